Source: an optimization exercise on an open RTL-to-GDS flow (aim: small area and a short achievable clock period). Production flows keep margins and buffers that such runs may drop. Where RTL was checked, it was by simulation tests only, not by an equivalence proof against the original. Order is by start time. A run may have started before the one above it ended, and the first run may already hold edits. Some runs may be left out. An edit can pass the tests and still lose a function that they never use. No functional check of the RTL was part of runs 2 to 8 and 10 to 12. Power and IR drop assume default switching activity.

==> config.mk <==
export PLATFORM = sky130hd
export DESIGN_NAME = lrm_sample_feeder
export DESIGN_NICKNAME = lrm_sample_feeder
export VERILOG_FILES = /design/flow/design.v
export SDC_FILE = /design/flow/constraint.sdc
export NUM_CORES = 4
export LEC_CHECK = 0
export CAP_MARGIN = 20
export CORE_MARGIN = 2
export CORE_UTILIZATION = 40
export PLACE_DENSITY = 0.6
export SLEW_MARGIN = 20
==> constraint.sdc <==
create_clock -name core_clock -period 5.0 [get_ports {CLK}]
set_input_delay 1.0000 -clock core_clock [delete_from_list [all_inputs] [get_ports {CLK}]]
set_output_delay 1.0000 -clock core_clock [all_outputs]
set_load 0.01 [all_outputs]
==> design.v <==
package lrm_pkg;
    localparam int unsigned DATA_W    = 8;
    localparam int unsigned SAMPLE_W  = 17;
    localparam int unsigned RESULT_W  = 25;
    localparam int unsigned CYCLE_W   = 32;
    localparam int unsigned X_MSB     = 16;
    localparam int unsigned Y_MSB     = 8;
    localparam int unsigned PRED_BIT  = 0;
    localparam int unsigned MIN_TRAIN = 2;
    localparam logic [1:0] ST_IDLE   = 2'd0;
    localparam logic [1:0] ST_STREAM = 2'd1;
    localparam logic [1:0] ST_DRAIN  = 2'd2;
    typedef struct packed {
        logic              fit_ok;
        logic [DATA_W-1:0] yp;
        logic [DATA_W-1:0] a;
        logic [DATA_W-1:0] b;
    } result_t;
endpackage
module lrm_sync_fifo #(
    parameter int unsigned WIDTH = 17,
    parameter int unsigned DEPTH = 64
) (
    input  logic             clk,
    input  logic             rst_n,
    input  logic             push,
    input  logic [WIDTH-1:0] din,
    input  logic             pop,
    output logic [WIDTH-1:0] dout,
    output logic             full,
    output logic             empty
);
    localparam int unsigned AW = $clog2(DEPTH);
    localparam int unsigned CW = AW + 1;
    logic [WIDTH-1:0] mem [DEPTH];
    logic [AW-1:0]    wr_ptr;
    logic [AW-1:0]    rd_ptr;
    logic [CW-1:0]    count;
    logic [CW-1:0]    count_next;
    logic             push_ok;
    logic             pop_ok;
    assign push_ok = push && !full;
    assign pop_ok  = pop && !empty;
    assign dout    = empty ? '0 : mem[rd_ptr];
    always_comb begin
        count_next = count;
        case ({push_ok, pop_ok})
            2'b10:   count_next = count + CW'(1);
            2'b01:   count_next = count - CW'(1);
            default: count_next = count;
        endcase
    end
    always_ff @(posedge clk) begin
        if (push_ok) begin
            mem[wr_ptr] <= din;
        end
    end
    always_ff @(posedge clk or negedge rst_n) begin
        if (!rst_n) begin
            wr_ptr <= '0;
            rd_ptr <= '0;
            count  <= '0;
            empty  <= 1'b1;
            full   <= 1'b0;
        end else begin
            if (push_ok) begin
                wr_ptr <= wr_ptr + AW'(1);
            end
            if (pop_ok) begin
                rd_ptr <= rd_ptr + AW'(1);
            end
            count <= count_next;
            empty <= (count_next == CW'(0));
            full  <= (count_next == CW'(DEPTH));
        end
    end
endmodule
module lrm_sample_feeder #(
    parameter int unsigned DEPTH     = 64,
    parameter int unsigned RES_DEPTH = 8
) (
    input  logic                 CLK,
    input  logic                 RESET_N,
    input  logic                 START,
    input  logic                 WR_EN,
    input  logic [lrm_pkg::SAMPLE_W-1:0]  WR_DATA,
    output logic                 FULL,
    input  logic                 LRM_READY,
    output logic [lrm_pkg::DATA_W-1:0]    LRM_XI,
    output logic [lrm_pkg::DATA_W-1:0]    LRM_YI,
    output logic                 LRM_PREDICT,
    output logic                 LRM_VALID,
    input  logic                 LRM_DONE,
    input  logic [lrm_pkg::DATA_W-1:0]    LRM_YP,
    input  logic [lrm_pkg::DATA_W-1:0]    LRM_A,
    input  logic [lrm_pkg::DATA_W-1:0]    LRM_B,
    input  logic                 RD_EN,
    output logic [lrm_pkg::RESULT_W-1:0]  RD_DATA,
    output logic                 RES_EMPTY,
    output logic [lrm_pkg::DATA_W-1:0]    TRAIN_CNT,
    output logic [lrm_pkg::DATA_W-1:0]    OUTSTANDING,
    output logic [lrm_pkg::CYCLE_W-1:0]   CYCLES,
    output logic                 BUSY,
    output logic                 FINISHED,
    output logic                 ERR
);
    logic [1:0]          state;
    logic [1:0]          state_next;
    logic                finished_next;
    logic [lrm_pkg::SAMPLE_W-1:0] s_head;
    logic                s_empty;
    logic                r_full;
    logic                valid_c;
    logic                xfer_c;
    logic                start_c;
    logic                fit_ok_c;
    logic [lrm_pkg::DATA_W-1:0]   head_xi;
    logic [lrm_pkg::DATA_W-1:0]   head_yi;
    logic                head_pred;
    lrm_pkg::result_t             res_word;
    assign head_xi   = s_head[lrm_pkg::X_MSB -: lrm_pkg::DATA_W];
    assign head_yi   = s_head[lrm_pkg::Y_MSB -: lrm_pkg::DATA_W];
    assign head_pred = s_head[lrm_pkg::PRED_BIT];
    assign valid_c  = (state == lrm_pkg::ST_STREAM) && !s_empty;
    assign xfer_c   = valid_c && LRM_READY;
    assign start_c  = START && (state == lrm_pkg::ST_IDLE);
    assign fit_ok_c = (TRAIN_CNT >= lrm_pkg::DATA_W'(lrm_pkg::MIN_TRAIN));
    assign res_word = {fit_ok_c, LRM_YP, LRM_A, LRM_B};
    assign LRM_VALID = valid_c;
    assign LRM_XI      = valid_c ? head_xi   : '0;
    assign LRM_YI      = valid_c ? head_yi   : '0;
    assign LRM_PREDICT = valid_c ? head_pred : 1'b0;
    lrm_sync_fifo #(
        .WIDTH (lrm_pkg::SAMPLE_W),
        .DEPTH (DEPTH)
    ) u_sample_fifo (
        .clk   (CLK),
        .rst_n (RESET_N),
        .push  (WR_EN),
        .din   (WR_DATA),
        .pop   (xfer_c),
        .dout  (s_head),
        .full  (FULL),
        .empty (s_empty)
    );
    lrm_sync_fifo #(
        .WIDTH (lrm_pkg::RESULT_W),
        .DEPTH (RES_DEPTH)
    ) u_result_fifo (
        .clk   (CLK),
        .rst_n (RESET_N),
        .push  (LRM_DONE),
        .din   (res_word),
        .pop   (RD_EN),
        .dout  (RD_DATA),
        .full  (r_full),
        .empty (RES_EMPTY)
    );
    always_comb begin
        state_next    = state;
        finished_next = 1'b0;
        case (state)
            lrm_pkg::ST_IDLE: begin
                if (START) begin
                    state_next = lrm_pkg::ST_STREAM;
                end
            end
            lrm_pkg::ST_STREAM: begin
                if (s_empty) begin
                    state_next = lrm_pkg::ST_DRAIN;
                end
            end
            lrm_pkg::ST_DRAIN: begin
                if ((OUTSTANDING == '0) && !LRM_DONE) begin
                    state_next    = lrm_pkg::ST_IDLE;
                    finished_next = 1'b1;
                end
            end
            default: begin
                state_next = lrm_pkg::ST_IDLE;
            end
        endcase
    end
    always_ff @(posedge CLK or negedge RESET_N) begin
        if (!RESET_N) begin
            state    <= lrm_pkg::ST_IDLE;
            BUSY     <= 1'b0;
            FINISHED <= 1'b0;
            ERR      <= 1'b0;
        end else begin
            state    <= state_next;
            BUSY     <= (state_next != lrm_pkg::ST_IDLE);
            FINISHED <= finished_next;
            if ((WR_EN && FULL) || (LRM_DONE && r_full)) begin
                ERR <= 1'b1;
            end
        end
    end
    always_ff @(posedge CLK or negedge RESET_N) begin
        if (!RESET_N) begin
            CYCLES      <= '0;
            TRAIN_CNT   <= '0;
            OUTSTANDING <= '0;
        end else if (start_c) begin
            CYCLES      <= '0;
            TRAIN_CNT   <= '0;
            OUTSTANDING <= '0;
        end else begin
            if (state != lrm_pkg::ST_IDLE) begin
                CYCLES <= CYCLES + lrm_pkg::CYCLE_W'(1);
            end
            if (xfer_c && !head_pred && (TRAIN_CNT != {lrm_pkg::DATA_W{1'b1}})) begin
                TRAIN_CNT <= TRAIN_CNT + lrm_pkg::DATA_W'(1);
            end
            case ({xfer_c && head_pred, LRM_DONE})
                2'b10: OUTSTANDING <= OUTSTANDING + lrm_pkg::DATA_W'(1);
                2'b01: begin
                    if (OUTSTANDING != '0) begin
                        OUTSTANDING <= OUTSTANDING - lrm_pkg::DATA_W'(1);
                    end
                end
                default: begin
                end
            endcase
        end
    end
endmodule
==> run.sh <==
#!/bin/bash
# synth_recipe.tcl (not shown) runs the flow's synth.tcl, then flattens the netlist and writes it again
# the make line also repeats each setting of config.mk as NAME=value (left out here)
make -C /OpenROAD-flow-scripts/flow DESIGN_CONFIG=/design/flow/config.mk WORK_HOME=/design/flow/orfs CLKGATE_MAP_FILE= SYNTH_SCRIPT=/design/flow/synth_recipe.tcl finish
==> results of run 1 <==
==> repair_timing <==
action	CTS	global route
gates cloned	5	1
gates resized for setup	48	23
endpoints found under the setup margin	16	14
setup buffers	18	30
==> synth_stat cells, drive strengths merged, types with 10 or more instances <==
cell type	count	area, um^2
edfxtp	1288	38700
mux4	397	8940
nor2	126	473
dfrtp	84	2100
clkbuf	82	308
nand2	66	248
buf	52	245
mux2i	51	510
o21ai	43	215
nand3	42	210
xnor2	22	193
and2	21	131
ha	18	225
nand4	14	87.6
xor2	14	123
and3	11	68.8
inv	11	41.3
a21oi	10	53.8
==> flip-flops by register name, summed over array words and instances (netlist names), 4 cells and up <==
signal / cells
TRAIN_CNT: 8
u_sample_fifo.mem: 1088
OUTSTANDING: 8
u_sample_fifo.wr_ptr: 6
u_result_fifo.count: 4
u_sample_fifo.count: 7
CYCLES: 32
u_sample_fifo.rd_ptr: 6
u_result_fifo.mem: 200
==> critical path, cell delays in order (launching register included) <==
cell and delay (ns):
dfrtp_4 0.48, buf_12 0.12, buf_12 0.16, buf_16 0.17, buf_4 0.12, mux4_2 0.48, mux4_2 0.53, mux4_2 0.60
and2_1 0.21, dlygate4sd2_1 0.28
==> metrics by stage <==
stage / setup TNS [ns] / setup WS [ns] / cells / hold slack [ns]
3_5_place_dp: 0 / 0.334 / 4364 / 0.475
4_1_cts: -0.746 / -0.143 / 4651 / 0.282
3_3_place_gp: 0 / 0.366 / 4363 / 0.461
6_report: 0 / 0.0333 / 4681 / 0.293
2_1_floorplan: 0 / 0.996 / 2457 / 0.446
5_1_grt: -0.107 / -0.0620 / 4680 / 0.337
==> logic make-up (layout without fill, tap and decap cells) <==
kind of cell	Yosys count	in the layout	synth area share (%)
AOI/OAI and AO/OA	89	89	1.03
xor gates and xnor gates	36	36	0.587
adders and majority gates	20	20	0.494
buffers and inverters	145	600	1.11
DFF	1374	1374	76.0
muxes	454	454	17.7
other	0	1	0
and+or+nand+nor	339	339	3.01
==> worst min path at each step <==
stage / to / slack [ns] / depth (start not counted)
3_5_place_dp: ERR / 0.48 / 1
5_1_grt: CYCLES[29] / 0.34 / 1
2_1_floorplan: u_result_fifo.count[3] / 0.45 / 1
3_3_place_gp: u_result_fifo.count[3] / 0.46 / 1
6_report: CYCLES[28] / 0.29 / 1
4_1_cts: CYCLES[28] / 0.28 / 1
==> metal layers <==
metal	wire length (um)	vias to the layer above	part of all wire, %
met2	63000	1044	48
met4	3110	8	2.4
met1	54500	14200	42
li1	-	10900	-
met5	57	-	0.044
met3	10000	198	7.7
==> report_power, final <==
part	switching (mW)	internal (mW)	leakage, nW	total, mW
clock	4.44	5.86	2.23	10.3
sequential	0.775	13.4	12.7	14.2
combinational	5.85	5.98	5.60	11.8
total	11.1	25.3	20.5	36.3
==> cell type report <==
class / count / area share [%]
antenna: 1 / 0.00395
tap: 1768 / 3.49
clock buffer: 187 / 6.02
inverter: 11 / 0.0651
clock inverter: 77 / 1.16
multi-input combinational: 938 / 19.6
timing repair buffer: 325 / 5.20
sequential: 1374 / 64.4
==> results by group, run 1 <==
Status
  – Outcome: finished clean

Setup path
  – Required time of the critical path: 4.00 ns
  – Worst reg2reg path depth: 19
  – Capturing point of the worst reg2reg path: OUTSTANDING[7]
  – Crit-path max FO: 16
  – Crit path from: u_sample_fifo.rd_ptr[0]
  – Reg-to-reg startpoint: u_sample_fifo.rd_ptr[1]
  – Setup crit end kind: primary output
  – Setup CP Type: reg -> out
  – Worst Path Arrival: 3.97 ns
  – Worst Setup Start Kind: flop
  – Worst Setup EP: LRM_YI[1]
  – Flop-to-flop setup slack: 0.41 ns

Run
  – Maxcap violations: 0

Route
  – Routed vias/inst: between 5 and 6
  – Wire per inst: 27.9 um
  – Drt total wl: 131000 um
  – Iteration-0 DRC Markers: 2884
  – Detailed-route via count: 26400
  – DRT Pass-1 Iters: 5
  – Number of nets with antenna violations after routing: 0
  – # DRC: 0

Layout
  – Number of fill cells in the layout: between 10000 and 15000
  – Most frequent cells in the layout: 1288 x edfxtp_1, 397 x mux4_2, 155 x buf_4, 147 x clkbuf_16, 109 x clkdlybuf4s50_1
  – Final instance area: 63400 um^2
  – FF+latch area: slightly above 40000 um^2
  – Core Util, Final: between 40% and 50%
  – Commonest non-fill, non-tap cell in the layout: edfxtp_1
  – Area Overhead vs Synth: 18.1%
  – Multi-input gate area: 12400 um^2
  – Nets: 2863
  – Ratio of cells with drive above 1 in the final layout: 30.4%

Clocking
  – Worst-path clk slew: 0.06 ns
  – Max clock buf depth: 3
  – Sink Count: 1374
  – Root buffer cell: clkbuf_16
  – CTS tree: done
  – Clk Latency, worst-skew pair: slightly below 0.8 ns
  – Total CTS buffers: 145
  – Hold_buf cts: 0
  – H-tree levels: 4

Global route
  – Top Usage Layer GRT: met2
  – Overall routing resource usage: 19.0%
  – Met3 Track Usage GR: 4.05%
  – M2 GR Usage: 30.0%
  – Largest net degree at the start of global routing: 65
  – Grt met1 use: 26.6%
  – First-pass GRT wire length: ~190000 um
  – Antenna violations before repair: 9
  – Grt ovf: 0
  – Vias in the first global route: between 20000 and 30000

Floorplanning
  – Total core area: between 100000 and 150000 um^2
  – Die X: ~370 um
  – Starting Density: between 40% and 50%
  – Die ar.: 137000 um^2
  – IO Pins: 144
  – Row count: 134
  – Die H: about 370 um

Place
  – Dpl hpwl: 75400 um
  – Global placer's final weighted congestion: a little under 0.8
  – IO Port Bufs: ~140
  – Placed cell area: approximately 58000 um^2

Power and ir drop
  – VDD IR-drop max: between 0.0003 and 0.0004 V
  – Total leakage power: 20.5 nW
  – PD cells: between 500 and 600 nW/um^2
  – Power, Total: ~36 mW

Hold path
  – Path category of the worst min-delay check: in -> async

Timing
  – F_max: 201 MHz
  – Final setup violation count: 0
  – RSZ-0062 raised after global routing: true
  – Count of final max-slew check failures: 0
  – Max Clock Skew: between 0.03 and 0.04 ns
  – Worst-Margin Slew: 1.04 ns
  – Slew headroom: 30.6%
  – Final Hold Fails: 0
  – Fin crit period: around 5.0 ns
  – Tcrit/Tclk final: 99.3%

Yosys
  – Post-synthesis register bit count: 1374
  – Synth unique cells: 58
  – Sequential fraction of the synthesis area: roughly 76%
  – Yosys warnings: 3
  – Dominant synthesized flop cell: edfxtp_1
  – Avg Cell Area, Syn: 21.9 um^2
  – Syn Inst Count: roughly 2500
  – Post-synth EDFFs: 1288
  – Synthesized area: 53700 um^2
  – Syn nets: 2525
  – Post-synth ARST share: 6.26%
==> run 2, diff against run 1 <==
==> design.v (replaced) <==
package lrm_pkg;
    localparam int unsigned DATA_W    = 8;
    localparam int unsigned SAMPLE_W  = 17;
    localparam int unsigned RESULT_W  = 25;
    localparam int unsigned CYCLE_W   = 32;
    localparam int unsigned X_MSB     = 16;
    localparam int unsigned Y_MSB     = 8;
    localparam int unsigned PRED_BIT  = 0;
    localparam int unsigned MIN_TRAIN = 2;
    localparam logic [1:0] ST_IDLE   = 2'd0;
    localparam logic [1:0] ST_STREAM = 2'd1;
    localparam logic [1:0] ST_DRAIN  = 2'd2;
    typedef struct packed {
        logic              fit_ok;
        logic [DATA_W-1:0] yp;
        logic [DATA_W-1:0] a;
        logic [DATA_W-1:0] b;
    } result_t;
endpackage
module lrm_sync_fifo #(
    parameter int unsigned WIDTH = 17,
    parameter int unsigned DEPTH = 62,
    parameter int unsigned AW    = $clog2(DEPTH)
) (
    input  logic             clk,
    input  logic             we,
    input  logic [AW-1:0]    wa,
    input  logic [WIDTH-1:0] din,
    input  logic [AW-1:0]    ra,
    output logic [WIDTH-1:0] dout
);
    logic [WIDTH-1:0] mem [DEPTH];
    always_ff @(posedge clk) begin
        if (we) begin
            mem[wa] <= din;
        end
    end
    always_comb begin
        dout = '0;
        for (int i = 0; i < DEPTH; i++) begin
            dout = dout | (mem[i] & {WIDTH{ra == AW'(i)}});
        end
    end
endmodule
module lrm_sample_feeder #(
    parameter int unsigned DEPTH     = 64,
    parameter int unsigned RES_DEPTH = 8
) (
    input  logic                 CLK,
    input  logic                 RESET_N,
    input  logic                 START,
    input  logic                 WR_EN,
    input  logic [lrm_pkg::SAMPLE_W-1:0]  WR_DATA,
    output logic                 FULL,
    input  logic                 LRM_READY,
    output logic [lrm_pkg::DATA_W-1:0]    LRM_XI,
    output logic [lrm_pkg::DATA_W-1:0]    LRM_YI,
    output logic                 LRM_PREDICT,
    output logic                 LRM_VALID,
    input  logic                 LRM_DONE,
    input  logic [lrm_pkg::DATA_W-1:0]    LRM_YP,
    input  logic [lrm_pkg::DATA_W-1:0]    LRM_A,
    input  logic [lrm_pkg::DATA_W-1:0]    LRM_B,
    input  logic                 RD_EN,
    output logic [lrm_pkg::RESULT_W-1:0]  RD_DATA,
    output logic                 RES_EMPTY,
    output logic [lrm_pkg::DATA_W-1:0]    TRAIN_CNT,
    output logic [lrm_pkg::DATA_W-1:0]    OUTSTANDING,
    output logic [lrm_pkg::CYCLE_W-1:0]   CYCLES,
    output logic                 BUSY,
    output logic                 FINISHED,
    output logic                 ERR
);
    localparam int unsigned SW  = lrm_pkg::SAMPLE_W;
    localparam int unsigned RW  = lrm_pkg::RESULT_W;
    localparam int unsigned SMD = DEPTH - 2;        
    localparam int unsigned RMD = RES_DEPTH - 1;    
    localparam int unsigned SAW = $clog2(SMD);
    localparam int unsigned RAW = $clog2(RMD);
    localparam int unsigned SCW = $clog2(DEPTH + 1);
    localparam int unsigned RCW = $clog2(RES_DEPTH + 1);
    logic stream;                  
    logic stream_next, busy_next, finished_next;
    logic s_empty;                 
    logic r_full;                  
    logic out_zero;
    assign out_zero = (OUTSTANDING == '0);
    always_comb begin
        stream_next   = (!BUSY && START) || (stream && !s_empty);
        finished_next = BUSY && !stream && out_zero && !LRM_DONE;
        busy_next     = (!BUSY && START) || stream || (BUSY && !finished_next);
    end
    always_ff @(posedge CLK or negedge RESET_N) begin
        if (!RESET_N) begin
            stream   <= 1'b0;
            BUSY     <= 1'b0;
            FINISHED <= 1'b0;
            ERR      <= 1'b0;
        end else begin
            stream   <= stream_next;
            BUSY     <= busy_next;
            FINISHED <= finished_next;
            if ((WR_EN && FULL) || (LRM_DONE && r_full)) begin
                ERR <= 1'b1;
            end
        end
    end
    logic [SCW-1:0] s_cnt;
    logic [SW-1:0]  s_h, s_n, s_mhead;
    logic [SAW-1:0] s_wp, s_rp;
    logic           s_push, s_pop, s_mwe;
    logic           s_ge2, s_ge3;
    logic           s_empty_next, s_full_next, valid_next;
    logic [SW-1:0]  s_h_next;
    assign s_push = WR_EN && !FULL;
    assign s_pop  = LRM_VALID && LRM_READY;
    assign s_ge2  = (s_cnt >= SCW'(2));
    assign s_ge3  = (s_cnt >= SCW'(3));
    assign s_mwe  = s_push && (s_ge3 || (s_ge2 && !s_pop));
    lrm_sync_fifo #(
        .WIDTH (SW),
        .DEPTH (SMD)
    ) u_sample_mem (
        .clk  (CLK),
        .we   (s_mwe),
        .wa   (s_wp),
        .din  (WR_DATA),
        .ra   (s_rp),
        .dout (s_mhead)
    );
    always_comb begin
        if (s_pop) begin
            s_h_next     = s_ge2 ? s_n : WR_DATA;
            s_empty_next = !s_ge2 && !s_push;
        end else begin
            s_h_next     = s_empty ? WR_DATA : s_h;
            s_empty_next = s_empty && !s_push;
        end
        s_full_next = s_pop ? 1'b0 : (FULL || (s_cnt == SCW'(DEPTH - 1) && s_push));
        valid_next  = stream_next && !s_empty_next;
    end
    always_ff @(posedge CLK) begin
        s_h <= s_h_next;
        if (s_pop) begin
            s_n <= s_ge3 ? s_mhead : WR_DATA;
        end else if (!s_ge2) begin
            s_n <= WR_DATA;
        end
    end
    always_ff @(posedge CLK or negedge RESET_N) begin
        if (!RESET_N) begin
            s_cnt       <= '0;
            s_wp        <= '0;
            s_rp        <= '0;
            s_empty     <= 1'b1;
            FULL        <= 1'b0;
            LRM_VALID   <= 1'b0;
            LRM_XI      <= '0;
            LRM_YI      <= '0;
            LRM_PREDICT <= 1'b0;
        end else begin
            s_cnt   <= s_cnt + SCW'(s_push) - SCW'(s_pop);
            if (s_mwe) begin
                s_wp <= (s_wp == SAW'(SMD - 1)) ? '0 : s_wp + SAW'(1);
            end
            if (s_pop && s_ge3) begin
                s_rp <= (s_rp == SAW'(SMD - 1)) ? '0 : s_rp + SAW'(1);
            end
            s_empty   <= s_empty_next;
            FULL      <= s_full_next;
            LRM_VALID <= valid_next;
            {LRM_XI, LRM_YI, LRM_PREDICT} <= valid_next ? s_h_next : '0;
        end
    end
    logic [RCW-1:0] r_cnt;
    logic [RW-1:0]  r_din, r_mhead;
    logic [RAW-1:0] r_wp, r_rp;
    logic           r_push, r_pop, r_mwe, r_ge2;
    logic           fit_ok_c;
    assign fit_ok_c = (TRAIN_CNT >= lrm_pkg::DATA_W'(lrm_pkg::MIN_TRAIN));
    assign r_din    = {fit_ok_c, LRM_YP, LRM_A, LRM_B};
    assign r_push   = LRM_DONE && !r_full;
    assign r_pop    = RD_EN && !RES_EMPTY;
    assign r_ge2    = (r_cnt >= RCW'(2));
    assign r_mwe    = r_push && (r_ge2 || (!RES_EMPTY && !r_pop));
    lrm_sync_fifo #(
        .WIDTH (RW),
        .DEPTH (RMD)
    ) u_result_mem (
        .clk  (CLK),
        .we   (r_mwe),
        .wa   (r_wp),
        .din  (r_din),
        .ra   (r_rp),
        .dout (r_mhead)
    );
    always_ff @(posedge CLK or negedge RESET_N) begin
        if (!RESET_N) begin
            r_cnt     <= '0;
            r_wp      <= '0;
            r_rp      <= '0;
            RES_EMPTY <= 1'b1;
            r_full    <= 1'b0;
            RD_DATA   <= '0;
        end else begin
            r_cnt <= r_cnt + RCW'(r_push) - RCW'(r_pop);
            if (r_mwe) begin
                r_wp <= (r_wp == RAW'(RMD - 1)) ? '0 : r_wp + RAW'(1);
            end
            if (r_pop && r_ge2) begin
                r_rp <= (r_rp == RAW'(RMD - 1)) ? '0 : r_rp + RAW'(1);
            end
            if (r_pop) begin
                RES_EMPTY <= !r_ge2 && !r_push;
                r_full    <= 1'b0;
                if (r_ge2) begin
                    RD_DATA <= r_mhead;
                end else begin
                    RD_DATA <= r_push ? r_din : '0;
                end
            end else begin
                RES_EMPTY <= RES_EMPTY && !r_push;
                r_full    <= r_full || (r_cnt == RCW'(RES_DEPTH - 1) && r_push);
                if (RES_EMPTY) begin
                    RD_DATA <= r_push ? r_din : '0;
                end
            end
        end
    end
    always_ff @(posedge CLK or negedge RESET_N) begin
        if (!RESET_N) begin
            CYCLES      <= '0;
            TRAIN_CNT   <= '0;
            OUTSTANDING <= '0;
        end else if (!BUSY && START) begin
            CYCLES      <= '0;
            TRAIN_CNT   <= '0;
            OUTSTANDING <= '0;
        end else begin
            if (BUSY) begin
                CYCLES <= CYCLES + lrm_pkg::CYCLE_W'(1);
            end
            if (s_pop && !s_h[0] && (TRAIN_CNT != {lrm_pkg::DATA_W{1'b1}})) begin
                TRAIN_CNT <= TRAIN_CNT + lrm_pkg::DATA_W'(1);
            end
            case ({s_pop && s_h[0], LRM_DONE})
                2'b10: OUTSTANDING <= OUTSTANDING + lrm_pkg::DATA_W'(1);
                2'b01: begin
                    if (!out_zero) begin
                        OUTSTANDING <= OUTSTANDING - lrm_pkg::DATA_W'(1);
                    end
                end
                default: begin
                end
            endcase
        end
    end
endmodule
==> results by group, run 2 <==
Route
  – # DRC: 0 (unchanged)
  – Drt total wl: 223000 um (+70%)
  – Iteration-0 DRC Markers: 7556 (+160%)
  – Detailed-route via count: 37400 (+42%)
  – Number of nets with antenna violations after routing: 0 (unchanged)
  – Wire per inst: 39.2 um (+40%)
  – Routed vias/inst: 6.59 (+17%)
  – DRT Pass-1 Iters: 6 (+1)

Layout
  – FF+latch area: 40800 um^2 (-0.14%)
  – Final instance area: 63600 um^2 (+0.31%)
  – Multi-input gate area: 12000 um^2 (-3.8%)
  – Largest regs: u_sample_mem.mem x1054, u_result_mem.mem x175, CYCLES x32
  – Number of fill cells in the layout: 11200 (+3.5%)
  – Largest register by flop count: u_sample_mem.mem
  – Nets: 3883 (+36%)
  – Ratio of cells with drive above 1 in the final layout: 17.7% (-13 points)
  – Largest register FFs: 1054 (-3.1%)
  – Commonest non-fill, non-tap cell in the layout: edfxtp_1
  – Cell Count, Final, Fillers Out: 5674 (+21%)
  – Area Overhead vs Synth: 19.3%
  – Most frequent cells in the layout: 1229 x edfxtp_1, 355 x a22oi_1, 300 x buf_4, 213 x and3_1, 150 x nor2_1

Clocking
  – Hold_buf cts: 0 (unchanged)
  – Worst-path clk slew: 0.06 ns (about the same)
  – Post-CTS Setup Bufs: 0 (-18)
  – H-tree levels: 4 (unchanged)
  – Sink Count: 1391 (+1.2%)
  – CTS tree: done
  – Max clock buf depth: 3 (unchanged)
  – Resized cells post-CTS: 0 (-100%)
  – Total CTS buffers: 144 (-0.69%)
  – Clk Latency, worst-skew pair: 0.80 ns (+0.03 ns)
  – Root buffer cell: clkbuf_16

Yosys
  – Leading area contributor after synthesis: edfxtp_1
  – Xor-xnor portion of the synthesized cell area: 0.378% (-0.21 points)
  – Simple logic cell fraction of the synthesized area: 9.07% (+6.1 points)
  – Synthesized area: 53300 um^2 (-0.71%)
  – Compound-Gate Fraction of Synth Area: 10.0% (+9.0 points)
  – Commonest cells in the netlist: 1229 x edfxtp_1, 355 x a22oi_1, 232 x nor2_1
  – Yosys top cell area share: 69.2% (-2.8 points)
  – Most instantiated library cell after synthesis: edfxtp_1
  – Post-synthesis register bit count: 1391 (+1.2%)
  – Avg Cell Area, Syn: 15.8 um^2 (-28%)
  – Post-synthesis mux area share: 1.32% (-16 points)
  – Post-synth EDFFs: 1229 (-4.6%)
  – Post-synthesis adder-cell area fraction: 1.00% (+0.51 points)
  – Largest cells by area after synthesis: edfxtp_1 69%, dfrtp_1 5.9%, a22oi_1 5.0%
  – Dominant synthesized flop cell: edfxtp_1
  – Yosys warnings: 3 (unchanged)
  – Synth unique cells: 84 (+45%)
  – Sequential fraction of the synthesis area: 76.5% (+0.47 points)
  – Post-synth ARST share: 9.20% (+2.9 points)
  – Syn nets: 3462 (+37%)
  – Main combinational cell family by area after synthesis: compound AO/OA/AOI/OAI gates
  – Syn Inst Count: 3373 (+37%)

Global route
  – Overall routing resource usage: 32.1% (+13 points)
  – Grt ovf: 0 (unchanged)
  – Vias in the first global route: 34400 (+28%)
  – Largest net degree at the start of global routing: 65 (unchanged)
  – First-pass GRT wire length: 296000 um (+59%)
  – Antenna violations before repair: 20 (+11)

Setup path
  – Most used cell, CP: and3_1
  – Crit path from: s_rp[0]
  – Worst Path Arrival: 4.78 ns (+0.81 ns)
  – Required time of the critical path: 5.64 ns (+1.64 ns)
  – Crit path max-delay family: simple AND/OR/NAND/NOR gates
  – CP max stage delay: 0.88 ns (+0.28 ns)
  – Reg-to-reg startpoint: s_rp[0]
  – Worst Setup Start Kind: flop
  – Crit-path max FO: 10 (-6)
  – Cell Chain, Critical Path: ha_1, buf_4, and3_1, and3_1, a2111oi_0, nand3_1, nor4_2, a31oi_1
  – Crit path buffers/inverters: 1 (-4)
  – Setup crit end kind: flop
  – Setup CP Type: reg -> reg
  – Slowest library cell on the worst path: a2111oi_0

Place
  – Dpl hpwl: 147000 um (+95%)
  – DP Worst Slack: 0.966 ns (+0.632 ns)
  – Placed cell area: 58900 um^2 (+1.5%)
  – Global placer's final weighted congestion: 1.03 (+31%)
  – IO Port Bufs: 143 (unchanged)
  – Post-Place Cells: 5402 (+24%)

Timing
  – Final setup violation count: 0 (unchanged)
  – Worst setup margin: 0.863 ns (+0.830 ns)
  – Count of final max-slew check failures: 0 (unchanged)
  – Slew headroom: 18.8% (-12 points)
  – Max Clock Skew: 0.0307 ns (-0.00491 ns)
  – F_max: 242 MHz (+20%)
  – Sum Neg Setup Slack: 0 ns (unchanged)
  – Final Hold Fails: 0 (unchanged)
  – Tcrit/Tclk final: 82.7% (-17 points)
  – Fin crit period: 4.14 ns (-0.830 ns)
  – Worst-Margin Slew: 1.19 ns (+0.147 ns)
  – RSZ-0062 raised after global routing: false

Power and ir drop
  – P_sw: 10.9 mW (-1.8%)
  – Switching Share: 32.4% (+2.0 points)
  – PD cells: 527 nW/um^2 (-8.1%)
  – Proportion of power drawn by the clock network: 32.5% (+4.1 points)
  – Power share of the combinational group: 24.1% (-8.5 points)
  – Power, Total: 33.5 mW (-7.8%)
  – VDD IR-drop max: 0.000406 V (+6.1%)
  – Internal cell power: 22.6 mW (-10%)
  – Flop pwr share: 43.4% (+4.3 points)
  – Total leakage power: 22.2 nW (+8.2%)

Floorplanning
  – Die ar.: 136000 um^2 (-0.70%)
  – Starting Density: 40.4% (+0.17 points)
  – Row count: 133 (-0.75%)
  – Die X: 369 um (-0.35%)
  – Total core area: 132000 um^2 (-1.1%)
  – Die H: 369 um (-0.35%)
  – IO Pins: 144 (unchanged)

Status
  – Outcome: finished clean

Hold path
  – Path category of the worst min-delay check: in -> async

Run
  – Maxcap violations: 0 (unchanged)
==> run 2: worst reg2reg max path: stages, from the launching register on <==
cell       delay [ns]
dfrtp_1          0.42
ha_1             0.41
buf_4            0.27
and3_1           0.45
and3_1           0.32
a2111oi_0        0.88
nand3_1          0.38
nor4_2           0.68
a31oi_1          0.18
==> run 2: power groups by stage <==
| stage | Sequential (mW) | Clock [mW] | Combinational, mW |
|---|---|---|---|
| floorplan | 14.5 | 0 | 3.71 |
| global placement | 14.7 | 0 | 7.68 |
| detailed placement | 14.8 | 0 | 7.72 |
| CTS | 14.5 | 10.9 | 7.75 |
| global route | 14.6 | 11.3 | 8.32 |
| finish | 14.5 | 10.9 | 8.07 |
==> run 2: area by class of cell <==
| class | instances | share of cell area [%] |
|---|---|---|
| Clock inverter | 79 | 1.23 |
| Inverter | 41 | 0.242 |
| Antenna cell | 5 | 0.0197 |
| Timing Repair Buffer | 453 | 5.95 |
| Clock buffer | 187 | 6.15 |
| Multi-Input combinational cell | 1763 | 18.8 |
| Tap cell | 1755 | 3.45 |
| Sequential cell | 1391 | 64.2 |
==> run 2: final timing paths <==
path | end | slack [ns] | depth (start not counted)
max reg2reg | s_n[3] | 0.86 | 8
min | RD_DATA[12] | 0.19 | 1
min in group core_clock | FINISHED | 0.45 | 1
max | s_n[3] | 0.86 | 8
max in group asynchronous | LRM_PREDICT | 3.80 | 2
min reg2reg | FINISHED | 0.45 | 1
==> run 2: cell families (layout without fill, tap and decap cells) <==
logic type	after synthesis	after routing
AND/OR/NAND/NOR	915	915
multiplexers	63	63
XOR/XNOR	23	23
AO/OA/AOI/OAI	721	721
adder cells (fa/ha/maj)	41	41
flip-flops	1391	1391
other	0	5
buffers and inverters	219	760
==> run 2: per-layer routing <==
metal  share of wire (%)  global-route usage, %
met5               0.041                      0
met4                 7.1                   18.6
met3                  17                   13.8
met2                  41                   45.1
met1                  35                   41.2
==> run 2: stage by stage <==
stage	hold slack (ns)	utilization, %
finish	0.186	48.2
global route	0.194	48.2
CTS	0.156	48.2
detailed placement	0.421	44.7
global placement	0.422	44.7
floorplan	0.407	-
==> run 3, diff against run 2 <==
--- a/design.v
+++ b/design.v
@@ -116,13 +116,13 @@
     assign s_pop  = LRM_VALID && LRM_READY;
     assign s_ge2  = (s_cnt >= SCW'(2));
     assign s_ge3  = (s_cnt >= SCW'(3));
-    assign s_mwe  = s_push && (s_ge3 || (s_ge2 && !s_pop));
+    assign s_mwe  = s_push && (s_ge3 || (s_ge2 && !s_pop));    
     lrm_sync_fifo #(
         .WIDTH (SW),
         .DEPTH (SMD)
     ) u_sample_mem (
         .clk  (CLK),
-        .we   (s_mwe),
+        .we   (s_push),
         .wa   (s_wp),
         .din  (WR_DATA),
         .ra   (s_rp),
@@ -159,7 +159,11 @@
             LRM_YI      <= '0;
             LRM_PREDICT <= 1'b0;
         end else begin
-            s_cnt   <= s_cnt + SCW'(s_push) - SCW'(s_pop);
+            case ({s_push, s_pop})
+                2'b10:   s_cnt <= s_cnt + SCW'(1);
+                2'b01:   s_cnt <= s_cnt - SCW'(1);
+                default: s_cnt <= s_cnt;
+            endcase
             if (s_mwe) begin
                 s_wp <= (s_wp == SAW'(SMD - 1)) ? '0 : s_wp + SAW'(1);
             end
@@ -188,7 +192,7 @@
         .DEPTH (RMD)
     ) u_result_mem (
         .clk  (CLK),
-        .we   (r_mwe),
+        .we   (r_push),
         .wa   (r_wp),
         .din  (r_din),
         .ra   (r_rp),
@@ -203,7 +207,11 @@
             r_full    <= 1'b0;
             RD_DATA   <= '0;
         end else begin
-            r_cnt <= r_cnt + RCW'(r_push) - RCW'(r_pop);
+            case ({r_push, r_pop})
+                2'b10:   r_cnt <= r_cnt + RCW'(1);
+                2'b01:   r_cnt <= r_cnt - RCW'(1);
+                default: r_cnt <= r_cnt;
+            endcase
             if (r_mwe) begin
                 r_wp <= (r_wp == RAW'(RMD - 1)) ? '0 : r_wp + RAW'(1);
             end
==> flow/run.sh (new file) <==
#!/bin/bash
# The standard layout, with the port buffers made from plain buffers
# (buf_2) instead of the delay buffer buffer_ports picks by default.
set -euo pipefail
bash standard.sh BUFFER_PORTS_ARGS="-buffer_cell sky130_fd_sc_hd__buf_2" finish > standard_flow.log 2>&1
==> standard.sh (new file) <==
#!/bin/bash
# synth_recipe.tcl (not shown) runs the flow's synth.tcl, then flattens the netlist and writes it again
# the make line also repeats each setting of config.mk as NAME=value (left out here)
make -C /OpenROAD-flow-scripts/flow DESIGN_CONFIG=/design/flow/config.mk WORK_HOME=/design/flow/orfs CLKGATE_MAP_FILE= SYNTH_SCRIPT=/design/flow/synth_recipe.tcl "${@:-finish}"
removed: run.sh
==> results by group, run 3 <==
Place
  – Dpl hpwl: 144000 um (-2.4%)
  – DP Worst Slack: 0.775 ns (-0.191 ns)
  – IO Port Bufs: 143 (unchanged)
  – Global placer's final weighted congestion: 1.03 (about the same)
  – Placed cell area: 57200 um^2 (-2.9%)
  – Post-Place Cells: 5232 (-3.1%)

Clocking
  – CTS tree: done
  – Post-CTS Setup Bufs: 0 (unchanged)
  – Root buffer cell: clkbuf_16
  – Max clock buf depth: 3 (unchanged)
  – Hold_buf cts: 0 (unchanged)
  – Sink Count: 1391 (unchanged)
  – Clk Latency, worst-skew pair: 0.82 ns (+0.02 ns)
  – Worst-path clk slew: 0.06 ns (about the same)
  – Resized cells post-CTS: 0 (unchanged)
  – Total CTS buffers: 144 (unchanged)
  – H-tree levels: 4 (unchanged)

Layout
  – Largest register FFs: 1054 (unchanged)
  – Largest regs: u_sample_mem.mem x1054, u_result_mem.mem x175, CYCLES x32
  – Commonest non-fill, non-tap cell in the layout: edfxtp_1
  – Cell Count, Final, Fillers Out: 5510 (-2.9%)
  – Final instance area: 61900 um^2 (-2.6%)
  – Largest register by flop count: u_sample_mem.mem
  – Ratio of cells with drive above 1 in the final layout: 20.4% (+2.7 points)
  – Most frequent cells in the layout: 1229 x edfxtp_1, 412 x a22oi_1, 234 x buf_4, 186 x and3_1, 149 x clkbuf_16
  – Nets: 3700 (-4.7%)
  – Area Overhead vs Synth: 17.4%
  – Core Util, Final: 47.2% (-1.0 points)

Floorplanning
  – Die H: 367 um (-0.51%)
  – Die ar.: 135000 um^2 (-1.0%)
  – IO Pins: 144 (unchanged)
  – Die X: 367 um (-0.51%)
  – Row count: 133 (unchanged)
  – Total core area: 131000 um^2 (-0.50%)
  – Starting Density: 40.2% (-0.21 points)

Yosys
  – Most instantiated library cell after synthesis: edfxtp_1
  – Synthesized area: 52800 um^2 (-1.0%)
  – Leading area contributor after synthesis: edfxtp_1
  – Commonest cells in the netlist: 1229 x edfxtp_1, 412 x a22oi_1, 196 x nor2_1
  – Avg Cell Area, Syn: 16.2 um^2 (+2.3%)
  – Syn Inst Count: 3263 (-3.3%)
  – Sequential fraction of the synthesis area: 77.3% (+0.79 points)
  – Xor-xnor portion of the synthesized cell area: 0.365% (-0.013 points)
  – Dominant synthesized flop cell: edfxtp_1
  – Post-synth EDFFs: 1229 (unchanged)
  – Largest cells by area after synthesis: edfxtp_1 70%, dfrtp_1 6.0%, a22oi_1 5.9%
  – Synth unique cells: 70 (-17%)
  – Post-synth ARST share: 9.20% (unchanged)
  – Yosys top cell area share: 69.9% (+0.71 points)
  – Post-synthesis register bit count: 1391 (unchanged)
  – Post-synthesis mux area share: 1.28% (-0.039 points)
  – Yosys warnings: 3 (unchanged)
  – Compound-Gate Fraction of Synth Area: 10.6% (+0.62 points)
  – Main combinational cell family by area after synthesis: compound AO/OA/AOI/OAI gates
  – Post-synthesis adder-cell area fraction: 0.707% (-0.30 points)
  – Syn nets: 3339 (-3.6%)
  – Simple logic cell fraction of the synthesized area: 7.86% (-1.2 points)

Route
  – Number of nets with antenna violations after routing: 0 (unchanged)
  – # DRC: 0 (unchanged)
  – Routed vias/inst: 6.60 (+0.22%)
  – DRT Pass-1 Iters: 16 (+10)
  – Wire per inst: 40.6 um (+3.5%)
  – Detailed-route via count: 36400 (-2.7%)
  – Drt total wl: 224000 um (+0.49%)
  – Iteration-0 DRC Markers: 7235 (-4.2%)

Timing
  – RSZ-0062 raised after global routing: false
  – Sum Neg Setup Slack: 0 ns (unchanged)
  – Tcrit/Tclk final: 91.5% (+8.8 points)
  – Fin crit period: 4.58 ns (+0.440 ns)
  – Slew headroom: 8.53% (-10 points)
  – Count of final max-slew check failures: 0 (unchanged)
  – Final setup violation count: 0 (unchanged)
  – Hold WS: 0.163 ns (-0.0238 ns)
  – Max Clock Skew: 0.0319 ns (+0.00121 ns)
  – Worst-Margin Slew: 1.36 ns (+0.174 ns)
  – Final Hold Fails: 0 (unchanged)
  – F_max: 218 MHz (-9.6%)
  – Worst setup margin: 0.423 ns (-0.440 ns)

Global route
  – Largest net degree at the start of global routing: 71 (+9.2%)
  – Grt ovf: 0 (unchanged)
  – Antenna violations before repair: 10 (-50%)
  – Overall routing resource usage: 32.6% (+0.54 points)
  – Vias in the first global route: 33800 (-1.6%)
  – First-pass GRT wire length: 297000 um (+0.36%)

Power and ir drop
  – VDD IR-drop max: 0.000369 V (-9.3%)
  – Power, Total: 32.6 mW (-2.6%)
  – Proportion of power drawn by the clock network: 33.1% (+0.6 points)
  – Power share of the combinational group: 22.3% (-1.8 points)
  – PD cells: 527 nW/um^2 (about the same)
  – Switching Share: 32.5% (+0.14 points)
  – Flop pwr share: 44.6% (+1.2 points)
  – Internal cell power: 22.0 mW (-2.8%)
  – Total leakage power: 21.5 nW (-2.9%)
  – P_sw: 10.6 mW (-2.2%)

Setup path
  – Crit-path max FO: 16 (+6)
  – Worst Setup Start Kind: flop
  – Setup crit end kind: flop
  – Required time of the critical path: 5.64 ns (about the same)
  – Setup CP Type: reg -> reg
  – Worst Path Arrival: 5.22 ns (+0.44 ns)
  – Reg-to-reg startpoint: s_rp[0]
  – Crit path from: s_rp[0]

Status
  – Outcome: finished clean

Hold path
  – Path category of the worst min-delay check: in -> async

Run
  – Maxcap violations: 0 (unchanged)
[run 3: routing by layer]
layer | global-route usage, % | up-vias | part of all wire [%]
li1 | - | 14000 | -
met1 | 41.8 | 18300 | 35
met2 | 46.4 | 3363 | 42
met3 | 12.4 | 751 | 16
met4 | 20.6 | 12 | 7.6
met5 | 0 | - | 0.13
[run 3: path summary, 6_finish.rpt]
check / end / slack [ns] / depth (start not counted)
worst max-delay path: s_n[0] / 0.42 / 7
worst min-delay path: RD_DATA[15] / 0.16 / 1
worst max register to register: s_n[0] / 0.42 / 7
worst min register to register: FINISHED / 0.44 / 1
max in group asynchronous: LRM_XI[5] / 3.87 / 2
min in group core_clock: FINISHED / 0.44 / 1
[run 3: power groups by stage]
stage | Combinational (mW) | Sequential (mW) | Clock [mW]
after global placement | 6.92 | 14.7 | 0
after floorplan | 3.51 | 14.5 | 0
after detailed placement | 6.95 | 14.8 | 0
after CTS | 6.97 | 14.5 | 10.8
final | 7.28 | 14.5 | 10.8
after global routing | 7.49 | 14.6 | 11.3
[run 3: kinds of logic (layout without fill, tap and decap cells)]
group	after synthesis	after routing
adder cells (fa/ha/maj)	28	28
buffers and inverters	237	720
multiplexers	58	58
other	0	9
XOR/XNOR	22	22
AND/OR/NAND/NOR	787	787
flip-flops	1391	1391
AO/OA/AOI/OAI	740	740
[run 3: cell type report]
cell class              instances  area, um^2
diodes                          9        22.5
clock buffers                 192        3980
clock inverters                76         718
fillers                     11400       69200
inverters                      69         259
multi-input cells            1635       11400
flip-flops and latches       1391       40800
well taps                    1755        2200
repair buffers                383        2580
[run 3: critical path: stages (launching register included)]
cell       delay, ns
dfrtp_1         0.44
ha_1            0.48
and3b_1         0.70
and3_1          0.40
a2111oi_0       0.94
nand3_1         0.16
nor4_1          1.11
a21oi_1         0.16
==> run 4, diff against run 3 <==
==> run.sh (new file) <==
#!/bin/bash
# synth_recipe.tcl (not shown) runs the flow's synth.tcl, then flattens the netlist and writes it again
# the make line also repeats each setting of config.mk as NAME=value (left out here)
make -C /OpenROAD-flow-scripts/flow DESIGN_CONFIG=/design/flow/config.mk WORK_HOME=/design/flow/orfs CLKGATE_MAP_FILE= SYNTH_SCRIPT=/design/flow/synth_recipe.tcl finish
removed: flow/run.sh
removed: standard.sh
==> results by group, run 4 <==
Place
  – Global placer's final weighted congestion: 1.03 (-0.60%)
  – IO Port Bufs: 143 (unchanged)
  – Post-Place Cells: 5252 (+0.38%)
  – Dpl hpwl: 143000 um (-0.58%)
  – Placed cell area: 58000 um^2 (+1.4%)

Timing
  – RSZ-0062 raised after global routing: false
  – Worst-Margin Slew: 1.23 ns (-0.128 ns)
  – Final Hold Fails: 0 (unchanged)
  – Final setup violation count: 0 (unchanged)
  – Hold WS: 0.218 ns (+0.0557 ns)
  – F_max: 229 MHz (+4.7%)
  – Sum Neg Setup Slack: 0 ns (unchanged)
  – Slew headroom: 17.7% (+9.2 points)
  – Max Clock Skew: 0.0408 ns (+0.00890 ns)
  – Count of final max-slew check failures: 0 (unchanged)
  – Tcrit/Tclk final: 87.4% (-4.1 points)
  – Fin crit period: 4.37 ns (-0.206 ns)

Clocking
  – Clk Latency, worst-skew pair: 0.80 ns (-0.02 ns)
  – Hold_buf cts: 0 (unchanged)
  – Total CTS buffers: 141 (-2.1%)
  – Post-CTS Setup Bufs: 0 (unchanged)
  – CTS tree: done
  – Sink Count: 1391 (unchanged)
  – H-tree levels: 4 (unchanged)
  – Resized cells post-CTS: 0 (unchanged)
  – Worst-path clk slew: 0.06 ns (about the same)
  – Root buffer cell: clkbuf_16
  – Max clock buf depth: 3 (unchanged)

Floorplanning
  – Die ar.: 135000 um^2 (unchanged)
  – Die H: 367 um (unchanged)
  – Row count: 133 (unchanged)
  – IO Pins: 144 (unchanged)
  – Starting Density: 40.2% (unchanged)
  – Die X: 367 um (unchanged)
  – Total core area: 131000 um^2 (unchanged)

Layout
  – Area Overhead vs Synth: 18.4%
  – Largest register FFs: 1054 (unchanged)
  – Final instance area: 62500 um^2 (+0.85%)
  – Nets: 3717 (+0.46%)
  – Most frequent cells in the layout: 1229 x edfxtp_1, 412 x a22oi_1, 253 x buf_4, 186 x and3_1, 146 x clkbuf_16
  – Number of fill cells in the layout: 11300 (-0.32%)
  – Largest regs: u_sample_mem.mem x1054, u_result_mem.mem x175, CYCLES x32
  – Largest register by flop count: u_sample_mem.mem
  – Ratio of cells with drive above 1 in the final layout: 17.0% (-3.4 points)
  – Commonest non-fill, non-tap cell in the layout: edfxtp_1
  – Cell Count, Final, Fillers Out: 5511 (+0.018%)

Setup path
  – Worst Setup Start Kind: flop
  – Worst Path Arrival: 5.06 ns (-0.16 ns)
  – Crit path from: s_rp[2]
  – Setup crit end kind: flop
  – Crit-path max FO: 19 (+3)
  – Setup CP Type: reg -> reg
  – Required time of the critical path: 5.69 ns (+0.05 ns)
  – Reg-to-reg startpoint: s_rp[2]

Power and ir drop
  – Total leakage power: 21.5 nW (-0.25%)
  – PD cells: 524 nW/um^2 (-0.47%)
  – VDD IR-drop max: 0.000346 V (-6.1%)

Yosys
  – Most instantiated library cell after synthesis: edfxtp_1
  – Synth unique cells: 70 (unchanged)
  – Yosys top cell area share: 69.9% (unchanged)
  – Leading area contributor after synthesis: edfxtp_1
  – Post-synthesis register bit count: 1391 (unchanged)
  – Largest cells by area after synthesis: edfxtp_1 70%, dfrtp_1 6.0%, a22oi_1 5.9%
  – Syn Inst Count: 3263 (unchanged)
  – Commonest cells in the netlist: 1229 x edfxtp_1, 412 x a22oi_1, 196 x nor2_1
  – Post-synth EDFFs: 1229 (unchanged)
  – Dominant synthesized flop cell: edfxtp_1
  – Avg Cell Area, Syn: 16.2 um^2 (unchanged)
  – Syn nets: 3339 (unchanged)
  – Post-synth ARST share: 9.20% (unchanged)
  – Sequential fraction of the synthesis area: 77.3% (unchanged)
  – Synthesized area: 52800 um^2 (unchanged)
  – Yosys warnings: 3 (unchanged)

Route
  – Wire per inst: 40.0 um (-1.5%)
  – Routed vias/inst: 6.65 (+0.73%)
  – DRT Pass-1 Iters: 10 (-6)
  – # DRC: 0 (unchanged)
  – Detailed-route via count: 36700 (+0.74%)
  – Number of nets with antenna violations after routing: 0 (unchanged)
  – Drt total wl: 220000 um (-1.5%)
  – Iteration-0 DRC Markers: 7341 (+1.5%)

Global route
  – Overall routing resource usage: 32.0% (-0.63 points)
  – Vias in the first global route: 33700 (-0.32%)
  – First-pass GRT wire length: 293000 um (-1.3%)
  – Largest net degree at the start of global routing: 72 (+1.4%)
  – Grt ovf: 0 (unchanged)
  – Antenna violations before repair: 22 (+12)

Status
  – Outcome: finished clean

Run
  – Maxcap violations: 0 (unchanged)

Hold path
  – Path category of the worst min-delay check: in -> async
==> run 4: per-stage QoR <==
step / total power, mW / setup slack [ns] / util (%)
after CTS: 32.4 / 0.874 / 47.6
after floorplan: 18.0 / 0.753 / -
after detailed placement: 22.2 / 0.795 / 44.2
after global routing: 33.4 / 0.655 / 47.6
final: 32.7 / 0.629 / 47.6
after global placement: 22.1 / 0.331 / 44.2
==> run 4: logic make-up after synthesis <==
| group | after synthesis | share of synthesized area (%) |
|---|---|---|
| buffers and inverters | 237 | 1.86 |
| xor gates and xnor gates | 22 | 0.365 |
| DFF | 1391 | 77.3 |
| adders and majority gates | 28 | 0.707 |
| muxes | 58 | 1.28 |
| and+or+nand+nor | 787 | 7.86 |
| AOI/OAI and AO/OA | 740 | 10.6 |
==> run 4: worst paths after layout <==
check | slack [ns] | cells past startpoint | end
setup / recovery | 0.63 | 8 | s_n[10]
hold / removal | 0.22 | 1 | RD_DATA[21]
setup reg to reg | 0.63 | 8 | s_n[10]
hold reg to reg | 0.44 | 1 | FINISHED
max in group asynchronous | 3.76 | 2 | CYCLES[5]
min in group core_clock | 0.44 | 1 | FINISHED
==> run 4: area by class of cell <==
class	count	area [um^2]	area share [%]
sequential	1391	40800	65.3
multi-input combinational	1635	11400	18.2
clock buffer	179	3850	6.16
timing repair buffer	403	3380	5.42
tap	1755	2200	3.52
clock inverter	71	612	0.979
inverter	69	259	0.415
antenna	8	20.0	0.0320
==> run 4: power breakdown <==
group	internal, mW	total, mW	switching (mW)
Sequential	13.7	14.7	0.951
Clock	5.83	10.4	4.59
Combinational	2.48	7.67	5.19
==> run 4: critical path, stage by stage (launching register included) <==
cell and delay (ns):
dfrtp_1 0.86, or2_2 0.69, nor2_1 0.38, buf_4 0.32, a2111oi_1 0.92, nand3_1 0.51, nor4_1 0.39, buf_4 0.15
a21oi_1 0.05
==> run 4: per-layer routing <==
| layer | GRT usage, % | vias to the layer above | share of wire (%) |
|---|---|---|---|
| met4 | 19.6 | 16 | 7.3 |
| met3 | 13.7 | 732 | 16 |
| li1 | - | 14000 | - |
| met2 | 44.8 | 3435 | 42 |
| met1 | 40.9 | 18500 | 35 |
| met5 | 0 | - | 0.046 |
==> run 5, diff against run 4 <==
--- a/design.v
+++ b/design.v
@@ -26,7 +26,7 @@
     input  logic             we,
     input  logic [AW-1:0]    wa,
     input  logic [WIDTH-1:0] din,
-    input  logic [AW-1:0]    ra,
+    input  logic [DEPTH-1:0] rsel,
     output logic [WIDTH-1:0] dout
 );
     logic [WIDTH-1:0] mem [DEPTH];
@@ -38,7 +38,7 @@
     always_comb begin
         dout = '0;
         for (int i = 0; i < DEPTH; i++) begin
-            dout = dout | (mem[i] & {WIDTH{ra == AW'(i)}});
+            dout = dout | (mem[i] & {WIDTH{rsel[i]}});
         end
     end
 endmodule
@@ -107,7 +107,8 @@
     end
     logic [SCW-1:0] s_cnt;
     logic [SW-1:0]  s_h, s_n, s_mhead;
-    logic [SAW-1:0] s_wp, s_rp;
+    logic [SAW-1:0] s_wp;
+    logic [SMD-1:0] s_rsel;        
     logic           s_push, s_pop, s_mwe;
     logic           s_ge2, s_ge3;
     logic           s_empty_next, s_full_next, valid_next;
@@ -125,7 +126,7 @@
         .we   (s_push),
         .wa   (s_wp),
         .din  (WR_DATA),
-        .ra   (s_rp),
+        .rsel (s_rsel),
         .dout (s_mhead)
     );
     always_comb begin
@@ -151,7 +152,7 @@
         if (!RESET_N) begin
             s_cnt       <= '0;
             s_wp        <= '0;
-            s_rp        <= '0;
+            s_rsel      <= SMD'(1);
             s_empty     <= 1'b1;
             FULL        <= 1'b0;
             LRM_VALID   <= 1'b0;
@@ -168,7 +169,7 @@
                 s_wp <= (s_wp == SAW'(SMD - 1)) ? '0 : s_wp + SAW'(1);
             end
             if (s_pop && s_ge3) begin
-                s_rp <= (s_rp == SAW'(SMD - 1)) ? '0 : s_rp + SAW'(1);
+                s_rsel <= {s_rsel[SMD-2:0], s_rsel[SMD-1]};
             end
             s_empty   <= s_empty_next;
             FULL      <= s_full_next;
@@ -178,7 +179,8 @@
     end
     logic [RCW-1:0] r_cnt;
     logic [RW-1:0]  r_din, r_mhead;
-    logic [RAW-1:0] r_wp, r_rp;
+    logic [RAW-1:0] r_wp;
+    logic [RMD-1:0] r_rsel;        
     logic           r_push, r_pop, r_mwe, r_ge2;
     logic           fit_ok_c;
     assign fit_ok_c = (TRAIN_CNT >= lrm_pkg::DATA_W'(lrm_pkg::MIN_TRAIN));
@@ -195,14 +197,14 @@
         .we   (r_push),
         .wa   (r_wp),
         .din  (r_din),
-        .ra   (r_rp),
+        .rsel (r_rsel),
         .dout (r_mhead)
     );
     always_ff @(posedge CLK or negedge RESET_N) begin
         if (!RESET_N) begin
             r_cnt     <= '0;
             r_wp      <= '0;
-            r_rp      <= '0;
+            r_rsel    <= RMD'(1);
             RES_EMPTY <= 1'b1;
             r_full    <= 1'b0;
             RD_DATA   <= '0;
@@ -216,7 +218,7 @@
                 r_wp <= (r_wp == RAW'(RMD - 1)) ? '0 : r_wp + RAW'(1);
             end
             if (r_pop && r_ge2) begin
-                r_rp <= (r_rp == RAW'(RMD - 1)) ? '0 : r_rp + RAW'(1);
+                r_rsel <= {r_rsel[RMD-2:0], r_rsel[RMD-1]};
             end
             if (r_pop) begin
                 RES_EMPTY <= !r_ge2 && !r_push;
==> flow/run.sh (new file) <==
#!/bin/bash
# The standard layout, with the port buffers made from plain buffers
# (buf_2) instead of the delay buffer buffer_ports picks by default.
set -euo pipefail
bash standard.sh BUFFER_PORTS_ARGS="-buffer_cell sky130_fd_sc_hd__buf_2" finish > standard_flow.log 2>&1
==> standard.sh (new file) <==
#!/bin/bash
# synth_recipe.tcl (not shown) runs the flow's synth.tcl, then flattens the netlist and writes it again
# the make line also repeats each setting of config.mk as NAME=value (left out here)
make -C /OpenROAD-flow-scripts/flow DESIGN_CONFIG=/design/flow/config.mk WORK_HOME=/design/flow/orfs CLKGATE_MAP_FILE= SYNTH_SCRIPT=/design/flow/synth_recipe.tcl "${@:-finish}"
--- a/config.mk
+++ b/config.mk
@@ -9,4 +9,6 @@
 export CORE_MARGIN = 2
 export CORE_UTILIZATION = 40
 export PLACE_DENSITY = 0.6
+export SETUP_SLACK_MARGIN = 2.5
 export SLEW_MARGIN = 20
+export TNS_END_PERCENT = 10
removed: run.sh
==> results by group, run 5 <==
Hold path
  – Path category of the worst min-delay check: in -> async

Route
  – # DRC: 0 (unchanged)
  – DRT Pass-1 Iters: 8 (-2)
  – Drt total wl: 202000 um (-8.4%)
  – Number of nets with antenna violations after routing: 0 (unchanged)
  – Iteration-0 DRC Markers: 6744 (-8.1%)
  – Wire per inst: 38.2 um (-4.3%)
  – Detailed-route via count: 35000 (-4.6%)
  – Routed vias/inst: 6.63 (-0.31%)

Global route
  – Largest net degree at the start of global routing: 81 (+13%)
  – Antenna violations before repair: 15 (-32%)
  – Vias in the first global route: 32300 (-4.3%)
  – First-pass GRT wire length: 272000 um (-7.2%)
  – Grt ovf: 0 (unchanged)
  – Overall routing resource usage: 29.0% (-3.0 points)

Place
  – Dpl hpwl: 123000 um (-14%)
  – Global placer's final weighted congestion: 0.983 (-4.4%)
  – IO Port Bufs: 143 (unchanged)
  – Placed cell area: 57400 um^2 (-1.1%)
  – Post-Place Cells: 4964 (-5.5%)
  – DP Worst Slack: 1.22 ns (+0.423 ns)

Floorplanning
  – Die H: 370 um (+0.82%)
  – Starting Density: 40.2% (about the same)
  – Die X: 370 um (+0.82%)
  – IO Pins: 144 (unchanged)
  – Row count: 134 (+0.75%)
  – Die ar.: 137000 um^2 (+1.7%)
  – Total core area: 133000 um^2 (+1.6%)

Yosys
  – Post-synth EDFFs: 1229 (unchanged)
  – Syn nets: 3160 (-5.4%)
  – Largest cells by area after synthesis: edfxtp_1 69%, dfrtp_1 8.6%, a22oi_1 3.3%
  – Synth unique cells: 78 (+11%)
  – Avg Cell Area, Syn: 17.4 um^2 (+7.4%)
  – Post-synth ARST share: 13.0% (+3.8 points)
  – Dominant synthesized flop cell: edfxtp_1
  – Leading area contributor after synthesis: edfxtp_1
  – Commonest cells in the netlist: 1229 x edfxtp_1, 233 x a22oi_1, 184 x dfrtp_1
  – Synthesized area: 53600 um^2 (+1.7%)
  – Yosys warnings: 3 (unchanged)
  – Most instantiated library cell after synthesis: edfxtp_1
  – Yosys top cell area share: 68.8% (-1.2 points)
  – Syn Inst Count: 3089 (-5.3%)
  – Sequential fraction of the synthesis area: 78.8% (+1.5 points)
  – Post-synthesis register bit count: 1451 (+4.3%)

Setup path
  – Crit-path max FO: 17 (-2)
  – Setup crit end kind: flop
  – Crit path max-delay family: simple AND/OR/NAND/NOR gates
  – Worst Setup Start Kind: flop
  – Worst reg2reg path depth: 3 (-5)
  – Slowest library cell on the worst path: nor2_4
  – Cell Chain, Critical Path: nor2b_1, nand2_1, nor2_4
  – Crit path buffers/inverters: 0 (-2)
  – Worst Path Arrival: 3.31 ns (-1.75 ns)
  – CP max stage delay: 0.91 ns (about the same)
  – Required time of the critical path: 5.40 ns (-0.29 ns)
  – Setup CP Type: reg -> reg
  – Critical Path Stages: 3 (-5)
  – Crit path from: s_wp[0]
  – Reg-to-reg startpoint: s_wp[0]

Power and ir drop
  – Switching Share: 27.2% (-5.5 points)
  – PD cells: 478 nW/um^2 (-8.8%)
  – Proportion of power drawn by the clock network: 37.0% (+5.2 points)
  – Power share of the combinational group: 13.1% (-10 points)
  – Flop pwr share: 49.9% (+5.1 points)
  – Power, Total: 30.1 mW (-8.1%)
  – Internal cell power: 21.9 mW (-0.49%)
  – VDD IR-drop max: 0.000389 V (+12%)
  – P_sw: 8.20 mW (-24%)
  – Total leakage power: 21.2 nW (-1.3%)

Timing
  – Count of final max-slew check failures: 0 (unchanged)
  – Tcrit/Tclk final: 58.0% (-29 points)
  – Sum Neg Setup Slack: 0 ns (unchanged)
  – Max Clock Skew: 0.0432 ns (+0.00245 ns)
  – RSZ-0062 raised after global routing: true
  – Worst-Margin Slew: 1.21 ns (-0.0280 ns)
  – Final Hold Fails: 0 (unchanged)
  – Hold WS: 0.199 ns (-0.0199 ns)
  – Worst setup margin: 2.10 ns (+1.47 ns)
  – Fin crit period: 2.90 ns (-1.47 ns)
  – Slew headroom: 19.6% (+1.9 points)
  – Final setup violation count: 0 (unchanged)
  – F_max: 345 MHz (+51%)

Layout
  – Commonest non-fill, non-tap cell in the layout: edfxtp_1
  – Largest register FFs: 1054 (unchanged)
  – Largest regs: u_sample_mem.mem x1054, u_result_mem.mem x175, s_rsel x62
  – Number of fill cells in the layout: 11200 (-1.1%)
  – Area Overhead vs Synth: 17.4%
  – Ratio of cells with drive above 1 in the final layout: 22.5% (+5.5 points)
  – Core Util, Final: 47.2% (-0.40 points)
  – Cell Count, Final, Fillers Out: 5274 (-4.3%)
  – Nets: 3445 (-7.3%)
  – Largest register by flop count: u_sample_mem.mem
  – Final instance area: 63000 um^2 (+0.79%)
  – Most frequent cells in the layout: 1229 x edfxtp_1, 232 x a22oi_1, 176 x a22o_1, 166 x buf_4, 165 x dfrtp_1

Clocking
  – Worst-path clk slew: 0.06 ns (about the same)
  – H-tree levels: 4 (unchanged)
  – Hold_buf cts: 0 (unchanged)
  – CTS tree: done
  – Sink Count: 1451 (+4.3%)
  – Max clock buf depth: 3 (unchanged)
  – Total CTS buffers: 147 (+4.3%)
  – Root buffer cell: clkbuf_16
  – Clk Latency, worst-skew pair: 0.80 ns (about the same)

Run
  – Maxcap violations: 0 (unchanged)

Status
  – Outcome: finished clean
[run 5: cell count changes after synthesis, sizes merged, moves of 27 or more]
cell     change
nor3        +29
a22o       +167
nor2        -67
inv         -45
clkbuf      +52
dfrtp       +58
a22oi      -179
mux2        +45
a221oi     +152
and3       -179
nand3       -49
a2111oi     -57
buf         -27
[run 5: logic make-up after synthesis]
family	after synthesis	share of synthesized area, %
muxes	81	1.69
buffers and inverters	218	1.75
and+or+nand+nor	461	4.56
adders and majority gates	23	0.578
AOI/OAI and AO/OA	832	12.2
DFF	1451	78.8
xor gates and xnor gates	23	0.376
[run 5: area by class of cell]
| type | count | area [um^2] | area share, % |
|---|---|---|---|
| multi-input combinational | 1420 | 11100 | 17.6 |
| antenna | 7 | 17.5 | 0.0278 |
| timing repair buffer | 329 | 2350 | 3.73 |
| clock buffer | 208 | 4130 | 6.57 |
| inverter | 25 | 106 | 0.169 |
| sequential | 1451 | 42300 | 67.2 |
| tap | 1768 | 2210 | 3.51 |
| clock inverter | 66 | 744 | 1.18 |
[run 5: layer usage]
metal	vias to the layer above	wire length [um]	track usage (%)
li1	13400	-	-
met1	17800	71700	38.3
met2	3203	84900	40.9
met3	602	32100	11.3
met4	22	12700	15.8
met5	-	161	0
[run 5: timing repair]
item | CTS | global route
setup endpoints to repair | 876 | 946
cloned | 0 | 1
setup buffers | 11 | 17
pin swaps | 10 | 15
gates resized for setup | 24 | 49
[run 5: power by group through the flow]
stage          Sequential [mW]  Clock, mW  Combinational (mW)
6_report                  15.0       11.2                3.94
4_1_cts                   15.0       11.2                3.83
5_1_grt                   15.1       11.7                4.25
3_3_place_gp              15.2          0                3.69
2_1_floorplan             15.0          0                2.18
3_5_place_dp              15.2          0                3.76
[run 5: final timing paths]
kind / end / slack (ns)
min reg2reg: FINISHED / 0.46
max reg2reg: u_sample_mem.mem[45][15] / 2.10
max in group asynchronous: s_rsel[21] / 3.60
max: u_sample_mem.mem[45][15] / 2.10
min: RD_DATA[16] / 0.20
min in group core_clock: FINISHED / 0.46
==> run 6, diff against run 5 <==
==> design.v: back to that of run 3 <==
==> results by group, run 6 <==
Power and ir drop
  – P_sw: 11.1 mW (+35%)
  – Total leakage power: 22.8 nW (+7.4%)
  – Internal cell power: 22.9 mW (+4.6%)
  – Proportion of power drawn by the clock network: 31.7% (-5.3 points)
  – Switching Share: 32.5% (+5.3 points)
  – Flop pwr share: 42.9% (-7.0 points)
  – PD cells: 522 nW/um^2 (+9.1%)
  – VDD IR-drop max: 0.000275 V (-29%)
  – Power share of the combinational group: 25.4% (+12 points)

Timing
  – Tcrit/Tclk final: 58.9% (+0.90 points)
  – Fin crit period: 2.95 ns (+0.0452 ns)
  – Hold WS: 0.187 ns (-0.0112 ns)
  – Slew headroom: 21.0% (+1.4 points)
  – RSZ-0062 raised after global routing: true
  – Final setup violation count: 0 (unchanged)
  – Worst-Margin Slew: 1.18 ns (-0.0209 ns)
  – F_max: 339 MHz (-1.5%)
  – Sum Neg Setup Slack: 0 ns (unchanged)
  – Final Hold Fails: 0 (unchanged)
  – Max Clock Skew: 0.0390 ns (-0.00423 ns)
  – Count of final max-slew check failures: 0 (unchanged)

Yosys
  – Yosys warnings: 3 (unchanged)
  – Yosys top cell area share: 69.9% (+1.2 points)
  – Post-synthesis adder-cell area fraction: 0.707% (+0.13 points)
  – Syn nets: 3339 (+5.7%)
  – Xor-xnor portion of the synthesized cell area: 0.365% (-0.010 points)
  – Post-synthesis mux area share: 1.28% (-0.40 points)
  – Synthesized area: 52800 um^2 (-1.6%)
  – Synth unique cells: 70 (-10%)
  – Post-synth ARST share: 9.20% (-3.8 points)
  – Most instantiated library cell after synthesis: edfxtp_1
  – Commonest cells in the netlist: 1229 x edfxtp_1, 412 x a22oi_1, 196 x nor2_1
  – Compound-Gate Fraction of Synth Area: 10.6% (-1.6 points)
  – Avg Cell Area, Syn: 16.2 um^2 (-6.9%)
  – Main combinational cell family by area after synthesis: compound AO/OA/AOI/OAI gates
  – Dominant synthesized flop cell: edfxtp_1
  – Post-synth EDFFs: 1229 (unchanged)
  – Sequential fraction of the synthesis area: 77.3% (-1.5 points)
  – Largest cells by area after synthesis: edfxtp_1 70%, dfrtp_1 6.0%, a22oi_1 5.9%
  – Leading area contributor after synthesis: edfxtp_1
  – Simple logic cell fraction of the synthesized area: 7.86% (+3.3 points)
  – Post-synthesis register bit count: 1391 (-4.1%)
  – Syn Inst Count: 3263 (+5.6%)

Floorplanning
  – Die H: 367 um (-0.82%)
  – Die ar.: 135000 um^2 (-1.6%)
  – Starting Density: 40.2% (about the same)
  – Total core area: 131000 um^2 (-1.6%)
  – Die X: 367 um (-0.82%)
  – Row count: 133 (-0.75%)
  – IO Pins: 144 (unchanged)

Layout
  – Ratio of cells with drive above 1 in the final layout: 27.5% (+5.0 points)
  – FF+latch area: 40800 um^2 (-3.6%)
  – Number of fill cells in the layout: 10900 (-2.4%)
  – Area Overhead vs Synth: 23.4%
  – Core Util, Final: 49.6% (+2.4 points)
  – Multi-input gate area: 12900 um^2 (+17%)
  – Commonest non-fill, non-tap cell in the layout: edfxtp_1
  – Largest regs: u_sample_mem.mem x1054, u_result_mem.mem x175, CYCLES x32
  – Largest register FFs: 1054 (unchanged)
  – Cell Count, Final, Fillers Out: 5642 (+7.0%)
  – Most frequent cells in the layout: 1229 x edfxtp_1, 382 x a22oi_1, 290 x buf_4, 180 x and3_1, 151 x clkbuf_16
  – Largest register by flop count: u_sample_mem.mem
  – Final instance area: 65100 um^2 (+3.4%)
  – Nets: 3838 (+11%)

Hold path
  – Path category of the worst min-delay check: in -> async

Setup path
  – Flop-to-flop setup slack: 2.05 ns (-0.05 ns)
  – Worst Setup Start Kind: flop
  – Setup CP Type: reg -> reg
  – Required time of the critical path: 5.61 ns (+0.21 ns)
  – Worst Path Arrival: 3.55 ns (+0.24 ns)
  – Crit-path max FO: 7 (-10)
  – Worst reg2reg path depth: 11 (+8)
  – Setup crit end kind: flop

Place
  – IO Port Bufs: 143 (unchanged)
  – Dpl hpwl: 133000 um (+8.5%)
  – Placed cell area: 57200 um^2 (-0.19%)
  – Global placer's final weighted congestion: 1.01 (+2.6%)
  – Post-Place Cells: 5212 (+5.0%)

Global route
  – Overall routing resource usage: 32.0% (+3.1 points)
  – Grt ovf: 0 (unchanged)
  – Antenna violations before repair: 15 (unchanged)
  – Vias in the first global route: 34300 (+6.2%)
  – First-pass GRT wire length: 295000 um (+8.2%)
  – Largest net degree at the start of global routing: 129 (+59%)

Clocking
  – Worst-path clk slew: 0.06 ns (about the same)
  – H-tree levels: 4 (unchanged)
  – Max clock buf depth: 3 (unchanged)
  – CTS tree: done
  – Root buffer cell: clkbuf_16
  – Clk Latency, worst-skew pair: 0.77 ns (-0.03 ns)
  – Total CTS buffers: 145 (-1.4%)
  – Sink Count: 1391 (-4.1%)
  – Hold_buf cts: 0 (unchanged)

Status
  – Outcome: finished clean

Route
  – DRT Pass-1 Iters: 7 (-1)
  – Routed vias/inst: 6.67 (+0.62%)
  – Iteration-0 DRC Markers: 7597 (+13%)
  – Drt total wl: 222000 um (+9.9%)
  – Wire per inst: 39.3 um (+2.7%)
  – Detailed-route via count: 37600 (+7.6%)
  – # DRC: 0 (unchanged)
  – Number of nets with antenna violations after routing: 0 (unchanged)

Run
  – Maxcap violations: 0 (unchanged)
## run 6: changes by cell type after synthesis, moves of 23 or more
cell	change
dfrtp_1	-58
a221oi_1	-152
o21ai_0	+23
buf_2	+50
and3_1	+179
a22oi_1	+179
clkbuf_1	-51
nand3_1	+50
inv_1	+46
a222oi_1	+23
mux2_2	-44
a2111oi_0	+48
nor2_1	+77
a22o_1	-167
## run 6: kinds of logic after synthesis
logic type / Yosys count
flip-flops: 1391
AND/OR/NAND/NOR: 787
AO/OA/AOI/OAI: 740
buffers and inverters: 237
multiplexers: 58
adder cells (fa/ha/maj): 28
XOR/XNOR: 22
## run 6: worst paths after layout
kind                              start         end
worst max-delay path            s_rp[1]      s_n[1]
worst min-delay path            RESET_N  RD_DATA[9]
worst max register to register  s_rp[1]      s_n[1]
worst min register to register   stream    FINISHED
max in group asynchronous       RESET_N     s_rp[3]
min in group core_clock          stream    FINISHED
## run 6: power groups by stage
stage	clock network, mW	registers [mW]	logic (mW)
final	10.8	14.6	8.62
after global routing	11.2	14.6	8.81
after CTS	10.8	14.5	7.96
after detailed placement	0	14.8	6.85
after global placement	0	14.8	6.75
after floorplan	0	14.5	3.57
## run 6: final cells by class
type / count / area share (%)
clock buffer: 206 / 6.20
sequential: 1391 / 62.7
inverter: 69 / 0.406
tap: 1755 / 3.37
clock inverter: 60 / 0.999
timing repair buffer: 518 / 6.43
antenna: 6 / 0.0231
multi-input combinational: 1637 / 19.9
## run 6: through the flow
step           setup WS, ns  total power [mW]
6_report               2.05              34.0
5_1_grt                2.07              34.7
4_1_cts                2.23              33.3
3_5_place_dp          0.594              21.6
3_3_place_gp          0.181              21.5
2_1_floorplan          2.20              18.0
## run 6: worst max-delay path: stages, from the launching register on
cell and delay, ns:
dfrtp_2 0.46, buf_6 0.14, ha_4 0.20, nand3b_1 0.20, buf_6 0.15, buf_6 0.10
nor2_4 0.06, buf_12 0.15, a22oi_2 0.37, nand4_1 0.29, nor4_4 0.58, a21oi_1 0.12
## run 6: timing repair
item,4_1_cts,5_1_grt
pin swaps,91,55
gates resized for setup,312,73
cloned,4,2
setup buffers,118,34
setup endpoints to repair,340,528
endpoints found under the hold margin,0,0
## run 6: layer usage
metal  global-route usage (%)  wire (um)
met2                     45.9      92800
met1                     41.2      75900
met3                     11.8      35200
met5                    0.356        161
met4                     19.9      17400
==> run 7, diff against run 6 <==
==> design.v: back to that of run 5 <==
==> flow/run.sh (replaced) <==
#!/bin/bash
# The standard layout with three changes: plain buffers (buf_2) on the ports
# instead of the delay buffer buffer_ports picks by default, and timing repair
# free to change a cell's footprint while it resizes.
set -euo pipefail
bash standard.sh BUFFER_PORTS_ARGS="-buffer_cell sky130_fd_sc_hd__buf_2" MATCH_CELL_FOOTPRINT=0 finish > standard_flow.log 2>&1
--- a/config.mk
+++ b/config.mk
@@ -7,8 +7,8 @@
 export LEC_CHECK = 0
 export CAP_MARGIN = 20
 export CORE_MARGIN = 2
-export CORE_UTILIZATION = 40
-export PLACE_DENSITY = 0.6
-export SETUP_SLACK_MARGIN = 2.5
+export CORE_UTILIZATION = 55
+export PLACE_DENSITY = 0.75
+export SETUP_SLACK_MARGIN = 2.7
 export SLEW_MARGIN = 20
-export TNS_END_PERCENT = 10
+export TNS_END_PERCENT = 100
==> results by group, run 7 <==
Timing
  – Slew headroom: 20.6% (-0.43 points)
  – Sum Neg Setup Slack: 0 ns (unchanged)
  – Final Hold Fails: 0 (unchanged)
  – Worst-Margin Slew: 1.19 ns (+0.00650 ns)
  – Final setup violation count: 0 (unchanged)
  – Hold WS: 0.0644 ns (-0.123 ns)
  – Max Clock Skew: 0.0310 ns (-0.00799 ns)
  – F_max: 386 MHz (+14%)
  – Tcrit/Tclk final: 51.9% (-7.1 points)
  – Count of final max-slew check failures: 0 (unchanged)
  – Fin crit period: 2.59 ns (-0.353 ns)
  – RSZ-0062 raised after global routing: true
  – Worst setup margin: 2.41 ns (+0.353 ns)

Clocking
  – Worst-path clk slew: 0.07 ns (about the same)
  – CTS tree: done
  – Clk Latency, worst-skew pair: 0.77 ns (about the same)
  – Total CTS buffers: 143 (-1.4%)
  – Max clock buf depth: 3 (unchanged)
  – Hold_buf cts: 0 (unchanged)
  – H-tree levels: 4 (unchanged)
  – Root buffer cell: clkbuf_16
  – Sink Count: 1451 (+4.3%)

Yosys
  – Syn nets: 3160 (-5.4%)
  – Leading area contributor after synthesis: edfxtp_1
  – Most instantiated library cell after synthesis: edfxtp_1
  – Syn Inst Count: 3089 (-5.3%)
  – Yosys top cell area share: 68.8% (-1.2 points)
  – Post-synth EDFFs: 1229 (unchanged)
  – Synthesized area: 53600 um^2 (+1.7%)
  – Synth unique cells: 78 (+11%)
  – Sequential fraction of the synthesis area: 78.8% (+1.5 points)
  – Dominant synthesized flop cell: edfxtp_1
  – Yosys warnings: 3 (unchanged)
  – Commonest cells in the netlist: 1229 x edfxtp_1, 233 x a22oi_1, 184 x dfrtp_1
  – Avg Cell Area, Syn: 17.4 um^2 (+7.4%)
  – Post-synth ARST share: 13.0% (+3.8 points)
  – Post-synthesis register bit count: 1451 (+4.3%)
  – Largest cells by area after synthesis: edfxtp_1 69%, dfrtp_1 8.6%, a22oi_1 3.3%

Global route
  – Grt ovf: 0 (unchanged)
  – Antenna violations before repair: 17 (+2)
  – Vias in the first global route: 34300 (-0.082%)
  – Largest net degree at the start of global routing: 122 (-5.4%)
  – First-pass GRT wire length: 266000 um (-9.8%)
  – Overall routing resource usage: 38.9% (+6.9 points)

Layout
  – Nets: 3618 (-5.7%)
  – Area Overhead vs Synth: 22.1%
  – Largest register by flop count: u_sample_mem.mem
  – Largest register FFs: 1054 (unchanged)
  – Largest regs: u_sample_mem.mem x1054, u_result_mem.mem x175, s_rsel x62
  – Commonest non-fill, non-tap cell in the layout: edfxtp_1
  – Ratio of cells with drive above 1 in the final layout: 29.3% (+1.8 points)
  – Most frequent cells in the layout: 1229 x edfxtp_1, 260 x buf_4, 232 x a22oi_1, 173 x a22o_1, 149 x clkbuf_16
  – Final instance area: 65500 um^2 (+0.62%)
  – Core Util, Final: 67.7% (+18 points)

Setup path
  – Worst reg2reg path depth: 6 (-5)
  – Crit-path max FO: 19 (+12)
  – Crit path from: s_rsel[56]
  – Required time of the critical path: 5.63 ns (+0.02 ns)
  – Setup crit end kind: flop
  – Setup CP Type: reg -> reg
  – Reg-to-reg startpoint: s_rsel[56]
  – Worst Setup EP: s_n[4]
  – Flop-to-flop setup slack: 2.41 ns (+0.35 ns)
  – Worst Path Arrival: 3.22 ns (-0.33 ns)
  – Worst Setup Start Kind: flop
  – Capturing point of the worst reg2reg path: s_n[4]

Power and ir drop
  – Total leakage power: 22.5 nW (-1.5%)
  – Internal cell power: 22.2 mW (-3.3%)
  – Switching Share: 27.4% (-5.2 points)
  – Proportion of power drawn by the clock network: 34.7% (+3.0 points)
  – P_sw: 8.35 mW (-24%)
  – Flop pwr share: 49.0% (+6.1 points)
  – VDD IR-drop max: 0.000406 V (+48%)
  – PD cells: 466 nW/um^2 (-11%)
  – Power share of the combinational group: 16.3% (-9.1 points)

Run
  – Maxcap violations: 0 (unchanged)

Route
  – DRT Pass-1 Iters: 9 (+2)
  – Iteration-0 DRC Markers: 7866 (+3.5%)
  – # DRC: 0 (unchanged)
  – Routed vias/inst: 7.44 (+12%)
  – Wire per inst: 39.8 um (+1.4%)
  – Detailed-route via count: 36900 (-2.0%)
  – Number of nets with antenna violations after routing: 0 (unchanged)
  – Drt total wl: 197000 um (-11%)

Place
  – DP Worst Slack: 1.54 ns (+0.941 ns)
  – IO Port Bufs: 143 (unchanged)
  – Global placer's final weighted congestion: 1.02 (+0.90%)
  – Placed cell area: 56600 um^2 (-1.1%)
  – Dpl hpwl: 112000 um (-16%)

Floorplanning
  – Die ar.: 100000 um^2 (-26%)
  – Row count: 114 (-14%)
  – IO Pins: 144 (unchanged)
  – Total core area: 96700 um^2 (-26%)
  – Starting Density: 55.5% (+15 points)
  – Die X: 316 um (-14%)
  – Die H: 316 um (-14%)

Hold path
  – Path category of the worst min-delay check: in -> async

Status
  – Outcome: finished clean
run 7: cell types whose count changed after synthesis, sizes merged, moves of 23 or more:
cell     change
a2111oi     -57
and3       -179
a22oi      -179
a221oi     +152
mux2        +45
a22o       +167
buf         -27
clkbuf      +52
dfrtp       +58
inv         -45
a222oi      -23
nor2        -67
nand3       -49
nor3        +29
run 7: layer usage:
metal  vias up  wire [um]  track usage [%]  part of all wire [%]
li1      13700          -                -                     -
met1     18200      61700             48.7                    31
met2      4050      83600             55.2                    42
met3       900      36000             17.2                    18
met4        20      15700             25.3                   8.0
met5         -        238                0                  0.12
run 7: worst min-delay path by stage:
stage | from | end
3_5_place_dp | stream | FINISHED
4_1_cts | RESET_N | RD_DATA[10]
6_report | RESET_N | RD_DATA[3]
3_3_place_gp | stream | FINISHED
2_1_floorplan | stream | FINISHED
5_1_grt | RESET_N | RD_DATA[10]
run 7: layout make-up:
type	count	area, um^2
sequential	1451	42400
clock buffer	203	4020
antenna	12	30.0
clock inverter	62	568
inverter	25	113
multi-input combinational	1421	12000
timing repair buffer	505	4770
tap	1276	1600
fill	5962	31200
run 7: worst max-delay path, stage by stage, from the launching register on:
cell and delay (ns):
dfrtp_1 0.37, buf_4 0.27, a22o_1 0.27, a221oi_1 0.44, nand4_1 0.48, nor3_2 0.45
a21oi_1 0.17
run 7: power groups by stage:
| stage | Combinational, mW | Sequential [mW] | Clock (mW) |
|---|---|---|---|
| after floorplan | 2.32 | 15.0 | 0 |
| after global placement | 3.65 | 15.1 | 0 |
| after detailed placement | 3.78 | 15.2 | 0 |
| after CTS | 4.53 | 14.9 | 10.5 |
| after global routing | 5.26 | 15.0 | 11.0 |
| final | 4.99 | 14.9 | 10.6 |
run 7: cells by family (layout without fill, tap and decap cells):
group | Yosys count | count (layout) | synth area share (%)
AO/OA/AOI/OAI | 832 | 832 | 12.2
flip-flops | 1451 | 1451 | 78.8
AND/OR/NAND/NOR | 461 | 462 | 4.56
multiplexers | 81 | 81 | 1.69
XOR/XNOR | 23 | 23 | 0.376
other | 0 | 12 | 0
buffers and inverters | 218 | 795 | 1.75
adder cells (fa/ha/maj) | 23 | 23 | 0.578
run 7: timing repair:
action | 4_1_cts | 5_1_grt
setup buffers | 187 | 61
gates resized for setup | 174 | 130
gates cloned | 1 | 1
setup endpoints to repair | 1244 | 544
pin swaps | 75 | 41
run 7: metrics by stage:
step / total power [mW] / std cells
floorplan: 17.4 / 3089
finish: 30.5 / 4955
global placement: 18.8 / 4427
detailed placement: 19.0 / 4428
CTS: 29.9 / 4881
global route: 31.3 / 4944
==> run 8, diff against run 7 <==
--- a/config.mk
+++ b/config.mk
@@ -7,8 +7,8 @@
 export LEC_CHECK = 0
 export CAP_MARGIN = 20
 export CORE_MARGIN = 2
-export CORE_UTILIZATION = 55
-export PLACE_DENSITY = 0.75
+export CORE_UTILIZATION = 40
+export PLACE_DENSITY = 0.6
 export SETUP_SLACK_MARGIN = 2.7
 export SLEW_MARGIN = 20
 export TNS_END_PERCENT = 100
==> results by group, run 8 <==
Setup path
  – Worst Setup EP: s_n[14]
  – Crit path buffers/inverters: 1 (unchanged)
  – Flop-to-flop setup slack: 2.47 ns (+0.06 ns)
  – Crit-path max FO: 18 (-1)
  – Worst reg2reg path depth: 6 (unchanged)
  – Slowest library cell on the worst path: nor4_4
  – Crit path from: s_rsel[14]
  – Cell Chain, Critical Path: buf_8, a22o_1, a221oi_1, nand4_1, nor4_4, a21oi_1
  – Worst Path Arrival: 3.18 ns (-0.04 ns)
  – Setup crit end kind: flop
  – Critical Path Stages: 6 (unchanged)
  – Crit path max-delay family: simple AND/OR/NAND/NOR gates
  – Required time of the critical path: 5.65 ns (+0.02 ns)
  – Capturing point of the worst reg2reg path: s_n[14]
  – CP max stage delay: 0.68 ns (+0.20 ns)
  – Worst Setup Start Kind: flop
  – Reg-to-reg startpoint: s_rsel[14]
  – Setup CP Type: reg -> reg

Global route
  – First-pass GRT wire length: 270000 um (+1.5%)
  – Overall routing resource usage: 28.7% (-10 points)
  – M2 GR Usage: 42.4% (-13 points)
  – Largest net degree at the start of global routing: 76 (-38%)
  – Top Usage Layer GRT: met2
  – Grt ovf: 0 (unchanged)
  – Grt met1 use: 37.5% (-11 points)
  – Met3 Track Usage GR: 10.4% (-6.8 points)
  – Vias in the first global route: 32900 (-4.0%)
  – Antenna violations before repair: 12 (-5)

Yosys
  – Post-synthesis register bit count: 1451 (unchanged)
  – Commonest cells in the netlist: 1229 x edfxtp_1, 233 x a22oi_1, 184 x dfrtp_1
  – Yosys top cell area share: 68.8% (unchanged)
  – Post-synth ARST share: 13.0% (unchanged)
  – Sequential fraction of the synthesis area: 78.8% (unchanged)
  – Synthesized area: 53600 um^2 (unchanged)
  – Dominant synthesized flop cell: edfxtp_1
  – Yosys warnings: 3 (unchanged)
  – Synth unique cells: 78 (unchanged)
  – Syn nets: 3160 (unchanged)
  – Post-synth EDFFs: 1229 (unchanged)
  – Most instantiated library cell after synthesis: edfxtp_1
  – Avg Cell Area, Syn: 17.4 um^2 (unchanged)
  – Syn Inst Count: 3089 (unchanged)
  – Largest cells by area after synthesis: edfxtp_1 69%, dfrtp_1 8.6%, a22oi_1 3.3%
  – Leading area contributor after synthesis: edfxtp_1

Power and ir drop
  – Switching Share: 27.5% (+0.12 points)
  – Flop pwr share: 47.9% (-1.1 points)
  – Power share of the combinational group: 16.3% (about the same)
  – Proportion of power drawn by the clock network: 35.8% (+1.1 points)
  – VDD IR-drop max: 0.000309 V (-24%)
  – P_sw: 8.57 mW (+2.6%)
  – PD cells: 469 nW/um^2 (+0.70%)
  – Total leakage power: 22.6 nW (+0.65%)
  – Internal cell power: 22.6 mW (+2.0%)
  – Power, Total: 31.2 mW (+2.2%)

Timing
  – Worst-Margin Slew: 1.24 ns (+0.0535 ns)
  – Hold WS: 0.222 ns (+0.158 ns)
  – Final setup violation count: 0 (unchanged)
  – RSZ-0062 raised after global routing: true
  – Count of final max-slew check failures: 0 (unchanged)
  – Slew headroom: 17.0% (-3.6 points)
  – F_max: 395 MHz (+2.5%)
  – Sum Neg Setup Slack: 0 ns (unchanged)
  – Worst setup margin: 2.47 ns (+0.0629 ns)
  – Max Clock Skew: 0.0386 ns (+0.00760 ns)
  – Fin crit period: 2.53 ns (-0.0629 ns)
  – Tcrit/Tclk final: 50.6% (-1.3 points)
  – Final Hold Fails: 0 (unchanged)

Place
  – Placed cell area: 57300 um^2 (+1.2%)
  – IO Port Bufs: 143 (unchanged)
  – DP Worst Slack: 1.47 ns (-0.0659 ns)
  – Global placer's final weighted congestion: 0.953 (-6.4%)
  – Post-Place Cells: 4928 (+11%)
  – Dpl hpwl: 116000 um (+3.2%)

Clocking
  – Hold_buf cts: 0 (unchanged)
  – Total CTS buffers: 149 (+4.2%)
  – H-tree levels: 4 (unchanged)
  – Worst-path clk slew: 0.06 ns (about the same)
  – CTS tree: done
  – Sink Count: 1451 (unchanged)
  – Max clock buf depth: 3 (unchanged)
  – Root buffer cell: clkbuf_16
  – Clk Latency, worst-skew pair: 0.81 ns (+0.04 ns)

Floorplanning
  – Total core area: 133000 um^2 (+38%)
  – Starting Density: 40.2% (-15 points)
  – Die H: 370 um (+17%)
  – IO Pins: 144 (unchanged)
  – Die X: 370 um (+17%)
  – Row count: 134 (+18%)
  – Die ar.: 137000 um^2 (+37%)

Hold path
  – Path category of the worst min-delay check: in -> async

Route
  – Routed vias/inst: 6.52 (-12%)
  – Wire per inst: 36.8 um (-7.5%)
  – Detailed-route via count: 35600 (-3.4%)
  – Drt total wl: 201000 um (+1.9%)
  – Iteration-0 DRC Markers: 6409 (-19%)
  – # DRC: 0 (unchanged)
  – Number of nets with antenna violations after routing: 0 (unchanged)
  – DRT Pass-1 Iters: 9 (unchanged)

Layout
  – Ratio of cells with drive above 1 in the final layout: 29.4% (+0.11 points)
  – Most frequent cells in the layout: 1229 x edfxtp_1, 255 x buf_4, 229 x a22oi_1, 176 x a22o_1, 151 x clkbuf_16
  – Largest regs: u_sample_mem.mem x1054, u_result_mem.mem x175, s_rsel x62
  – Largest register by flop count: u_sample_mem.mem
  – Commonest non-fill, non-tap cell in the layout: edfxtp_1
  – Largest register FFs: 1054 (unchanged)
  – Final instance area: 66500 um^2 (+1.5%)
  – Core Util, Final: 49.9% (-18 points)
  – Area Overhead vs Synth: 23.9%
  – Cell Count, Final, Fillers Out: 5459 (+10%)
  – Nets: 3630 (+0.33%)

Status
  – Outcome: finished clean

Run
  – Maxcap violations: 0 (unchanged)
==> run 8: logic make-up after synthesis <==
family,Yosys count,share of synthesized area [%]
xor+xnor,23,0.376
fa+ha+maj,23,0.578
flops,1451,78.8
simple gates,461,4.56
buf+inv,218,1.75
compound gates,832,12.2
mux,81,1.69
==> run 8: cell type report <==
class                           count  area (um^2)
Antenna cell                        4         10.0
Tap cell                         1768         2210
Multi-Input combinational cell   1420        11900
Timing Repair Buffer              512         4960
Fill cell                       10800        66800
Sequential cell                  1451        42400
Clock buffer                      199         4100
Clock inverter                     80          800
Inverter                           25          109
==> run 8: metal layers <==
layer / part of all wire [%] / vias up
met4: 5.8 / 10
met1: 35 / 18100
met2: 43 / 3089
met5: 0.082 / -
li1: - / 13800
met3: 15 / 670
==> run 8: power groups by stage <==
stage	Combinational [mW]	Clock [mW]	Sequential, mW
2_1_floorplan	2.32	0	15.0
3_3_place_gp	3.74	0	15.2
3_5_place_dp	3.81	0	15.2
4_1_cts	4.71	11.2	14.9
5_1_grt	5.41	11.7	15.0
6_report	5.08	11.1	14.9
==> run 8: timing repair <==
action,4_1_cts,5_1_grt
gates resized for setup,167,114
gates cloned,1,0
setup buffers,195,52
setup endpoints to repair,1284,580
pin swaps,83,46
==> run 8: how the worst min path moves through the flow <==
stage             endpoint  depth (start not counted)  slack, ns
2_1_floorplan     FINISHED                          1       0.41
3_5_place_dp      FINISHED                          1       0.43
5_1_grt        RD_DATA[14]                          1       0.26
4_1_cts        RD_DATA[13]                          1       0.23
6_report       RD_DATA[12]                          1       0.22
3_3_place_gp      FINISHED                          1       0.43
==> run 8: worst reg2reg max path, stage by stage (launching register included) <==
cell and delay (ns):
dfrtp_2 0.46, buf_8 0.21, a22o_1 0.28, a221oi_1 0.22, nand4_1 0.40, nor4_4 0.68
a21oi_1 0.13
==> run 9, diff against run 8 <==
--- a/design.v
+++ b/design.v
@@ -19,20 +19,21 @@
 endpackage
 module lrm_sync_fifo #(
     parameter int unsigned WIDTH = 17,
-    parameter int unsigned DEPTH = 62,
-    parameter int unsigned AW    = $clog2(DEPTH)
+    parameter int unsigned DEPTH = 62
 ) (
     input  logic             clk,
     input  logic             we,
-    input  logic [AW-1:0]    wa,
+    input  logic [DEPTH-1:0] wsel,
     input  logic [WIDTH-1:0] din,
     input  logic [DEPTH-1:0] rsel,
     output logic [WIDTH-1:0] dout
 );
     logic [WIDTH-1:0] mem [DEPTH];
     always_ff @(posedge clk) begin
-        if (we) begin
-            mem[wa] <= din;
+        for (int i = 0; i < DEPTH; i++) begin
+            if (we && wsel[i]) begin
+                mem[i] <= din;
+            end
         end
     end
     always_comb begin
@@ -75,7 +76,6 @@
     localparam int unsigned RW  = lrm_pkg::RESULT_W;
     localparam int unsigned SMD = DEPTH - 2;        
     localparam int unsigned RMD = RES_DEPTH - 1;    
-    localparam int unsigned SAW = $clog2(SMD);
     localparam int unsigned RAW = $clog2(RMD);
     localparam int unsigned SCW = $clog2(DEPTH + 1);
     localparam int unsigned RCW = $clog2(RES_DEPTH + 1);
@@ -107,7 +107,8 @@
     end
     logic [SCW-1:0] s_cnt;
     logic [SW-1:0]  s_h, s_n, s_mhead;
-    logic [SAW-1:0] s_wp;
+    logic [7:0]     s_wgrp, s_wslot;
+    logic [SMD-1:0] s_wsel;
     logic [SMD-1:0] s_rsel;        
     logic           s_push, s_pop, s_mwe;
     logic           s_ge2, s_ge3;
@@ -124,11 +125,16 @@
     ) u_sample_mem (
         .clk  (CLK),
         .we   (s_push),
-        .wa   (s_wp),
+        .wsel (s_wsel),
         .din  (WR_DATA),
         .rsel (s_rsel),
         .dout (s_mhead)
     );
+    always_comb begin
+        for (int i = 0; i < SMD; i++) begin
+            s_wsel[i] = s_wgrp[i / 8] && s_wslot[i % 8];
+        end
+    end
     always_comb begin
         if (s_pop) begin
             s_h_next     = s_ge2 ? s_n : WR_DATA;
@@ -151,7 +157,8 @@
     always_ff @(posedge CLK or negedge RESET_N) begin
         if (!RESET_N) begin
             s_cnt       <= '0;
-            s_wp        <= '0;
+            s_wgrp      <= 8'd1;
+            s_wslot     <= 8'd1;
             s_rsel      <= SMD'(1);
             s_empty     <= 1'b1;
             FULL        <= 1'b0;
@@ -166,7 +173,15 @@
                 default: s_cnt <= s_cnt;
             endcase
             if (s_mwe) begin
-                s_wp <= (s_wp == SAW'(SMD - 1)) ? '0 : s_wp + SAW'(1);
+                if (s_wgrp[(SMD - 1) / 8] && s_wslot[(SMD - 1) % 8]) begin
+                    s_wgrp  <= 8'd1;
+                    s_wslot <= 8'd1;
+                end else begin
+                    s_wslot <= {s_wslot[6:0], s_wslot[7]};
+                    if (s_wslot[7]) begin
+                        s_wgrp <= {s_wgrp[6:0], s_wgrp[7]};
+                    end
+                end
             end
             if (s_pop && s_ge3) begin
                 s_rsel <= {s_rsel[SMD-2:0], s_rsel[SMD-1]};
@@ -180,6 +195,7 @@
     logic [RCW-1:0] r_cnt;
     logic [RW-1:0]  r_din, r_mhead;
     logic [RAW-1:0] r_wp;
+    logic [RMD-1:0] r_wsel;
     logic [RMD-1:0] r_rsel;        
     logic           r_push, r_pop, r_mwe, r_ge2;
     logic           fit_ok_c;
@@ -189,13 +205,18 @@
     assign r_pop    = RD_EN && !RES_EMPTY;
     assign r_ge2    = (r_cnt >= RCW'(2));
     assign r_mwe    = r_push && (r_ge2 || (!RES_EMPTY && !r_pop));
+    always_comb begin
+        for (int i = 0; i < RMD; i++) begin
+            r_wsel[i] = (r_wp == RAW'(i));
+        end
+    end
     lrm_sync_fifo #(
         .WIDTH (RW),
         .DEPTH (RMD)
     ) u_result_mem (
         .clk  (CLK),
         .we   (r_push),
-        .wa   (r_wp),
+        .wsel (r_wsel),
         .din  (r_din),
         .rsel (r_rsel),
         .dout (r_mhead)
--- a/config.mk
+++ b/config.mk
@@ -8,6 +8,8 @@
 export CAP_MARGIN = 20
 export CORE_MARGIN = 2
 export CORE_UTILIZATION = 40
+export CTS_CLUSTER_DIAMETER = 120
+export CTS_CLUSTER_SIZE = 25
 export PLACE_DENSITY = 0.6
 export SETUP_SLACK_MARGIN = 2.7
 export SLEW_MARGIN = 20
==> results by group, run 9 <==
Clocking
  – CTS tree: done
  – Clk Latency, worst-skew pair: 0.71 ns (-0.10 ns)
  – Max clock buf depth: 3 (unchanged)
  – Hold_buf cts: 0 (unchanged)
  – Root buffer cell: clkbuf_16
  – H-tree levels: 3 (-1)
  – Worst-path clk slew: 0.10 ns (+0.04 ns)
  – Total CTS buffers: 68 (-54%)
  – Sink Count: 1461 (+0.69%)

Route
  – Wire per inst: 37.9 um (+3.0%)
  – Number of nets with antenna violations after routing: 0 (unchanged)
  – Drt total wl: 196000 um (-2.7%)
  – Iteration-0 DRC Markers: 6516 (+1.7%)
  – DRT Pass-1 Iters: 6 (-3)
  – Routed vias/inst: 6.62 (+1.5%)
  – # DRC: 0 (unchanged)
  – Detailed-route via count: 34200 (-4.1%)

Hold path
  – Path category of the worst min-delay check: in -> async

Global route
  – Largest net degree at the start of global routing: 76 (unchanged)
  – Grt ovf: 0 (unchanged)
  – Antenna violations before repair: 10 (-2)
  – First-pass GRT wire length: 263000 um (-2.6%)
  – Overall routing resource usage: 27.8% (-0.84 points)
  – Vias in the first global route: 31400 (-4.5%)

Yosys
  – Avg Cell Area, Syn: 17.3 um^2 (-0.59%)
  – Syn Inst Count: 3113 (+0.78%)
  – Dominant synthesized flop cell: edfxtp_1
  – Most instantiated library cell after synthesis: edfxtp_1
  – Largest cells by area after synthesis: edfxtp_1 69%, dfrtp_1 8.9%, a22oi_1 3.8%
  – Post-synthesis register bit count: 1461 (+0.69%)
  – Syn nets: 3183 (+0.73%)
  – Post-synth ARST share: 13.6% (+0.60 points)
  – Synth unique cells: 62 (-21%)
  – Leading area contributor after synthesis: edfxtp_1
  – Synthesized area: 53700 um^2 (+0.19%)
  – Post-synth EDFFs: 1229 (unchanged)
  – Yosys top cell area share: 68.7% (-0.13 points)
  – Commonest cells in the netlist: 1229 x edfxtp_1, 271 x a22oi_1, 192 x dfrtp_1
  – Sequential fraction of the synthesis area: 79.2% (+0.32 points)
  – Yosys warnings: 5 (+2)

Layout
  – Number of fill cells in the layout: 11600 (+7.0%)
  – Largest regs: u_sample_mem.mem x1054, u_result_mem.mem x175, s_rsel x62
  – Largest register FFs: 1054 (unchanged)
  – Most frequent cells in the layout: 1229 x edfxtp_1, 270 x a22oi_1, 170 x buf_4, 157 x a22o_1, 146 x dfrtp_1
  – Core Util, Final: 45.7% (-4.2 points)
  – Ratio of cells with drive above 1 in the final layout: 20.9% (-8.4 points)
  – Nets: 3402 (-6.3%)
  – FF+latch area: 42600 um^2 (+0.61%)
  – Cell Count, Final, Fillers Out: 5157 (-5.5%)
  – Commonest non-fill, non-tap cell in the layout: edfxtp_1
  – Multi-input gate area: 11300 um^2 (-4.7%)
  – Largest register by flop count: u_sample_mem.mem
  – Area Overhead vs Synth: 13.5%
  – Final instance area: 61000 um^2 (-8.3%)

Floorplanning
  – Total core area: 133000 um^2 (+0.13%)
  – Die ar.: 137000 um^2 (+0.18%)
  – IO Pins: 144 (unchanged)
  – Die X: 371 um (about the same)
  – Row count: 134 (unchanged)
  – Die H: 371 um (about the same)
  – Starting Density: 40.3% (about the same)

Power and ir drop
  – Proportion of power drawn by the clock network: 27.1% (-8.7 points)
  – Power, Total: 24.3 mW (-22%)
  – P_sw: 6.39 mW (-25%)
  – Internal cell power: 17.9 mW (-21%)
  – PD cells: 399 nW/um^2 (-15%)
  – Flop pwr share: 59.3% (+11 points)
  – Total leakage power: 20.2 nW (-11%)
  – Switching Share: 26.3% (-1.2 points)
  – VDD IR-drop max: 0.000252 V (-18%)
  – Power share of the combinational group: 13.6% (-2.7 points)

Timing
  – Max Clock Skew: 0.0535 ns (+0.0148 ns)
  – F_max: 399 MHz (+0.97%)
  – Hold WS: 0.308 ns (+0.0860 ns)
  – Tcrit/Tclk final: 50.1% (-0.49 points)
  – Final setup violation count: 0 (unchanged)
  – Final Hold Fails: 0 (unchanged)
  – Worst setup margin: 2.49 ns (+0.0242 ns)
  – Sum Neg Setup Slack: 0 ns (unchanged)
  – Count of final max-slew check failures: 0 (unchanged)
  – Slew headroom: 20.5% (+3.5 points)
  – Worst-Margin Slew: 1.19 ns (-0.0521 ns)
  – RSZ-0062 raised after global routing: true
  – Fin crit period: 2.51 ns (-0.0242 ns)

Setup path
  – Worst reg2reg path depth: 6 (unchanged)
  – Reg-to-reg startpoint: s_rsel[2]
  – Required time of the critical path: 5.57 ns (-0.08 ns)
  – Crit-path max FO: 13 (-5)
  – Setup CP Type: reg -> reg
  – Worst Path Arrival: 3.08 ns (-0.10 ns)
  – Setup crit end kind: flop
  – Capturing point of the worst reg2reg path: s_n[2]
  – Worst Setup EP: s_n[2]
  – Crit path from: s_rsel[2]
  – Flop-to-flop setup slack: 2.49 ns (+0.02 ns)
  – Worst Setup Start Kind: flop

Place
  – Dpl hpwl: 114000 um (-1.1%)
  – Post-Place Cells: 4930 (+0.041%)
  – IO Port Bufs: 143 (unchanged)
  – Placed cell area: 57300 um^2 (about the same)
  – Global placer's final weighted congestion: 0.943 (-1.1%)
  – DP Worst Slack: 1.78 ns (+0.310 ns)

Run
  – Maxcap violations: 0 (unchanged)

Status
  – Outcome: finished clean
## run 9: cell types whose count changed after synthesis, sizes merged, moves of 7 or more
| cell | change |
|---|---|
| a221oi | -19 |
| o21a | -18 |
| nand3 | -13 |
| dfrtp | +8 |
| a31oi | +31 |
| o31ai | -7 |
| nor2 | -37 |
| and3 | +63 |
| a22oi | +38 |
| a22o | -19 |
| mux2i | +10 |
| nand2 | +16 |
## run 9: what timing repair did
item | 4_1_cts | 5_1_grt
hold endpoints to repair | 0 | 0
pin swaps | 21 | 35
gates resized for setup | 102 | 53
setup buffers | 47 | 50
cloned | 3 | 0
endpoints found under the setup margin | 239 | 256
## run 9: logic make-up (layout without fill, tap and decap cells)
kind of cell | Yosys count | in the layout | share of synthesized area [%]
other | 0 | 2 | 0
adders and majority gates | 22 | 22 | 0.554
and+or+nand+nor | 477 | 477 | 4.58
DFF | 1461 | 1461 | 79.2
muxes | 90 | 90 | 1.84
xor gates and xnor gates | 23 | 23 | 0.375
AOI/OAI and AO/OA | 822 | 822 | 11.9
buffers and inverters | 218 | 492 | 1.61
## run 9: worst max-delay path, stage by stage, from the launching register on
cell      delay [ns]
dfrtp_2         0.46
buf_4           0.27
a22o_1          0.25
a221oi_1        0.28
nand4_1         0.48
nor4_4          0.52
a21oi_1         0.11
## run 9: worst min-delay path by stage
stage          cells after the start         end
4_1_cts                            1  CYCLES[29]
5_1_grt                            1  CYCLES[29]
2_1_floorplan                      2        BUSY
6_report                           1  CYCLES[29]
3_3_place_gp                       2        BUSY
3_5_place_dp                       2        BUSY
## run 9: final cells by class
class	count	area share, %
antenna	2	0.00821
clock inverter	5	0.115
tap	1768	3.63
inverter	20	0.172
multi-input combinational	1434	18.6
sequential	1461	69.9
timing repair buffer	347	4.37
clock buffer	120	3.20
## run 9: power by group through the flow
stage	sequential [mW]	clock, mW	combinational, mW
after floorplan	14.6	0	1.66
after global placement	14.7	0	2.73
after detailed placement	14.8	0	2.77
after CTS	14.4	6.58	3.19
after global routing	14.5	6.96	3.59
final	14.4	6.60	3.32
## run 9: routing by layer
metal	wire, um	global-route usage (%)
met4	10300	12.7
met2	85600	41.5
met3	27200	7.38
met1	72500	38.3
met5	13	0
==> run 10, diff against run 9 <==
--- a/design.v
+++ b/design.v
@@ -76,7 +76,6 @@
     localparam int unsigned RW  = lrm_pkg::RESULT_W;
     localparam int unsigned SMD = DEPTH - 2;        
     localparam int unsigned RMD = RES_DEPTH - 1;    
-    localparam int unsigned RAW = $clog2(RMD);
     localparam int unsigned SCW = $clog2(DEPTH + 1);
     localparam int unsigned RCW = $clog2(RES_DEPTH + 1);
     logic stream;                  
@@ -194,8 +193,7 @@
     end
     logic [RCW-1:0] r_cnt;
     logic [RW-1:0]  r_din, r_mhead;
-    logic [RAW-1:0] r_wp;
-    logic [RMD-1:0] r_wsel;
+    logic [RMD-1:0] r_wsel;        
     logic [RMD-1:0] r_rsel;        
     logic           r_push, r_pop, r_mwe, r_ge2;
     logic           fit_ok_c;
@@ -205,11 +203,6 @@
     assign r_pop    = RD_EN && !RES_EMPTY;
     assign r_ge2    = (r_cnt >= RCW'(2));
     assign r_mwe    = r_push && (r_ge2 || (!RES_EMPTY && !r_pop));
-    always_comb begin
-        for (int i = 0; i < RMD; i++) begin
-            r_wsel[i] = (r_wp == RAW'(i));
-        end
-    end
     lrm_sync_fifo #(
         .WIDTH (RW),
         .DEPTH (RMD)
@@ -224,7 +217,7 @@
     always_ff @(posedge CLK or negedge RESET_N) begin
         if (!RESET_N) begin
             r_cnt     <= '0;
-            r_wp      <= '0;
+            r_wsel    <= RMD'(1);
             r_rsel    <= RMD'(1);
             RES_EMPTY <= 1'b1;
             r_full    <= 1'b0;
@@ -236,7 +229,7 @@
                 default: r_cnt <= r_cnt;
             endcase
             if (r_mwe) begin
-                r_wp <= (r_wp == RAW'(RMD - 1)) ? '0 : r_wp + RAW'(1);
+                r_wsel <= {r_wsel[RMD-2:0], r_wsel[RMD-1]};
             end
             if (r_pop && r_ge2) begin
                 r_rsel <= {r_rsel[RMD-2:0], r_rsel[RMD-1]};
==> results by group, run 10 <==
Clocking
  – CTS tree: done
  – Clk Latency, worst-skew pair: 0.73 ns (+0.02 ns)
  – H-tree levels: 3 (unchanged)
  – Max clock buf depth: 3 (unchanged)
  – Root buffer cell: clkbuf_16
  – Sink Count: 1465 (+0.27%)
  – Worst-path clk slew: 0.10 ns (about the same)
  – Total CTS buffers: 68 (unchanged)

Timing
  – Count of final max-slew check failures: 0 (unchanged)
  – Worst-Margin Slew: 1.19 ns (+0.00196 ns)
  – Hold WS: 0.298 ns (-0.00966 ns)
  – Fin crit period: 2.41 ns (-0.0932 ns)
  – Worst setup margin: 2.59 ns (+0.0932 ns)
  – Tcrit/Tclk final: 48.3% (-1.9 points)
  – Final setup violation count: 0 (unchanged)
  – Sum Neg Setup Slack: 0 ns (unchanged)
  – Slew headroom: 20.3% (-0.13 points)
  – Final Hold Fails: 0 (unchanged)
  – RSZ-0062 raised after global routing: true
  – F_max: 414 MHz (+3.9%)
  – Max Clock Skew: 0.0613 ns (+0.00785 ns)

Setup path
  – Required time of the critical path: 4.00 ns (-1.57 ns)
  – Critical Path Stages: 1 (-5)
  – Capturing point of the worst reg2reg path: s_cnt[6]
  – CP max stage delay: 0.59 ns (+0.07 ns)
  – Setup crit end kind: primary output
  – Crit-path max FO: 2 (-11)
  – Worst reg2reg path depth: 10 (+4)
  – Crit path max-delay family: flip-flops
  – Worst Path Arrival: 1.41 ns (-1.67 ns)
  – Worst Setup Start Kind: flop
  – Flop-to-flop setup slack: 2.62 ns (+0.13 ns)
  – Crit path buffers/inverters: 1 (unchanged)
  – Setup CP Type: reg -> out
  – Slowest library cell on the worst path: dfstp_2
  – Cell Chain, Critical Path: buf_6
  – Reg-to-reg startpoint: LRM_VALID

Yosys
  – Post-synth ARST share: 13.8% (+0.24 points)
  – Most instantiated library cell after synthesis: edfxtp_1
  – Yosys top cell area share: 68.6% (-0.11 points)
  – Synth unique cells: 62 (unchanged)
  – Commonest cells in the netlist: 1229 x edfxtp_1, 271 x a22oi_1, 195 x dfrtp_1
  – Syn nets: 3179 (-0.13%)
  – Synthesized area: 53800 um^2 (+0.16%)
  – Post-synthesis register bit count: 1465 (+0.27%)
  – Post-synth EDFFs: 1229 (unchanged)
  – Avg Cell Area, Syn: 17.3 um^2 (+0.26%)
  – Leading area contributor after synthesis: edfxtp_1
  – Yosys warnings: 5 (unchanged)
  – Sequential fraction of the synthesis area: 79.2% (about the same)
  – Dominant synthesized flop cell: edfxtp_1
  – Largest cells by area after synthesis: edfxtp_1 69%, dfrtp_1 9.1%, a22oi_1 3.8%
  – Syn Inst Count: 3110 (-0.096%)

Layout
  – Most frequent cells in the layout: 1229 x edfxtp_1, 267 x a22oi_1, 185 x buf_4, 154 x a22o_1, 143 x dfrtp_1
  – Final instance area: 62300 um^2 (+2.1%)
  – Ratio of cells with drive above 1 in the final layout: 23.4% (+2.5 points)
  – Area Overhead vs Synth: 15.7%
  – Commonest non-fill, non-tap cell in the layout: edfxtp_1
  – Core Util, Final: 46.7% (+0.98 points)
  – Largest register by flop count: u_sample_mem.mem
  – Largest regs: u_sample_mem.mem x1054, u_result_mem.mem x175, s_rsel x62
  – Nets: 3457 (+1.6%)
  – Largest register FFs: 1054 (unchanged)

Place
  – Dpl hpwl: 117000 um (+2.4%)
  – Global placer's final weighted congestion: 0.931 (-1.3%)
  – IO Port Bufs: 143 (unchanged)
  – Placed cell area: 57400 um^2 (+0.12%)
  – DP Worst Slack: 1.85 ns (+0.0738 ns)

Floorplanning
  – Total core area: 133000 um^2 (unchanged)
  – Die H: 371 um (about the same)
  – Starting Density: 40.3% (+0.065 points)
  – Row count: 134 (unchanged)
  – Die ar.: 138000 um^2 (+0.16%)
  – IO Pins: 144 (unchanged)
  – Die X: 371 um (about the same)

Route
  – Routed vias/inst: 6.57 (-0.76%)
  – DRT Pass-1 Iters: 6 (unchanged)
  – Wire per inst: 37.7 um (-0.55%)
  – Drt total wl: 197000 um (+0.57%)
  – Detailed-route via count: 34300 (+0.36%)
  – Number of nets with antenna violations after routing: 0 (unchanged)
  – # DRC: 0 (unchanged)
  – Iteration-0 DRC Markers: 6350 (-2.5%)

Global route
  – Antenna violations before repair: 11 (+1)
  – Grt ovf: 0 (unchanged)
  – Largest net degree at the start of global routing: 73 (-3.9%)
  – First-pass GRT wire length: 263000 um (about the same)
  – Overall routing resource usage: 27.9% (about the same)
  – Vias in the first global route: 31300 (-0.46%)

Power and ir drop
  – VDD IR-drop max: 0.000277 V (+10%)
  – Total leakage power: 20.7 nW (+2.6%)
  – Flop pwr share: 58.5% (-0.8 points)
  – Switching Share: 25.9% (-0.34 points)
  – Proportion of power drawn by the clock network: 27.3% (+0.2 points)
  – P_sw: 6.27 mW (-1.8%)
  – Power share of the combinational group: 14.3% (+0.7 points)
  – PD cells: 388 nW/um^2 (-2.6%)
  – Internal cell power: 17.9 mW (about the same)

Status
  – Outcome: finished clean

Run
  – Maxcap violations: 0 (unchanged)

Hold path
  – Path category of the worst min-delay check: in -> async
## run 10: kinds of logic (layout without fill, tap and decap cells)
family / Yosys count / after routing / synth area share, %
AOI/OAI and AO/OA: 817 / 817 / 11.7
xor gates and xnor gates: 22 / 22 / 0.358
adders and majority gates: 21 / 21 / 0.530
buffers and inverters: 214 / 547 / 1.58
DFF: 1465 / 1465 / 79.2
muxes: 92 / 92 / 1.89
other: 0 / 3 / 0
and+or+nand+nor: 479 / 480 / 4.68
## run 10: worst max path at each step
stage / startpoint / endpoint / slack [ns]
after floorplan: WR_EN / s_cnt[6] / 2.27
after global placement: s_rsel[53] / s_n[12] / 1.02
after detailed placement: WR_EN / s_cnt[6] / 1.85
after CTS: RES_EMPTY / RES_EMPTY / 2.55
after global routing: s_rsel[21] / s_n[5] / 2.56
final: RES_EMPTY / RES_EMPTY / 2.59
## run 10: final cells by class
class / count / area, um^2
antenna: 3 / 7.51
sequential: 1465 / 42700
timing repair buffer: 405 / 3620
fill: 11200 / 71200
clock inverter: 7 / 113
tap: 1768 / 2210
clock buffer: 119 / 1920
multi-input combinational: 1432 / 11600
inverter: 16 / 76.3
## run 10: timing repair
| action | in CTS | in global routing |
|---|---|---|
| cloned | 0 | 5 |
| pin swaps | 24 | 50 |
| setup endpoints to repair | 280 | 860 |
| hold buffers | 0 | 0 |
| resized for setup | 157 | 90 |
| setup buffers | 71 | 77 |
## run 10: routing by layer
layer	track usage [%]	share of wire (%)	routed length (um)	vias to the layer above
li1	-	-	-	13400
met1	38.1	37	72100	17700
met2	41.5	44	87000	2758
met3	7.28	14	27400	450
met4	13.3	5.2	10300	2
met5	0	0.0066	13	-
## run 10: power groups by stage
stage	sequential, mW	combinational [mW]	clock (mW)
after global routing	14.2	3.77	6.98
final	14.1	3.45	6.60
after CTS	14.1	3.20	6.59
after detailed placement	14.5	2.66	0
after floorplan	14.4	1.54	0
after global placement	14.5	2.62	0
## run 10: metrics by stage
| step | power (mW) | cells |
|---|---|---|
| 6_report | 24.2 | 5215 |
| 4_1_cts | 23.9 | 5130 |
| 2_1_floorplan | 16.0 | 3110 |
| 3_5_place_dp | 17.2 | 4933 |
| 5_1_grt | 24.9 | 5212 |
| 3_3_place_gp | 17.1 | 4932 |
==> run 11, diff against run 10 <==
--- a/design.v
+++ b/design.v
@@ -19,14 +19,15 @@
 endpackage
 module lrm_sync_fifo #(
     parameter int unsigned WIDTH = 17,
-    parameter int unsigned DEPTH = 62
+    parameter int unsigned DEPTH = 62,
+    parameter int unsigned BANKS = 1
 ) (
     input  logic             clk,
     input  logic             we,
     input  logic [DEPTH-1:0] wsel,
     input  logic [WIDTH-1:0] din,
     input  logic [DEPTH-1:0] rsel,
-    output logic [WIDTH-1:0] dout
+    output logic [BANKS*WIDTH-1:0] dout
 );
     logic [WIDTH-1:0] mem [DEPTH];
     always_ff @(posedge clk) begin
@@ -39,7 +40,8 @@
     always_comb begin
         dout = '0;
         for (int i = 0; i < DEPTH; i++) begin
-            dout = dout | (mem[i] & {WIDTH{rsel[i]}});
+            dout[(i % BANKS) * WIDTH +: WIDTH] = dout[(i % BANKS) * WIDTH +: WIDTH] |
+                                                 (mem[i] & {WIDTH{rsel[i]}});
         end
     end
 endmodule
@@ -106,12 +108,18 @@
     end
     logic [SCW-1:0] s_cnt;
     logic [SW-1:0]  s_h, s_n, s_mhead;
+    logic [2*SW-1:0] s_port_d;     
+    logic [SW-1:0]  s_port_e, s_port_o;    
+    logic [SW-1:0]  s_last;        
+    logic           s_last_hit;    
+    logic           s_hodd;        
     logic [7:0]     s_wgrp, s_wslot;
     logic [SMD-1:0] s_wsel;
     logic [SMD-1:0] s_rsel;        
     logic           s_push, s_pop, s_mwe;
     logic           s_ge2, s_ge3;
     logic           s_empty_next, s_full_next, valid_next;
+    logic [SCW-1:0] s_cnt_next;
     logic [SW-1:0]  s_h_next;
     assign s_push = WR_EN && !FULL;
     assign s_pop  = LRM_VALID && LRM_READY;
@@ -120,14 +128,15 @@
     assign s_mwe  = s_push && (s_ge3 || (s_ge2 && !s_pop));    
     lrm_sync_fifo #(
         .WIDTH (SW),
-        .DEPTH (SMD)
+        .DEPTH (SMD),
+        .BANKS (2)
     ) u_sample_mem (
         .clk  (CLK),
         .we   (s_push),
         .wsel (s_wsel),
         .din  (WR_DATA),
         .rsel (s_rsel),
-        .dout (s_mhead)
+        .dout (s_port_d)
     );
     always_comb begin
         for (int i = 0; i < SMD; i++) begin
@@ -142,10 +151,20 @@
             s_h_next     = s_empty ? WR_DATA : s_h;
             s_empty_next = s_empty && !s_push;
         end
+        case ({s_push, s_pop})
+            2'b10:   s_cnt_next = s_cnt + SCW'(1);
+            2'b01:   s_cnt_next = s_cnt - SCW'(1);
+            default: s_cnt_next = s_cnt;
+        endcase
         s_full_next = s_pop ? 1'b0 : (FULL || (s_cnt == SCW'(DEPTH - 1) && s_push));
         valid_next  = stream_next && !s_empty_next;
     end
+    assign s_mhead = s_last_hit ? s_last : (s_hodd ? s_port_o : s_port_e);
     always_ff @(posedge CLK) begin
+        s_port_e   <= s_port_d[0 +: SW];
+        s_port_o   <= s_port_d[SW +: SW];
+        s_last     <= WR_DATA;
+        s_last_hit <= s_mwe && (s_cnt_next == SCW'(3));
         s_h <= s_h_next;
         if (s_pop) begin
             s_n <= s_ge3 ? s_mhead : WR_DATA;
@@ -158,7 +177,8 @@
             s_cnt       <= '0;
             s_wgrp      <= 8'd1;
             s_wslot     <= 8'd1;
-            s_rsel      <= SMD'(1);
+            s_rsel      <= SMD'(3);
+            s_hodd      <= 1'b0;
             s_empty     <= 1'b1;
             FULL        <= 1'b0;
             LRM_VALID   <= 1'b0;
@@ -166,11 +186,7 @@
             LRM_YI      <= '0;
             LRM_PREDICT <= 1'b0;
         end else begin
-            case ({s_push, s_pop})
-                2'b10:   s_cnt <= s_cnt + SCW'(1);
-                2'b01:   s_cnt <= s_cnt - SCW'(1);
-                default: s_cnt <= s_cnt;
-            endcase
+            s_cnt <= s_cnt_next;
             if (s_mwe) begin
                 if (s_wgrp[(SMD - 1) / 8] && s_wslot[(SMD - 1) % 8]) begin
                     s_wgrp  <= 8'd1;
@@ -184,6 +200,7 @@
             end
             if (s_pop && s_ge3) begin
                 s_rsel <= {s_rsel[SMD-2:0], s_rsel[SMD-1]};
+                s_hodd <= !s_hodd;
             end
             s_empty   <= s_empty_next;
             FULL      <= s_full_next;
==> results by group, run 11 <==
Yosys
  – Largest cells by area after synthesis: edfxtp_1 67%, dfrtp_1 8.8%, a22oi_1 5.9%
  – Syn Inst Count: 3218 (+3.5%)
  – Post-synthesis register bit count: 1518 (+3.6%)
  – Sequential fraction of the synthesis area: 78.8% (-0.42 points)
  – Avg Cell Area, Syn: 17.2 um^2 (-0.42%)
  – Synth unique cells: 65 (+4.8%)
  – Yosys top cell area share: 66.5% (-2.0 points)
  – Leading area contributor after synthesis: edfxtp_1
  – Most instantiated library cell after synthesis: edfxtp_1
  – Syn nets: 3287 (+3.4%)
  – Post-synth ARST share: 13.4% (-0.42 points)
  – Dominant synthesized flop cell: edfxtp_1
  – Yosys warnings: 5 (unchanged)
  – Post-synth EDFFs: 1229 (unchanged)
  – Commonest cells in the netlist: 1229 x edfxtp_1, 438 x a22oi_1, 195 x dfrtp_1
  – Synthesized area: 55500 um^2 (+3.0%)

Floorplanning
  – Total core area: 137000 um^2 (+3.0%)
  – Row count: 136 (+1.5%)
  – Die H: 376 um (+1.5%)
  – IO Pins: 144 (unchanged)
  – Die X: 376 um (+1.5%)
  – Starting Density: 40.3% (about the same)
  – Die ar.: 142000 um^2 (+3.0%)

Route
  – Routed vias/inst: 6.19 (-5.9%)
  – DRT Pass-1 Iters: 6 (unchanged)
  – Iteration-0 DRC Markers: 4429 (-30%)
  – # DRC: 0 (unchanged)
  – Drt total wl: 170000 um (-14%)
  – Detailed-route via count: 32500 (-5.2%)
  – Wire per inst: 32.4 um (-14%)
  – Number of nets with antenna violations after routing: 0 (unchanged)

Layout
  – Nets: 3474 (+0.49%)
  – Largest register by flop count: u_sample_mem.mem
  – Largest regs: u_sample_mem.mem x1054, u_result_mem.mem x175, s_rsel x62
  – Most frequent cells in the layout: 1229 x edfxtp_1, 438 x a22oi_1, 163 x dfrtp_1, 163 x buf_4, 124 x buf_2
  – Multi-input gate area: 11500 um^2 (-1.2%)
  – Ratio of cells with drive above 1 in the final layout: 19.3% (-4.1 points)
  – Commonest non-fill, non-tap cell in the layout: edfxtp_1
  – Area Overhead vs Synth: 11.7%
  – Number of fill cells in the layout: 11900 (+5.6%)
  – Largest register FFs: 1054 (unchanged)
  – FF+latch area: 43800 um^2 (+2.4%)

Power and ir drop
  – Proportion of power drawn by the clock network: 26.9% (-0.4 points)
  – Internal cell power: 18.6 mW (+3.5%)
  – Switching Share: 25.4% (-0.57 points)
  – Total leakage power: 20.8 nW (+0.25%)
  – PD cells: 401 nW/um^2 (+3.3%)
  – P_sw: 6.30 mW (+0.49%)
  – VDD IR-drop max: 0.000255 V (-7.9%)
  – Power share of the combinational group: 14.2% (about the same)
  – Flop pwr share: 58.9% (+0.4 points)

Timing
  – Final Hold Fails: 0 (unchanged)
  – Sum Neg Setup Slack: 0 ns (unchanged)
  – Fin crit period: 2.52 ns (+0.108 ns)
  – Worst-Margin Slew: 1.12 ns (-0.0708 ns)
  – Tcrit/Tclk final: 50.4% (+2.2 points)
  – Max Clock Skew: 0.0332 ns (-0.0282 ns)
  – Final setup violation count: 0 (unchanged)
  – Slew headroom: 25.1% (+4.7 points)
  – RSZ-0062 raised after global routing: true
  – Worst setup margin: 2.48 ns (-0.108 ns)
  – Count of final max-slew check failures: 0 (unchanged)
  – F_max: 397 MHz (-4.3%)

Global route
  – Overall routing resource usage: 23.4% (-4.4 points)
  – Vias in the first global route: 31500 (+0.60%)
  – Largest net degree at the start of global routing: 96 (+32%)
  – Grt ovf: 0 (unchanged)
  – Antenna violations before repair: 20 (+9)
  – First-pass GRT wire length: 237000 um (-9.6%)

Status
  – Outcome: finished clean

Clocking
  – Max clock buf depth: 3 (unchanged)
  – Root buffer cell: clkbuf_16
  – Sink Count: 1518 (+3.6%)
  – Clk Latency, worst-skew pair: 0.69 ns (-0.04 ns)
  – Total CTS buffers: 70 (+2.9%)
  – Hold_buf cts: 0 (unchanged)
  – H-tree levels: 3 (unchanged)
  – Worst-path clk slew: 0.10 ns (about the same)
  – CTS tree: done

Run
  – Maxcap violations: 0 (unchanged)

Hold path
  – Path category of the worst min-delay check: in -> async

Setup path
  – Worst Path Arrival: 1.52 ns (+0.11 ns)
  – Setup CP Type: reg -> out
  – Setup crit end kind: primary output
  – Crit-path max FO: 3 (+1)
  – Worst Setup Start Kind: flop
  – Required time of the critical path: 4.00 ns (about the same)

Place
  – DP Worst Slack: 1.69 ns (-0.168 ns)
  – Global placer's final weighted congestion: 0.820 (-12%)
  – IO Port Bufs: 143 (unchanged)
  – Dpl hpwl: 96500 um (-18%)
-- run 11: cell count changes after synthesis, sizes merged, moves of 40 or more --
cell	delta
a22oi	+167
a221oi	-108
a22o	-101
nor2	-53
dfxtp	+52
a31oi	-50
nor3	-40
-- run 11: layout make-up --
| class | count | share of cell area, % |
|---|---|---|
| Clock buffer | 121 | 3.24 |
| Antenna cell | 2 | 0.00808 |
| Clock inverter | 5 | 0.0707 |
| Inverter | 29 | 0.186 |
| Tap cell | 1794 | 3.62 |
| Multi-Input combinational cell | 1467 | 18.5 |
| Timing Repair Buffer | 319 | 3.72 |
| Sequential cell | 1518 | 70.7 |
-- run 11: worst max-delay path, stage by stage (launching register included) --
cell	delay, ns
dfrtp_2	0.46
buf_4	0.15
buf_12	0.12
buf_6	0.11
-- run 11: kinds of logic after synthesis --
| group | count (synthesis) | synth area share [%] |
|---|---|---|
| DFF | 1518 | 78.8 |
| AOI/OAI and AO/OA | 845 | 11.5 |
| and+or+nand+nor | 452 | 4.49 |
| buffers and inverters | 233 | 1.74 |
| muxes | 129 | 2.61 |
| adders and majority gates | 21 | 0.514 |
| xor gates and xnor gates | 20 | 0.316 |
-- run 11: metrics by stage --
stage                     hold WS (ns)  total power, mW  std cells  utilization [%]  instance area, um^2
after CTS                        0.362             24.7       5231             44.8                61600
final                            0.342             24.9       5255             45.0                61900
after global placement           0.460             17.8       5044             42.6                58600
after detailed placement         0.466             17.9       5044             42.6                58600
after floorplan                  0.407             16.7       3218                -                55800
after global routing             0.404             25.7       5254             45.0                61900
-- run 11: power by group through the flow --
stage | sequential, mW | clock, mW | combinational, mW
floorplan | 15.0 | 0 | 1.75
finish | 14.6 | 6.68 | 3.53
CTS | 14.6 | 6.74 | 3.37
global placement | 15.0 | 0 | 2.79
detailed placement | 15.0 | 0 | 2.85
global route | 14.7 | 7.13 | 3.90
-- run 11: final timing paths --
kind,startpoint,to,slack (ns),cells after the start
worst max register to register,FULL,s_last_hit,2.55,9
min in group core_clock,stream,FINISHED,0.48,1
max in group asynchronous,RESET_N,s_rsel[30],3.65,2
worst max-delay path,FULL,FULL,2.48,3
worst min register to register,stream,FINISHED,0.48,1
worst min-delay path,RESET_N,RD_DATA[6],0.34,1
-- run 11: what timing repair did --
action / 4_1_cts / 5_1_grt
setup endpoints to repair: 1112 / 270
pin swaps: 4 / 13
gates cloned: 0 / 2
gates resized for setup: 128 / 33
setup buffers: 61 / 19
-- run 11: metal layers --
metal  up-vias  wire length, um  track usage (%)
li1      13500                -                -
met3       239            17000             5.08
met4        22             4810             6.86
met1     17000            68300             32.2
met2      1756            79800             37.5
met5         -              135                0
==> run 12, diff against run 11 <==
--- a/design.v
+++ b/design.v
@@ -19,15 +19,14 @@
 endpackage
 module lrm_sync_fifo #(
     parameter int unsigned WIDTH = 17,
-    parameter int unsigned DEPTH = 62,
-    parameter int unsigned BANKS = 1
+    parameter int unsigned DEPTH = 62
 ) (
     input  logic             clk,
     input  logic             we,
     input  logic [DEPTH-1:0] wsel,
     input  logic [WIDTH-1:0] din,
     input  logic [DEPTH-1:0] rsel,
-    output logic [BANKS*WIDTH-1:0] dout
+    output logic [WIDTH-1:0] dout
 );
     logic [WIDTH-1:0] mem [DEPTH];
     always_ff @(posedge clk) begin
@@ -40,8 +39,7 @@
     always_comb begin
         dout = '0;
         for (int i = 0; i < DEPTH; i++) begin
-            dout[(i % BANKS) * WIDTH +: WIDTH] = dout[(i % BANKS) * WIDTH +: WIDTH] |
-                                                 (mem[i] & {WIDTH{rsel[i]}});
+            dout = dout | (mem[i] & {WIDTH{rsel[i]}});
         end
     end
 endmodule
@@ -85,58 +83,57 @@
     logic s_empty;                 
     logic r_full;                  
     logic out_zero;
+    logic idle;                    
+    logic s_room;                  
+    logic s_stall;                 
+    logic r_avail;                 
     assign out_zero = (OUTSTANDING == '0);
     always_comb begin
-        stream_next   = (!BUSY && START) || (stream && !s_empty);
-        finished_next = BUSY && !stream && out_zero && !LRM_DONE;
-        busy_next     = (!BUSY && START) || stream || (BUSY && !finished_next);
+        stream_next   = (idle && START) || (stream && !s_empty);
+        finished_next = !idle && !stream && out_zero && !LRM_DONE;
+        busy_next     = (idle && START) || stream || (!idle && !finished_next);
     end
     always_ff @(posedge CLK or negedge RESET_N) begin
         if (!RESET_N) begin
             stream   <= 1'b0;
             BUSY     <= 1'b0;
+            idle     <= 1'b1;
             FINISHED <= 1'b0;
             ERR      <= 1'b0;
         end else begin
             stream   <= stream_next;
             BUSY     <= busy_next;
+            idle     <= !busy_next;
             FINISHED <= finished_next;
-            if ((WR_EN && FULL) || (LRM_DONE && r_full)) begin
+            if ((WR_EN && !s_room) || (LRM_DONE && r_full)) begin
                 ERR <= 1'b1;
             end
         end
     end
     logic [SCW-1:0] s_cnt;
     logic [SW-1:0]  s_h, s_n, s_mhead;
-    logic [2*SW-1:0] s_port_d;     
-    logic [SW-1:0]  s_port_e, s_port_o;    
-    logic [SW-1:0]  s_last;        
-    logic           s_last_hit;    
-    logic           s_hodd;        
     logic [7:0]     s_wgrp, s_wslot;
     logic [SMD-1:0] s_wsel;
     logic [SMD-1:0] s_rsel;        
     logic           s_push, s_pop, s_mwe;
     logic           s_ge2, s_ge3;
     logic           s_empty_next, s_full_next, valid_next;
-    logic [SCW-1:0] s_cnt_next;
     logic [SW-1:0]  s_h_next;
-    assign s_push = WR_EN && !FULL;
-    assign s_pop  = LRM_VALID && LRM_READY;
+    assign s_push = WR_EN && s_room;
+    assign s_pop  = !s_stall && LRM_READY;
     assign s_ge2  = (s_cnt >= SCW'(2));
     assign s_ge3  = (s_cnt >= SCW'(3));
     assign s_mwe  = s_push && (s_ge3 || (s_ge2 && !s_pop));    
     lrm_sync_fifo #(
         .WIDTH (SW),
-        .DEPTH (SMD),
-        .BANKS (2)
+        .DEPTH (SMD)
     ) u_sample_mem (
         .clk  (CLK),
         .we   (s_push),
         .wsel (s_wsel),
         .din  (WR_DATA),
         .rsel (s_rsel),
-        .dout (s_port_d)
+        .dout (s_mhead)
     );
     always_comb begin
         for (int i = 0; i < SMD; i++) begin
@@ -151,20 +148,10 @@
             s_h_next     = s_empty ? WR_DATA : s_h;
             s_empty_next = s_empty && !s_push;
         end
-        case ({s_push, s_pop})
-            2'b10:   s_cnt_next = s_cnt + SCW'(1);
-            2'b01:   s_cnt_next = s_cnt - SCW'(1);
-            default: s_cnt_next = s_cnt;
-        endcase
-        s_full_next = s_pop ? 1'b0 : (FULL || (s_cnt == SCW'(DEPTH - 1) && s_push));
+        s_full_next = s_pop ? 1'b0 : (!s_room || (s_cnt == SCW'(DEPTH - 1) && s_push));
         valid_next  = stream_next && !s_empty_next;
     end
-    assign s_mhead = s_last_hit ? s_last : (s_hodd ? s_port_o : s_port_e);
     always_ff @(posedge CLK) begin
-        s_port_e   <= s_port_d[0 +: SW];
-        s_port_o   <= s_port_d[SW +: SW];
-        s_last     <= WR_DATA;
-        s_last_hit <= s_mwe && (s_cnt_next == SCW'(3));
         s_h <= s_h_next;
         if (s_pop) begin
             s_n <= s_ge3 ? s_mhead : WR_DATA;
@@ -177,16 +164,21 @@
             s_cnt       <= '0;
             s_wgrp      <= 8'd1;
             s_wslot     <= 8'd1;
-            s_rsel      <= SMD'(3);
-            s_hodd      <= 1'b0;
+            s_rsel      <= SMD'(1);
             s_empty     <= 1'b1;
             FULL        <= 1'b0;
+            s_room      <= 1'b1;
             LRM_VALID   <= 1'b0;
+            s_stall     <= 1'b1;
             LRM_XI      <= '0;
             LRM_YI      <= '0;
             LRM_PREDICT <= 1'b0;
         end else begin
-            s_cnt <= s_cnt_next;
+            case ({s_push, s_pop})
+                2'b10:   s_cnt <= s_cnt + SCW'(1);
+                2'b01:   s_cnt <= s_cnt - SCW'(1);
+                default: s_cnt <= s_cnt;
+            endcase
             if (s_mwe) begin
                 if (s_wgrp[(SMD - 1) / 8] && s_wslot[(SMD - 1) % 8]) begin
                     s_wgrp  <= 8'd1;
@@ -200,11 +192,12 @@
             end
             if (s_pop && s_ge3) begin
                 s_rsel <= {s_rsel[SMD-2:0], s_rsel[SMD-1]};
-                s_hodd <= !s_hodd;
             end
             s_empty   <= s_empty_next;
             FULL      <= s_full_next;
+            s_room    <= !s_full_next;
             LRM_VALID <= valid_next;
+            s_stall   <= !valid_next;
             {LRM_XI, LRM_YI, LRM_PREDICT} <= valid_next ? s_h_next : '0;
         end
     end
@@ -217,9 +210,9 @@
     assign fit_ok_c = (TRAIN_CNT >= lrm_pkg::DATA_W'(lrm_pkg::MIN_TRAIN));
     assign r_din    = {fit_ok_c, LRM_YP, LRM_A, LRM_B};
     assign r_push   = LRM_DONE && !r_full;
-    assign r_pop    = RD_EN && !RES_EMPTY;
+    assign r_pop    = RD_EN && r_avail;
     assign r_ge2    = (r_cnt >= RCW'(2));
-    assign r_mwe    = r_push && (r_ge2 || (!RES_EMPTY && !r_pop));
+    assign r_mwe    = r_push && (r_ge2 || (r_avail && !r_pop));
     lrm_sync_fifo #(
         .WIDTH (RW),
         .DEPTH (RMD)
@@ -237,6 +230,7 @@
             r_wsel    <= RMD'(1);
             r_rsel    <= RMD'(1);
             RES_EMPTY <= 1'b1;
+            r_avail   <= 1'b0;
             r_full    <= 1'b0;
             RD_DATA   <= '0;
         end else begin
@@ -253,6 +247,7 @@
             end
             if (r_pop) begin
                 RES_EMPTY <= !r_ge2 && !r_push;
+                r_avail   <= r_ge2 || r_push;
                 r_full    <= 1'b0;
                 if (r_ge2) begin
                     RD_DATA <= r_mhead;
@@ -260,9 +255,10 @@
                     RD_DATA <= r_push ? r_din : '0;
                 end
             end else begin
-                RES_EMPTY <= RES_EMPTY && !r_push;
+                RES_EMPTY <= !r_avail && !r_push;
+                r_avail   <= r_avail || r_push;
                 r_full    <= r_full || (r_cnt == RCW'(RES_DEPTH - 1) && r_push);
-                if (RES_EMPTY) begin
+                if (!r_avail) begin
                     RD_DATA <= r_push ? r_din : '0;
                 end
             end
@@ -273,12 +269,12 @@
             CYCLES      <= '0;
             TRAIN_CNT   <= '0;
             OUTSTANDING <= '0;
-        end else if (!BUSY && START) begin
+        end else if (idle && START) begin
             CYCLES      <= '0;
             TRAIN_CNT   <= '0;
             OUTSTANDING <= '0;
         end else begin
-            if (BUSY) begin
+            if (!idle) begin
                 CYCLES <= CYCLES + lrm_pkg::CYCLE_W'(1);
             end
             if (s_pop && !s_h[0] && (TRAIN_CNT != {lrm_pkg::DATA_W{1'b1}})) begin
==> results by group, run 12 <==
Clocking
  – Clk Latency, worst-skew pair: 0.72 ns (+0.03 ns)
  – Root buffer cell: clkbuf_16
  – CTS tree: done
  – Total CTS buffers: 69 (-1.4%)
  – Max clock buf depth: 3 (unchanged)
  – Worst-path clk slew: 0.10 ns (about the same)
  – H-tree levels: 3 (unchanged)
  – Sink Count: 1469 (-3.2%)

Route
  – DRT Pass-1 Iters: 8 (+2)
  – Routed vias/inst: 6.62 (+7.0%)
  – # DRC: 0 (unchanged)
  – Number of nets with antenna violations after routing: 0 (unchanged)
  – Drt total wl: 198000 um (+16%)
  – Detailed-route via count: 34500 (+6.2%)
  – Iteration-0 DRC Markers: 7082 (+60%)
  – Wire per inst: 38.0 um (+17%)

Yosys
  – Post-synthesis register bit count: 1469 (-3.2%)
  – Simple logic cell fraction of the synthesized area: 4.62% (+0.14 points)
  – Avg Cell Area, Syn: 17.4 um^2 (+0.65%)
  – Compound-Gate Fraction of Synth Area: 11.4% (-0.11 points)
  – Commonest cells in the netlist: 1229 x edfxtp_1, 271 x a22oi_1, 196 x dfrtp_1
  – Synthesized area: 54000 um^2 (-2.6%)
  – Leading area contributor after synthesis: edfxtp_1
  – Most instantiated library cell after synthesis: edfxtp_1
  – Yosys warnings: 5 (unchanged)
  – Syn nets: 3182 (-3.2%)
  – Sequential fraction of the synthesis area: 79.2% (+0.35 points)
  – Largest cells by area after synthesis: edfxtp_1 68%, dfrtp_1 9.1%, a22oi_1 3.8%
  – Syn Inst Count: 3113 (-3.3%)
  – Post-synthesis mux area share: 2.15% (-0.46 points)
  – Synth unique cells: 71 (+9.2%)
  – Main combinational cell family by area after synthesis: compound AO/OA/AOI/OAI gates
  – Dominant synthesized flop cell: edfxtp_1
  – Yosys top cell area share: 68.3% (+1.8 points)
  – Xor-xnor portion of the synthesized cell area: 0.389% (+0.073 points)
  – Post-synthesis adder-cell area fraction: 0.528% (+0.014 points)
  – Post-synth EDFFs: 1229 (unchanged)
  – Post-synth ARST share: 14.0% (+0.65 points)

Global route
  – First-pass GRT wire length: 262000 um (+11%)
  – Antenna violations before repair: 11 (-45%)
  – Overall routing resource usage: 27.7% (+4.3 points)
  – Largest net degree at the start of global routing: 96 (unchanged)
  – Grt ovf: 0 (unchanged)
  – Vias in the first global route: 31300 (-0.59%)

Floorplanning
  – Die X: 371 um (-1.3%)
  – Die H: 371 um (-1.3%)
  – Starting Density: 40.4% (about the same)
  – Row count: 134 (-1.5%)
  – IO Pins: 144 (unchanged)
  – Die ar.: 138000 um^2 (-2.6%)
  – Total core area: 134000 um^2 (-2.7%)

Setup path
  – Reg-to-reg startpoint: s_rsel[37]
  – Worst reg2reg path depth: 5 (-4)
  – Worst Setup Start Kind: flop
  – Crit path max-delay family: simple AND/OR/NAND/NOR gates
  – Setup crit end kind: flop
  – Worst Path Arrival: 3.03 ns (+1.51 ns)
  – CP max stage delay: 0.60 ns (+0.14 ns)
  – Setup CP Type: reg -> reg
  – Crit-path max FO: 5 (+2)
  – Slowest library cell on the worst path: dfrtp_4
  – Crit path buffers/inverters: 0 (-3)
  – Cell Chain, Critical Path: a22o_1, a221oi_2, nand4_1, nor4_2, a21oi_1
  – Crit path from: s_rsel[37]
  – Required time of the critical path: 5.58 ns (+1.58 ns)
  – Critical Path Stages: 5 (+2)

Layout
  – Largest register by flop count: u_sample_mem.mem
  – Most frequent cells in the layout: 1229 x edfxtp_1, 271 x a22oi_1, 204 x buf_4, 152 x dfrtp_1, 150 x a22o_1
  – Number of fill cells in the layout: 11500 (-3.4%)
  – Area Overhead vs Synth: 14.8%
  – Nets: 3457 (-0.49%)
  – Commonest non-fill, non-tap cell in the layout: edfxtp_1
  – Largest regs: u_sample_mem.mem x1054, u_result_mem.mem x175, s_rsel x62
  – Largest register FFs: 1054 (unchanged)
  – Ratio of cells with drive above 1 in the final layout: 23.1% (+3.8 points)

Place
  – Dpl hpwl: 111000 um (+15%)
  – IO Port Bufs: 143 (unchanged)
  – DP Worst Slack: 1.44 ns (-0.243 ns)
  – Global placer's final weighted congestion: 0.914 (+11%)

Power and ir drop
  – Proportion of power drawn by the clock network: 28.0% (+1.1 points)
  – Flop pwr share: 58.7% (-0.2 points)
  – PD cells: 390 nW/um^2 (-3.0%)
  – Power share of the combinational group: 13.2% (-1.0 points)
  – P_sw: 6.15 mW (-2.4%)
  – Switching Share: 25.5% (+0.12 points)
  – VDD IR-drop max: 0.000306 V (+20%)
  – Internal cell power: 18.0 mW (-3.0%)
  – Total leakage power: 20.9 nW (+0.89%)

Timing
  – Fin crit period: 2.45 ns (-0.0735 ns)
  – Sum Neg Setup Slack: 0 ns (unchanged)
  – Worst-Margin Slew: 1.16 ns (+0.0318 ns)
  – Slew headroom: 22.9% (-2.1 points)
  – RSZ-0062 raised after global routing: true
  – Hold WS: 0.373 ns (+0.0306 ns)
  – Count of final max-slew check failures: 0 (unchanged)
  – Max Clock Skew: 0.0524 ns (+0.0193 ns)
  – Tcrit/Tclk final: 49.0% (-1.5 points)
  – F_max: 409 MHz (+3.0%)
  – Worst setup margin: 2.55 ns (+0.0735 ns)
  – Final Hold Fails: 0 (unchanged)
  – Final setup violation count: 0 (unchanged)

Run
  – Maxcap violations: 0 (unchanged)

Hold path
  – Path category of the worst min-delay check: in -> async

Status
  – Outcome: finished clean
-- run 12: cell types whose count changed in the layout (fill, tap and decap cells not counted), sizes merged, moves of 30 or more --
| cell | change |
|---|---|
| a22oi | -167 |
| a221oi | +108 |
| a22o | +99 |
| buf | +77 |
| dfxtp | -52 |
| a31oi | +50 |
| a21oi | -45 |
| nor3 | +36 |
| a222oi | -34 |
| or4 | -30 |
-- run 12: layer usage --
layer  up-vias  part of all wire (%)  track usage, %
met5         -                 0.017               0
met4         6                   5.0            11.5
met3       505                    15            7.35
met2      2940                    44            42.0
met1     17800                    36            37.9
li1      13300                     -               -
-- run 12: final cells by class --
cell class / count / area, um^2 / share of cell area, %
antenna: 3 / 7.51 / 0.0121
clock buffer: 124 / 2060 / 3.32
clock inverter: 4 / 68.8 / 0.111
inverter: 30 / 126 / 0.204
multi-input combinational: 1419 / 11400 / 18.4
sequential: 1469 / 42800 / 69.1
tap: 1768 / 2210 / 3.57
timing repair buffer: 399 / 3230 / 5.22
-- run 12: power by group through the flow --
stage | logic, mW | clock network (mW) | registers (mW)
floorplan | 1.33 | 0 | 14.5
global placement | 2.30 | 0 | 14.5
detailed placement | 2.34 | 0 | 14.5
CTS | 2.89 | 6.77 | 14.1
global route | 3.46 | 7.13 | 14.2
finish | 3.20 | 6.77 | 14.2
-- run 12: what timing repair did --
item,4_1_cts,5_1_grt
pin swaps,28,53
setup endpoints to repair,1046,177
cloned,2,5
setup buffers,83,63
hold buffers,0,0
gates resized for setup,168,131
-- run 12: path summary, 6_finish.rpt --
check	slack, ns	endpoint
max in group asynchronous	3.41	TRAIN_CNT[3]
setup / recovery	2.55	s_n[0]
setup reg to reg	2.55	s_n[0]
hold reg to reg	0.45	FINISHED
hold / removal	0.37	s_rsel[28]
min in group core_clock	0.45	FINISHED
-- run 12: cells by family (layout without fill, tap and decap cells) --
group	count (synthesis)	in the layout
DFF	1469	1469
AOI/OAI and AO/OA	798	798
and+or+nand+nor	468	470
buffers and inverters	227	557
muxes	106	106
xor gates and xnor gates	24	24
adders and majority gates	21	21
other	0	3
-- run 12: metrics by stage --
stage	power, mW	std cells	util [%]	cell area [um^2]
6_report	24.1	5216	46.3	62000
5_1_grt	24.8	5213	46.3	62000
4_1_cts	23.8	5145	45.3	60700
3_5_place_dp	16.9	4932	42.7	57200
3_3_place_gp	16.8	4932	42.7	57200
2_1_floorplan	15.8	3113	-	54200
==> run 13, diff against run 12 <==
--- a/design.v
+++ b/design.v
@@ -19,14 +19,15 @@
 endpackage
 module lrm_sync_fifo #(
     parameter int unsigned WIDTH = 17,
-    parameter int unsigned DEPTH = 62
+    parameter int unsigned DEPTH = 62,
+    parameter int unsigned BANKS = 1
 ) (
     input  logic             clk,
     input  logic             we,
     input  logic [DEPTH-1:0] wsel,
     input  logic [WIDTH-1:0] din,
     input  logic [DEPTH-1:0] rsel,
-    output logic [WIDTH-1:0] dout
+    output logic [BANKS*WIDTH-1:0] dout
 );
     logic [WIDTH-1:0] mem [DEPTH];
     always_ff @(posedge clk) begin
@@ -39,7 +40,8 @@
     always_comb begin
         dout = '0;
         for (int i = 0; i < DEPTH; i++) begin
-            dout = dout | (mem[i] & {WIDTH{rsel[i]}});
+            dout[(i % BANKS) * WIDTH +: WIDTH] = dout[(i % BANKS) * WIDTH +: WIDTH] |
+                                                 (mem[i] & {WIDTH{rsel[i]}});
         end
     end
 endmodule
@@ -78,6 +80,23 @@
     localparam int unsigned RMD = RES_DEPTH - 1;    
     localparam int unsigned SCW = $clog2(DEPTH + 1);
     localparam int unsigned RCW = $clog2(RES_DEPTH + 1);
+    localparam int unsigned DW  = lrm_pkg::DATA_W;
+    function automatic logic [15:0] plus1(input logic [15:0] v);
+        logic c;
+        c = 1'b1;
+        for (int i = 0; i < 16; i++) begin
+            plus1[i] = v[i] ^ c;
+            c        = c & v[i];
+        end
+    endfunction
+    function automatic logic [15:0] minus1(input logic [15:0] v);
+        logic b;
+        b = 1'b1;
+        for (int i = 0; i < 16; i++) begin
+            minus1[i] = v[i] ^ b;
+            b         = b & !v[i];
+        end
+    endfunction
     logic stream;                  
     logic stream_next, busy_next, finished_next;
     logic s_empty;                 
@@ -112,12 +131,18 @@
     end
     logic [SCW-1:0] s_cnt;
     logic [SW-1:0]  s_h, s_n, s_mhead;
+    logic [2*SW-1:0] s_port_d;     
+    logic [SW-1:0]  s_port_e, s_port_o;    
+    logic [SW-1:0]  s_last;        
+    logic           s_last_hit;    
+    logic           s_hodd;        
     logic [7:0]     s_wgrp, s_wslot;
     logic [SMD-1:0] s_wsel;
     logic [SMD-1:0] s_rsel;        
     logic           s_push, s_pop, s_mwe;
     logic           s_ge2, s_ge3;
     logic           s_empty_next, s_full_next, valid_next;
+    logic [SCW-1:0] s_cnt_next;
     logic [SW-1:0]  s_h_next;
     assign s_push = WR_EN && s_room;
     assign s_pop  = !s_stall && LRM_READY;
@@ -126,14 +151,15 @@
     assign s_mwe  = s_push && (s_ge3 || (s_ge2 && !s_pop));    
     lrm_sync_fifo #(
         .WIDTH (SW),
-        .DEPTH (SMD)
+        .DEPTH (SMD),
+        .BANKS (2)
     ) u_sample_mem (
         .clk  (CLK),
         .we   (s_push),
         .wsel (s_wsel),
         .din  (WR_DATA),
         .rsel (s_rsel),
-        .dout (s_mhead)
+        .dout (s_port_d)
     );
     always_comb begin
         for (int i = 0; i < SMD; i++) begin
@@ -148,10 +174,20 @@
             s_h_next     = s_empty ? WR_DATA : s_h;
             s_empty_next = s_empty && !s_push;
         end
+        case ({s_push, s_pop})
+            2'b10:   s_cnt_next = SCW'(plus1(16'(s_cnt)));
+            2'b01:   s_cnt_next = SCW'(minus1(16'(s_cnt)));
+            default: s_cnt_next = s_cnt;
+        endcase
         s_full_next = s_pop ? 1'b0 : (!s_room || (s_cnt == SCW'(DEPTH - 1) && s_push));
         valid_next  = stream_next && !s_empty_next;
     end
+    assign s_mhead = s_last_hit ? s_last : (s_hodd ? s_port_o : s_port_e);
     always_ff @(posedge CLK) begin
+        s_port_e   <= s_port_d[0 +: SW];
+        s_port_o   <= s_port_d[SW +: SW];
+        s_last     <= WR_DATA;
+        s_last_hit <= s_push && (s_pop ? (s_cnt == SCW'(3)) : (s_cnt == SCW'(2)));
         s_h <= s_h_next;
         if (s_pop) begin
             s_n <= s_ge3 ? s_mhead : WR_DATA;
@@ -164,7 +200,8 @@
             s_cnt       <= '0;
             s_wgrp      <= 8'd1;
             s_wslot     <= 8'd1;
-            s_rsel      <= SMD'(1);
+            s_rsel      <= SMD'(3);
+            s_hodd      <= 1'b0;
             s_empty     <= 1'b1;
             FULL        <= 1'b0;
             s_room      <= 1'b1;
@@ -174,11 +211,7 @@
             LRM_YI      <= '0;
             LRM_PREDICT <= 1'b0;
         end else begin
-            case ({s_push, s_pop})
-                2'b10:   s_cnt <= s_cnt + SCW'(1);
-                2'b01:   s_cnt <= s_cnt - SCW'(1);
-                default: s_cnt <= s_cnt;
-            endcase
+            s_cnt <= s_cnt_next;
             if (s_mwe) begin
                 if (s_wgrp[(SMD - 1) / 8] && s_wslot[(SMD - 1) % 8]) begin
                     s_wgrp  <= 8'd1;
@@ -192,6 +225,7 @@
             end
             if (s_pop && s_ge3) begin
                 s_rsel <= {s_rsel[SMD-2:0], s_rsel[SMD-1]};
+                s_hodd <= !s_hodd;
             end
             s_empty   <= s_empty_next;
             FULL      <= s_full_next;
@@ -235,8 +269,8 @@
             RD_DATA   <= '0;
         end else begin
             case ({r_push, r_pop})
-                2'b10:   r_cnt <= r_cnt + RCW'(1);
-                2'b01:   r_cnt <= r_cnt - RCW'(1);
+                2'b10:   r_cnt <= RCW'(plus1(16'(r_cnt)));
+                2'b01:   r_cnt <= RCW'(minus1(16'(r_cnt)));
                 default: r_cnt <= r_cnt;
             endcase
             if (r_mwe) begin
@@ -281,10 +315,10 @@
                 TRAIN_CNT <= TRAIN_CNT + lrm_pkg::DATA_W'(1);
             end
             case ({s_pop && s_h[0], LRM_DONE})
-                2'b10: OUTSTANDING <= OUTSTANDING + lrm_pkg::DATA_W'(1);
+                2'b10: OUTSTANDING <= DW'(plus1(16'(OUTSTANDING)));
                 2'b01: begin
                     if (!out_zero) begin
-                        OUTSTANDING <= OUTSTANDING - lrm_pkg::DATA_W'(1);
+                        OUTSTANDING <= DW'(minus1(16'(OUTSTANDING)));
                     end
                 end
                 default: begin
--- a/config.mk
+++ b/config.mk
@@ -11,6 +11,6 @@
 export CTS_CLUSTER_DIAMETER = 120
 export CTS_CLUSTER_SIZE = 25
 export PLACE_DENSITY = 0.6
-export SETUP_SLACK_MARGIN = 2.7
+export SETUP_SLACK_MARGIN = 2.85
 export SLEW_MARGIN = 20
 export TNS_END_PERCENT = 100
==> results by group, run 13 <==
Layout
  – Commonest non-fill, non-tap cell in the layout: edfxtp_1
  – Largest register by flop count: u_sample_mem.mem
  – Ratio of cells with drive above 1 in the final layout: 19.6% (-3.5 points)
  – Area Overhead vs Synth: 13.5%
  – Final instance area: 62600 um^2 (+1.0%)
  – Largest register FFs: 1054 (unchanged)
  – Cell Count, Final, Fillers Out: 5409 (+3.7%)
  – Number of fill cells in the layout: 11800 (+2.8%)
  – Core Util, Final: 45.7% (-0.67 points)
  – Nets: 3624 (+4.8%)
  – Largest regs: u_sample_mem.mem x1054, u_result_mem.mem x175, s_rsel x62
  – Most frequent cells in the layout: 1229 x edfxtp_1, 456 x a22oi_1, 268 x nand2_1, 189 x buf_4, 159 x dfrtp_1

Floorplanning
  – Die X: 375 um (+1.1%)
  – Total core area: 137000 um^2 (+2.5%)
  – Starting Density: 40.2% (-0.12 points)
  – Die ar.: 141000 um^2 (+2.2%)
  – Die H: 375 um (+1.1%)
  – IO Pins: 144 (unchanged)
  – Row count: 136 (+1.5%)

Timing
  – Fin crit period: 2.36 ns (-0.0855 ns)
  – Final setup violation count: 0 (unchanged)
  – Sum Neg Setup Slack: 0 ns (unchanged)
  – Worst-Margin Slew: 1.06 ns (-0.0975 ns)
  – Count of final max-slew check failures: 0 (unchanged)
  – Max Clock Skew: 0.0424 ns (-0.0101 ns)
  – Slew headroom: 29.3% (+6.4 points)
  – Hold WS: 0.263 ns (-0.109 ns)
  – Final Hold Fails: 0 (unchanged)
  – F_max: 423 MHz (+3.6%)
  – RSZ-0062 raised after global routing: true
  – Tcrit/Tclk final: 47.2% (-1.7 points)

Place
  – Dpl hpwl: 95700 um (-14%)
  – Placed cell area: 58200 um^2 (+1.8%)
  – IO Port Bufs: 143 (unchanged)
  – Global placer's final weighted congestion: 0.807 (-12%)
  – Post-Place Cells: 5150 (+4.4%)

Clocking
  – Hold_buf cts: 0 (unchanged)
  – Max clock buf depth: 3 (unchanged)
  – Root buffer cell: clkbuf_16
  – Sink Count: 1522 (+3.6%)
  – CTS tree: done
  – Clk Latency, worst-skew pair: 0.73 ns (about the same)
  – Total CTS buffers: 71 (+2.9%)
  – H-tree levels: 3 (unchanged)
  – Worst-path clk slew: 0.11 ns (about the same)

Hold path
  – Path category of the worst min-delay check: in -> async

Setup path
  – Reg-to-reg startpoint: s_rsel[26]
  – Setup CP Type: reg -> out
  – Crit path buffers/inverters: 1 (+1)
  – Worst Setup Start Kind: flop
  – Crit path max-delay family: flip-flops
  – Flop-to-flop setup slack: 2.82 ns (+0.27 ns)
  – Required time of the critical path: 4.00 ns (-1.58 ns)
  – Worst reg2reg path depth: 5 (unchanged)
  – Setup crit end kind: primary output
  – Crit-path max FO: 1 (-4)
  – CP max stage delay: 0.54 ns (-0.06 ns)
  – Cell Chain, Critical Path: buf_6
  – Capturing point of the worst reg2reg path: s_port_e[11]
  – Worst Path Arrival: 1.36 ns (-1.67 ns)
  – Slowest library cell on the worst path: dfstp_2

Route
  – Drt total wl: 170000 um (-14%)
  – Number of nets with antenna violations after routing: 0 (unchanged)
  – DRT Pass-1 Iters: 9 (+1)
  – Wire per inst: 31.5 um (-17%)
  – Detailed-route via count: 33400 (-3.2%)
  – # DRC: 0 (unchanged)
  – Iteration-0 DRC Markers: 4887 (-31%)
  – Routed vias/inst: 6.18 (-6.6%)

Power and ir drop
  – Internal cell power: 18.5 mW (+2.6%)
  – PD cells: 394 nW/um^2 (+1.3%)
  – P_sw: 6.24 mW (+1.3%)
  – Total leakage power: 21.1 nW (+0.96%)
  – VDD IR-drop max: 0.000247 V (-19%)
  – Power share of the combinational group: 13.2% (about the same)
  – Flop pwr share: 59.4% (+0.7 points)
  – Switching Share: 25.2% (-0.24 points)
  – Proportion of power drawn by the clock network: 27.4% (-0.6 points)

Yosys
  – Commonest cells in the netlist: 1229 x edfxtp_1, 456 x a22oi_1, 271 x nand2_1
  – Post-synthesis register bit count: 1522 (+3.6%)
  – Most instantiated library cell after synthesis: edfxtp_1
  – Yosys warnings: 5 (unchanged)
  – Post-synth ARST share: 13.6% (-0.42 points)
  – Syn nets: 3395 (+6.7%)
  – Synth unique cells: 68 (-4.2%)
  – Dominant synthesized flop cell: edfxtp_1
  – Largest cells by area after synthesis: edfxtp_1 67%, dfrtp_1 8.9%, a22oi_1 6.2%
  – Avg Cell Area, Syn: 16.5 um^2 (-4.8%)
  – Sequential fraction of the synthesis area: 79.4% (+0.23 points)
  – Post-synth EDFFs: 1229 (unchanged)
  – Synthesized area: 55200 um^2 (+2.2%)
  – Yosys top cell area share: 66.9% (-1.5 points)
  – Syn Inst Count: 3342 (+7.4%)
  – Leading area contributor after synthesis: edfxtp_1

Global route
  – Largest net degree at the start of global routing: 89 (-7.3%)
  – Overall routing resource usage: 23.4% (-4.3 points)
  – Antenna violations before repair: 7 (-4)
  – Vias in the first global route: 31200 (-0.24%)
  – First-pass GRT wire length: 236000 um (-10%)
  – Grt ovf: 0 (unchanged)

Status
  – Outcome: finished clean

Run
  – Maxcap violations: 0 (unchanged)
run 13: cell types whose count changed after synthesis, moves of 16 or more:
cell	before	now
a22oi_1	271	456
nand2_1	100	271
a221oi_1	153	35
a22o_1	153	42
dfxtp_1	34	86
a31oi_1	50	1
mux2_2	76	33
nand3_1	56	94
a222oi_1	25	59
or4_1	2	34
a21oi_1	25	53
a41o_1	0	24
nor4_1	24	6
buf_1	18	34
run 13: timing repair:
| item | 4_1_cts | 5_1_grt |
|---|---|---|
| setup endpoints to repair | 1462 | 272 |
| setup buffers | 85 | 50 |
| gates cloned | 5 | 2 |
| pin swaps | 12 | 38 |
| resized for setup | 212 | 60 |
run 13: cell type report:
class / count / area, um^2 / share of cell area (%)
diodes: 2 / 5.00 / 0.00799
clock buffers: 108 / 1960 / 3.13
multi-input cells: 1590 / 11300 / 18.1
flip-flops and latches: 1522 / 43900 / 70.1
clock inverters: 7 / 114 / 0.182
repair buffers: 366 / 3020 / 4.82
well taps: 1794 / 2240 / 3.58
inverters: 20 / 82.6 / 0.132
run 13: logic make-up (layout without fill, tap and decap cells):
family / after synthesis / count (layout) / synth area share (%)
xor+xnor: 23 / 23 / 0.365
buf+inv: 236 / 501 / 1.72
other cells: 0 / 2 / 0
compound gates: 797 / 797 / 10.8
mux: 62 / 62 / 1.20
fa+ha+maj: 6 / 6 / 0.131
flops: 1522 / 1522 / 79.4
simple gates: 696 / 702 / 6.36
run 13: worst max-delay path by stage:
stage                    from         to  depth (start not counted)  slack, ns
floorplan               WR_EN   s_cnt[5]                         10       2.74
global placement     LRM_DONE   r_cnt[3]                          9       2.00
detailed placement   LRM_DONE   r_cnt[3]                          9       1.97
CTS                 RES_EMPTY  RES_EMPTY                          1       2.60
global route        RES_EMPTY  RES_EMPTY                          1       2.60
finish              RES_EMPTY  RES_EMPTY                          1       2.64
run 13: stage by stage:
| step | total power, mW | setup WS, ns |
|---|---|---|
| 2_1_floorplan | 16.3 | 2.74 |
| 3_3_place_gp | 17.3 | 2.00 |
| 3_5_place_dp | 17.4 | 1.97 |
| 4_1_cts | 24.5 | 2.60 |
| 5_1_grt | 25.5 | 2.60 |
| 6_report | 24.7 | 2.64 |
run 13: power groups by stage:
stage | Sequential (mW) | Clock (mW) | Combinational (mW)
2_1_floorplan | 15.0 | 0 | 1.35
3_3_place_gp | 15.0 | 0 | 2.30
3_5_place_dp | 15.0 | 0 | 2.34
4_1_cts | 14.7 | 6.82 | 3.03
5_1_grt | 14.7 | 7.21 | 3.53
6_report | 14.7 | 6.78 | 3.26
run 13: per-layer routing:
metal	up-vias	global-route usage, %	routed length, um
li1	13800	-	-
met1	17500	32.2	67500
met2	1881	37.9	80900
met3	270	4.27	16100
met4	6	6.99	5690
met5	-	0	45
==> run 14, diff against run 13 <==
--- a/design.v
+++ b/design.v
@@ -80,23 +80,6 @@
     localparam int unsigned RMD = RES_DEPTH - 1;    
     localparam int unsigned SCW = $clog2(DEPTH + 1);
     localparam int unsigned RCW = $clog2(RES_DEPTH + 1);
-    localparam int unsigned DW  = lrm_pkg::DATA_W;
-    function automatic logic [15:0] plus1(input logic [15:0] v);
-        logic c;
-        c = 1'b1;
-        for (int i = 0; i < 16; i++) begin
-            plus1[i] = v[i] ^ c;
-            c        = c & v[i];
-        end
-    endfunction
-    function automatic logic [15:0] minus1(input logic [15:0] v);
-        logic b;
-        b = 1'b1;
-        for (int i = 0; i < 16; i++) begin
-            minus1[i] = v[i] ^ b;
-            b         = b & !v[i];
-        end
-    endfunction
     logic stream;                  
     logic stream_next, busy_next, finished_next;
     logic s_empty;                 
@@ -175,8 +158,8 @@
             s_empty_next = s_empty && !s_push;
         end
         case ({s_push, s_pop})
-            2'b10:   s_cnt_next = SCW'(plus1(16'(s_cnt)));
-            2'b01:   s_cnt_next = SCW'(minus1(16'(s_cnt)));
+            2'b10:   s_cnt_next = s_cnt + SCW'(1);
+            2'b01:   s_cnt_next = s_cnt - SCW'(1);
             default: s_cnt_next = s_cnt;
         endcase
         s_full_next = s_pop ? 1'b0 : (!s_room || (s_cnt == SCW'(DEPTH - 1) && s_push));
@@ -269,8 +252,8 @@
             RD_DATA   <= '0;
         end else begin
             case ({r_push, r_pop})
-                2'b10:   r_cnt <= RCW'(plus1(16'(r_cnt)));
-                2'b01:   r_cnt <= RCW'(minus1(16'(r_cnt)));
+                2'b10:   r_cnt <= r_cnt + RCW'(1);
+                2'b01:   r_cnt <= r_cnt - RCW'(1);
                 default: r_cnt <= r_cnt;
             endcase
             if (r_mwe) begin
@@ -315,10 +298,10 @@
                 TRAIN_CNT <= TRAIN_CNT + lrm_pkg::DATA_W'(1);
             end
             case ({s_pop && s_h[0], LRM_DONE})
-                2'b10: OUTSTANDING <= DW'(plus1(16'(OUTSTANDING)));
+                2'b10: OUTSTANDING <= OUTSTANDING + lrm_pkg::DATA_W'(1);
                 2'b01: begin
                     if (!out_zero) begin
-                        OUTSTANDING <= DW'(minus1(16'(OUTSTANDING)));
+                        OUTSTANDING <= OUTSTANDING - lrm_pkg::DATA_W'(1);
                     end
                 end
                 default: begin
--- a/config.mk
+++ b/config.mk
@@ -11,6 +11,6 @@
 export CTS_CLUSTER_DIAMETER = 120
 export CTS_CLUSTER_SIZE = 25
 export PLACE_DENSITY = 0.6
-export SETUP_SLACK_MARGIN = 2.85
+export SETUP_SLACK_MARGIN = 2.7
 export SLEW_MARGIN = 20
 export TNS_END_PERCENT = 100
==> results by group, run 14 <==
Status
  – Outcome: finished clean

Route
  – Wire per inst: 32.2 um (+2.4%)
  – Number of nets with antenna violations after routing: 0 (unchanged)
  – # DRC: 0 (unchanged)
  – Detailed-route via count: 32700 (-2.1%)
  – Drt total wl: 170000 um (about the same)
  – Routed vias/inst: 6.19 (+0.21%)
  – DRT Pass-1 Iters: 7 (-2)
  – Iteration-0 DRC Markers: 5081 (+4.0%)

Yosys
  – Post-synth ARST share: 13.6% (unchanged)
  – Post-synthesis register bit count: 1522 (unchanged)
  – Syn Inst Count: 3227 (-3.4%)
  – Post-synth EDFFs: 1229 (unchanged)
  – Yosys top cell area share: 66.3% (-0.52 points)
  – Synth unique cells: 63 (-7.4%)
  – Avg Cell Area, Syn: 17.2 um^2 (+4.4%)
  – Leading area contributor after synthesis: edfxtp_1
  – Commonest cells in the netlist: 1229 x edfxtp_1, 458 x a22oi_1, 196 x dfrtp_1
  – Dominant synthesized flop cell: edfxtp_1
  – Syn nets: 3296 (-2.9%)
  – Synthesized area: 55600 um^2 (+0.78%)
  – Sequential fraction of the synthesis area: 78.8% (-0.62 points)
  – Largest cells by area after synthesis: edfxtp_1 66%, dfrtp_1 8.8%, a22oi_1 6.2%
  – Yosys warnings: 5 (unchanged)
  – Most instantiated library cell after synthesis: edfxtp_1

Setup path
  – Required time of the critical path: 5.60 ns (+1.60 ns)
  – Setup crit end kind: flop
  – Crit-path max FO: 8 (+7)
  – Setup CP Type: in -> reg
  – Reg-to-reg startpoint: s_room
  – Worst Path Arrival: 2.96 ns (+1.60 ns)
  – Worst Setup Start Kind: input port
  – Crit path from: WR_EN

Layout
  – Largest register FFs: 1054 (unchanged)
  – Most frequent cells in the layout: 1229 x edfxtp_1, 458 x a22oi_1, 185 x buf_4, 165 x dfrtp_1, 105 x buf_2
  – Largest regs: u_sample_mem.mem x1054, u_result_mem.mem x175, s_rsel x62
  – Nets: 3508 (-3.2%)
  – Final instance area: 62300 um^2 (-0.51%)
  – Ratio of cells with drive above 1 in the final layout: 19.8% (+0.15 points)
  – Commonest non-fill, non-tap cell in the layout: edfxtp_1
  – Area Overhead vs Synth: 12.0%
  – Largest register by flop count: u_sample_mem.mem

Timing
  – RSZ-0062 raised after global routing: true
  – Tcrit/Tclk final: 47.0% (-0.22 points)
  – Final Hold Fails: 0 (unchanged)
  – Sum Neg Setup Slack: 0 ns (unchanged)
  – Worst setup margin: 2.65 ns (+0.0110 ns)
  – Max Clock Skew: 0.0489 ns (+0.00656 ns)
  – Count of final max-slew check failures: 0 (unchanged)
  – F_max: 425 MHz (+0.47%)
  – Worst-Margin Slew: 1.09 ns (+0.0304 ns)
  – Slew headroom: 27.4% (-1.9 points)
  – Final setup violation count: 0 (unchanged)
  – Fin crit period: 2.35 ns (-0.0110 ns)

Global route
  – Overall routing resource usage: 23.5% (+0.13 points)
  – Vias in the first global route: 31100 (-0.47%)
  – Grt ovf: 0 (unchanged)
  – Antenna violations before repair: 9 (+2)
  – First-pass GRT wire length: 238000 um (+0.64%)
  – Largest net degree at the start of global routing: 82 (-7.9%)

Place
  – IO Port Bufs: 143 (unchanged)
  – Global placer's final weighted congestion: 0.850 (+5.3%)
  – Dpl hpwl: 97300 um (+1.6%)
  – Placed cell area: 58900 um^2 (+1.2%)
  – DP Worst Slack: 1.62 ns (-0.346 ns)

Floorplanning
  – Die ar.: 142000 um^2 (+0.77%)
  – Die X: 377 um (+0.39%)
  – Total core area: 138000 um^2 (+0.50%)
  – IO Pins: 144 (unchanged)
  – Starting Density: 40.4% (+0.11 points)
  – Die H: 377 um (+0.39%)
  – Row count: 136 (unchanged)

Power and ir drop
  – VDD IR-drop max: 0.000244 V (-1.3%)
  – Total leakage power: 21.2 nW (+0.10%)
  – PD cells: 400 nW/um^2 (+1.4%)

Clocking
  – Root buffer cell: clkbuf_16
  – Total CTS buffers: 71 (unchanged)
  – Sink Count: 1522 (unchanged)
  – H-tree levels: 3 (unchanged)
  – Max clock buf depth: 3 (unchanged)
  – CTS tree: done
  – Clk Latency, worst-skew pair: 0.72 ns (about the same)
  – Worst-path clk slew: 0.10 ns (about the same)

Run
  – Maxcap violations: 0 (unchanged)

Hold path
  – Path category of the worst min-delay check: in -> async
[run 14: worst max-delay path: stages]
cell and delay (ns):
buf_6 0.13, and2_4 0.19, inv_4 0.06, ha_4 0.21, inv_4 0.05, fa_2 0.41, nor2b_4 0.12, o31a_1 0.20
nor4_2 0.05, or3b_4 0.38, xor2_1 0.14
[run 14: logic make-up after synthesis]
group	after synthesis	share of synthesized area [%]
multiplexers	131	2.98
flip-flops	1522	78.8
buffers and inverters	223	1.66
AO/OA/AOI/OAI	790	10.7
adder cells (fa/ha/maj)	21	0.513
AND/OR/NAND/NOR	518	5.02
XOR/XNOR	22	0.346
[run 14: final timing paths]
path                                to  slack (ns)  cells past startpoint
max                           s_cnt[6]        2.65                     11
min                         RD_DATA[8]        0.28                      1
max reg2reg                   s_cnt[6]        2.65                     10
min reg2reg                RD_DATA[16]        0.48                      2
max in group asynchronous    s_rsel[5]        3.69                      2
min in group core_clock    RD_DATA[16]        0.48                      2
[run 14: cell type report]
type | count | area (um^2)
well taps | 1794 | 2240
inverters | 22 | 93.8
clock inverters | 7 | 114
clock buffers | 116 | 1990
multi-input cells | 1485 | 11500
flip-flops and latches | 1522 | 43900
diodes | 2 | 5.00
repair buffers | 337 | 2510
fillers | 11900 | 75500
[run 14: routing by layer]
metal  wire length [um]  part of all wire, %  global-route usage, %  vias up
met5                 26                0.015                      0        -
met4               5170                  3.0                   6.98        4
met3              16900                  9.9                   3.64      230
met2              79600                   47                   37.3     1817
met1              68700                   40                   33.6    17200
li1                   -                    -                      -    13500
[run 14: power breakdown]
| part | switching, mW | internal (mW) | total [mW] |
|---|---|---|---|
| Sequential | 0.409 | 14.2 | 14.7 |
| Combinational | 1.94 | 1.55 | 3.49 |
| Clock | 3.95 | 2.81 | 6.76 |
[run 14: timing repair]
| item | CTS | global route |
|---|---|---|
| cloned | 3 | 0 |
| gates resized for setup | 114 | 36 |
| hold buffers | 0 | 0 |
| setup buffers | 62 | 35 |
| endpoints found under the setup margin | 358 | 127 |
| endpoints found under the hold margin | 0 | 0 |
| pin swaps | 15 | 19 |
[run 14: metrics by stage]
stage | power (mW) | cells | hold slack [ns] | util [%]
after global routing | 25.8 | 5283 | 0.317 | 45.2
after detailed placement | 17.8 | 5060 | 0.465 | 42.8
final | 24.9 | 5285 | 0.278 | 45.2
after global placement | 17.8 | 5060 | 0.460 | 42.8
after CTS | 24.8 | 5248 | 0.274 | 44.9
after floorplan | 16.7 | 3227 | 0.408 | -
==> run 15, diff against run 14 <==
--- a/design.v
+++ b/design.v
@@ -80,6 +80,23 @@
     localparam int unsigned RMD = RES_DEPTH - 1;    
     localparam int unsigned SCW = $clog2(DEPTH + 1);
     localparam int unsigned RCW = $clog2(RES_DEPTH + 1);
+    localparam int unsigned DW  = lrm_pkg::DATA_W;
+    function automatic logic [15:0] plus1(input logic [15:0] v);
+        logic c;
+        c = 1'b1;
+        for (int i = 0; i < 16; i++) begin
+            plus1[i] = v[i] ^ c;
+            c        = c & v[i];
+        end
+    endfunction
+    function automatic logic [15:0] minus1(input logic [15:0] v);
+        logic b;
+        b = 1'b1;
+        for (int i = 0; i < 16; i++) begin
+            minus1[i] = v[i] ^ b;
+            b         = b & !v[i];
+        end
+    endfunction
     logic stream;                  
     logic stream_next, busy_next, finished_next;
     logic s_empty;                 
@@ -158,8 +175,8 @@
             s_empty_next = s_empty && !s_push;
         end
         case ({s_push, s_pop})
-            2'b10:   s_cnt_next = s_cnt + SCW'(1);
-            2'b01:   s_cnt_next = s_cnt - SCW'(1);
+            2'b10:   s_cnt_next = SCW'(plus1(16'(s_cnt)));
+            2'b01:   s_cnt_next = SCW'(minus1(16'(s_cnt)));
             default: s_cnt_next = s_cnt;
         endcase
         s_full_next = s_pop ? 1'b0 : (!s_room || (s_cnt == SCW'(DEPTH - 1) && s_push));
@@ -252,8 +269,8 @@
             RD_DATA   <= '0;
         end else begin
             case ({r_push, r_pop})
-                2'b10:   r_cnt <= r_cnt + RCW'(1);
-                2'b01:   r_cnt <= r_cnt - RCW'(1);
+                2'b10:   r_cnt <= RCW'(plus1(16'(r_cnt)));
+                2'b01:   r_cnt <= RCW'(minus1(16'(r_cnt)));
                 default: r_cnt <= r_cnt;
             endcase
             if (r_mwe) begin
@@ -298,10 +315,10 @@
                 TRAIN_CNT <= TRAIN_CNT + lrm_pkg::DATA_W'(1);
             end
             case ({s_pop && s_h[0], LRM_DONE})
-                2'b10: OUTSTANDING <= OUTSTANDING + lrm_pkg::DATA_W'(1);
+                2'b10: OUTSTANDING <= DW'(plus1(16'(OUTSTANDING)));
                 2'b01: begin
                     if (!out_zero) begin
-                        OUTSTANDING <= OUTSTANDING - lrm_pkg::DATA_W'(1);
+                        OUTSTANDING <= DW'(minus1(16'(OUTSTANDING)));
                     end
                 end
                 default: begin
==> results by group, run 15 <==
Clocking
  – CTS tree: done
  – Clk Latency, worst-skew pair: 0.71 ns (about the same)
  – Sink Count: 1522 (unchanged)
  – Worst-path clk slew: 0.11 ns (about the same)
  – H-tree levels: 3 (unchanged)
  – Root buffer cell: clkbuf_16
  – Total CTS buffers: 71 (unchanged)
  – Max clock buf depth: 3 (unchanged)

Route
  – DRT Pass-1 Iters: 6 (-1)
  – Number of nets with antenna violations after routing: 0 (unchanged)
  – Detailed-route via count: 33100 (+1.0%)
  – Routed vias/inst: 6.18 (-0.15%)
  – Wire per inst: 32.1 um (-0.53%)
  – Drt total wl: 172000 um (+0.66%)
  – Iteration-0 DRC Markers: 5171 (+1.8%)
  – # DRC: 0 (unchanged)

Yosys
  – Yosys top cell area share: 66.9% (+0.52 points)
  – Syn Inst Count: 3342 (+3.6%)
  – Synthesized area: 55200 um^2 (-0.78%)
  – Largest cells by area after synthesis: edfxtp_1 67%, dfrtp_1 8.9%, a22oi_1 6.2%
  – Post-synth EDFFs: 1229 (unchanged)
  – Post-synthesis mux area share: 1.20% (-1.8 points)
  – Sequential fraction of the synthesis area: 79.4% (+0.62 points)
  – Synth unique cells: 68 (+7.9%)
  – Commonest cells in the netlist: 1229 x edfxtp_1, 456 x a22oi_1, 271 x nand2_1
  – Simple logic cell fraction of the synthesized area: 6.36% (+1.3 points)
  – Main combinational cell family by area after synthesis: compound AO/OA/AOI/OAI gates
  – Yosys warnings: 5 (unchanged)
  – Dominant synthesized flop cell: edfxtp_1
  – Syn nets: 3395 (+3.0%)
  – Most instantiated library cell after synthesis: edfxtp_1
  – Compound-Gate Fraction of Synth Area: 10.8% (+0.13 points)
  – Avg Cell Area, Syn: 16.5 um^2 (-4.2%)
  – Post-synthesis register bit count: 1522 (unchanged)
  – Post-synthesis adder-cell area fraction: 0.131% (-0.38 points)
  – Post-synth ARST share: 13.6% (unchanged)
  – Xor-xnor portion of the synthesized cell area: 0.365% (+0.019 points)
  – Leading area contributor after synthesis: edfxtp_1

Floorplanning
  – Starting Density: 40.2% (-0.11 points)
  – Total core area: 137000 um^2 (-0.49%)
  – IO Pins: 144 (unchanged)
  – Die H: 375 um (-0.38%)
  – Row count: 136 (unchanged)
  – Die ar.: 141000 um^2 (-0.77%)
  – Die X: 375 um (-0.38%)

Status
  – Outcome: finished clean

Layout
  – Largest regs: u_sample_mem.mem x1054, u_result_mem.mem x175, s_rsel x62
  – Commonest non-fill, non-tap cell in the layout: edfxtp_1
  – Most frequent cells in the layout: 1229 x edfxtp_1, 456 x a22oi_1, 270 x nand2_1, 167 x dfrtp_1, 151 x buf_4
  – Multi-input gate area: 10800 um^2 (-6.0%)
  – FF+latch area: 43900 um^2 (about the same)
  – Area Overhead vs Synth: 10.8%
  – Nets: 3551 (+1.2%)
  – Largest register by flop count: u_sample_mem.mem
  – Number of fill cells in the layout: 12000 (+0.85%)
  – Largest register FFs: 1054 (unchanged)
  – Ratio of cells with drive above 1 in the final layout: 16.3% (-3.4 points)

Timing
  – RSZ-0062 raised after global routing: true
  – Final setup violation count: 0 (unchanged)
  – Slew headroom: 24.6% (-2.9 points)
  – Count of final max-slew check failures: 0 (unchanged)
  – Sum Neg Setup Slack: 0 ns (unchanged)
  – Worst-Margin Slew: 1.13 ns (+0.0413 ns)
  – Fin crit period: 2.35 ns (+0.00259 ns)
  – Max Clock Skew: 0.0376 ns (-0.0113 ns)
  – F_max: 425 MHz (-0.11%)
  – Worst setup margin: 2.65 ns (-0.00259 ns)
  – Tcrit/Tclk final: 47.1% (+0.052 points)
  – Final Hold Fails: 0 (unchanged)

Global route
  – Grt ovf: 0 (unchanged)
  – Antenna violations before repair: 3 (-6)
  – Grt met1 use: 32.9% (-0.66 points)
  – M2 GR Usage: 38.3% (+0.95 points)
  – Overall routing resource usage: 23.8% (+0.26 points)
  – Top Usage Layer GRT: met2
  – Vias in the first global route: 31400 (+1.1%)
  – Largest net degree at the start of global routing: 91 (+11%)
  – First-pass GRT wire length: 240000 um (+0.83%)
  – Met3 Track Usage GR: 4.45% (+0.81 points)

Setup path
  – Flop-to-flop setup slack: 2.65 ns (about the same)
  – Setup crit end kind: flop
  – Required time of the critical path: 5.55 ns (-0.05 ns)
  – Setup CP Type: reg -> reg
  – Worst Path Arrival: 2.90 ns (-0.06 ns)
  – Worst Setup Start Kind: flop
  – Crit-path max FO: 19 (+11)

Place
  – Dpl hpwl: 97200 um (-0.13%)
  – DP Worst Slack: 1.92 ns (+0.297 ns)
  – Global placer's final weighted congestion: 0.830 (-2.3%)
  – IO Port Bufs: 143 (unchanged)

Power and ir drop
  – VDD IR-drop max: 0.000276 V (+13%)
  – Total leakage power: 20.7 nW (-2.2%)
  – PD cells: 400 nW/um^2 (about the same)

Hold path
  – Path category of the worst min-delay check: in -> async

Run
  – Maxcap violations: 0 (unchanged)
[run 15: cell types whose count changed in the layout (fill, tap and decap cells not counted), sizes merged, moves of 6 or more]
cell / previous run / this run
o31ai: 5 / 11
nor3: 26 / 32
mux2i: 38 / 29
nand2: 105 / 273
nor2: 60 / 67
mux2: 93 / 33
buf: 337 / 296
ha: 18 / 5
[run 15: cell families after synthesis]
| logic type | count (synthesis) |
|---|---|
| flops | 1522 |
| buf+inv | 236 |
| fa+ha+maj | 6 |
| xor+xnor | 23 |
| compound gates | 797 |
| simple gates | 696 |
| mux | 62 |
[run 15: area by class of cell]
type	instances	share of cell area, %
tap	1794	3.67
multi-input combinational	1587	17.6
timing repair buffer	296	3.39
inverter	20	0.127
antenna	2	0.00818
sequential	1522	71.7
clock inverter	9	0.282
clock buffer	118	3.19
[run 15: timing repair]
item / in CTS / in global routing
gates cloned: 2 / 1
resized for setup: 84 / 31
endpoints found under the setup margin: 1051 / 1142
pin swaps: 4 / 5
setup buffers: 51 / 12
hold buffers: 0 / 0
[run 15: power by group]
group	leakage, nW	total, mW	switching (mW)	internal (mW)
logic	5.32	2.93	1.71	1.22
clock network	1.01	6.82	4.04	2.78
registers	14.4	14.7	0.457	14.2
total	20.7	24.4	6.20	18.2
[run 15: path summary, 6_finish.rpt]
path | startpoint | to | cells after the start
setup / recovery | s_rsel[58] | s_port_e[8] | 3
max in group asynchronous | RESET_N | CYCLES[19] | 2
min in group core_clock | stream | FINISHED | 1
hold reg to reg | stream | FINISHED | 1
hold / removal | RESET_N | RD_DATA[15] | 1
setup reg to reg | s_rsel[58] | s_port_e[8] | 3
[run 15: through the flow]
step	area, um^2	util, %	hold slack, ns	instances	power (mW)
after floorplan	55400	-	0.409	3342	16.3
after global placement	58200	42.4	0.427	5153	17.4
after detailed placement	58200	42.4	0.432	5153	17.4
after CTS	61000	44.5	0.332	5333	24.4
after global routing	61200	44.6	0.362	5346	25.3
final	61200	44.6	0.308	5348	24.4
[run 15: critical path, stage by stage, from the launching register on]
cell	delay, ns
dfrtp_1	0.77
a22oi_1	0.54
nand3_1	0.19
or4_1	0.67
[run 15: per-layer routing]
layer,vias up,share of wire [%],wire length [um]
li1,13600,-,-
met1,17300,39,67600
met2,1922,47,81100
met3,223,10,17600
met4,0,3.1,5320
met5,-,0,0
==> run 16, diff against run 15 <==
--- a/design.v
+++ b/design.v
@@ -99,32 +99,31 @@
     endfunction
     logic stream;                  
     logic stream_next, busy_next, finished_next;
-    logic s_empty;                 
     logic r_full;                  
     logic out_zero;
-    logic idle;                    
-    logic s_room;                  
-    logic s_stall;                 
+    logic busy_i;                  
+    logic s_full_i;                
+    logic s_valid_i;               
     logic r_avail;                 
     assign out_zero = (OUTSTANDING == '0);
     always_comb begin
-        stream_next   = (idle && START) || (stream && !s_empty);
-        finished_next = !idle && !stream && out_zero && !LRM_DONE;
-        busy_next     = (idle && START) || stream || (!idle && !finished_next);
+        stream_next   = (!busy_i && START) || (stream && s_ge1);
+        finished_next = busy_i && !stream && out_zero && !LRM_DONE;
+        busy_next     = (!busy_i && START) || stream || (busy_i && !finished_next);
     end
     always_ff @(posedge CLK or negedge RESET_N) begin
         if (!RESET_N) begin
             stream   <= 1'b0;
             BUSY     <= 1'b0;
-            idle     <= 1'b1;
+            busy_i   <= 1'b0;
             FINISHED <= 1'b0;
             ERR      <= 1'b0;
         end else begin
             stream   <= stream_next;
             BUSY     <= busy_next;
-            idle     <= !busy_next;
+            busy_i   <= busy_next;
             FINISHED <= finished_next;
-            if ((WR_EN && !s_room) || (LRM_DONE && r_full)) begin
+            if ((WR_EN && s_full_i) || (LRM_DONE && r_full)) begin
                 ERR <= 1'b1;
             end
         end
@@ -140,14 +139,15 @@
     logic [SMD-1:0] s_wsel;
     logic [SMD-1:0] s_rsel;        
     logic           s_push, s_pop, s_mwe;
-    logic           s_ge2, s_ge3;
-    logic           s_empty_next, s_full_next, valid_next;
+    logic           s_ge1, s_ge2, s_ge3, s_ge4;
+    logic           s_ge1_next, s_inc, s_dec;
+    logic           s_full_next, valid_next;
     logic [SCW-1:0] s_cnt_next;
     logic [SW-1:0]  s_h_next;
-    assign s_push = WR_EN && s_room;
-    assign s_pop  = !s_stall && LRM_READY;
-    assign s_ge2  = (s_cnt >= SCW'(2));
-    assign s_ge3  = (s_cnt >= SCW'(3));
+    assign s_push = WR_EN && !s_full_i;
+    assign s_pop  = s_valid_i && LRM_READY;
+    assign s_inc  = s_push && !s_pop;
+    assign s_dec  = s_pop && !s_push;
     assign s_mwe  = s_push && (s_ge3 || (s_ge2 && !s_pop));    
     lrm_sync_fifo #(
         .WIDTH (SW),
@@ -168,26 +168,25 @@
     end
     always_comb begin
         if (s_pop) begin
-            s_h_next     = s_ge2 ? s_n : WR_DATA;
-            s_empty_next = !s_ge2 && !s_push;
+            s_h_next = s_ge2 ? s_n : WR_DATA;
         end else begin
-            s_h_next     = s_empty ? WR_DATA : s_h;
-            s_empty_next = s_empty && !s_push;
+            s_h_next = s_ge1 ? s_h : WR_DATA;
         end
+        s_ge1_next = s_inc || (s_dec ? s_ge2 : s_ge1);
         case ({s_push, s_pop})
             2'b10:   s_cnt_next = SCW'(plus1(16'(s_cnt)));
             2'b01:   s_cnt_next = SCW'(minus1(16'(s_cnt)));
             default: s_cnt_next = s_cnt;
         endcase
-        s_full_next = s_pop ? 1'b0 : (!s_room || (s_cnt == SCW'(DEPTH - 1) && s_push));
-        valid_next  = stream_next && !s_empty_next;
+        s_full_next = s_pop ? 1'b0 : (s_full_i || (s_cnt == SCW'(DEPTH - 1) && s_push));
+        valid_next  = stream_next && s_ge1_next;
     end
     assign s_mhead = s_last_hit ? s_last : (s_hodd ? s_port_o : s_port_e);
     always_ff @(posedge CLK) begin
         s_port_e   <= s_port_d[0 +: SW];
         s_port_o   <= s_port_d[SW +: SW];
         s_last     <= WR_DATA;
-        s_last_hit <= s_push && (s_pop ? (s_cnt == SCW'(3)) : (s_cnt == SCW'(2)));
+        s_last_hit <= s_push && (s_pop ? (s_ge3 && !s_ge4) : (s_ge2 && !s_ge3));
         s_h <= s_h_next;
         if (s_pop) begin
             s_n <= s_ge3 ? s_mhead : WR_DATA;
@@ -202,11 +201,14 @@
             s_wslot     <= 8'd1;
             s_rsel      <= SMD'(3);
             s_hodd      <= 1'b0;
-            s_empty     <= 1'b1;
+            s_ge1       <= 1'b0;
+            s_ge2       <= 1'b0;
+            s_ge3       <= 1'b0;
+            s_ge4       <= 1'b0;
             FULL        <= 1'b0;
-            s_room      <= 1'b1;
+            s_full_i    <= 1'b0;
             LRM_VALID   <= 1'b0;
-            s_stall     <= 1'b1;
+            s_valid_i   <= 1'b0;
             LRM_XI      <= '0;
             LRM_YI      <= '0;
             LRM_PREDICT <= 1'b0;
@@ -227,11 +229,14 @@
                 s_rsel <= {s_rsel[SMD-2:0], s_rsel[SMD-1]};
                 s_hodd <= !s_hodd;
             end
-            s_empty   <= s_empty_next;
+            s_ge1     <= s_ge1_next;
+            s_ge2     <= s_inc ? s_ge1 : (s_dec ? s_ge3 : s_ge2);
+            s_ge3     <= s_inc ? s_ge2 : (s_dec ? s_ge4 : s_ge3);
+            s_ge4     <= s_inc ? s_ge3 : (s_dec ? (s_cnt >= SCW'(5)) : s_ge4);
             FULL      <= s_full_next;
-            s_room    <= !s_full_next;
+            s_full_i  <= s_full_next;
             LRM_VALID <= valid_next;
-            s_stall   <= !valid_next;
+            s_valid_i <= valid_next;
             {LRM_XI, LRM_YI, LRM_PREDICT} <= valid_next ? s_h_next : '0;
         end
     end
@@ -303,12 +308,12 @@
             CYCLES      <= '0;
             TRAIN_CNT   <= '0;
             OUTSTANDING <= '0;
-        end else if (idle && START) begin
+        end else if (!busy_i && START) begin
             CYCLES      <= '0;
             TRAIN_CNT   <= '0;
             OUTSTANDING <= '0;
         end else begin
-            if (!idle) begin
+            if (busy_i) begin
                 CYCLES <= CYCLES + lrm_pkg::CYCLE_W'(1);
             end
             if (s_pop && !s_h[0] && (TRAIN_CNT != {lrm_pkg::DATA_W{1'b1}})) begin
==> results by group, run 16 <==
Timing
  – RSZ-0062 raised after global routing: true
  – Count of final max-slew check failures: 0 (unchanged)
  – Fin crit period: 2.34 ns (-0.0118 ns)
  – Worst-Margin Slew: 1.15 ns (+0.0159 ns)
  – Sum Neg Setup Slack: 0 ns (unchanged)
  – Final Hold Fails: 0 (unchanged)
  – Slew headroom: 23.6% (-0.96 points)
  – Tcrit/Tclk final: 46.8% (-0.24 points)
  – F_max: 427 MHz (+0.50%)
  – Max Clock Skew: 0.0265 ns (-0.0111 ns)
  – Final setup violation count: 0 (unchanged)

Route
  – DRT Pass-1 Iters: 7 (+1)
  – # DRC: 0 (unchanged)
  – Wire per inst: 32.0 um (-0.23%)
  – Detailed-route via count: 32600 (-1.4%)
  – Routed vias/inst: 6.14 (-0.66%)
  – Iteration-0 DRC Markers: 4911 (-5.0%)
  – Number of nets with antenna violations after routing: 0 (unchanged)
  – Drt total wl: 170000 um (-0.99%)

Floorplanning
  – Starting Density: 40.2% (about the same)
  – Total core area: 137000 um^2 (unchanged)
  – Row count: 136 (unchanged)
  – Die X: 375 um (about the same)
  – Die H: 375 um (about the same)
  – Die ar.: 141000 um^2 (about the same)
  – IO Pins: 144 (unchanged)

Clocking
  – Worst-path clk slew: 0.10 ns (about the same)
  – CTS tree: done
  – Hold_buf cts: 0 (unchanged)
  – H-tree levels: 3 (unchanged)
  – Sink Count: 1522 (unchanged)
  – Clk Latency, worst-skew pair: 0.69 ns (-0.02 ns)
  – Max clock buf depth: 3 (unchanged)
  – Total CTS buffers: 70 (-1.4%)
  – Root buffer cell: clkbuf_16

Place
  – Dpl hpwl: 106000 um (+8.7%)
  – Global placer's final weighted congestion: 0.914 (+10%)
  – IO Port Bufs: 143 (unchanged)

Yosys
  – Syn Inst Count: 3342 (unchanged)
  – Post-synth ARST share: 13.6% (unchanged)
  – Syn nets: 3396 (+0.029%)
  – Post-synth EDFFs: 1229 (unchanged)
  – Avg Cell Area, Syn: 16.5 um^2 (about the same)
  – Yosys warnings: 5 (unchanged)
  – Sequential fraction of the synthesis area: 79.4% (about the same)
  – Commonest cells in the netlist: 1229 x edfxtp_1, 457 x a22oi_1, 288 x nand2_1
  – Largest cells by area after synthesis: edfxtp_1 67%, dfrtp_1 9.1%, a22oi_1 6.2%
  – Leading area contributor after synthesis: edfxtp_1
  – Synth unique cells: 66 (-2.9%)
  – Most instantiated library cell after synthesis: edfxtp_1
  – Yosys top cell area share: 66.9% (about the same)
  – Synthesized area: 55200 um^2 (about the same)
  – Post-synthesis register bit count: 1522 (unchanged)
  – Dominant synthesized flop cell: edfxtp_1

Layout
  – Area Overhead vs Synth: 9.99%
  – Number of fill cells in the layout: 11900 (-0.27%)
  – Commonest non-fill, non-tap cell in the layout: edfxtp_1
  – Largest register FFs: 1054 (unchanged)
  – Core Util, Final: 44.2% (-0.37 points)
  – Ratio of cells with drive above 1 in the final layout: 15.7% (-0.66 points)
  – Most frequent cells in the layout: 1229 x edfxtp_1, 450 x a22oi_1, 285 x nand2_1, 163 x dfrtp_1, 138 x buf_2
  – Largest regs: u_sample_mem.mem x1054, u_result_mem.mem x175, s_rsel x62
  – FF+latch area: 43900 um^2 (unchanged)
  – Nets: 3521 (-0.84%)
  – Multi-input gate area: 10800 um^2 (-0.30%)
  – Largest register by flop count: u_sample_mem.mem

Setup path
  – Crit-path max FO: 19 (unchanged)
  – Required time of the critical path: 5.53 ns (-0.02 ns)
  – Slowest library cell on the worst path: dfrtp_1
  – Worst Path Arrival: 2.87 ns (-0.03 ns)
  – CP max stage delay: 0.72 ns (-0.05 ns)
  – Worst Setup Start Kind: flop
  – Setup crit end kind: flop
  – Setup CP Type: reg -> reg
  – Cell Chain, Critical Path: a22oi_1, nand3_1, or4_1

Global route
  – Grt ovf: 0 (unchanged)
  – Vias in the first global route: 30700 (-2.2%)
  – Antenna violations before repair: 14 (+11)
  – First-pass GRT wire length: 238000 um (-0.76%)
  – Largest net degree at the start of global routing: 111 (+22%)
  – Overall routing resource usage: 23.6% (-0.15 points)

Status
  – Outcome: finished clean

Power and ir drop
  – Power, Total: 23.7 mW (-3.1%)
  – VDD IR-drop max: 0.000285 V (+3.0%)
  – Total leakage power: 20.5 nW (-1.0%)
  – PD cells: 390 nW/um^2 (-2.3%)

Hold path
  – Path category of the worst min-delay check: in -> async

Run
  – Maxcap violations: 0 (unchanged)
==> run 16: cell families (layout without fill, tap and decap cells) <==
family / count (synthesis) / after routing / share of synthesized area, %
AND/OR/NAND/NOR: 700 / 700 / 6.29
other: 0 / 2 / 0
AO/OA/AOI/OAI: 795 / 795 / 10.7
buffers and inverters: 227 / 396 / 1.66
multiplexers: 66 / 66 / 1.32
XOR/XNOR: 26 / 26 / 0.413
adder cells (fa/ha/maj): 6 / 6 / 0.136
flip-flops: 1522 / 1522 / 79.4
==> run 16: stage by stage <==
stage	hold WS (ns)	setup slack [ns]	std cells	cell area (um^2)
2_1_floorplan	0.428	2.64	3342	55300
3_3_place_gp	0.448	1.50	5145	58000
3_5_place_dp	0.466	1.42	5145	58000
4_1_cts	0.418	2.66	5298	60500
5_1_grt	0.462	2.67	5306	60700
6_report	0.389	2.66	5307	60700
==> run 16: cell type report <==
cell class,count,share of cell area [%]
timing repair buffer,269,2.85
clock inverter,4,0.0701
multi-input combinational,1593,17.7
clock buffer,112,3.25
tap,1794,3.70
sequential,1522,72.3
antenna,2,0.00825
inverter,11,0.0887
==> run 16: what timing repair did <==
item                        CTS  global route
setup endpoints to repair  1157           319
setup buffers                37             7
resized for setup            76            21
pin swaps                     9             7
==> run 16: path summary, 6_finish.rpt <==
kind	start	to	slack, ns	cells after the start
max	s_rsel[25]	s_port_o[3]	2.66	3
max reg2reg	s_rsel[25]	s_port_o[3]	2.66	3
min	RESET_N	TRAIN_CNT[2]	0.39	1
min reg2reg	RD_DATA[12]	RD_DATA[12]	0.48	2
max in group asynchronous	RESET_N	CYCLES[2]	3.62	2
min in group core_clock	RD_DATA[12]	RD_DATA[12]	0.48	2
==> run 16: routing by layer <==
| metal | up-vias | track usage [%] | share of wire [%] |
|---|---|---|---|
| met5 | - | 0 | 0.061 |
| met4 | 16 | 6.61 | 2.7 |
| met3 | 249 | 5.49 | 11 |
| met2 | 1969 | 36.6 | 46 |
| met1 | 16800 | 33.5 | 40 |
| li1 | 13600 | - | - |
==> run 16: worst max-delay path, delay by kind of cell (launching register included) <==
kind             cells  cell delay, ns
AND/OR/NAND/NOR      2            0.87
AO/OA/AOI/OAI        1            0.59
flip-flops           1            0.72
==> run 16: report_power, final <==
part / internal, mW / switching, mW
clock network: 2.76 / 3.89
registers: 14.2 / 0.397
logic: 0.930 / 1.52
total: 17.9 / 5.80
==> run 17, diff against run 16 <==
--- a/config.mk
+++ b/config.mk
@@ -11,6 +11,6 @@
 export CTS_CLUSTER_DIAMETER = 120
 export CTS_CLUSTER_SIZE = 25
 export PLACE_DENSITY = 0.6
-export SETUP_SLACK_MARGIN = 2.7
+export SETUP_SLACK_MARGIN = 2.8
 export SLEW_MARGIN = 20
 export TNS_END_PERCENT = 100
==> results by group, run 17 <==
Global route
  – Largest net degree at the start of global routing: 107 (-3.6%)
  – Grt ovf: 0 (unchanged)
  – Vias in the first global route: 31000 (+1.0%)
  – Antenna violations before repair: 11 (-3)
  – First-pass GRT wire length: 238000 um (+0.10%)
  – Overall routing resource usage: 23.6% (-0.032 points)

Yosys
  – Post-synth ARST share: 13.6% (unchanged)
  – Syn Inst Count: 3342 (unchanged)
  – Sequential fraction of the synthesis area: 79.4% (unchanged)
  – Dominant synthesized flop cell: edfxtp_1
  – Syn nets: 3396 (unchanged)
  – Post-synthesis register bit count: 1522 (unchanged)
  – Yosys warnings: 5 (unchanged)
  – Leading area contributor after synthesis: edfxtp_1
  – Largest cells by area after synthesis: edfxtp_1 67%, dfrtp_1 9.1%, a22oi_1 6.2%
  – Most instantiated library cell after synthesis: edfxtp_1
  – Post-synth EDFFs: 1229 (unchanged)
  – Synth unique cells: 66 (unchanged)
  – Commonest cells in the netlist: 1229 x edfxtp_1, 457 x a22oi_1, 288 x nand2_1
  – Avg Cell Area, Syn: 16.5 um^2 (unchanged)
  – Yosys top cell area share: 66.9% (unchanged)
  – Synthesized area: 55200 um^2 (unchanged)

Setup path
  – Worst Path Arrival: 1.33 ns (-1.54 ns)
  – Setup CP Type: reg -> out
  – Required time of the critical path: 4.00 ns (-1.53 ns)
  – Crit-path max FO: 1 (-18)
  – Slowest library cell on the worst path: dfstp_2
  – Cell Chain, Critical Path: buf_6
  – Crit path buffers/inverters: 1 (+1)
  – Critical Path Stages: 1 (-2)
  – Worst Setup Start Kind: flop
  – Crit path max-delay family: flip-flops
  – Setup crit end kind: primary output
  – Worst reg2reg path depth: 4 (+1)
  – CP max stage delay: 0.54 ns (-0.18 ns)

Route
  – Top layer in use: met4
  – Number of nets with antenna violations after routing: 0 (unchanged)
  – Metal2 WL: 76400 um (-2.1%)
  – Metal3 WL: 19700 um (+6.1%)
  – Drt total wl: 171000 um (+0.73%)
  – DRT Pass-1 Iters: 6 (-1)
  – Wire per inst: 31.5 um (-1.6%)
  – # DRC: 0 (unchanged)
  – Iteration-0 DRC Markers: 5575 (+14%)
  – Detailed-route via count: 33600 (+2.9%)
  – DRT met1 WL: 69400 um (+1.3%)
  – Routed vias/inst: 6.18 (+0.59%)

Power and ir drop
  – PD cells: 385 nW/um^2 (-1.3%)
  – VDD IR-drop max: 0.000364 V (+28%)
  – Total leakage power: 21.2 nW (+3.6%)

Timing
  – Count of final max-slew check failures: 0 (unchanged)
  – Worst-Margin Slew: 1.22 ns (+0.0713 ns)
  – Tcrit/Tclk final: 46.7% (-0.17 points)
  – Hold WS: 0.233 ns (-0.156 ns)
  – Sum Neg Setup Slack: 0 ns (unchanged)
  – Worst setup margin: 2.67 ns (+0.00869 ns)
  – Slew headroom: 18.9% (-4.8 points)
  – F_max: 429 MHz (+0.37%)
  – Fin crit period: 2.33 ns (-0.00869 ns)
  – Final setup violation count: 0 (unchanged)
  – Final Hold Fails: 0 (unchanged)
  – Max Clock Skew: 0.0372 ns (+0.0106 ns)
  – RSZ-0062 raised after global routing: true

Place
  – DP Worst Slack: 1.61 ns (+0.194 ns)
  – Placed cell area: 58100 um^2 (+0.16%)
  – Global placer's final weighted congestion: 0.906 (-0.80%)
  – IO Port Bufs: 143 (unchanged)
  – Dpl hpwl: 103000 um (-2.3%)
  – Post-Place Cells: 5143 (-0.039%)

Layout
  – Commonest non-fill, non-tap cell in the layout: edfxtp_1
  – Largest regs: u_sample_mem.mem x1054, u_result_mem.mem x175, s_rsel x62
  – Largest register FFs: 1054 (unchanged)
  – Nets: 3633 (+3.2%)
  – Number of fill cells in the layout: 11800 (-0.84%)
  – Largest register by flop count: u_sample_mem.mem
  – Final instance area: 62700 um^2 (+3.3%)
  – Ratio of cells with drive above 1 in the final layout: 19.1% (+3.5 points)
  – Most frequent cells in the layout: 1229 x edfxtp_1, 446 x a22oi_1, 285 x nand2_1, 197 x buf_4, 164 x dfrtp_1
  – Cell Count, Final, Fillers Out: 5430 (+2.3%)
  – Area Overhead vs Synth: 13.6%

Clocking
  – H-tree levels: 3 (unchanged)
  – Root buffer cell: clkbuf_16
  – Total CTS buffers: 70 (unchanged)
  – Clk Latency, worst-skew pair: 0.71 ns (+0.02 ns)
  – Sink Count: 1522 (unchanged)
  – CTS tree: done
  – Worst-path clk slew: 0.10 ns (about the same)
  – Max clock buf depth: 3 (unchanged)
  – Hold_buf cts: 0 (unchanged)

Floorplanning
  – Starting Density: 40.2% (unchanged)
  – Total core area: 137000 um^2 (unchanged)
  – Die ar.: 141000 um^2 (unchanged)
  – IO Pins: 144 (unchanged)
  – Die X: 375 um (unchanged)
  – Die H: 375 um (unchanged)
  – Row count: 136 (unchanged)

Run
  – Maxcap violations: 0 (unchanged)

Status
  – Outcome: finished clean

Hold path
  – Path category of the worst min-delay check: in -> async
==> run 17: cell count changes in the layout (fill, tap and decap cells not counted), moves of 11 or more <==
| cell | change |
|---|---|
| and3_2 | -43 |
| and3_4 | +43 |
| buf_12 | +30 |
| buf_2 | -46 |
| buf_4 | +72 |
| buf_6 | +55 |
| clkbuf_1 | +11 |
| or4_1 | -16 |
| or4_4 | +16 |
==> run 17: path summary, 6_finish.rpt <==
kind,slack [ns],startpoint,endpoint
worst min-delay path,0.23,RESET_N,RD_DATA[7]
worst min register to register,0.48,s_rsel[36],s_rsel[37]
worst max register to register,2.71,s_rsel[29],s_port_o[10]
max in group asynchronous,3.56,RESET_N,s_rsel[35]
min in group core_clock,0.48,s_rsel[36],s_rsel[37]
worst max-delay path,2.67,RES_EMPTY,RES_EMPTY
==> run 17: what timing repair did <==
action	in CTS	in global routing
pin swaps	19	23
gates resized for setup	209	51
setup buffers	87	71
setup endpoints to repair	1397	823
gates cloned	0	0
==> run 17: cell families (layout without fill, tap and decap cells) <==
logic type,after synthesis,in the layout,synth area share (%)
AOI/OAI and AO/OA,795,795,10.7
DFF,1522,1522,79.4
xor gates and xnor gates,26,26,0.413
muxes,66,66,1.32
buffers and inverters,227,520,1.66
other,0,1,0
and+or+nand+nor,700,700,6.29
adders and majority gates,6,6,0.136
==> run 17: layout make-up <==
class	instances	area, um^2	area share [%]
multi-input cells	1593	11200	17.8
repair buffers	381	3270	5.22
well taps	1794	2240	3.58
inverters	11	53.8	0.0858
clock buffers	122	1990	3.17
flip-flops and latches	1522	43900	70.0
clock inverters	6	63.8	0.102
diodes	1	2.50	0.00399
==> run 17: through the flow <==
step	power [mW]	utilization, %
6_report	24.1	45.7
5_1_grt	24.9	45.7
3_5_place_dp	17.2	42.4
4_1_cts	24.1	44.9
2_1_floorplan	16.2	-
3_3_place_gp	17.1	42.4
==> run 17: power breakdown <==
group | internal, mW | switching [mW] | leakage, nW
registers | 14.2 | 0.448 | 14.4
clock network | 2.79 | 3.89 | 0.981
logic | 1.22 | 1.60 | 5.83
total | 18.2 | 5.94 | 21.2
==> run 17: metal layers <==
layer | up-vias | track usage (%)
met3 | 247 | 5.26
li1 | 13800 | -
met5 | - | 0
met2 | 2237 | 35.7
met4 | 0 | 7.00
met1 | 17200 | 34.1
==> run 18, diff against run 17 <==
--- a/config.mk
+++ b/config.mk
@@ -7,10 +7,10 @@
 export LEC_CHECK = 0
 export CAP_MARGIN = 20
 export CORE_MARGIN = 2
-export CORE_UTILIZATION = 40
+export CORE_UTILIZATION = 50
 export CTS_CLUSTER_DIAMETER = 120
 export CTS_CLUSTER_SIZE = 25
-export PLACE_DENSITY = 0.6
-export SETUP_SLACK_MARGIN = 2.8
+export PLACE_DENSITY = 0.7
+export SETUP_SLACK_MARGIN = 2.7
 export SLEW_MARGIN = 20
 export TNS_END_PERCENT = 100
==> results by group, run 18 <==
Route
  – Routed vias/inst: 6.63 (+7.3%)
  – Detailed-route via count: 33000 (-1.6%)
  – Wire per inst: 32.1 um (+1.8%)
  – Number of nets with antenna violations after routing: 0 (unchanged)
  – Drt total wl: 160000 um (-6.6%)
  – DRT Pass-1 Iters: 6 (unchanged)
  – Iteration-0 DRC Markers: 5913 (+6.1%)
  – # DRC: 0 (unchanged)

Power and ir drop
  – Proportion of power drawn by the clock network: 28.0% (+0.3 points)
  – VDD IR-drop max: 0.000332 V (-8.8%)
  – Power share of the combinational group: 10.2% (-1.5 points)
  – Flop pwr share: 61.8% (+1.2 points)
  – PD cells: 392 nW/um^2 (+1.9%)
  – P_sw: 5.71 mW (-3.8%)
  – Total leakage power: 20.4 nW (-3.8%)
  – Switching Share: 24.1% (-0.45 points)
  – Internal cell power: 17.9 mW (-1.4%)

Layout
  – Ratio of cells with drive above 1 in the final layout: 15.1% (-4.1 points)
  – Most frequent cells in the layout: 1229 x edfxtp_1, 454 x a22oi_1, 285 x nand2_1, 164 x dfrtp_1, 135 x buf_2
  – Nets: 3513 (-3.3%)
  – Commonest non-fill, non-tap cell in the layout: edfxtp_1
  – Largest regs: u_sample_mem.mem x1054, u_result_mem.mem x175, s_rsel x62
  – Area Overhead vs Synth: 9.25%
  – Core Util, Final: 55.2% (+9.5 points)
  – Largest register by flop count: u_sample_mem.mem
  – Cell Count, Final, Fillers Out: 4982 (-8.3%)
  – Largest register FFs: 1054 (unchanged)

Floorplanning
  – Row count: 121 (-11%)
  – IO Pins: 144 (unchanged)
  – Die H: 336 um (-10%)
  – Die X: 336 um (-10%)
  – Die ar.: 113000 um^2 (-20%)
  – Total core area: 109000 um^2 (-20%)
  – Starting Density: 50.5% (+10 points)

Clocking
  – Total CTS buffers: 71 (+1.4%)
  – Worst-path clk slew: 0.10 ns (about the same)
  – Root buffer cell: clkbuf_16
  – Hold_buf cts: 0 (unchanged)
  – Max clock buf depth: 3 (unchanged)
  – H-tree levels: 3 (unchanged)
  – Clk Latency, worst-skew pair: 0.68 ns (-0.03 ns)
  – Sink Count: 1522 (unchanged)
  – CTS tree: done

Yosys
  – Yosys warnings: 5 (unchanged)
  – Commonest cells in the netlist: 1229 x edfxtp_1, 457 x a22oi_1, 288 x nand2_1
  – Post-synthesis register bit count: 1522 (unchanged)
  – Syn Inst Count: 3342 (unchanged)
  – Avg Cell Area, Syn: 16.5 um^2 (unchanged)
  – Most instantiated library cell after synthesis: edfxtp_1
  – Leading area contributor after synthesis: edfxtp_1
  – Post-synth ARST share: 13.6% (unchanged)
  – Sequential fraction of the synthesis area: 79.4% (unchanged)
  – Synth unique cells: 66 (unchanged)
  – Synthesized area: 55200 um^2 (unchanged)
  – Dominant synthesized flop cell: edfxtp_1
  – Yosys top cell area share: 66.9% (unchanged)
  – Syn nets: 3396 (unchanged)
  – Post-synth EDFFs: 1229 (unchanged)
  – Largest cells by area after synthesis: edfxtp_1 67%, dfrtp_1 9.1%, a22oi_1 6.2%

Timing
  – Tcrit/Tclk final: 48.1% (+1.4 points)
  – F_max: 416 MHz (-2.9%)
  – Max Clock Skew: 0.0491 ns (+0.0119 ns)
  – RSZ-0062 raised after global routing: true
  – Count of final max-slew check failures: 0 (unchanged)
  – Worst-Margin Slew: 1.09 ns (-0.125 ns)
  – Sum Neg Setup Slack: 0 ns (unchanged)
  – Final Hold Fails: 0 (unchanged)
  – Fin crit period: 2.40 ns (+0.0704 ns)
  – Slew headroom: 27.2% (+8.3 points)
  – Final setup violation count: 0 (unchanged)

Place
  – IO Port Bufs: 143 (unchanged)
  – Global placer's final weighted congestion: 0.903 (-0.35%)
  – Post-Place Cells: 4808 (-6.5%)
  – Dpl hpwl: 95400 um (-7.6%)

Global route
  – First-pass GRT wire length: 225000 um (-5.5%)
  – Overall routing resource usage: 27.9% (+4.3 points)
  – Vias in the first global route: 31000 (-0.19%)
  – Largest net degree at the start of global routing: 114 (+6.5%)
  – Antenna violations before repair: 7 (-4)
  – Grt ovf: 0 (unchanged)

Setup path
  – Reg-to-reg startpoint: s_rsel[35]
  – Worst reg2reg path depth: 4 (unchanged)
  – Worst Setup Start Kind: flop
  – Worst Path Arrival: 2.93 ns (+1.60 ns)
  – Required time of the critical path: 5.53 ns (+1.53 ns)
  – Setup crit end kind: flop
  – Capturing point of the worst reg2reg path: s_port_o[16]
  – Setup CP Type: reg -> reg
  – Crit-path max FO: 19 (+18)
  – Flop-to-flop setup slack: 2.60 ns (-0.11 ns)

Run
  – Maxcap violations: 0 (unchanged)

Hold path
  – Path category of the worst min-delay check: in -> async

Status
  – Outcome: finished clean
## run 18: through the flow
| stage | area (um^2) | worst slack (ns) | power (mW) | hold slack [ns] |
|---|---|---|---|---|
| 2_1_floorplan | 55300 | 2.64 | 16.1 | 0.428 |
| 6_report | 60300 | 2.60 | 23.6 | 0.394 |
| 5_1_grt | 60300 | 2.66 | 24.4 | 0.450 |
| 3_3_place_gp | 57500 | 1.85 | 17.0 | 0.458 |
| 3_5_place_dp | 57500 | 1.84 | 17.1 | 0.465 |
| 4_1_cts | 60000 | 2.53 | 23.6 | 0.408 |
## run 18: repair_timing
| action | CTS | global route |
|---|---|---|
| gates cloned | 0 | 0 |
| gates resized for setup | 63 | 32 |
| setup endpoints to repair | 449 | 544 |
| pin swaps | 5 | 7 |
| setup buffers | 39 | 15 |
## run 18: logic make-up (layout without fill, tap and decap cells)
group / after synthesis / in the layout / synth area share (%)
AND/OR/NAND/NOR: 700 / 700 / 6.29
AO/OA/AOI/OAI: 795 / 795 / 10.7
adder cells (fa/ha/maj): 6 / 6 / 0.136
buffers and inverters: 227 / 390 / 1.66
other: 0 / 1 / 0
multiplexers: 66 / 66 / 1.32
flip-flops: 1522 / 1522 / 79.4
XOR/XNOR: 26 / 26 / 0.413
## run 18: critical path, stage by stage (launching register included)
cell	delay, ns
dfrtp_1	0.41
buf_12	0.17
a222oi_1	0.64
nand3_1	0.33
or4_4	0.67
## run 18: worst max path at each step
stage,startpoint,to,slack [ns],cells past startpoint
2_1_floorplan,LRM_READY,s_cnt[5],2.64,9
3_5_place_dp,WR_EN,u_sample_mem.mem[4][13],1.84,5
3_3_place_gp,WR_EN,u_sample_mem.mem[2][0],1.85,5
4_1_cts,s_rsel[23],s_port_o[11],2.53,5
6_report,s_rsel[35],s_port_o[16],2.60,4
5_1_grt,RES_EMPTY,RES_EMPTY,2.66,1
## run 18: power groups by stage
stage | clock (mW) | sequential, mW | combinational [mW]
floorplan | 0 | 14.9 | 1.21
global placement | 0 | 15.0 | 2.01
detailed placement | 0 | 15.0 | 2.06
CTS | 6.62 | 14.6 | 2.36
global route | 7.06 | 14.7 | 2.65
finish | 6.62 | 14.6 | 2.42
## run 18: final cells by class
| class | count | area, um^2 |
|---|---|---|
| clock inverters | 5 | 62.6 |
| fillers | 8308 | 48900 |
| well taps | 1476 | 1850 |
| flip-flops and latches | 1522 | 43900 |
| clock buffers | 114 | 2000 |
| multi-input cells | 1593 | 10700 |
| inverters | 11 | 43.8 |
| diodes | 1 | 2.50 |
| repair buffers | 260 | 1690 |
## run 18: per-layer routing
metal / track usage [%] / wire length, um / vias to the layer above
li1: - / - / 13600
met1: 38.5 / 58700 / 16600
met2: 43.5 / 73100 / 2469
met3: 6.36 / 21000 / 337
met4: 10.9 / 6890 / 4
met5: 0 / 27 / -
==> run 19, diff against run 18 <==
--- a/design.v
+++ b/design.v
@@ -130,8 +130,8 @@
     end
     logic [SCW-1:0] s_cnt;
     logic [SW-1:0]  s_h, s_n, s_mhead;
-    logic [2*SW-1:0] s_port_d;     
-    logic [SW-1:0]  s_port_e, s_port_o;    
+    logic [4*SW-1:0] s_port_d;     
+    logic [SW-1:0]  s_port_e0, s_port_o1, s_port_e2, s_port_o3;   
     logic [SW-1:0]  s_last;        
     logic           s_last_hit;    
     logic           s_hodd;        
@@ -152,7 +152,7 @@
     lrm_sync_fifo #(
         .WIDTH (SW),
         .DEPTH (SMD),
-        .BANKS (2)
+        .BANKS (4)
     ) u_sample_mem (
         .clk  (CLK),
         .we   (s_push),
@@ -181,10 +181,13 @@
         s_full_next = s_pop ? 1'b0 : (s_full_i || (s_cnt == SCW'(DEPTH - 1) && s_push));
         valid_next  = stream_next && s_ge1_next;
     end
-    assign s_mhead = s_last_hit ? s_last : (s_hodd ? s_port_o : s_port_e);
+    assign s_mhead = s_last_hit ? s_last :
+                     (s_hodd ? (s_port_o1 | s_port_o3) : (s_port_e0 | s_port_e2));
     always_ff @(posedge CLK) begin
-        s_port_e   <= s_port_d[0 +: SW];
-        s_port_o   <= s_port_d[SW +: SW];
+        s_port_e0  <= s_port_d[0 +: SW];
+        s_port_o1  <= s_port_d[SW +: SW];
+        s_port_e2  <= s_port_d[2*SW +: SW];
+        s_port_o3  <= s_port_d[3*SW +: SW];
         s_last     <= WR_DATA;
         s_last_hit <= s_push && (s_pop ? (s_ge3 && !s_ge4) : (s_ge2 && !s_ge3));
         s_h <= s_h_next;
--- a/config.mk
+++ b/config.mk
@@ -7,10 +7,10 @@
 export LEC_CHECK = 0
 export CAP_MARGIN = 20
 export CORE_MARGIN = 2
-export CORE_UTILIZATION = 50
+export CORE_UTILIZATION = 40
 export CTS_CLUSTER_DIAMETER = 120
 export CTS_CLUSTER_SIZE = 25
-export PLACE_DENSITY = 0.7
+export PLACE_DENSITY = 0.6
 export SETUP_SLACK_MARGIN = 2.7
 export SLEW_MARGIN = 20
 export TNS_END_PERCENT = 100
==> results by group, run 19 <==
Status
  – Outcome: finished clean

Timing
  – Sum Neg Setup Slack: 0 ns (unchanged)
  – Worst-Margin Slew: 1.13 ns (+0.0385 ns)
  – Count of final max-slew check failures: 0 (unchanged)
  – Final setup violation count: 0 (unchanged)
  – Final Hold Fails: 0 (unchanged)
  – Slew headroom: 24.6% (-2.6 points)
  – Tcrit/Tclk final: 46.8% (-1.2 points)
  – Hold WS: 0.298 ns (-0.0955 ns)
  – Max Clock Skew: 0.0484 ns (-0.000757 ns)
  – Fin crit period: 2.34 ns (-0.0621 ns)
  – RSZ-0062 raised after global routing: true
  – Worst setup margin: 2.66 ns (+0.0621 ns)
  – F_max: 427 MHz (+2.7%)

Layout
  – Area Overhead vs Synth: 10.5%
  – Largest register FFs: 1054 (unchanged)
  – Largest register by flop count: u_sample_mem.mem
  – Most frequent cells in the layout: 1229 x edfxtp_1, 277 x nand2_1, 186 x a22oi_1, 181 x dfrtp_1, 172 x a22o_1
  – Largest regs: u_sample_mem.mem x1054, u_result_mem.mem x175, s_rsel x62
  – Nets: 3551 (+1.1%)
  – Number of fill cells in the layout: 12100 (+45%)
  – Commonest non-fill, non-tap cell in the layout: edfxtp_1
  – Ratio of cells with drive above 1 in the final layout: 14.0% (-1.0 points)

Route
  – Iteration-0 DRC Markers: 4670 (-21%)
  – Routed vias/inst: 5.91 (-11%)
  – # DRC: 0 (unchanged)
  – DRT Pass-1 Iters: 6 (unchanged)
  – Detailed-route via count: 32100 (-2.8%)
  – Number of nets with antenna violations after routing: 0 (unchanged)
  – Wire per inst: 28.2 um (-12%)
  – Drt total wl: 153000 um (-4.0%)

Floorplanning
  – IO Pins: 144 (unchanged)
  – Starting Density: 40.1% (-10 points)
  – Total core area: 139000 um^2 (+27%)
  – Die X: 377 um (+12%)
  – Die H: 377 um (+12%)
  – Die ar.: 142000 um^2 (+26%)
  – Row count: 137 (+13%)

Clocking
  – CTS tree: done
  – Max clock buf depth: 3 (unchanged)
  – Sink Count: 1556 (+2.2%)
  – Root buffer cell: clkbuf_16
  – Clk Latency, worst-skew pair: 0.72 ns (+0.04 ns)
  – Worst-path clk slew: 0.10 ns (about the same)
  – Total CTS buffers: 72 (+1.4%)
  – H-tree levels: 3 (unchanged)

Global route
  – Grt ovf: 0 (unchanged)
  – Largest net degree at the start of global routing: 97 (-15%)
  – Overall routing resource usage: 21.2% (-6.8 points)
  – Antenna violations before repair: 5 (-2)
  – Vias in the first global route: 30100 (-3.0%)
  – First-pass GRT wire length: 220000 um (-2.4%)

Setup path
  – Worst Setup Start Kind: flop
  – Slowest library cell on the worst path: dfstp_2
  – Setup CP Type: reg -> out
  – Worst reg2reg path depth: 4 (unchanged)
  – Crit path buffers/inverters: 1 (unchanged)
  – Crit-path max FO: 1 (-18)
  – Crit path max-delay family: flip-flops
  – CP max stage delay: 0.54 ns (-0.13 ns)
  – Required time of the critical path: 4.00 ns (-1.53 ns)
  – Cell Chain, Critical Path: buf_6
  – Setup crit end kind: primary output
  – Critical Path Stages: 1 (-3)
  – Worst Path Arrival: 1.34 ns (-1.59 ns)

Place
  – Dpl hpwl: 92900 um (-2.6%)
  – IO Port Bufs: 143 (unchanged)
  – Global placer's final weighted congestion: 0.852 (-5.6%)
  – DP Worst Slack: 1.64 ns (-0.204 ns)

Yosys
  – Yosys top cell area share: 66.1% (-0.76 points)
  – Syn nets: 3418 (+0.65%)
  – Leading area contributor after synthesis: edfxtp_1
  – Yosys warnings: 5 (unchanged)
  – Dominant synthesized flop cell: edfxtp_1
  – Commonest cells in the netlist: 1229 x edfxtp_1, 282 x nand2_1, 200 x dfrtp_1
  – Avg Cell Area, Syn: 16.6 um^2 (+0.49%)
  – Syn Inst Count: 3364 (+0.66%)
  – Largest cells by area after synthesis: edfxtp_1 66%, dfrtp_1 9.0%, dfxtp_1 4.3%
  – Synthesized area: 55800 um^2 (+1.2%)
  – Post-synth EDFFs: 1229 (unchanged)
  – Most instantiated library cell after synthesis: edfxtp_1
  – Synth unique cells: 63 (-4.5%)
  – Post-synthesis register bit count: 1556 (+2.2%)
  – Post-synth ARST share: 13.3% (-0.30 points)
  – Sequential fraction of the synthesis area: 79.7% (+0.31 points)

Power and ir drop
  – VDD IR-drop max: 0.000227 V (-32%)
  – PD cells: 400 nW/um^2 (+2.0%)
  – Power, Total: 24.7 mW (+4.4%)
  – Total leakage power: 20.5 nW (+0.62%)

Hold path
  – Path category of the worst min-delay check: in -> async

Run
  – Maxcap violations: 0 (unchanged)
==> run 19: changes by cell type in the layout (fill, tap and decap cells not counted), sizes merged, moves of 34 or more <==
cell / before / now
dfxtp: 86 / 120
a22oi: 457 / 186
a221oi: 35 / 170
or4: 39 / 0
a22o: 39 / 172
nand3: 96 / 38
==> run 19: area by class of cell <==
| type | count | area, um^2 | area share [%] |
|---|---|---|---|
| multi-input cells | 1578 | 10600 | 17.2 |
| clock inverters | 8 | 108 | 0.174 |
| inverters | 13 | 65.1 | 0.105 |
| clock buffers | 122 | 2020 | 3.28 |
| well taps | 1876 | 2350 | 3.81 |
| diodes | 4 | 10.0 | 0.0162 |
| repair buffers | 276 | 2020 | 3.28 |
| flip-flops and latches | 1556 | 44500 | 72.2 |
==> run 19: worst paths after layout <==
path	endpoint	slack, ns	startpoint
max	RES_EMPTY	2.66	RES_EMPTY
min	CYCLES[2]	0.30	RESET_N
max reg2reg	s_port_o1[8]	2.82	s_rsel[61]
min reg2reg	FINISHED	0.47	stream
max in group asynchronous	RES_EMPTY	3.67	RESET_N
min in group core_clock	FINISHED	0.47	stream
==> run 19: cells by family (layout without fill, tap and decap cells) <==
| kind of cell | count (synthesis) | after routing | synth area share, % |
|---|---|---|---|
| AOI/OAI and AO/OA | 833 | 833 | 11.6 |
| xor gates and xnor gates | 25 | 25 | 0.392 |
| adders and majority gates | 6 | 6 | 0.135 |
| buffers and inverters | 231 | 419 | 1.64 |
| DFF | 1556 | 1556 | 79.7 |
| muxes | 27 | 27 | 0.520 |
| other | 0 | 4 | 0 |
| and+or+nand+nor | 686 | 687 | 5.98 |
==> run 19: report_power, final <==
group	switching [mW]	internal, mW
combinational	1.78	1.21
sequential	0.374	14.5
clock	4.00	2.83
==> run 19: stage by stage <==
step           instance area, um^2  utilization, %  instances
2_1_floorplan                55900               -       3364
6_report                     61700            44.4       5433
5_1_grt                      61700            44.4       5429
3_3_place_gp                 58700            42.2       5235
4_1_cts                      61600            44.3       5424
3_5_place_dp                 58700            42.2       5235
==> run 19: per-layer routing <==
metal	GRT usage, %	vias to the layer above	routed length, um
met5	0	-	27
met4	4.99	4	3180
met3	3.75	149	14600
met2	31.6	1562	68200
met1	32.2	16600	67300
li1	-	13800	-
==> run 19: timing repair <==
item,CTS,global route
setup buffers,59,4
cloned,0,1
pin swaps,1,1
hold buffers,0,0
gates resized for setup,85,9
setup endpoints to repair,844,93
==> run 20, diff against run 19 <==
--- a/config.mk
+++ b/config.mk
@@ -11,6 +11,6 @@
 export CTS_CLUSTER_DIAMETER = 120
 export CTS_CLUSTER_SIZE = 25
 export PLACE_DENSITY = 0.6
-export SETUP_SLACK_MARGIN = 2.7
+export SETUP_SLACK_MARGIN = 2.6
 export SLEW_MARGIN = 20
 export TNS_END_PERCENT = 100
==> results by group, run 20 <==
Layout
  – Largest regs: u_sample_mem.mem x1054, u_result_mem.mem x175, s_rsel x62
  – Nets: 3489 (-1.7%)
  – Area Overhead vs Synth: 9.47%
  – Final instance area: 61100 um^2 (-0.97%)
  – Largest register by flop count: u_sample_mem.mem
  – Ratio of cells with drive above 1 in the final layout: 12.4% (-1.6 points)
  – Commonest non-fill, non-tap cell in the layout: edfxtp_1
  – Most frequent cells in the layout: 1229 x edfxtp_1, 277 x nand2_1, 186 x a22oi_1, 179 x dfrtp_1, 172 x a22o_1
  – Largest register FFs: 1054 (unchanged)

Global route
  – Overall routing resource usage: 22.5% (+1.3 points)
  – Antenna violations before repair: 7 (+2)
  – Largest net degree at the start of global routing: 121 (+25%)
  – First-pass GRT wire length: 230000 um (+4.7%)
  – Vias in the first global route: 30400 (+1.1%)
  – Grt ovf: 0 (unchanged)

Power and ir drop
  – Total leakage power: 20.2 nW (-1.5%)
  – Switching Share: 25.4% (+0.50 points)
  – VDD IR-drop max: 0.000271 V (+19%)
  – Internal cell power: 18.2 mW (-1.9%)
  – Flop pwr share: 61.6% (+1.4 points)
  – Proportion of power drawn by the clock network: 28.6% (+0.9 points)
  – P_sw: 6.20 mW (+0.75%)
  – Power share of the combinational group: 9.8% (-2.3 points)
  – PD cells: 399 nW/um^2 (-0.24%)

Timing
  – RSZ-0062 raised after global routing: true
  – Final setup violation count: 0 (unchanged)
  – Fin crit period: 2.40 ns (+0.0606 ns)
  – F_max: 416 MHz (-2.5%)
  – Count of final max-slew check failures: 0 (unchanged)
  – Worst setup margin: 2.60 ns (-0.0606 ns)
  – Max Clock Skew: 0.0438 ns (-0.00456 ns)
  – Sum Neg Setup Slack: 0 ns (unchanged)
  – Worst-Margin Slew: 1.21 ns (+0.0758 ns)
  – Tcrit/Tclk final: 48.0% (+1.2 points)
  – Slew headroom: 19.6% (-5.1 points)
  – Final Hold Fails: 0 (unchanged)

Route
  – Metal2 WL: 73300 um (+7.4%)
  – Drt total wl: 163000 um (+6.5%)
  – Top layer in use: met4
  – Detailed-route via count: 32700 (+1.9%)
  – Iteration-0 DRC Markers: 5343 (+14%)
  – Wire per inst: 30.4 um (+7.7%)
  – Number of nets with antenna violations after routing: 0 (unchanged)
  – Metal3 WL: 17000 um (+16%)
  – # DRC: 0 (unchanged)
  – DRT met1 WL: 69400 um (+3.1%)
  – Routed vias/inst: 6.09 (+3.1%)
  – DRT Pass-1 Iters: 6 (unchanged)

Clocking
  – CTS tree: done
  – Root buffer cell: clkbuf_16
  – Worst-path clk slew: 0.10 ns (about the same)
  – Total CTS buffers: 73 (+1.4%)
  – Sink Count: 1556 (unchanged)
  – Clk Latency, worst-skew pair: 0.71 ns (about the same)
  – Hold_buf cts: 0 (unchanged)
  – H-tree levels: 3 (unchanged)
  – Max clock buf depth: 3 (unchanged)

Yosys
  – Sequential fraction of the synthesis area: 79.7% (unchanged)
  – Dominant synthesized flop cell: edfxtp_1
  – Synth unique cells: 63 (unchanged)
  – Most instantiated library cell after synthesis: edfxtp_1
  – Yosys top cell area share: 66.1% (unchanged)
  – Post-synthesis register bit count: 1556 (unchanged)
  – Post-synth EDFFs: 1229 (unchanged)
  – Commonest cells in the netlist: 1229 x edfxtp_1, 282 x nand2_1, 200 x dfrtp_1
  – Synthesized area: 55800 um^2 (unchanged)
  – Leading area contributor after synthesis: edfxtp_1
  – Syn nets: 3418 (unchanged)
  – Largest cells by area after synthesis: edfxtp_1 66%, dfrtp_1 9.0%, dfxtp_1 4.3%
  – Yosys warnings: 5 (unchanged)
  – Post-synth ARST share: 13.3% (unchanged)
  – Syn Inst Count: 3364 (unchanged)
  – Avg Cell Area, Syn: 16.6 um^2 (unchanged)

Place
  – IO Port Bufs: 143 (unchanged)
  – DP Worst Slack: 1.68 ns (+0.0412 ns)
  – Placed cell area: 58700 um^2 (about the same)
  – Global placer's final weighted congestion: 0.877 (+2.9%)
  – Dpl hpwl: 101000 um (+9.1%)

Floorplanning
  – Row count: 137 (unchanged)
  – Die ar.: 142000 um^2 (unchanged)
  – IO Pins: 144 (unchanged)
  – Total core area: 139000 um^2 (unchanged)
  – Die H: 377 um (unchanged)
  – Starting Density: 40.1% (unchanged)
  – Die X: 377 um (unchanged)

Hold path
  – Path category of the worst min-delay check: in -> async

Setup path
  – Setup crit end kind: flop
  – Required time of the critical path: 5.47 ns (+1.47 ns)
  – Crit-path max FO: 19 (+18)
  – Worst Setup Start Kind: flop
  – Worst Path Arrival: 2.88 ns (+1.54 ns)
  – Setup CP Type: reg -> reg

Run
  – Maxcap violations: 0 (unchanged)

Status
  – Outcome: finished clean
[run 20: layout make-up]
class / count / area (um^2)
Clock inverter: 8 / 175
Fill cell: 12100 / 77900
Antenna cell: 7 / 17.5
Multi-Input combinational cell: 1577 / 10600
Tap cell: 1876 / 2350
Sequential cell: 1556 / 44500
Inverter: 13 / 48.8
Clock buffer: 118 / 2020
Timing Repair Buffer: 214 / 1400
[run 20: stage by stage]
stage,power [mW],std cells,hold WS [ns],utilization [%]
floorplan,16.5,3364,0.424,-
global placement,17.6,5230,0.452,42.2
detailed placement,17.6,5231,0.458,42.2
CTS,24.4,5362,0.404,43.9
global route,25.2,5362,0.431,43.9
finish,24.4,5369,0.371,43.9
[run 20: power by group through the flow]
| stage | Sequential [mW] | Combinational [mW] | Clock (mW) |
|---|---|---|---|
| after floorplan | 15.2 | 1.28 | 0 |
| after global placement | 15.3 | 2.29 | 0 |
| after detailed placement | 15.3 | 2.33 | 0 |
| after CTS | 15.0 | 2.39 | 7.05 |
| after global routing | 15.1 | 2.64 | 7.47 |
| final | 15.0 | 2.39 | 6.97 |
[run 20: routing by layer]
metal  vias to the layer above  GRT usage (%)
met3                       212           4.29
li1                      13600              -
met4                         0           5.47
met1                     16900           33.6
met2                      1957           33.7
met5                         -              0
[run 20: kinds of logic (layout without fill, tap and decap cells)]
kind of cell	Yosys count	count (layout)	synth area share, %
adder cells (fa/ha/maj)	6	6	0.135
flip-flops	1556	1556	79.7
multiplexers	27	27	0.520
other	0	7	0
AO/OA/AOI/OAI	833	833	11.6
XOR/XNOR	25	25	0.392
buffers and inverters	231	353	1.64
AND/OR/NAND/NOR	686	686	5.98
[run 20: final timing paths]
| check | depth (start not counted) | startpoint | to | slack (ns) |
|---|---|---|---|---|
| worst max-delay path | 3 | s_rsel[56] | s_port_e0[1] | 2.60 |
| worst min-delay path | 1 | RESET_N | CYCLES[5] | 0.37 |
| worst max register to register | 3 | s_rsel[56] | s_port_e0[1] | 2.60 |
| worst min register to register | 2 | RD_DATA[11] | RD_DATA[11] | 0.48 |
| max in group asynchronous | 2 | RESET_N | s_hodd | 3.60 |
| min in group core_clock | 2 | RD_DATA[11] | RD_DATA[11] | 0.48 |
[run 20: repair_timing]
item / 4_1_cts / 5_1_grt
hold endpoints to repair: 0 / 0
pin swaps: 1 / 0
setup buffers: 5 / 0
gates resized for setup: 38 / 53
endpoints found under the setup margin: 788 / 783
[run 20: worst max-delay path, stage by stage (launching register included)]
cell	delay, ns
dfrtp_1	0.74
a22o_1	0.40
a221oi_1	0.63
nand4_1	0.38
==> run 21, diff against run 20 <==
--- a/config.mk
+++ b/config.mk
@@ -7,10 +7,10 @@
 export LEC_CHECK = 0
 export CAP_MARGIN = 20
 export CORE_MARGIN = 2
-export CORE_UTILIZATION = 40
+export CORE_UTILIZATION = 50
 export CTS_CLUSTER_DIAMETER = 120
 export CTS_CLUSTER_SIZE = 25
-export PLACE_DENSITY = 0.6
-export SETUP_SLACK_MARGIN = 2.6
+export PLACE_DENSITY = 0.7
+export SETUP_SLACK_MARGIN = 2.7
 export SLEW_MARGIN = 20
 export TNS_END_PERCENT = 100
==> results by group, run 21 <==
Power and ir drop
  – Total leakage power: 20.4 nW (+0.76%)
  – PD cells: 401 nW/um^2 (+0.49%)
  – VDD IR-drop max: 0.000289 V (+6.4%)

Layout
  – Commonest non-fill, non-tap cell in the layout: edfxtp_1
  – Largest regs: u_sample_mem.mem x1054, u_result_mem.mem x175, s_rsel x62
  – Nets: 3532 (+1.2%)
  – Core Util, Final: 55.0% (+11 points)
  – Area Overhead vs Synth: 9.14%
  – Ratio of cells with drive above 1 in the final layout: 13.7% (+1.3 points)
  – Largest register FFs: 1054 (unchanged)
  – Largest register by flop count: u_sample_mem.mem
  – Number of fill cells in the layout: 8459 (-30%)
  – Most frequent cells in the layout: 1229 x edfxtp_1, 277 x nand2_1, 186 x a22oi_1, 176 x dfrtp_1, 172 x a22o_1

Clocking
  – Max clock buf depth: 3 (unchanged)
  – Clk Latency, worst-skew pair: 0.69 ns (-0.02 ns)
  – Total CTS buffers: 72 (-1.4%)
  – H-tree levels: 3 (unchanged)
  – Root buffer cell: clkbuf_16
  – Worst-path clk slew: 0.10 ns (about the same)
  – CTS tree: done
  – Hold_buf cts: 0 (unchanged)
  – Sink Count: 1556 (unchanged)

Setup path
  – Setup CP Type: reg -> out
  – Crit-path max FO: 1 (-18)
  – Slowest library cell on the worst path: dfstp_2
  – CP max stage delay: 0.55 ns (-0.19 ns)
  – Setup crit end kind: primary output
  – Crit path max-delay family: flip-flops
  – Worst Path Arrival: 1.32 ns (-1.56 ns)
  – Required time of the critical path: 4.00 ns (-1.47 ns)
  – Crit path buffers/inverters: 1 (+1)
  – Cell Chain, Critical Path: buf_6
  – Worst Setup Start Kind: flop

Floorplanning
  – Die X: 338 um (-10%)
  – Row count: 122 (-11%)
  – Starting Density: 50.4% (+10 points)
  – Die H: 338 um (-10%)
  – Die ar.: 114000 um^2 (-20%)
  – Total core area: 111000 um^2 (-20%)
  – IO Pins: 144 (unchanged)

Route
  – Metal2 WL: 65600 um (-10%)
  – Number of nets with antenna violations after routing: 0 (unchanged)
  – DRT Pass-1 Iters: 5 (-1)
  – Routed vias/inst: 6.47 (+6.2%)
  – Detailed-route via count: 32500 (-0.67%)
  – DRT met1 WL: 58400 um (-16%)
  – Metal3 WL: 17800 um (+5.2%)
  – Wire per inst: 28.9 um (-4.8%)
  – Top layer in use: met5
  – Iteration-0 DRC Markers: 4992 (-6.6%)
  – Drt total wl: 145000 um (-11%)
  – # DRC: 0 (unchanged)

Global route
  – Vias in the first global route: 30000 (-1.4%)
  – Overall routing resource usage: 25.0% (+2.6 points)
  – Antenna violations before repair: 6 (-1)
  – Grt ovf: 0 (unchanged)
  – First-pass GRT wire length: 208000 um (-9.4%)
  – Largest net degree at the start of global routing: 123 (+1.7%)

Run
  – Maxcap violations: 0 (unchanged)

Yosys
  – Synth unique cells: 63 (unchanged)
  – Syn nets: 3418 (unchanged)
  – Post-synth EDFFs: 1229 (unchanged)
  – Dominant synthesized flop cell: edfxtp_1
  – Yosys warnings: 5 (unchanged)
  – Post-synth ARST share: 13.3% (unchanged)
  – Largest cells by area after synthesis: edfxtp_1 66%, dfrtp_1 9.0%, dfxtp_1 4.3%
  – Syn Inst Count: 3364 (unchanged)
  – Commonest cells in the netlist: 1229 x edfxtp_1, 282 x nand2_1, 200 x dfrtp_1
  – Sequential fraction of the synthesis area: 79.7% (unchanged)
  – Avg Cell Area, Syn: 16.6 um^2 (unchanged)
  – Synthesized area: 55800 um^2 (unchanged)
  – Post-synthesis register bit count: 1556 (unchanged)
  – Yosys top cell area share: 66.1% (unchanged)
  – Leading area contributor after synthesis: edfxtp_1
  – Most instantiated library cell after synthesis: edfxtp_1

Timing
  – Tcrit/Tclk final: 46.4% (-1.7 points)
  – Final Hold Fails: 0 (unchanged)
  – Worst setup margin: 2.68 ns (+0.0828 ns)
  – Worst-Margin Slew: 1.17 ns (-0.0340 ns)
  – Slew headroom: 21.8% (+2.3 points)
  – Final setup violation count: 0 (unchanged)
  – Fin crit period: 2.32 ns (-0.0828 ns)
  – Hold WS: 0.433 ns (+0.0620 ns)
  – F_max: 431 MHz (+3.6%)
  – Count of final max-slew check failures: 0 (unchanged)
  – RSZ-0062 raised after global routing: true
  – Sum Neg Setup Slack: 0 ns (unchanged)
  – Max Clock Skew: 0.0442 ns (+0.000378 ns)

Hold path
  – Path category of the worst min-delay check: in -> async

Place
  – IO Port Bufs: 143 (unchanged)
  – Dpl hpwl: 87200 um (-14%)
  – DP Worst Slack: 1.66 ns (-0.0161 ns)
  – Global placer's final weighted congestion: 0.885 (+0.91%)

Status
  – Outcome: finished clean
-- run 21: cell counts after synthesis --
No cell type changed its count.
-- run 21: what timing repair did --
item | in CTS | in global routing
endpoints found under the setup margin | 1301 | 208
setup buffers | 45 | 11
pin swaps | 0 | 0
resized for setup | 47 | 23
-- run 21: layer usage --
metal / vias to the layer above / GRT usage (%)
met1: 16500 / 37.3
met3: 179 / 5.59
met5: - / 0
li1: 13700 / -
met2: 2054 / 37.7
met4: 2 / 6.25
-- run 21: stage by stage --
step	power (mW)	instance area, um^2	std cells
2_1_floorplan	16.5	55900	3364
3_3_place_gp	17.5	58100	4835
3_5_place_dp	17.6	58100	4835
4_1_cts	24.4	60700	5006
5_1_grt	25.3	60900	5018
6_report	24.4	60900	5020
-- run 21: cell families after synthesis --
kind of cell,after synthesis,synth area share (%)
adders and majority gates,6,0.135
and+or+nand+nor,686,5.98
AOI/OAI and AO/OA,833,11.6
muxes,27,0.520
DFF,1556,79.7
xor gates and xnor gates,25,0.392
buffers and inverters,231,1.64
-- run 21: cell type report --
cell class | count | area (um^2) | area share (%)
multi-input combinational | 1577 | 10600 | 17.4
clock buffer | 119 | 2020 | 3.32
sequential | 1556 | 44500 | 73.1
antenna | 2 | 5.00 | 0.00822
clock inverter | 7 | 105 | 0.173
timing repair buffer | 258 | 1700 | 2.79
tap | 1488 | 1860 | 3.06
inverter | 13 | 61.3 | 0.101
-- run 21: power breakdown --
part | internal, mW | switching (mW) | leakage (nW)
sequential | 14.5 | 0.408 | 14.7
combinational | 1.08 | 1.71 | 4.67
clock | 2.84 | 3.91 | 1.01
total | 18.4 | 6.03 | 20.4
-- run 21: final timing paths --
path / cells after the start / start / end / slack [ns]
worst max-delay path: 1 / RES_EMPTY / RES_EMPTY / 2.68
worst min-delay path: 1 / RESET_N / RD_DATA[0] / 0.43
worst max register to register: 4 / s_rsel[22] / s_port_e2[12] / 2.69
worst min register to register: 1 / stream / FINISHED / 0.46
max in group asynchronous: 2 / RESET_N / s_rsel[1] / 3.54
min in group core_clock: 1 / stream / FINISHED / 0.46
==> run 22, diff against run 21 <==
--- a/config.mk
+++ b/config.mk
@@ -7,10 +7,10 @@
 export LEC_CHECK = 0
 export CAP_MARGIN = 20
 export CORE_MARGIN = 2
-export CORE_UTILIZATION = 50
+export CORE_UTILIZATION = 45
 export CTS_CLUSTER_DIAMETER = 120
 export CTS_CLUSTER_SIZE = 25
-export PLACE_DENSITY = 0.7
+export PLACE_DENSITY = 0.65
 export SETUP_SLACK_MARGIN = 2.7
 export SLEW_MARGIN = 20
 export TNS_END_PERCENT = 100
==> results by group, run 22 <==
Status
  – Outcome: finished clean

Layout
  – Ratio of cells with drive above 1 in the final layout: 13.4% (-0.26 points)
  – Largest register FFs: 1054 (unchanged)
  – Most frequent cells in the layout: 1229 x edfxtp_1, 276 x nand2_1, 186 x a22oi_1, 184 x dfrtp_1, 172 x a22o_1
  – Commonest non-fill, non-tap cell in the layout: edfxtp_1
  – Nets: 3534 (+0.057%)
  – Largest register by flop count: u_sample_mem.mem
  – Final instance area: 61100 um^2 (+0.35%)
  – Largest regs: u_sample_mem.mem x1054, u_result_mem.mem x175, s_rsel x62
  – Area Overhead vs Synth: 9.53%
  – Diodes inserted: 0 (-2)

Clocking
  – H-tree levels: 3 (unchanged)
  – Root buffer cell: clkbuf_16
  – Hold_buf cts: 0 (unchanged)
  – Total CTS buffers: 72 (unchanged)
  – Sink Count: 1556 (unchanged)
  – Clk Latency, worst-skew pair: 0.68 ns (about the same)
  – CTS tree: done
  – Max clock buf depth: 3 (unchanged)
  – Worst-path clk slew: 0.10 ns (about the same)

Power and ir drop
  – PD cells: 402 nW/um^2 (about the same)
  – VDD IR-drop max: 0.000327 V (+13%)
  – Total leakage power: 20.4 nW (about the same)

Setup path
  – Crit-path max FO: 1 (unchanged)
  – Setup CP Type: reg -> out
  – Setup crit end kind: primary output
  – Worst Setup Start Kind: flop
  – CP max stage delay: 0.54 ns (about the same)
  – Crit path buffers/inverters: 1 (unchanged)
  – Required time of the critical path: 4.00 ns (about the same)
  – Worst Path Arrival: 1.32 ns (about the same)
  – Crit path max-delay family: flip-flops
  – Slowest library cell on the worst path: dfstp_2
  – Cell Chain, Critical Path: buf_6

Floorplanning
  – Die H: 356 um (+5.3%)
  – Starting Density: 45.2% (-5.2 points)
  – Row count: 129 (+5.7%)
  – Die ar.: 127000 um^2 (+11%)
  – IO Pins: 144 (unchanged)
  – Total core area: 123000 um^2 (+11%)
  – Die X: 356 um (+5.3%)

Hold path
  – Path category of the worst min-delay check: in -> async

Yosys
  – Post-synth ARST share: 13.3% (unchanged)
  – Avg Cell Area, Syn: 16.6 um^2 (unchanged)
  – Yosys top cell area share: 66.1% (unchanged)
  – Post-synthesis register bit count: 1556 (unchanged)
  – Syn nets: 3418 (unchanged)
  – Dominant synthesized flop cell: edfxtp_1
  – Sequential fraction of the synthesis area: 79.7% (unchanged)
  – Synthesized area: 55800 um^2 (unchanged)
  – Commonest cells in the netlist: 1229 x edfxtp_1, 282 x nand2_1, 200 x dfrtp_1
  – Most instantiated library cell after synthesis: edfxtp_1
  – Leading area contributor after synthesis: edfxtp_1
  – Post-synth EDFFs: 1229 (unchanged)
  – Syn Inst Count: 3364 (unchanged)
  – Yosys warnings: 5 (unchanged)
  – Synth unique cells: 63 (unchanged)
  – Largest cells by area after synthesis: edfxtp_1 66%, dfrtp_1 9.0%, dfxtp_1 4.3%

Timing
  – Sum Neg Setup Slack: 0 ns (unchanged)
  – Final setup violation count: 0 (unchanged)
  – Count of final max-slew check failures: 0 (unchanged)
  – Worst-Margin Slew: 1.18 ns (+0.0107 ns)
  – Slew headroom: 21.1% (-0.71 points)
  – Final Hold Fails: 0 (unchanged)
  – Fin crit period: 2.32 ns (-0.00434 ns)
  – Tcrit/Tclk final: 46.3% (-0.087 points)
  – Worst setup margin: 2.68 ns (+0.00434 ns)
  – Max Clock Skew: 0.0328 ns (-0.0114 ns)
  – RSZ-0062 raised after global routing: true
  – F_max: 432 MHz (+0.19%)

Route
  – # DRC: 0 (unchanged)
  – Iteration-0 DRC Markers: 5270 (+5.6%)
  – Drt total wl: 150000 um (+3.0%)
  – Detailed-route via count: 32500 (+0.089%)
  – DRT Pass-1 Iters: 8 (+3)
  – Wire per inst: 28.9 um (about the same)
  – Number of nets with antenna violations after routing: 0 (unchanged)
  – Routed vias/inst: 6.28 (-2.9%)

Global route
  – Grt ovf: 0 (unchanged)
  – Antenna violations before repair: 3 (-3)
  – Vias in the first global route: 30600 (+2.1%)
  – Largest net degree at the start of global routing: 122 (-0.81%)
  – First-pass GRT wire length: 216000 um (+3.7%)
  – Overall routing resource usage: 23.2% (-1.9 points)

Place
  – DP Worst Slack: 1.69 ns (+0.0287 ns)
  – Dpl hpwl: 88900 um (+2.0%)
  – Placed cell area: 58300 um^2 (+0.37%)
  – Global placer's final weighted congestion: 0.869 (-1.8%)
  – IO Port Bufs: 143 (unchanged)

Run
  – Maxcap violations: 0 (unchanged)
-- run 22: cell count changes in the layout (fill, tap and decap cells not counted), sizes merged --
| cell | before | now |
|---|---|---|
| bufinv | 0 | 1 |
| clkbuf | 119 | 128 |
| clkinv | 5 | 0 |
| diode | 2 | 0 |
| inv | 15 | 17 |
| nor2 | 94 | 95 |
-- run 22: metrics by stage --
| stage | hold WS (ns) | util [%] | power (mW) | std cells |
|---|---|---|---|---|
| after floorplan | 0.424 | - | 16.5 | 3364 |
| after global placement | 0.442 | 47.3 | 17.5 | 4988 |
| after detailed placement | 0.450 | 47.3 | 17.6 | 4988 |
| after CTS | 0.428 | 49.4 | 24.5 | 5164 |
| after global routing | 0.459 | 49.6 | 25.4 | 5175 |
| final | 0.401 | 49.6 | 24.5 | 5175 |
-- run 22: per-layer routing --
metal | GRT usage, % | routed length [um]
met5 | 0 | 0
met4 | 5.97 | 3620
met3 | 4.68 | 16400
met2 | 34.7 | 66900
met1 | 34.7 | 62800
-- run 22: logic make-up after synthesis --
logic type	after synthesis	synth area share [%]
flip-flops	1556	79.7
AO/OA/AOI/OAI	833	11.6
AND/OR/NAND/NOR	686	5.98
buffers and inverters	231	1.64
multiplexers	27	0.520
XOR/XNOR	25	0.392
adder cells (fa/ha/maj)	6	0.135
-- run 22: path summary, 6_finish.rpt --
path,start,endpoint,slack (ns),cells past startpoint
max in group asynchronous,RESET_N,s_rsel[0],3.60,2
worst min register to register,stream,FINISHED,0.45,1
worst max register to register,s_rsel[17],s_port_o1[14],2.78,3
min in group core_clock,stream,FINISHED,0.45,1
worst max-delay path,RES_EMPTY,RES_EMPTY,2.68,1
worst min-delay path,RESET_N,TRAIN_CNT[6],0.40,1
-- run 22: where the power goes --
part           internal, mW  switching [mW]  total (mW)
logic                  1.07            1.79        2.86
clock network          2.89            3.95        6.84
registers              14.5           0.357        14.8
-- run 22: area by class of cell --
cell class | instances | area, um^2
fillers | 10200 | 62200
flip-flops and latches | 1556 | 44500
multi-input cells | 1578 | 10700
clock buffers | 128 | 2090
well taps | 1637 | 2050
repair buffers | 258 | 1660
inverters | 13 | 75.1
clock inverters | 4 | 48.8
repair inverters | 1 | 8.76
-- run 22: timing repair --
item,in CTS,in global routing
gates resized for setup,52,17
setup endpoints to repair,1158,661
pin swaps,1,1
gates cloned,0,2
setup buffers,44,9
hold endpoints to repair,0,0
==> run 23, diff against run 22 <==
==> flow/run.sh (replaced) <==
#!/bin/bash
# The standard layout with two changes: plain buffers (buf_2) on the ports
# instead of the delay buffer buffer_ports picks by default, and timing repair
# free to change a cell's footprint while it resizes. The standard flow's full
# output goes to standard_flow.log; each tool's own log is under orfs/logs/.
set -euo pipefail
bash standard.sh BUFFER_PORTS_ARGS="-buffer_cell sky130_fd_sc_hd__buf_2" MATCH_CELL_FOOTPRINT=0 finish > standard_flow.log 2>&1
==> results by group, run 23 <==
Setup path
  – CP max stage delay: 0.54 ns (about the same)
  – Crit path buffers/inverters: 1 (unchanged)
  – Required time of the critical path: 4.00 ns (about the same)
  – Slowest library cell on the worst path: dfstp_2
  – Crit-path max FO: 1 (unchanged)
  – Worst Path Arrival: 1.32 ns (about the same)
  – Setup crit end kind: primary output
  – Setup CP Type: reg -> out
  – Worst Setup Start Kind: flop
  – Cell Chain, Critical Path: buf_6
  – Crit path max-delay family: flip-flops

Route
  – Iteration-0 DRC Markers: 5270 (unchanged)
  – Routed vias/inst: 6.28 (unchanged)
  – Detailed-route via count: 32500 (unchanged)
  – Drt total wl: 150000 um (unchanged)
  – # DRC: 0 (unchanged)
  – DRT Pass-1 Iters: 8 (unchanged)
  – Number of nets with antenna violations after routing: 0 (unchanged)
  – Wire per inst: 28.9 um (unchanged)

Timing
  – Final setup violation count: 0 (unchanged)
  – Count of final max-slew check failures: 0 (unchanged)
  – Tcrit/Tclk final: 46.3% (unchanged)
  – Fin crit period: 2.32 ns (unchanged)
  – Worst-Margin Slew: 1.18 ns (unchanged)
  – Slew headroom: 21.1% (unchanged)
  – Final Hold Fails: 0 (unchanged)
  – Max Clock Skew: 0.0328 ns (unchanged)
  – Sum Neg Setup Slack: 0 ns (unchanged)
  – RSZ-0062 raised after global routing: true
  – F_max: 432 MHz (unchanged)

Yosys
  – Post-synthesis register bit count: 1556 (unchanged)
  – Sequential fraction of the synthesis area: 79.7% (unchanged)
  – Yosys warnings: 5 (unchanged)
  – Avg Cell Area, Syn: 16.6 um^2 (unchanged)
  – Largest cells by area after synthesis: edfxtp_1 66%, dfrtp_1 9.0%, dfxtp_1 4.3%
  – Synth unique cells: 63 (unchanged)
  – Synthesized area: 55800 um^2 (unchanged)
  – Syn Inst Count: 3364 (unchanged)
  – Post-synth ARST share: 13.3% (unchanged)
  – Post-synth EDFFs: 1229 (unchanged)
  – Most instantiated library cell after synthesis: edfxtp_1
  – Leading area contributor after synthesis: edfxtp_1
  – Commonest cells in the netlist: 1229 x edfxtp_1, 282 x nand2_1, 200 x dfrtp_1
  – Dominant synthesized flop cell: edfxtp_1
  – Yosys top cell area share: 66.1% (unchanged)
  – Syn nets: 3418 (unchanged)

Floorplanning
  – Die H: 356 um (unchanged)
  – Starting Density: 45.2% (unchanged)
  – Die ar.: 127000 um^2 (unchanged)
  – IO Pins: 144 (unchanged)
  – Row count: 129 (unchanged)
  – Die X: 356 um (unchanged)
  – Total core area: 123000 um^2 (unchanged)

Clocking
  – Clk Latency, worst-skew pair: 0.68 ns (about the same)
  – Total CTS buffers: 72 (unchanged)
  – H-tree levels: 3 (unchanged)
  – Sink Count: 1556 (unchanged)
  – Root buffer cell: clkbuf_16
  – CTS tree: done
  – Worst-path clk slew: 0.10 ns (about the same)
  – Max clock buf depth: 3 (unchanged)

Layout
  – Nets: 3534 (unchanged)
  – Largest regs: u_sample_mem.mem x1054, u_result_mem.mem x175, s_rsel x62
  – Largest register by flop count: u_sample_mem.mem
  – Core Util, Final: 49.6% (unchanged)
  – Commonest non-fill, non-tap cell in the layout: edfxtp_1
  – Diodes inserted: 0 (unchanged)
  – Largest register FFs: 1054 (unchanged)
  – Area Overhead vs Synth: 9.53% (unchanged)
  – Ratio of cells with drive above 1 in the final layout: 13.4% (unchanged)
  – Final instance area: 61100 um^2 (unchanged)
  – Most frequent cells in the layout: 1229 x edfxtp_1, 276 x nand2_1, 186 x a22oi_1, 184 x dfrtp_1, 172 x a22o_1

Global route
  – Vias in the first global route: 30600 (unchanged)
  – Overall routing resource usage: 23.2% (unchanged)
  – Antenna violations before repair: 3 (unchanged)
  – Largest net degree at the start of global routing: 122 (unchanged)
  – Grt ovf: 0 (unchanged)
  – First-pass GRT wire length: 216000 um (unchanged)

Place
  – Global placer's final weighted congestion: 0.869 (unchanged)
  – Placed cell area: 58300 um^2 (unchanged)
  – IO Port Bufs: 143 (unchanged)
  – Dpl hpwl: 88900 um (unchanged)

Run
  – Maxcap violations: 0 (unchanged)

Hold path
  – Path category of the worst min-delay check: in -> async

Power and ir drop
  – VDD IR-drop max: 0.000327 V (unchanged)
  – Total leakage power: 20.4 nW (unchanged)
  – PD cells: 402 nW/um^2 (unchanged)

Status
  – Outcome: finished clean
==> run 23: layout make-up <==
type,instances,area (um^2)
timing repair inverter,1,8.76
clock buffer,128,2090
tap,1637,2050
sequential,1556,44500
multi-input combinational,1578,10700
fill,10200,62200
clock inverter,4,48.8
inverter,13,75.1
timing repair buffer,258,1660
==> run 23: report_power, final <==
group,internal [mW],switching [mW]
logic,1.07,1.79
clock network,2.89,3.95
registers,14.5,0.357
total,18.4,6.09
==> run 23: worst paths after layout <==
path / startpoint / to / slack [ns] / cells past startpoint
worst min register to register: stream / FINISHED / 0.45 / 1
max in group asynchronous: RESET_N / s_rsel[0] / 3.60 / 2
worst max-delay path: RES_EMPTY / RES_EMPTY / 2.68 / 1
min in group core_clock: stream / FINISHED / 0.45 / 1
worst max register to register: s_rsel[17] / s_port_o1[14] / 2.78 / 3
worst min-delay path: RESET_N / TRAIN_CNT[6] / 0.40 / 1
==> run 23: cell families (layout without fill, tap and decap cells) <==
logic type                 after synthesis  count (layout)  share of synthesized area, %
xor gates and xnor gates                25              25                         0.392
AOI/OAI and AO/OA                      833             833                          11.6
DFF                                   1556            1556                          79.7
adders and majority gates                6               6                         0.135
muxes                                   27              27                         0.520
buffers and inverters                  231             404                          1.64
and+or+nand+nor                        686             687                          5.98
==> run 23: worst register-to-register path, delay by kind of cell (launching register included) <==
kind	cells	cell delay [ns]
simple gates	1	0.24
flops	1	0.75
compound gates	2	1.05
==> run 23: metal layers <==
| layer | track usage, % | vias up | share of wire (%) |
|---|---|---|---|
| li1 | - | 13800 | - |
| met1 | 34.7 | 16700 | 42 |
| met2 | 34.7 | 1882 | 45 |
| met3 | 4.68 | 181 | 11 |
| met4 | 5.97 | 0 | 2.4 |
| met5 | 0 | - | 0 |
==> run 23: through the flow <==
| step | worst slack [ns] | hold slack, ns | power [mW] | std cells |
|---|---|---|---|---|
| 2_1_floorplan | 2.58 | 0.424 | 16.5 | 3364 |
| 3_3_place_gp | 1.74 | 0.442 | 17.5 | 4988 |
| 3_5_place_dp | 1.69 | 0.450 | 17.6 | 4988 |
| 4_1_cts | 2.63 | 0.428 | 24.5 | 5164 |
| 5_1_grt | 2.63 | 0.459 | 25.4 | 5175 |
| 6_report | 2.68 | 0.401 | 24.5 | 5175 |
==> run 23: repair_timing <==
item / CTS / global route
gates resized for setup: 52 / 17
hold buffers: 0 / 0
setup buffers: 44 / 9
pin swaps: 1 / 1
cloned: 0 / 2
endpoints found under the setup margin: 1158 / 661

## separate check: timing with driven ports
The flow's constraints put no driver on any port. The routed layouts listed below were extracted and timed again, unchanged, in two steps. Step 1 assumes that a clkbuf_16 drives the clock port and a buf_2 every other input. Step 2 adds t to the input delays and takes it off the output delays; t is the mean of the earliest and latest rising clock arrival at the registers after step 1. Input paths then give back, and output paths get back, about the clock's delay inside the block. Slacks: ideal / step 1 / step 2; pairs: ideal / step 1.
run | shift t [ns] | slack for setup (ns) | clock arrival spread, ns
run 1 | 0.826 | 0.033 / -0.040 / 0.409 | 0.041 / 0.041
run 2 | 0.849 | 0.863 / 0.863 / 0.863 | 0.034 / 0.035
run 3 | 0.873 | 0.423 / 0.423 / 0.423 | 0.040 / 0.040
run 4 | 0.859 | 0.629 / 0.629 / 0.427 | 0.043 / 0.043
run 5 | 0.851 | 2.099 / 2.099 / 1.619 | 0.046 / 0.046
run 6 | 0.817 | 2.053 / 2.053 / 1.586 | 0.043 / 0.043
run 7 | 0.821 | 2.407 / 2.407 / 1.798 | 0.039 / 0.039
run 8 | 0.863 | 2.470 / 2.470 / 1.870 | 0.039 / 0.038
run 9 | 0.753 | 2.494 / 2.494 / 1.914 | 0.054 / 0.054
run 10 | 0.777 | 2.587 / 2.514 / 1.858 | 0.065 / 0.064
run 11 | 0.754 | 2.479 / 2.402 / 1.749 | 0.037 / 0.036
run 12 | 0.774 | 2.552 / 2.552 / 1.849 | 0.064 / 0.064
run 13 | 0.786 | 2.638 / 2.564 / 2.264 | 0.049 / 0.049
run 14 | 0.776 | 2.649 / 2.587 / 1.920 | 0.052 / 0.053
run 15 | 0.781 | 2.646 / 2.584 / 2.147 | 0.054 / 0.054
run 16 | 0.756 | 2.658 / 2.625 / 2.058 | 0.033 / 0.033
run 17 | 0.773 | 2.667 / 2.586 / 2.200 | 0.043 / 0.042
run 18 | 0.733 | 2.596 / 2.596 / 2.077 | 0.066 / 0.066
run 19 | 0.775 | 2.658 / 2.586 / 2.050 | 0.058 / 0.058
run 20 | 0.776 | 2.598 / 2.561 / 2.078 | 0.063 / 0.062
run 21 | 0.742 | 2.681 / 2.611 / 2.065 | 0.047 / 0.046
run 22 | 0.736 | 2.685 / 2.615 / 2.161 | 0.039 / 0.039
run 23 | 0.736 | 2.685 / 2.615 / 2.161 | 0.039 / 0.039
After both steps every run listed still meets setup and hold. For run 11, which loses most, drivers alone change the setup slack by -0.077 ns; drivers and shift together by -0.730 ns.
